Background: an optimization exercise with open tools, aiming at small area and a short achievable clock period. Do not read the settings as production practice. Only simulation tests tie the RTL to the original design; equivalence was not proved. Order is by start time. A run may have started before the one above it ended, and the first run may already hold edits. Some runs may be left out. An edit can pass the tests and still lose a function that they never use. Power is estimated from default activity; no workload was simulated.

==> config.mk <==
export PLATFORM = sky130hd
export DESIGN_NAME = vid_top
export DESIGN_NICKNAME = vid_top
export VERILOG_FILES = /design/flow/design.v
export SDC_FILE = /design/flow/constraint.sdc
export NUM_CORES = 4
export LEC_CHECK = 0
export CAP_MARGIN = 20
export CORE_MARGIN = 2
export CORE_UTILIZATION = 40
export SETUP_SLACK_MARGIN = 4.0
export SLEW_MARGIN = 20
==> constraint.sdc <==
create_clock -name core_clock -period 7.0 [get_ports {clk}]
set_input_delay 1.4000 -clock core_clock [delete_from_list [all_inputs] [get_ports {clk}]]
set_output_delay 1.4000 -clock core_clock [all_outputs]
set_load 0.01 [all_outputs]
==> design.v <==
`default_nettype none
package vid_pkg;
typedef logic [15:0] word_t;         
typedef logic [7:0]  addr_t;         
typedef logic [11:0] rgb_t;          
typedef logic [3:0]  cidx_t;         
typedef logic [4:0]  xr_addr_t;      
typedef logic [1:0]  intr_t;         
localparam int INTR_LINE   = 0;      
localparam int INTR_VBLANK = 1;      
localparam logic [3:0] REG_INT_CTRL = 4'h0;     
localparam logic [3:0] REG_WR_ADDR  = 4'h1;     
localparam logic [3:0] REG_WR_INCR  = 4'h2;     
localparam logic [3:0] REG_DATA     = 4'h3;     
localparam logic [3:0] REG_RD_ADDR  = 4'h4;     
localparam logic [3:0] REG_XR_ADDR  = 4'h5;     
localparam logic [3:0] REG_XR_DATA  = 4'h6;     
localparam xr_addr_t XR_PALETTE_BASE = 5'h00;   
localparam xr_addr_t XR_LINE_CMP     = 5'h10;   
endpackage
`default_nettype wire
`default_nettype none
`timescale 1ns/10ps
module video_timing #(
    parameter int H_VISIBLE = 16,
    parameter int H_FRONT   = 2,
    parameter int H_SYNC    = 4,
    parameter int H_BACK    = 2,
    parameter int V_VISIBLE = 8,
    parameter int V_FRONT   = 1,
    parameter int V_SYNC    = 2,
    parameter int V_BACK    = 1
)(
    input  wire logic   clk,
    input  wire logic   reset_i,
    output logic [$clog2(H_VISIBLE+H_FRONT+H_SYNC+H_BACK)-1:0] h_count_o,
    output logic [$clog2(V_VISIBLE+V_FRONT+V_SYNC+V_BACK)-1:0] v_count_o,
    output logic        hsync_o,
    output logic        vsync_o,
    output logic        de_o,                
    output logic        line_start_o,        
    output logic        frame_start_o,       
    output logic        vblank_start_o       
);
localparam int H_TOTAL      = H_VISIBLE + H_FRONT + H_SYNC + H_BACK;
localparam int V_TOTAL      = V_VISIBLE + V_FRONT + V_SYNC + V_BACK;
localparam int H_SYNC_START = H_VISIBLE + H_FRONT;
localparam int V_SYNC_START = V_VISIBLE + V_FRONT;
always_ff @(posedge clk) begin
    if (reset_i) begin
        h_count_o <= '0;
        v_count_o <= '0;
    end else if (h_count_o == H_TOTAL - 1) begin
        h_count_o <= '0;
        if (v_count_o == V_TOTAL - 1) begin
            v_count_o <= '0;                 
        end else begin
            v_count_o <= v_count_o + 1'b1;
        end
    end else begin
        h_count_o <= h_count_o + 1'b1;
    end
end
assign hsync_o = (h_count_o >= H_SYNC_START) && (h_count_o < H_SYNC_START + H_SYNC);
assign vsync_o = (v_count_o >= V_SYNC_START) && (v_count_o < V_SYNC_START + V_SYNC);
assign de_o    = (h_count_o < H_VISIBLE) && (v_count_o < V_VISIBLE);
assign line_start_o   = (h_count_o == 0);
assign frame_start_o  = line_start_o && (v_count_o == 0);
assign vblank_start_o = line_start_o && (v_count_o == V_VISIBLE);
endmodule
`default_nettype wire
`default_nettype none
`timescale 1ns/10ps
module vram_arb(
    input  wire logic               clk,
    input  wire logic               reset_i,
    input  wire logic               vid_rd_i,        
    input  wire vid_pkg::addr_t     vid_addr_i,
    input  wire logic               cpu_req_i,       
    input  wire logic               cpu_wr_i,
    input  wire vid_pkg::addr_t     cpu_addr_i,
    input  wire vid_pkg::word_t     cpu_wdata_i,
    output vid_pkg::word_t          vid_data_o,      
    output logic                    cpu_ack_o,
    output vid_pkg::word_t          cpu_rdata_o      
);
logic [15:0] mem [0:255];
logic   cpu_go;          
logic   ack_due;         
assign cpu_go    = cpu_req_i && !vid_rd_i && !ack_due;
assign cpu_ack_o = ack_due && !vid_rd_i;    
always_ff @(posedge clk) begin
    if (vid_rd_i) begin
        vid_data_o <= mem[vid_addr_i];
    end else if (cpu_go) begin
        if (cpu_wr_i) begin
            mem[cpu_addr_i] <= cpu_wdata_i;
        end
        cpu_rdata_o <= mem[cpu_addr_i];      
    end
end
always_ff @(posedge clk) begin
    if (reset_i) begin
        ack_due <= 1'b0;
    end else if (cpu_go) begin
        ack_due <= 1'b1;
    end else if (cpu_ack_o) begin
        ack_due <= 1'b0;
    end
end
endmodule
`default_nettype wire
`default_nettype none
`timescale 1ns/10ps
module bus_regs(
    input  wire logic               clk,
    input  wire logic               reset_i,
    input  wire logic               bus_cs_n_i,      
    input  wire logic               bus_rd_nwr_i,    
    input  wire logic [3:0]         bus_reg_num_i,
    input  wire logic               bus_bytesel_i,   
    input  wire logic [7:0]         bus_data_i,
    input  wire logic               vram_ack_i,
    input  wire vid_pkg::word_t     vram_data_i,
    input  wire vid_pkg::intr_t     intr_status_i,
    output logic [7:0]              bus_data_o,
    output logic                    vram_req_o,      
    output logic                    vram_wr_o,
    output vid_pkg::addr_t          vram_addr_o,
    output vid_pkg::word_t          vram_wdata_o,
    output logic                    xr_wr_o,         
    output vid_pkg::xr_addr_t       xr_addr_o,
    output vid_pkg::word_t          xr_data_o,
    output vid_pkg::intr_t          intr_mask_o,
    output vid_pkg::intr_t          intr_clear_o
);
logic [7:0] hi_byte;         
vid_pkg::word_t      wr_word;         
logic       wr_commit;       
logic       rd_stb;
logic       rd_next;         
logic       start_req;       
vid_pkg::word_t      wr_addr;
vid_pkg::word_t      wr_incr;
vid_pkg::word_t      rd_addr;
vid_pkg::word_t      xr_addr;
vid_pkg::word_t      prefetch;        
vid_pkg::word_t      rd_word;         
assign wr_word   = {hi_byte, bus_data_i};
assign wr_commit = !bus_cs_n_i && !bus_rd_nwr_i && bus_bytesel_i;
assign rd_stb    = !bus_cs_n_i && bus_rd_nwr_i;
assign rd_next   = rd_stb && bus_bytesel_i && (bus_reg_num_i == vid_pkg::REG_DATA);
assign start_req = rd_next || (wr_commit &&
                   (bus_reg_num_i == vid_pkg::REG_DATA || bus_reg_num_i == vid_pkg::REG_RD_ADDR));
assign xr_addr_o = xr_addr[4:0];
always_comb begin
    case (bus_reg_num_i)
        vid_pkg::REG_INT_CTRL: rd_word = {6'b0, intr_mask_o, 6'b0, intr_status_i};
        vid_pkg::REG_WR_ADDR:  rd_word = wr_addr;
        vid_pkg::REG_WR_INCR:  rd_word = wr_incr;
        vid_pkg::REG_DATA:     rd_word = prefetch;
        vid_pkg::REG_RD_ADDR:  rd_word = rd_addr;
        vid_pkg::REG_XR_ADDR:  rd_word = xr_addr;
        vid_pkg::REG_XR_DATA:  rd_word = xr_data_o;      
        default:      rd_word = '0;
    endcase
end
always_ff @(posedge clk) begin
    if (reset_i) begin
        bus_data_o   <= '0;
        vram_req_o   <= 1'b0;
        xr_wr_o      <= 1'b0;
        intr_mask_o  <= '0;
        intr_clear_o <= '0;
        wr_addr      <= '0;
        wr_incr      <= '0;
        rd_addr      <= '0;
        xr_addr      <= '0;
    end else begin
        xr_wr_o      <= 1'b0;
        intr_clear_o <= '0;
        if (xr_wr_o) begin
            xr_addr <= xr_addr + 1'b1;               
        end
        if (vram_ack_i) begin
            vram_req_o <= 1'b0;
            if (vram_wr_o) begin
                wr_addr <= wr_addr + wr_incr;
            end
        end
        if (rd_stb) begin
            bus_data_o <= bus_bytesel_i ? rd_word[7:0] : rd_word[15:8];
        end
        if (rd_next) begin
            rd_addr    <= rd_addr + wr_incr;
            vram_req_o <= 1'b1;                      
        end
        if (wr_commit) begin
            case (bus_reg_num_i)
                vid_pkg::REG_INT_CTRL: begin
                    intr_mask_o  <= wr_word[9:8];
                    intr_clear_o <= wr_word[1:0];    
                end
                vid_pkg::REG_WR_ADDR:  wr_addr <= wr_word;
                vid_pkg::REG_WR_INCR:  wr_incr <= wr_word;
                vid_pkg::REG_DATA:     vram_req_o <= 1'b1;
                vid_pkg::REG_RD_ADDR: begin
                    rd_addr    <= wr_word;
                    vram_req_o <= 1'b1;
                end
                vid_pkg::REG_XR_ADDR:  xr_addr <= wr_word;
                vid_pkg::REG_XR_DATA:  xr_wr_o <= 1'b1;
                default: ;
            endcase
        end
    end
end
always_ff @(posedge clk) begin
    if (!bus_cs_n_i && !bus_rd_nwr_i && !bus_bytesel_i) begin
        hi_byte <= bus_data_i;
    end
    if (vram_ack_i && !vram_wr_o) begin
        prefetch <= vram_data_i;
    end
    if (rd_next) begin
        vram_wr_o   <= 1'b0;
        vram_addr_o <= rd_addr[7:0] + wr_incr[7:0];
    end
    if (wr_commit && bus_reg_num_i == vid_pkg::REG_DATA) begin
        vram_wr_o    <= 1'b1;
        vram_addr_o  <= wr_addr[7:0];
        vram_wdata_o <= wr_word;
    end
    if (wr_commit && bus_reg_num_i == vid_pkg::REG_RD_ADDR) begin
        vram_wr_o   <= 1'b0;
        vram_addr_o <= wr_word[7:0];
    end
    if (wr_commit && bus_reg_num_i == vid_pkg::REG_XR_DATA) begin
        xr_data_o <= wr_word;
    end
end
endmodule
`default_nettype wire
`default_nettype none
`timescale 1ns/10ps
module pixel_pipe #(
    parameter int H_VISIBLE = 16
)(
    input  wire logic                           clk,
    input  wire logic                           reset_i,
    input  wire logic [$clog2(H_VISIBLE)-1:0]   h_count_i,   
    input  wire vid_pkg::addr_t                 v_count_i,
    input  wire logic                           de_i,
    input  wire logic                           hsync_i,
    input  wire logic                           vsync_i,
    input  wire logic                           xr_wr_i,
    input  wire vid_pkg::xr_addr_t              xr_addr_i,
    input  wire vid_pkg::word_t                 xr_data_i,
    input  wire vid_pkg::word_t                 vram_data_i,     
    output logic                                vram_rd_o,
    output vid_pkg::addr_t                      vram_addr_o,
    output vid_pkg::rgb_t                       rgb_o,
    output logic                                hsync_o,
    output logic                                vsync_o,
    output logic                                dv_de_o
);
localparam int WORDS_PER_LINE = H_VISIBLE / 4;
vid_pkg::rgb_t       palette [16];
vid_pkg::word_t      pix_word;        
vid_pkg::cidx_t      pix_idx;
logic       word_due;        
logic [2:0] de_d;            
logic [2:0] hs_d;
logic [2:0] vs_d;
assign vram_rd_o   = de_i && (h_count_i[1:0] == 2'd0);      
assign vram_addr_o = vid_pkg::addr_t'(v_count_i * WORDS_PER_LINE) + vid_pkg::addr_t'(h_count_i >> 2);
assign pix_idx     = pix_word[15:12];
assign dv_de_o     = de_d[2];
assign hsync_o     = hs_d[2];
assign vsync_o     = vs_d[2];
always_ff @(posedge clk) begin
    if (word_due) begin
        pix_word <= vram_data_i;
    end else begin
        pix_word <= {pix_word[11:0], 4'h0};     
    end
    if (xr_wr_i && (xr_addr_i & 5'h10) == vid_pkg::XR_PALETTE_BASE) begin
        palette[xr_addr_i[3:0]] <= xr_data_i[11:0];
    end
end
always_ff @(posedge clk) begin
    if (reset_i) begin
        word_due <= 1'b0;
        de_d     <= '0;
        hs_d     <= '0;
        vs_d     <= '0;
        rgb_o    <= '0;
    end else begin
        word_due <= vram_rd_o;
        de_d     <= {de_d[1:0], de_i};
        hs_d     <= {hs_d[1:0], hsync_i};
        vs_d     <= {vs_d[1:0], vsync_i};
        rgb_o    <= de_d[1] ? palette[pix_idx] : '0;   
    end
end
endmodule
`default_nettype wire
`default_nettype none
`timescale 1ns/10ps
module intr_ctrl(
    input  wire logic               clk,
    input  wire logic               reset_i,
    input  wire logic               line_start_i,
    input  wire logic               vblank_start_i,
    input  wire vid_pkg::word_t     v_count_i,
    input  wire logic               xr_wr_i,
    input  wire vid_pkg::xr_addr_t  xr_addr_i,
    input  wire vid_pkg::word_t     xr_data_i,
    input  wire vid_pkg::intr_t     intr_mask_i,
    input  wire vid_pkg::intr_t     intr_clear_i,    
    output vid_pkg::intr_t          intr_status_o,   
    output logic                    bus_intr_o
);
vid_pkg::word_t  line_cmp;        
vid_pkg::intr_t  trigger;
always_comb begin
    trigger              = '0;
    trigger[vid_pkg::INTR_LINE]   = line_start_i && (v_count_i == line_cmp);
    trigger[vid_pkg::INTR_VBLANK] = vblank_start_i;
end
always_ff @(posedge clk) begin
    if (reset_i) begin
        line_cmp      <= '0;
        intr_status_o <= '0;
        bus_intr_o    <= 1'b0;
    end else begin
        if (xr_wr_i && xr_addr_i == vid_pkg::XR_LINE_CMP) begin
            line_cmp <= xr_data_i;
        end
        bus_intr_o    <= |(trigger & intr_mask_i & ~intr_status_o);
        intr_status_o <= (intr_status_o | trigger) & ~intr_clear_i;     
    end
end
endmodule
`default_nettype wire
`default_nettype none
`timescale 1ns/10ps
module vid_top #(
    parameter int H_VISIBLE = 16,
    parameter int H_FRONT   = 2,
    parameter int H_SYNC    = 4,
    parameter int H_BACK    = 2,
    parameter int V_VISIBLE = 8,
    parameter int V_FRONT   = 1,
    parameter int V_SYNC    = 2,
    parameter int V_BACK    = 1
)(
    input  wire logic           clk,
    input  wire logic           reset_i,
    input  wire logic           bus_cs_n_i,
    input  wire logic           bus_rd_nwr_i,
    input  wire logic [3:0]     bus_reg_num_i,
    input  wire logic           bus_bytesel_i,
    input  wire logic [7:0]     bus_data_i,
    output logic      [7:0]     bus_data_o,
    output logic                bus_intr_o,
    output logic      [3:0]     red_o,
    output logic      [3:0]     green_o,
    output logic      [3:0]     blue_o,
    output logic                hsync_o,
    output logic                vsync_o,
    output logic                dv_de_o
);
localparam int H_W = $clog2(H_VISIBLE + H_FRONT + H_SYNC + H_BACK);
localparam int V_W = $clog2(V_VISIBLE + V_FRONT + V_SYNC + V_BACK);
logic [H_W-1:0] h_count;
logic [V_W-1:0] v_count;
logic           hsync;
logic           vsync;
logic           de;
logic           line_start;
logic           vblank_start;
logic           vid_rd;              
vid_pkg::addr_t          vid_addr;
vid_pkg::word_t          vid_data;
logic           cpu_req;             
logic           cpu_wr;
logic           cpu_ack;
vid_pkg::addr_t          cpu_addr;
vid_pkg::word_t          cpu_wdata;
vid_pkg::word_t          cpu_rdata;
logic           xr_wr;               
vid_pkg::xr_addr_t       xr_addr;
vid_pkg::word_t          xr_data;
vid_pkg::intr_t          intr_mask;
vid_pkg::intr_t          intr_clear;
vid_pkg::intr_t          intr_status;
bus_regs bus_regs(
    .clk(clk),                          .reset_i(reset_i),
    .bus_cs_n_i(bus_cs_n_i),            .bus_rd_nwr_i(bus_rd_nwr_i),
    .bus_reg_num_i(bus_reg_num_i),      .bus_bytesel_i(bus_bytesel_i),
    .bus_data_i(bus_data_i),            .bus_data_o(bus_data_o),
    .vram_ack_i(cpu_ack),               .vram_data_i(cpu_rdata),
    .intr_status_i(intr_status),
    .vram_req_o(cpu_req),               .vram_wr_o(cpu_wr),
    .vram_addr_o(cpu_addr),             .vram_wdata_o(cpu_wdata),
    .xr_wr_o(xr_wr),                    .xr_addr_o(xr_addr),
    .xr_data_o(xr_data),
    .intr_mask_o(intr_mask),            .intr_clear_o(intr_clear)
);
vram_arb vram_arb(
    .clk(clk),                          .reset_i(reset_i),
    .vid_rd_i(vid_rd),                  .vid_addr_i(vid_addr),
    .vid_data_o(vid_data),
    .cpu_req_i(cpu_req),                .cpu_wr_i(cpu_wr),
    .cpu_addr_i(cpu_addr),              .cpu_wdata_i(cpu_wdata),
    .cpu_ack_o(cpu_ack),                .cpu_rdata_o(cpu_rdata)
);
video_timing #(
    .H_VISIBLE(H_VISIBLE), .H_FRONT(H_FRONT), .H_SYNC(H_SYNC), .H_BACK(H_BACK),
    .V_VISIBLE(V_VISIBLE), .V_FRONT(V_FRONT), .V_SYNC(V_SYNC), .V_BACK(V_BACK)
) video_timing(
    .clk(clk),                          .reset_i(reset_i),
    .h_count_o(h_count),                .v_count_o(v_count),
    .hsync_o(hsync),                    .vsync_o(vsync),
    .de_o(de),                          .line_start_o(line_start),
    .frame_start_o(),                   .vblank_start_o(vblank_start)
);
pixel_pipe #(
    .H_VISIBLE(H_VISIBLE)
) pixel_pipe(
    .clk(clk),                          .reset_i(reset_i),
    .h_count_i(h_count[$clog2(H_VISIBLE)-1:0]),
    .v_count_i(vid_pkg::addr_t'(v_count)),
    .de_i(de),                          .hsync_i(hsync),
    .vsync_i(vsync),
    .xr_wr_i(xr_wr),                    .xr_addr_i(xr_addr),
    .xr_data_i(xr_data),
    .vram_data_i(vid_data),             .vram_rd_o(vid_rd),
    .vram_addr_o(vid_addr),
    .rgb_o({red_o, green_o, blue_o}),
    .hsync_o(hsync_o),                  .vsync_o(vsync_o),
    .dv_de_o(dv_de_o)
);
intr_ctrl intr_ctrl(
    .clk(clk),                          .reset_i(reset_i),
    .line_start_i(line_start),          .vblank_start_i(vblank_start),
    .v_count_i(vid_pkg::word_t'(v_count)),
    .xr_wr_i(xr_wr),                    .xr_addr_i(xr_addr),
    .xr_data_i(xr_data),
    .intr_mask_i(intr_mask),            .intr_clear_i(intr_clear),
    .intr_status_o(intr_status),        .bus_intr_o(bus_intr_o)
);
endmodule
`default_nettype wire
==> run.sh <==
#!/bin/bash
# synth_recipe.tcl (not shown) runs the flow's synth.tcl, then flattens the netlist and writes it again
# the make line also repeats each setting of config.mk as NAME=value (left out here)
make -C /OpenROAD-flow-scripts/flow DESIGN_CONFIG=/design/flow/config.mk WORK_HOME=/design/flow/orfs CLKGATE_MAP_FILE= SYNTH_SCRIPT=/design/flow/synth_recipe.tcl finish
==> results of run 1 <==
[logic make-up after synthesis]
| kind of cell | count (synthesis) |
|---|---|
| buffers and inverters | 514 |
| AOI/OAI and AO/OA | 296 |
| DFF | 4530 |
| adders and majority gates | 41 |
| xor gates and xnor gates | 38 |
| muxes | 1754 |
| and+or+nand+nor | 807 |
[synth_stat cells (17+ instances only)]
master,instances
inv_1,17
nor2_1,362
a22oi_1,43
buf_1,58
nand2b_1,18
nand2_1,189
nor2b_1,29
mux2i_1,19
a311oi_1,18
buf_2,110
clkbuf_1,311
nand4_1,17
xnor2_1,24
ha_1,39
edfxtp_1,4384
o21ai_0,34
dfxtp_1,146
nand3_1,83
and2_1,25
nor3_1,44
mux4_2,1722
a211oi_1,33
a21oi_1,84
[placed cells by master, fill, tap and decap left out, types with 96 or more instances in the layout]
cell type	netlist	final
nand2_1	189	175
clkinv_1	0	102
edfxtp_1	4384	4384
clkbuf_1	311	99
buf_4	9	339
clkbuf_16	0	478
buf_12	0	250
nor2_1	362	96
nor2_4	0	189
dfxtp_1	146	125
mux4_2	1722	1722
[stage by stage]
step | instances | setup slack [ns] | cell area (sq um)
2_1_floorplan | 7980 | 2.95 | 184000
3_3_place_gp | 13800 | 1.83 | 192000
3_5_place_dp | 13800 | 1.90 | 192000
4_1_cts | 15000 | 3.29 | 215000
5_1_grt | 15100 | 3.24 | 217000
6_report | 15100 | 3.23 | 217000
[layer usage]
metal | global-route usage [%] | vias up
met5 | 0 | -
met4 | 6.91 | 4
met3 | 4.08 | 823
met2 | 35.8 | 5243
met1 | 31.2 | 50600
li1 | - | 36100
[flip-flops by register name (all words and copies together), names as in the netlist, 12 cells and up]
register,cells
pixel_pipe.palette,192
pixel_pipe.rgb_o,12
bus_regs.wr_addr,16
vram_arb.cpu_rdata_o,16
bus_regs.wr_incr,16
bus_regs.rd_addr,16
bus_regs.xr_data_o,16
intr_ctrl.line_cmp,16
pixel_pipe.pix_word,16
bus_regs.vram_wdata_o,16
vram_arb.vid_data_o,16
bus_regs.prefetch,16
vram_arb.mem,4096
bus_regs.xr_addr,16
[power by group through the flow]
| stage | clock (mW) | sequential (mW) | combinational (mW) |
|---|---|---|---|
| global route | 25.5 | 29.4 | 0.850 |
| floorplan | 0 | 29.9 | 0.522 |
| finish | 24.2 | 29.4 | 0.812 |
| detailed placement | 0 | 30.0 | 0.731 |
| CTS | 24.5 | 29.4 | 0.779 |
| global placement | 0 | 30.0 | 0.726 |
[worst max-delay path, stage by stage (launching register included)]
cell and delay (ns):
edfxtp_1 0.40, buf_12 0.20, buf_16 0.15, buf_16 0.16
buf_4 0.15, buf_16 0.15, mux4_2 0.52, mux4_2 0.58
mux4_2 0.64, a22oi_2 0.38, nand2_1 0.12
[final cells by class]
type	instances	area [sq um]	share of cell area, %
diodes	10	25.0	0.0116
clock buffers	569	12000	5.55
clock inverters	278	2710	1.25
inverters	17	101	0.0468
multi-input cells	2937	48100	22.2
flip-flops and latches	4530	135000	62.1
well taps	5976	7480	3.45
repair buffers	796	11600	5.35
[path summary, 6_finish.rpt]
check	slack (ns)	end	from	depth (start not counted)
worst min register to register	0.40	intr_ctrl.intr_status_o[0]	bus_regs.intr_clear_o[0]	1
worst max-delay path	3.23	vram_arb.cpu_rdata_o[12]	bus_regs.vram_addr_o[0]	10
worst min-delay path	0.40	intr_ctrl.intr_status_o[0]	bus_regs.intr_clear_o[0]	1
worst max register to register	3.23	vram_arb.cpu_rdata_o[12]	bus_regs.vram_addr_o[0]	10
[what timing repair did]
action | CTS | global route
resized for setup | 387 | 99
endpoints found under the setup margin | 4252 | 1220
hold buffers | 0 | 0
setup buffers | 353 | 79
cloned | 49 | 19
pin swaps | 197 | 44
==> reports/metrics.yaml, run 1 <==
outcome:
  run_status: "no timing/DRC/antenna violations"
worst_setup_path:
  critPathRequiredTime_ns: 7.74
  critPathArrivalTime_ns: 4.51
  critPathLaunchType: "flop"
  setup.worst_path.class: "flop to flop"
  path_max_fanout: 8
  end_kind: "flop"
timing:
  timing.final.crit_period_ns: 3.77
  timing.fmax_ghz: 0.266
  finClkSkew_ns: 0.0762
  drv_slew: 0
  rsz0062_at_grt: "yes"
  hold_viol: 0
  tightest_slew_ns: 1.26
  finalSetupViolCount: 0
  setup_tns_ns: 0
  slew_headroom_pct: 15.9
  finalCritPeriodShare_pct: 53.8
  worst_hold_slack_ns: 0.404
synthesis:
  synthSimpleGateAreaFrac_pct: 1.94
  yosys-mux-area-fraction_pct: 21.5
  synth_top_area_cell: "edfxtp_1"
  synth_edf_count: 4384
  yosysSeqAreaShare_pct: 73.8
  ys_types: 59
  synth-seq-cells: 4530
  yosys_warnings: 5
  synth_adder_area_share_pct: 0.290
  netlist_instances: 7980
  synth_area_leaders: "edfxtp_1, mux4_2, dfxtp_1"
  synthesis.nets: 8038
  synth-xor-area-share_pct: 0.183
  yosys.area.top_type_share_pct: 72.2
  async_flop_share_pct: 0
  synth_flop_cell: "edfxtp_1"
  synth_area_sq_um: 182000
  synth_comb_area_leader: "multiplexers"
  synth.avg_cell_area_sq_um: 22.8
  synth-compound-area-share_pct: 1.11
clocking:
  cts_htree_levels: 5
  clk_path_buf_depth: 4
  clk_latency_ns: 1.01
  path_clk_slew_ns: 0.06
  cts_tree: "built"
  cts_buffers: 454
  clock_sinks: 4530
  root_buffer: "clkbuf_16"
place:
  gp_congestion: 0.842
  port_buffers: 40
  place.detailed.hpwl_um: 287000
route:
  drt_pre_antenna_iters: 12
  wl_met2_um: 253000
  first_iter_violations: 13100
  final_antenna_net_count: 0
  via_count: 92800
  routedWlPerCell_um: 34.8
  top_layer_used: "met5"
  drc_errors: 0
  viasPerCell: 6.14
  drt-total-wl_um: 526000
  dr_wl_met3_um: 50000
  wl_met1_um: 205000
floorplanning:
  io_pins: 41
  coreArea_sq_um: 453000
  fp.dieW_um: 679
  initial_core_util_pct: 40.2
  num_rows: 247
  die_area_sq_um: 461000
  die_h_um: 679
global_route:
  grt_start_max_net_pins: 193
  grt_pass1_wl_um: 727000
  grt_pass1_vias: 91900
  grt_overflow: 0
  grt_antenna_before_repair: 29
  grt.total_usage_pct: 22.3
pwr:
  power.internal_mw: 43.5
  p_sw_share_pct: 20.0
  power_frac_clock_pct: 44.4
  switchingPower_mw: 10.9
  fin_total_pwr_mw: 54.4
  seqPwrFrac_pct: 54.1
  comb_power_share_pct: 1.5
  peakVddDrop_mv: 0.249
  p_leak_nw: 65.5
  p_per_area_nw_per_um2: 251
worst_hold_path:
  min_path_type: "flop to flop"
final_layout:
  fill_cells: 36100
  area_growth_syn_to_layout_pct: 18.8
  drive_gt1_share_pct: 39.2
  final_nets: 8794
  fin_util_pct: 47.8
job:
  max-cap-violations: 0
==> run 2: changes to the inputs <==
==> design.v (replaced) <==
`default_nettype none
package vid_pkg;
typedef logic [15:0] word_t;         
typedef logic [7:0]  addr_t;         
typedef logic [11:0] rgb_t;          
typedef logic [3:0]  cidx_t;         
typedef logic [4:0]  xr_addr_t;      
typedef logic [1:0]  intr_t;         
localparam int INTR_LINE   = 0;      
localparam int INTR_VBLANK = 1;      
localparam logic [3:0] REG_INT_CTRL = 4'h0;     
localparam logic [3:0] REG_WR_ADDR  = 4'h1;     
localparam logic [3:0] REG_WR_INCR  = 4'h2;     
localparam logic [3:0] REG_DATA     = 4'h3;     
localparam logic [3:0] REG_RD_ADDR  = 4'h4;     
localparam logic [3:0] REG_XR_ADDR  = 4'h5;     
localparam logic [3:0] REG_XR_DATA  = 4'h6;     
localparam xr_addr_t XR_PALETTE_BASE = 5'h00;   
localparam xr_addr_t XR_LINE_CMP     = 5'h10;   
endpackage
`default_nettype wire
`default_nettype none
`timescale 1ns/10ps
module vram_arb(
    input  wire logic           clk,
    input  wire logic [2:0]     ph,
    input  wire logic [1:0]     ph4,
    input  wire logic [7:0]     wr_addr_i,
    input  wire logic [15:0]    wr_data_i,
    input  wire logic [7:0]     rd_addr_i,
    output logic                rd_hit_o,
    output logic [15:0]         rd_data_o,
    input  wire logic [2:0]     vid_ring_i,      
    input  wire logic [2:0]     vid_pos_i,
    output logic [15:0]         vid_data_o
);
localparam int N_RING = 37;
localparam logic [31:0] XMAP0 = 32'ha54a952a;
localparam logic [31:0] XMAP1 = 32'hc993264c;
localparam logic [31:0] XMAP2 = 32'h0e1c3870;
localparam logic [31:0] XMAP3 = 32'h0fe03f80;
localparam logic [31:0] XMAP4 = 32'h0fffc000;
localparam logic [31:0] XMAP5 = 32'hf0000000;
function automatic logic [5:0] xmap(input logic [4:0] q);
    xmap = {XMAP5[q], XMAP4[q], XMAP3[q], XMAP2[q], XMAP1[q], XMAP0[q]};
endfunction
logic [N_RING*16-1:0]   taps;
logic [5*7*16-1:0]      vid_cand;
logic       w_x;
logic [5:0] w_xmap;
logic [4:0] w_ring;
logic [2:0] w_slot;
logic       w_hit7;
logic       w_hit4;
assign w_x    = (wr_addr_i[2:0] == 3'd7);
assign w_xmap = xmap(wr_addr_i[7:3]);
assign w_ring = w_x ? {2'b0, w_xmap[5:3]} : wr_addr_i[7:3];
assign w_slot = w_x ? w_xmap[2:0] : wr_addr_i[2:0];
assign w_hit7 = (w_slot == ph);
assign w_hit4 = (w_slot[1:0] == ph4);
for (genvar r = 0; r < N_RING; r++) begin : g_ring
    localparam int LEN = (r == N_RING - 1) ? 4 : 7;
    logic [LEN*16-1:0]  q;
    logic               we;
    if (r < 32) begin : g_we
        assign we = !w_x && (w_ring == 5'(r)) && w_hit7;
    end else if (r < N_RING - 1) begin : g_we
        assign we = w_x && (w_ring == 5'(r - 32)) && w_hit7;
    end else begin : g_we
        assign we = w_x && (w_ring == 5'(r - 32)) && w_hit4;
    end
    always_ff @(posedge clk) begin
        q <= {q[(LEN-1)*16-1:0], we ? wr_data_i : q[LEN*16-1 -: 16]};
    end
    assign taps[r*16 +: 16] = q[LEN*16-1 -: 16];
    if (r < 4) begin : g_vid
        assign vid_cand[r*7*16 +: 7*16] = q;
    end else if (r == 32) begin : g_vid
        assign vid_cand[4*7*16 +: 7*16] = q;
    end
end
logic       r_x;
logic [5:0] r_xmap;
logic [2:0] r_xring;
logic [2:0] r_slot;
logic [15:0] r_main;
logic [15:0] r_extra;
assign r_x      = (rd_addr_i[2:0] == 3'd7);
assign r_xmap   = xmap(rd_addr_i[7:3]);
assign r_xring  = r_xmap[5:3];
assign r_slot   = r_x ? r_xmap[2:0] : rd_addr_i[2:0];
assign rd_hit_o = (r_x && r_xring == 3'd4) ? (r_slot[1:0] == ph4) : (r_slot == ph);
assign r_main   = taps[rd_addr_i[7:3]*16 +: 16];
assign r_extra  = taps[(32 + r_xring)*16 +: 16];
assign rd_data_o = r_x ? r_extra : r_main;
logic [5*16-1:0] vid_at_pos;
for (genvar r = 0; r < 5; r++) begin : g_vpos
    logic [7*16-1:0] c;
    assign c = vid_cand[r*7*16 +: 7*16];
    assign vid_at_pos[r*16 +: 16] = c[vid_pos_i*16 +: 16];
end
assign vid_data_o = vid_at_pos[vid_ring_i*16 +: 16];
endmodule
`default_nettype wire
`default_nettype none
`timescale 1ns/10ps
module vid_top #(
    parameter int H_VISIBLE = 16,
    parameter int H_FRONT   = 2,
    parameter int H_SYNC    = 4,
    parameter int H_BACK    = 2,
    parameter int V_VISIBLE = 8,
    parameter int V_FRONT   = 1,
    parameter int V_SYNC    = 2,
    parameter int V_BACK    = 1
)(
    input  wire logic           clk,
    input  wire logic           reset_i,
    input  wire logic           bus_cs_n_i,
    input  wire logic           bus_rd_nwr_i,
    input  wire logic [3:0]     bus_reg_num_i,
    input  wire logic           bus_bytesel_i,
    input  wire logic [7:0]     bus_data_i,
    output logic      [7:0]     bus_data_o,
    output logic                bus_intr_o,
    output logic      [3:0]     red_o,
    output logic      [3:0]     green_o,
    output logic      [3:0]     blue_o,
    output logic                hsync_o,
    output logic                vsync_o,
    output logic                dv_de_o
);
localparam int H_TOTAL      = H_VISIBLE + H_FRONT + H_SYNC + H_BACK;
localparam int V_TOTAL      = V_VISIBLE + V_FRONT + V_SYNC + V_BACK;
localparam int H_SYNC_START = H_VISIBLE + H_FRONT;
localparam int V_SYNC_START = V_VISIBLE + V_FRONT;
localparam int H_W          = $clog2(H_TOTAL);
localparam int V_W          = $clog2(V_TOTAL);
logic [7:0]     hi_byte;
logic [15:0]    wword;
logic           wr_lo;
logic           wr_hi;
logic [7:0]     wsel;            
logic           rd_next;         
logic [15:0]    wr_addr;
logic [15:0]    wr_incr;
logic [15:0]    rd_addr;
logic [15:0]    xr_addr;
logic [15:0]    xr_data;
logic [15:0]    prefetch;
logic           xr_wr;
logic [1:0]     intr_mask;
logic [1:0]     intr_clear;
logic [1:0]     intr_status;
logic [15:0]    rd_word;
logic [7:0]     pend_addr;       
logic [15:0]    pend_data;
logic           fwd_ok;          
logic           rpend;           
logic           rd_hit;
logic [15:0]    rd_data;
assign wword   = {hi_byte, bus_data_i};
assign wr_lo   = !bus_cs_n_i && !bus_rd_nwr_i && bus_bytesel_i;
assign wr_hi   = !bus_cs_n_i && !bus_rd_nwr_i && !bus_bytesel_i;
assign rd_next = !bus_cs_n_i && bus_rd_nwr_i && bus_bytesel_i && (bus_reg_num_i == vid_pkg::REG_DATA);
always_comb begin
    for (int i = 0; i < 8; i++) begin
        wsel[i] = wr_lo && (bus_reg_num_i == 4'(i));
    end
end
always_comb begin
    case (bus_reg_num_i)
        vid_pkg::REG_INT_CTRL: rd_word = {6'b0, intr_mask, 6'b0, intr_status};
        vid_pkg::REG_WR_ADDR:  rd_word = wr_addr;
        vid_pkg::REG_WR_INCR:  rd_word = wr_incr;
        vid_pkg::REG_DATA:     rd_word = prefetch;
        vid_pkg::REG_RD_ADDR:  rd_word = rd_addr;
        vid_pkg::REG_XR_ADDR:  rd_word = xr_addr;
        vid_pkg::REG_XR_DATA:  rd_word = xr_data;
        default:               rd_word = '0;
    endcase
end
always_ff @(posedge clk) begin
    if (reset_i) begin
        bus_data_o <= '0;
    end else if (!bus_cs_n_i && bus_rd_nwr_i) begin
        bus_data_o <= bus_bytesel_i ? rd_word[7:0] : rd_word[15:8];
    end
end
always_ff @(posedge clk) begin
    if (reset_i) begin
        intr_mask  <= '0;
        intr_clear <= '0;
        xr_wr      <= 1'b0;
        wr_addr    <= '0;
        wr_incr    <= '0;
        rd_addr    <= '0;
        xr_addr    <= '0;
        rpend      <= 1'b0;
    end else begin
        xr_wr      <= wsel[vid_pkg::REG_XR_DATA];
        intr_clear <= wsel[vid_pkg::REG_INT_CTRL] ? wword[1:0] : 2'b0;
        if (wsel[vid_pkg::REG_INT_CTRL]) begin
            intr_mask <= wword[9:8];
        end
        if (wsel[vid_pkg::REG_WR_ADDR]) begin
            wr_addr <= wword;
        end else if (wsel[vid_pkg::REG_DATA]) begin
            wr_addr <= wr_addr + wr_incr;
        end
        if (wsel[vid_pkg::REG_WR_INCR]) begin
            wr_incr <= wword;
        end
        if (wsel[vid_pkg::REG_RD_ADDR]) begin
            rd_addr <= wword;
        end else if (rd_next) begin
            rd_addr <= rd_addr + wr_incr;
        end
        if (wsel[vid_pkg::REG_XR_ADDR]) begin
            xr_addr <= wword;
        end else if (xr_wr) begin
            xr_addr <= xr_addr + 1'b1;
        end
        if (wsel[vid_pkg::REG_RD_ADDR] || rd_next) begin
            rpend <= 1'b1;
        end else if (rd_hit) begin
            rpend <= 1'b0;
        end
    end
end
always_ff @(posedge clk) begin
    if (wr_hi) begin
        hi_byte <= bus_data_i;
    end
    if (wsel[vid_pkg::REG_XR_DATA]) begin
        xr_data <= wword;
    end
    if (wsel[vid_pkg::REG_DATA]) begin
        pend_addr <= wr_addr[7:0];
        pend_data <= wword;
    end
    fwd_ok <= !wsel[vid_pkg::REG_DATA];
    if (rpend && rd_hit) begin
        prefetch <= rd_data;
    end
end
logic [H_W-1:0] h_count, h_next;
logic [V_W-1:0] v_count, v_next;
logic [2:0]     ph, ph_next;         
logic [1:0]     ph4;
logic           de;
logic           fetch;
logic [4:0]     vid_word;
always_comb begin
    h_next = h_count + 1'b1;
    v_next = v_count;
    if (h_count == H_W'(H_TOTAL - 1)) begin
        h_next = '0;
        v_next = (v_count == V_W'(V_TOTAL - 1)) ? '0 : v_count + 1'b1;
    end
    if (reset_i) begin
        h_next = '0;
        v_next = '0;
    end
    ph_next = (ph == 3'd0) ? 3'd6 : ph - 1'b1;
end
always_ff @(posedge clk) begin
    h_count <= h_next;
    v_count <= v_next;
    ph      <= ph_next;
    ph4     <= ph4 - 1'b1;
end
assign de       = (h_count < H_W'(H_VISIBLE)) && (v_count < V_W'(V_VISIBLE));
assign fetch    = de && (h_count[1:0] == 2'd0);
assign vid_word = {v_count[2:0], h_count[3:2]};
logic [H_W-1:0] h_inc;
logic [4:0]     wn;
logic [2:0]     sn;
logic [3:0]     pn;
logic [2:0]     posn;
logic [2:0]     vid_ring;        
logic [2:0]     vid_pos;         
logic [15:0]    vid_mem;
logic [15:0]    vid_data;
assign h_inc = h_count + 1'b1;
always_comb begin
    wn = {v_count[2:0], h_inc[3:2]};
    if (h_count == H_W'(H_TOTAL - 1)) begin
        wn = (v_count == V_W'(V_TOTAL - 1)) ? 5'd0 : {v_count[2:0] + 3'd1, 2'd0};
    end
    sn   = (wn[2:0] == 3'd7) ? {1'b0, wn[4:3]} : wn[2:0];
    pn   = {1'b0, sn} + {1'b0, 3'd6 - ph_next};
    posn = (pn >= 4'd7) ? 3'(pn - 4'd7) : pn[2:0];
end
always_ff @(posedge clk) begin
    if (reset_i) begin
        vid_ring <= 3'd0;
        vid_pos  <= 3'd6 - ph_next;
    end else begin
        vid_ring <= (wn[2:0] == 3'd7) ? 3'd4 : {1'b0, wn[4:3]};
        vid_pos  <= posn;
    end
end
vram_arb vram_arb(
    .clk(clk),
    .ph(ph),                    .ph4(ph4),
    .wr_addr_i(pend_addr),      .wr_data_i(pend_data),
    .rd_addr_i(rd_addr[7:0]),   .rd_hit_o(rd_hit),
    .rd_data_o(rd_data),
    .vid_ring_i(vid_ring),      .vid_pos_i(vid_pos),
    .vid_data_o(vid_mem)
);
always_ff @(posedge clk) begin
    if (fetch) begin
        vid_data <= (fwd_ok && pend_addr == {3'b0, vid_word}) ? pend_data : vid_mem;
    end
end
logic [11:0]    palette [16];
logic [3:0]     pix_idx;
logic [2:0]     de_d;
logic [2:0]     hs_d;
logic [2:0]     vs_d;
logic [11:0]    rgb;
always_ff @(posedge clk) begin
    case (h_count[1:0])
        2'd1: pix_idx <= vid_data[15:12];
        2'd2: pix_idx <= vid_data[11:8];
        2'd3: pix_idx <= vid_data[7:4];
        default: pix_idx <= vid_data[3:0];
    endcase
    if (xr_wr && !xr_addr[4]) begin
        palette[xr_addr[3:0]] <= xr_data[11:0];
    end
end
always_ff @(posedge clk) begin
    if (reset_i) begin
        de_d <= '0;
        hs_d <= '0;
        vs_d <= '0;
        rgb  <= '0;
    end else begin
        de_d <= {de_d[1:0], de};
        hs_d <= {hs_d[1:0], (h_count >= H_W'(H_SYNC_START)) && (h_count < H_W'(H_SYNC_START + H_SYNC))};
        vs_d <= {vs_d[1:0], (v_count >= V_W'(V_SYNC_START)) && (v_count < V_W'(V_SYNC_START + V_SYNC))};
        rgb  <= de_d[1] ? palette[pix_idx] : '0;
    end
end
assign {red_o, green_o, blue_o} = rgb;
assign dv_de_o = de_d[2];
assign hsync_o = hs_d[2];
assign vsync_o = vs_d[2];
logic [3:0]     lc_lo;           
logic           lc_hz;           
logic [1:0]     trigger;
assign trigger[vid_pkg::INTR_LINE]   = (h_count == '0) && lc_hz && (v_count == lc_lo);
assign trigger[vid_pkg::INTR_VBLANK] = (h_count == '0) && (v_count == V_W'(V_VISIBLE));
always_ff @(posedge clk) begin
    if (reset_i) begin
        lc_lo       <= '0;
        lc_hz       <= 1'b1;
        intr_status <= '0;
        bus_intr_o  <= 1'b0;
    end else begin
        if (xr_wr && xr_addr[4:0] == vid_pkg::XR_LINE_CMP) begin
            lc_lo <= xr_data[3:0];
            lc_hz <= (xr_data[15:4] == '0);
        end
        bus_intr_o  <= |(trigger & intr_mask & ~intr_status);
        intr_status <= (intr_status | trigger) & ~intr_clear;
    end
end
endmodule
`default_nettype wire
==> reports/metrics.yaml, run 2 <==
worst_hold_path:
  min_path_type: "flop to flop"
  whs_path_depth: 0
worst_setup_path:
  critPathLaunchType: "flop"
  cpMostUsedCell: "buf_4"
  reg2reg_slack_ns: 3.54
  path_buf_inv: 4
  reg2reg_from: "pend_addr[3]"
  worst-r2r-cell-count: 12
  worstSetupEndpoint: "vram_arb.g_ring[4].q[9]"
  path_delay_family: "multiplexers"
  startpoint: "pend_addr[3]"
  path_cells: "buf_4 -> ha_4 -> mux4_2 -> and2_4 -> o31ai_4 -> xnor2_4 -> or2_4 -> buf_4 -> nor3_4 -> buf_12 -> clkbuf_16 -> mux2_4"
  cp_slowest_cell: "edfxtp_1"
  cpPeakStageDelay_ns: 0.50
  path_max_fanout: 8
  worstReg2RegEnd: "vram_arb.g_ring[4].q[9]"
  critPathArrivalTime_ns: 4.21
  critical_path_cell_count: 12
  critPathRequiredTime_ns: 7.76
  end_kind: "flop"
  setup.worst_path.class: "flop to flop"
synthesis:
  synth-seq-cells: 4500
  async_flop_share_pct: 0
  synthTopCellsByCount: "dfxtp_1, mux2_2, mux4_2"
  netlist_instances: 7017
  ys_types: 76
  synth.avg_cell_area_sq_um: 16.7
  synth_edf_count: 272
  synthesis.nets: 7097
  yosysSeqAreaShare_pct: 79.3
  synth_area_sq_um: 117000
  synth_top_area_cell: "dfxtp_1"
  synthMostInstantiatedCell: "dfxtp_1"
  yosys_warnings: 2
  synth_flop_cell: "dfxtp_1"
  synth_area_leaders: "dfxtp_1, edfxtp_1, mux4_2"
  yosys.area.top_type_share_pct: 72.3
timing:
  finalCritPeriodShare_pct: 49.4
  setup_tns_ns: 0
  hold_viol: 0
  finalSetupViolCount: 0
  rsz0062_at_grt: "yes"
  drv_slew: 0
  setup_slack_ns: 3.54
  slew_headroom_pct: 30.9
  tightest_slew_ns: 1.04
  finClkSkew_ns: 0.0768
  timing.final.crit_period_ns: 3.46
  timing.fmax_ghz: 0.289
pwr:
  p_per_area_nw_per_um2: 349
  p_leak_nw: 54.4
  peakVddDrop_mv: 0.225
place:
  dp.cells: 10700
  placed_area_sq_um: 123000
  gp_congestion: 0.859
  dp_slack_ns: 2.13
  place.detailed.hpwl_um: 146000
  port_buffers: 40
route:
  via_count: 55000
  first_iter_violations: 4152
  drt-total-wl_um: 265000
  routedWlPerCell_um: 22.7
  viasPerCell: 4.71
  final_antenna_net_count: 0
  drc_errors: 0
  drt_pre_antenna_iters: 8
final_layout:
  drive_gt1_share_pct: 26.2
  layout.cells.most_common: "dfxtp_1"
  area_growth_syn_to_layout_pct: 20.4
  largest_reg_flops: 4096
  fin_area_sq_um: 141000
  regMostFlops: "vram_arb.g_ring.q"
  final_cell_mix: "dfxtp_1, clkbuf_16, mux2_2, mux4_2, edfxtp_1"
  final_nets: 7514
  instances_no_fill: 11700
clocking:
  cts_buffers: 412
  clock_sinks: 4500
  path_clk_slew_ns: 0.06
  ctsHoldBuffers: 0
  cts_htree_levels: 5
  clk_latency_ns: 0.92
  clk_path_buf_depth: 4
  cts_tree: "built"
  root_buffer: "clkbuf_16"
floorplanning:
  die_area_sq_um: 297000
  die_h_um: 545
  num_rows: 198
  initial_core_util_pct: 40.2
  fp.dieW_um: 545
  io_pins: 41
  coreArea_sq_um: 291000
global_route:
  grt_pass1_wl_um: 376000
  grt_overflow: 0
  grt_start_max_net_pins: 71
  grt_antenna_before_repair: 16
  grt_pass1_vias: 56600
  grt.total_usage_pct: 17.0
job:
  max-cap-violations: 0
outcome:
  run_status: "no timing/DRC/antenna violations"
-- run 2: how the worst min path moves through the flow --
stage | from | slack (ns) | endpoint
after floorplan | vram_arb.g_ring[10].q[84] | 0.31 | vram_arb.g_ring[10].q[100]
after global placement | vram_arb.g_ring[36].q[3] | 0.31 | vram_arb.g_ring[36].q[19]
after detailed placement | vram_arb.g_ring[10].q[17] | 0.31 | vram_arb.g_ring[10].q[33]
after CTS | vram_arb.g_ring[28].q[70] | 0.25 | vram_arb.g_ring[28].q[86]
after global routing | vram_arb.g_ring[28].q[70] | 0.26 | vram_arb.g_ring[28].q[86]
final | vram_arb.g_ring[6].q[66] | 0.26 | vram_arb.g_ring[6].q[82]
-- run 2: repair_timing --
item | 4_1_cts | 5_1_grt
setup endpoints to repair | 741 | 623
pin swaps | 27 | 41
cloned | 16 | 24
resized for setup | 238 | 222
endpoints found under the hold margin | 0 | 0
setup buffers | 83 | 48
-- run 2: area by class of cell --
class,count,area (sq um)
Clock buffer,596,11900
Inverter,37,170
Tap cell,3900,4880
Timing Repair Buffer,295,4230
Clock inverter,149,2120
Sequential cell,4500,92900
Multi-Input combinational cell,2188,24700
Antenna cell,9,22.5
Fill cell,24000,150000
-- run 2: power breakdown --
group          leakage (nW)  internal (mW)  switching [mW]
Combinational          10.9          0.225           0.248
Sequential             36.6           25.9          0.0576
Clock                  6.89           13.4            9.43
Total                  54.4           39.5            9.74
-- run 2: cells by family (layout without fill, tap and decap cells) --
family | count (synthesis) | in the layout | synth area share [%]
muxes | 1059 | 1059 | 13.4
buffers and inverters | 335 | 1077 | 1.15
other | 0 | 9 | 0
and+or+nand+nor | 552 | 558 | 2.35
DFF | 4500 | 4500 | 79.3
adders and majority gates | 64 | 64 | 0.701
AOI/OAI and AO/OA | 447 | 447 | 2.69
xor gates and xnor gates | 60 | 60 | 0.455
-- run 2: per-layer routing --
| layer | GRT usage (%) | wire length (um) | up-vias |
|---|---|---|---|
| met2 | 26.5 | 120000 | 1460 |
| met5 | 0 | 0 | - |
| met4 | 6.45 | 9570 | 0 |
| li1 | - | - | 25300 |
| met1 | 23.6 | 121000 | 27800 |
| met3 | 3.11 | 14600 | 478 |
-- run 2: stage by stage --
step	total power, mW	hold slack (ns)	utilization (%)
3_3_place_gp	26.9	0.310	42.1
4_1_cts	49.6	0.249	47.7
6_report	49.2	0.257	48.4
5_1_grt	50.7	0.265	48.4
3_5_place_dp	26.9	0.312	42.1
2_1_floorplan	26.8	0.310	-
==> run 3: changes to the inputs <==
--- a/config.mk
+++ b/config.mk
@@ -9,3 +9,5 @@
 export CORE_MARGIN = 2
-export CORE_UTILIZATION = 40
+export CORE_UTILIZATION = 60
+export CTS_BUF_LIST = sky130_fd_sc_hd__clkbuf_4 sky130_fd_sc_hd__clkbuf_8
+export CTS_CLUSTER_SIZE = 30
 export SETUP_SLACK_MARGIN = 4.0
==> reports/metrics.yaml, run 3 <==
worst_setup_path:
  critPathArrivalTime_ns: 4.22
  critPathRequiredTime_ns: 7.94
  setup.worst_path.class: "flop to flop"
  end_kind: "flop"
  reg2reg_from: "pend_addr[3]"
  reg2reg_slack_ns: 3.71
  worstReg2RegEnd: "vram_arb.g_ring[20].q[2]"
  path_max_fanout: 16
  critPathLaunchType: "flop"
  worst-r2r-cell-count: 11
final_layout:
  regMostFlops: "vram_arb.g_ring.q"
  area_growth_syn_to_layout_pct: 18.8
  final_nets: 7763
  fin_util_pct: 71.6
  drive_gt1_share_pct: 31.1
  fill_cells: 12500
  layout.cells.most_common: "dfxtp_1"
  final_cell_mix: "dfxtp_1, clkbuf_8, mux4_2, mux2_2, mux2_4"
  largest_reg_flops: 4096
global_route:
  grt_start_max_net_pins: 71
  grt_pass1_wl_um: 380000
  grt_overflow: 0
  grt_antenna_before_repair: 17
  grt.total_usage_pct: 26.2
  grt_pass1_vias: 57400
worst_hold_path:
  whs_path_depth: 0
  holdCritStartpoint: "vram_arb.g_ring[27].q[22]"
  min_path_type: "flop to flop"
  whs_endpoint: "vram_arb.g_ring[27].q[38]"
pwr:
  peakVddDrop_mv: 0.307
  seqPwrFrac_pct: 54.2
  p_per_area_nw_per_um2: 344
  comb_power_share_pct: 1.0
  power.internal_mw: 38.3
  p_leak_nw: 55.0
  power_frac_clock_pct: 44.8
  p_sw_share_pct: 20.1
  switchingPower_mw: 9.60
place:
  gp_congestion: 0.876
  port_buffers: 40
  place.detailed.hpwl_um: 147000
route:
  via_count: 56400
  final_antenna_net_count: 0
  drc_errors: 0
  drt_pre_antenna_iters: 9
  drt-total-wl_um: 265000
  viasPerCell: 5.26
  first_iter_violations: 4018
  routedWlPerCell_um: 24.7
clocking:
  cts_htree_levels: 6
  clk_path_buf_depth: 4
  clock_sinks: 4500
  cts_buffers: 659
  cts_tree: "built"
  clk_latency_ns: 1.07
  path_clk_slew_ns: 0.06
  root_buffer: "clkbuf_8"
synthesis:
  synth-compound-area-share_pct: 2.69
  synth_area_leaders: "dfxtp_1, edfxtp_1, mux4_2"
  synthMostInstantiatedCell: "dfxtp_1"
  synthSimpleGateAreaFrac_pct: 2.35
  yosys.area.top_type_share_pct: 72.3
  synth_flop_cell: "dfxtp_1"
  synth-seq-cells: 4500
  synth.avg_cell_area_sq_um: 16.7
  synth_top_area_cell: "dfxtp_1"
  synthesis.nets: 7097
  synth_area_sq_um: 117000
  synth-xor-area-share_pct: 0.455
  yosysSeqAreaShare_pct: 79.3
  synth_adder_area_share_pct: 0.701
  ys_types: 76
  netlist_instances: 7017
  synth_edf_count: 272
  yosys_warnings: 2
  synthTopCellsByCount: "dfxtp_1, mux2_2, mux4_2"
  yosys-mux-area-fraction_pct: 13.4
  synth_comb_area_leader: "multiplexers"
  async_flop_share_pct: 0
floorplanning:
  die_h_um: 446
  io_pins: 41
  num_rows: 162
  coreArea_sq_um: 194000
  fp.dieW_um: 446
  initial_core_util_pct: 60.2
  die_area_sq_um: 199000
timing:
  drv_slew: 0
  rsz0062_at_grt: "yes"
  finalSetupViolCount: 0
  tightest_slew_ns: 1.19
  setup_tns_ns: 0
  finalCritPeriodShare_pct: 47.0
  hold_viol: 0
  finClkSkew_ns: 0.0487
  timing.fmax_ghz: 0.304
  timing.final.crit_period_ns: 3.29
  slew_headroom_pct: 20.1
outcome:
  run_status: "no timing/DRC/antenna violations"
job:
  max-cap-violations: 0
-- run 3: cell counts after synthesis --
Identical to the previous run, type by type.
-- run 3: what timing repair did --
action | 4_1_cts | 5_1_grt
setup endpoints to repair | 722 | 673
pin swaps | 30 | 26
cloned | 22 | 11
hold buffers | 0 | 0
resized for setup | 459 | 132
setup buffers | 94 | 41
-- run 3: through the flow --
stage	cells	total power, mW	setup slack (ns)	hold slack, ns	area [sq um]
after global placement	9391	26.9	2.15	0.310	121000
after floorplan	7017	26.8	3.79	0.310	118000
after detailed placement	9395	26.9	2.07	0.312	121000
after CTS	10600	48.3	3.74	0.291	138000
after global routing	10700	49.4	3.65	0.309	139000
final	10700	47.9	3.71	0.303	139000
-- run 3: layout make-up --
cell class	instances	area, sq um	share of cell area, %
Antenna cell	20	50.0	0.0360
Clock buffer	1042	13200	9.47
Clock inverter	94	711	0.511
Inverter	37	156	0.112
Multi-Input combinational cell	2191	25000	18.0
Sequential cell	4500	92900	66.8
Tap cell	2542	3180	2.29
Timing Repair Buffer	294	3940	2.83
-- run 3: critical path, cell delays in order, from the launching register on --
cell and delay (ns):
edfxtp_1 0.48, inv_2 0.14, ha_4 0.22, mux4_2 0.44
and2_4 0.16, o31ai_4 0.32, xnor2_4 0.14, or2_4 0.35
buf_12 0.16, nor2_4 0.11, buf_12 0.22, mux2_2 0.37
-- run 3: routing by layer --
metal	track usage [%]	wire length, um
met2	39.9	120000
met4	9.87	9420
met1	37.5	121000
met3	4.89	14500
met5	0	0
-- run 3: logic make-up (layout without fill, tap and decap cells) --
group | count (synthesis) | count (layout)
simple gates | 552 | 561
buf+inv | 335 | 1467
other cells | 0 | 20
compound gates | 447 | 447
flops | 4500 | 4500
mux | 1059 | 1059
xor+xnor | 60 | 60
fa+ha+maj | 64 | 64
-- run 3: worst max-delay path by stage --
stage                      from                         to  cells past startpoint
6_report           pend_addr[3]   vram_arb.g_ring[20].q[2]                     11
4_1_cts            pend_addr[3]  vram_arb.g_ring[24].q[14]                     12
5_1_grt            pend_addr[3]   vram_arb.g_ring[23].q[4]                     11
2_1_floorplan      pend_addr[4]   vram_arb.g_ring[8].q[10]                     12
3_5_place_dp   bus_reg_num_i[1]                wr_addr[14]                      9
3_3_place_gp   bus_reg_num_i[1]                wr_addr[14]                      9
-- run 3: power groups by stage --
stage	Combinational [mW]	Clock [mW]	Sequential (mW)
CTS	0.435	21.9	26.0
global route	0.491	23.0	25.9
finish	0.464	21.5	25.9
global placement	0.412	0	26.5
floorplan	0.328	0	26.5
detailed placement	0.411	0	26.5
==> run 4: changes to the inputs <==
--- a/design.v
+++ b/design.v
@@ -27,5 +27,10 @@
     input  wire logic [1:0]     ph4,
-    input  wire logic [7:0]     wr_addr_i,
+    input  wire logic           wr_start_i,      
+    input  wire logic           wr_en_i,         
+    output logic                wr_hit_o,        
+    input  wire logic [7:0]     wr_addr_i,       
     input  wire logic [15:0]    wr_data_i,
-    input  wire logic [7:0]     rd_addr_i,
+    input  wire logic           rd_start_i,      
+    input  wire logic [7:0]     rd_addr_next_i,
+    input  wire logic [7:0]     rd_addr_i,       
     output logic                rd_hit_o,
@@ -43,4 +48,10 @@
 localparam logic [31:0] XMAP5 = 32'hf0000000;
-function automatic logic [5:0] xmap(input logic [4:0] q);
-    xmap = {XMAP5[q], XMAP4[q], XMAP3[q], XMAP2[q], XMAP1[q], XMAP0[q]};
+function automatic logic [6:0] amap(input logic [7:0] a);
+    logic [4:0] q;
+    q = a[7:3];
+    if (a[2:0] == 3'd7) begin
+        amap = {1'b1, XMAP5[q], XMAP4[q], XMAP3[q], XMAP2[q], XMAP1[q], XMAP0[q]};
+    end else begin
+        amap = {1'b0, 3'd0, a[2:0]};
+    end
 endfunction
@@ -49,4 +60,3 @@
 logic       w_x;
-logic [5:0] w_xmap;
-logic [4:0] w_ring;
+logic [2:0] w_xring;
 logic [2:0] w_slot;
@@ -54,8 +64,10 @@
 logic       w_hit4;
-assign w_x    = (wr_addr_i[2:0] == 3'd7);
-assign w_xmap = xmap(wr_addr_i[7:3]);
-assign w_ring = w_x ? {2'b0, w_xmap[5:3]} : wr_addr_i[7:3];
-assign w_slot = w_x ? w_xmap[2:0] : wr_addr_i[2:0];
-assign w_hit7 = (w_slot == ph);
-assign w_hit4 = (w_slot[1:0] == ph4);
+always_ff @(posedge clk) begin
+    if (wr_start_i) begin
+        {w_x, w_xring, w_slot} <= amap(wr_addr_i);
+    end
+end
+assign w_hit7   = wr_en_i && (w_slot == ph);
+assign w_hit4   = wr_en_i && (w_slot[1:0] == ph4);
+assign wr_hit_o = (w_x && w_xring == 3'd4) ? w_hit4 : w_hit7;
 for (genvar r = 0; r < N_RING; r++) begin : g_ring
@@ -65,7 +77,7 @@
     if (r < 32) begin : g_we
-        assign we = !w_x && (w_ring == 5'(r)) && w_hit7;
+        assign we = !w_x && (wr_addr_i[7:3] == 5'(r)) && w_hit7;
     end else if (r < N_RING - 1) begin : g_we
-        assign we = w_x && (w_ring == 5'(r - 32)) && w_hit7;
+        assign we = w_x && (w_xring == 3'(r - 32)) && w_hit7;
     end else begin : g_we
-        assign we = w_x && (w_ring == 5'(r - 32)) && w_hit4;
+        assign we = w_x && (w_xring == 3'(r - 32)) && w_hit4;
     end
@@ -82,3 +94,2 @@
 logic       r_x;
-logic [5:0] r_xmap;
 logic [2:0] r_xring;
@@ -87,9 +98,10 @@
 logic [15:0] r_extra;
-assign r_x      = (rd_addr_i[2:0] == 3'd7);
-assign r_xmap   = xmap(rd_addr_i[7:3]);
-assign r_xring  = r_xmap[5:3];
-assign r_slot   = r_x ? r_xmap[2:0] : rd_addr_i[2:0];
-assign rd_hit_o = (r_x && r_xring == 3'd4) ? (r_slot[1:0] == ph4) : (r_slot == ph);
-assign r_main   = taps[rd_addr_i[7:3]*16 +: 16];
-assign r_extra  = taps[(32 + r_xring)*16 +: 16];
+always_ff @(posedge clk) begin
+    if (rd_start_i) begin
+        {r_x, r_xring, r_slot} <= amap(rd_addr_next_i);
+    end
+end
+assign rd_hit_o  = (r_x && r_xring == 3'd4) ? (r_slot[1:0] == ph4) : (r_slot == ph);
+assign r_main    = taps[rd_addr_i[7:3]*16 +: 16];
+assign r_extra   = taps[(32 + r_xring)*16 +: 16];
 assign rd_data_o = r_x ? r_extra : r_main;
@@ -155,4 +167,5 @@
 logic [15:0]    rd_word;
-logic [7:0]     pend_addr;       
-logic [15:0]    pend_data;
+logic           wpend;           
+logic [7:0]     pend_lo;         
+logic           wr_hit;
 logic           fwd_ok;          
@@ -199,2 +212,3 @@
         rpend      <= 1'b0;
+        wpend      <= 1'b0;
     end else begin
@@ -207,4 +221,4 @@
             wr_addr <= wword;
-        end else if (wsel[vid_pkg::REG_DATA]) begin
-            wr_addr <= wr_addr + wr_incr;
+        end else if (wpend && wr_hit) begin
+            wr_addr <= wr_addr + wr_incr;        
         end
@@ -223,2 +237,7 @@
         end
+        if (wsel[vid_pkg::REG_DATA]) begin
+            wpend <= 1'b1;
+        end else if (wr_hit) begin
+            wpend <= 1'b0;
+        end
         if (wsel[vid_pkg::REG_RD_ADDR] || rd_next) begin
@@ -238,4 +257,3 @@
     if (wsel[vid_pkg::REG_DATA]) begin
-        pend_addr <= wr_addr[7:0];
-        pend_data <= wword;
+        pend_lo <= bus_data_i;
     end
@@ -306,3 +324,7 @@
     .ph(ph),                    .ph4(ph4),
-    .wr_addr_i(pend_addr),      .wr_data_i(pend_data),
+    .wr_start_i(wsel[vid_pkg::REG_DATA]),
+    .wr_en_i(wpend),            .wr_hit_o(wr_hit),
+    .wr_addr_i(wr_addr[7:0]),   .wr_data_i({hi_byte, pend_lo}),
+    .rd_start_i(wsel[vid_pkg::REG_RD_ADDR] || rd_next),
+    .rd_addr_next_i(wsel[vid_pkg::REG_RD_ADDR] ? bus_data_i : rd_addr[7:0] + wr_incr[7:0]),
     .rd_addr_i(rd_addr[7:0]),   .rd_hit_o(rd_hit),
@@ -314,3 +336,3 @@
     if (fetch) begin
-        vid_data <= (fwd_ok && pend_addr == {3'b0, vid_word}) ? pend_data : vid_mem;
+        vid_data <= (wpend && fwd_ok && wr_addr[7:0] == {3'b0, vid_word}) ? {hi_byte, pend_lo} : vid_mem;
     end
--- a/config.mk
+++ b/config.mk
@@ -9,5 +9,3 @@
 export CORE_MARGIN = 2
-export CORE_UTILIZATION = 60
-export CTS_BUF_LIST = sky130_fd_sc_hd__clkbuf_4 sky130_fd_sc_hd__clkbuf_8
-export CTS_CLUSTER_SIZE = 30
+export CORE_UTILIZATION = 40
 export SETUP_SLACK_MARGIN = 4.0
==> reports/metrics.yaml, run 4 <==
outcome:
  run_status: "no timing/DRC/antenna violations"
timing:
  setup_slack_ns: 3.95
  tightest_slew_ns: 1.08
  worst_hold_slack_ns: 0.286
  timing.final.crit_period_ns: 3.05
  hold_viol: 0
  timing.fmax_ghz: 0.328
  slew_headroom_pct: 28.2
  drv_slew: 0
  finClkSkew_ns: 0.0545
  finalSetupViolCount: 0
  setup_tns_ns: 0
  rsz0062_at_grt: "yes"
  finalCritPeriodShare_pct: 43.6
synthesis:
  synth_area_sq_um: 117000
  async_flop_share_pct: 0
  synth_edf_count: 270
  synth_flop_cell: "dfxtp_1"
  synthMostInstantiatedCell: "dfxtp_1"
  synthTopCellsByCount: "dfxtp_1, mux2_2, mux4_2"
  synth.avg_cell_area_sq_um: 16.5
  yosys_warnings: 2
  netlist_instances: 7095
  yosys.area.top_type_share_pct: 72.5
  yosysSeqAreaShare_pct: 79.4
  ys_types: 74
  synthesis.nets: 7171
  synth_area_leaders: "dfxtp_1, edfxtp_1, mux4_2"
  synth-seq-cells: 4499
  synth_top_area_cell: "dfxtp_1"
place:
  placed_area_sq_um: 122000
  port_buffers: 40
  place.detailed.hpwl_um: 134000
  dp_slack_ns: 1.03
  gp_congestion: 0.844
worst_setup_path:
  end_kind: "flop"
  path_max_fanout: 16
  startpoint: "vram_arb.w_slot[1]"
  critPathArrivalTime_ns: 3.80
  critPathRequiredTime_ns: 7.75
  setup.worst_path.class: "flop to flop"
  critPathLaunchType: "flop"
  reg2reg_from: "vram_arb.w_slot[1]"
global_route:
  grt_antenna_before_repair: 13
  grt_start_max_net_pins: 90
  grt_pass1_wl_um: 355000
  grt_pass1_vias: 55600
  grt.total_usage_pct: 15.8
  grt_overflow: 0
final_layout:
  fin_area_sq_um: 137000
  final_cell_mix: "dfxtp_1, mux2_2, clkbuf_16, mux4_2, edfxtp_1"
  final_nets: 7469
  fin_util_pct: 46.9
  regMostFlops: "vram_arb.g_ring.q"
  largest_reg_flops: 4096
  layout.cells.most_common: "dfxtp_1"
  drive_gt1_share_pct: 24.7
  area_growth_syn_to_layout_pct: 16.9
clocking:
  clk_path_buf_depth: 4
  cts_tree: "built"
  cts_htree_levels: 5
  clk_latency_ns: 0.90
  root_buffer: "clkbuf_16"
  path_clk_slew_ns: 0.06
  clock_sinks: 4499
  cts_buffers: 402
route:
  drc_errors: 0
  final_antenna_net_count: 0
  drt-total-wl_um: 237000
  via_count: 53900
  drt_pre_antenna_iters: 8
  viasPerCell: 4.64
  routedWlPerCell_um: 20.4
  first_iter_violations: 3707
pwr:
  p_per_area_nw_per_um2: 355
  peakVddDrop_mv: 0.241
  p_leak_nw: 53.0
floorplanning:
  num_rows: 198
  die_h_um: 544
  coreArea_sq_um: 291000
  initial_core_util_pct: 40.2
  die_area_sq_um: 296000
  io_pins: 41
  fp.dieW_um: 544
worst_hold_path:
  holdCritStartpoint: "vram_arb.g_ring[20].q[10]"
  min_path_type: "flop to flop"
job:
  max-cap-violations: 0
run 4: cell types whose count changed in the layout (fill, tap and decap cells not counted), sizes merged, moves of 31 or more:
cell and change:
clkbuf -465, buf -115, nor2 +73, a21oi +65, o2bb2ai -64, o21ai +31
run 4: worst paths after layout:
kind	endpoint	cells after the start	slack (ns)
worst max-delay path	vram_arb.g_ring[18].q[9]	7	3.95
worst min-delay path	vram_arb.g_ring[20].q[26]	0	0.29
worst max register to register	vram_arb.g_ring[18].q[9]	7	3.95
worst min register to register	vram_arb.g_ring[20].q[26]	0	0.29
run 4: cells by family after synthesis:
kind of cell             after synthesis  synth area share, %
XOR/XNOR                              54                0.405
AND/OR/NAND/NOR                      610                 2.44
AO/OA/AOI/OAI                        469                 2.61
flip-flops                          4499                 79.4
adder cells (fa/ha/maj)               60                0.660
multiplexers                        1062                 13.3
buffers and inverters                341                 1.13
run 4: power breakdown:
group          leakage, nW  internal (mW)  total (mW)  switching [mW]
Clock                 6.62           12.7        22.0            9.26
Sequential            36.5           25.8        25.9          0.0543
Combinational         9.91          0.227       0.542           0.315
run 4: layout make-up:
cell class / instances / area [sq um]
Inverter: 42 / 161
Timing Repair Buffer: 191 / 1830
Fill cell: 24700 / 154000
Sequential cell: 4499 / 92800
Clock inverter: 141 / 1730
Antenna cell: 2 / 5.00
Tap cell: 3900 / 4880
Multi-Input combinational cell: 2257 / 23300
Clock buffer: 583 / 11700
run 4: per-stage QoR:
stage                     std cells  total power, mW
after floorplan                7095             26.8
after global placement        10800             27.0
after detailed placement      10800             27.0
after CTS                     11600             48.9
after global routing          11600             50.0
final                         11600             48.4
run 4: critical path, stage by stage (launching register included):
cell and delay, ns:
edfxtp_1 0.43, xnor2_1 0.16, nand4_1 0.20, nor2_1 0.23
nand2_1 0.15, nor3_2 0.51, nand2_2 0.68, mux2_2 0.51
run 4: metal layers:
metal | GRT usage (%) | share of wire [%] | vias up
li1 | - | - | 25200
met1 | 22.2 | 47 | 27000
met2 | 24.9 | 45 | 1241
met3 | 2.65 | 4.8 | 428
met4 | 5.13 | 2.8 | 4
met5 | 0 | 0.011 | -
run 4: repair_timing:
item / CTS / global route
pin swaps: 17 / 28
gates resized for setup: 140 / 70
hold buffers: 0 / 0
setup endpoints to repair: 258 / 360
setup buffers: 47 / 24
cloned: 5 / 1
==> run 5: changes to the inputs <==
--- a/design.v
+++ b/design.v
@@ -26,59 +26,23 @@
     input  wire logic [2:0]     ph,
-    input  wire logic [1:0]     ph4,
-    input  wire logic           wr_start_i,      
     input  wire logic           wr_en_i,         
-    output logic                wr_hit_o,        
-    input  wire logic [7:0]     wr_addr_i,       
+    input  wire logic [7:0]     wr_addr_i,
     input  wire logic [15:0]    wr_data_i,
-    input  wire logic           rd_start_i,      
-    input  wire logic [7:0]     rd_addr_next_i,
-    input  wire logic [7:0]     rd_addr_i,       
+    output logic                wr_hit_o,        
+    input  wire logic [7:0]     rd_addr_i,
     output logic                rd_hit_o,
     output logic [15:0]         rd_data_o,
-    input  wire logic [2:0]     vid_ring_i,      
-    input  wire logic [2:0]     vid_pos_i,
+    input  wire logic [1:0]     vid_ring_i,
+    input  wire logic [2:0]     vid_pos_i,       
     output logic [15:0]         vid_data_o
 );
-localparam int N_RING = 37;
-localparam logic [31:0] XMAP0 = 32'ha54a952a;
-localparam logic [31:0] XMAP1 = 32'hc993264c;
-localparam logic [31:0] XMAP2 = 32'h0e1c3870;
-localparam logic [31:0] XMAP3 = 32'h0fe03f80;
-localparam logic [31:0] XMAP4 = 32'h0fffc000;
-localparam logic [31:0] XMAP5 = 32'hf0000000;
-function automatic logic [6:0] amap(input logic [7:0] a);
-    logic [4:0] q;
-    q = a[7:3];
-    if (a[2:0] == 3'd7) begin
-        amap = {1'b1, XMAP5[q], XMAP4[q], XMAP3[q], XMAP2[q], XMAP1[q], XMAP0[q]};
-    end else begin
-        amap = {1'b0, 3'd0, a[2:0]};
-    end
-endfunction
+localparam int N_RING = 32;
+localparam int LEN    = 8;
 logic [N_RING*16-1:0]   taps;
-logic [5*7*16-1:0]      vid_cand;
-logic       w_x;
-logic [2:0] w_xring;
-logic [2:0] w_slot;
-logic       w_hit7;
-logic       w_hit4;
-always_ff @(posedge clk) begin
-    if (wr_start_i) begin
-        {w_x, w_xring, w_slot} <= amap(wr_addr_i);
-    end
-end
-assign w_hit7   = wr_en_i && (w_slot == ph);
-assign w_hit4   = wr_en_i && (w_slot[1:0] == ph4);
-assign wr_hit_o = (w_x && w_xring == 3'd4) ? w_hit4 : w_hit7;
+logic [4*LEN*16-1:0]    vid_cand;
+assign wr_hit_o = wr_en_i && (wr_addr_i[2:0] == ph);
+assign rd_hit_o = (rd_addr_i[2:0] == ph);
 for (genvar r = 0; r < N_RING; r++) begin : g_ring
-    localparam int LEN = (r == N_RING - 1) ? 4 : 7;
     logic [LEN*16-1:0]  q;
     logic               we;
-    if (r < 32) begin : g_we
-        assign we = !w_x && (wr_addr_i[7:3] == 5'(r)) && w_hit7;
-    end else if (r < N_RING - 1) begin : g_we
-        assign we = w_x && (w_xring == 3'(r - 32)) && w_hit7;
-    end else begin : g_we
-        assign we = w_x && (w_xring == 3'(r - 32)) && w_hit4;
-    end
+    assign we = wr_hit_o && (wr_addr_i[7:3] == 5'(r));
     always_ff @(posedge clk) begin
@@ -88,25 +52,10 @@
     if (r < 4) begin : g_vid
-        assign vid_cand[r*7*16 +: 7*16] = q;
-    end else if (r == 32) begin : g_vid
-        assign vid_cand[4*7*16 +: 7*16] = q;
-    end
-end
-logic       r_x;
-logic [2:0] r_xring;
-logic [2:0] r_slot;
-logic [15:0] r_main;
-logic [15:0] r_extra;
-always_ff @(posedge clk) begin
-    if (rd_start_i) begin
-        {r_x, r_xring, r_slot} <= amap(rd_addr_next_i);
+        assign vid_cand[r*LEN*16 +: LEN*16] = q;
     end
 end
-assign rd_hit_o  = (r_x && r_xring == 3'd4) ? (r_slot[1:0] == ph4) : (r_slot == ph);
-assign r_main    = taps[rd_addr_i[7:3]*16 +: 16];
-assign r_extra   = taps[(32 + r_xring)*16 +: 16];
-assign rd_data_o = r_x ? r_extra : r_main;
-logic [5*16-1:0] vid_at_pos;
-for (genvar r = 0; r < 5; r++) begin : g_vpos
-    logic [7*16-1:0] c;
-    assign c = vid_cand[r*7*16 +: 7*16];
+assign rd_data_o = taps[rd_addr_i[7:3]*16 +: 16];
+logic [4*16-1:0] vid_at_pos;
+for (genvar r = 0; r < 4; r++) begin : g_vpos
+    logic [LEN*16-1:0] c;
+    assign c = vid_cand[r*LEN*16 +: LEN*16];
     assign vid_at_pos[r*16 +: 16] = c[vid_pos_i*16 +: 16];
@@ -168,2 +117,3 @@
 logic           wpend;           
+logic [7:0]     pend_addr;       
 logic [7:0]     pend_lo;         
@@ -188,3 +138,3 @@
         vid_pkg::REG_WR_INCR:  rd_word = wr_incr;
-        vid_pkg::REG_DATA:     rd_word = prefetch;
+        vid_pkg::REG_DATA:     rd_word = (rpend && rd_hit) ? rd_data : prefetch;
         vid_pkg::REG_RD_ADDR:  rd_word = rd_addr;
@@ -221,4 +171,4 @@
             wr_addr <= wword;
-        end else if (wpend && wr_hit) begin
-            wr_addr <= wr_addr + wr_incr;        
+        end else if (wsel[vid_pkg::REG_DATA]) begin
+            wr_addr <= wr_addr + wr_incr;
         end
@@ -257,3 +207,4 @@
     if (wsel[vid_pkg::REG_DATA]) begin
-        pend_lo <= bus_data_i;
+        pend_addr <= wr_addr[7:0];
+        pend_lo   <= bus_data_i;
     end
@@ -267,3 +218,2 @@
 logic [2:0]     ph, ph_next;         
-logic [1:0]     ph4;
 logic           de;
@@ -282,3 +232,3 @@
     end
-    ph_next = (ph == 3'd0) ? 3'd6 : ph - 1'b1;
+    ph_next = ph - 1'b1;
 end
@@ -288,3 +238,2 @@
     ph      <= ph_next;
-    ph4     <= ph4 - 1'b1;
 end
@@ -295,6 +244,3 @@
 logic [4:0]     wn;
-logic [2:0]     sn;
-logic [3:0]     pn;
-logic [2:0]     posn;
-logic [2:0]     vid_ring;        
+logic [1:0]     vid_ring;        
 logic [2:0]     vid_pos;         
@@ -308,5 +254,2 @@
     end
-    sn   = (wn[2:0] == 3'd7) ? {1'b0, wn[4:3]} : wn[2:0];
-    pn   = {1'b0, sn} + {1'b0, 3'd6 - ph_next};
-    posn = (pn >= 4'd7) ? 3'(pn - 4'd7) : pn[2:0];
 end
@@ -314,7 +257,7 @@
     if (reset_i) begin
-        vid_ring <= 3'd0;
-        vid_pos  <= 3'd6 - ph_next;
+        vid_ring <= 2'd0;
+        vid_pos  <= 3'd0 - ph;
     end else begin
-        vid_ring <= (wn[2:0] == 3'd7) ? 3'd4 : {1'b0, wn[4:3]};
-        vid_pos  <= posn;
+        vid_ring <= wn[4:3];
+        vid_pos  <= wn[2:0] - ph;
     end
@@ -322,9 +265,6 @@
 vram_arb vram_arb(
-    .clk(clk),
-    .ph(ph),                    .ph4(ph4),
-    .wr_start_i(wsel[vid_pkg::REG_DATA]),
-    .wr_en_i(wpend),            .wr_hit_o(wr_hit),
-    .wr_addr_i(wr_addr[7:0]),   .wr_data_i({hi_byte, pend_lo}),
-    .rd_start_i(wsel[vid_pkg::REG_RD_ADDR] || rd_next),
-    .rd_addr_next_i(wsel[vid_pkg::REG_RD_ADDR] ? bus_data_i : rd_addr[7:0] + wr_incr[7:0]),
+    .clk(clk),                  .ph(ph),
+    .wr_en_i(wpend),            .wr_addr_i(pend_addr),
+    .wr_data_i({hi_byte, pend_lo}),
+    .wr_hit_o(wr_hit),
     .rd_addr_i(rd_addr[7:0]),   .rd_hit_o(rd_hit),
@@ -336,3 +276,3 @@
     if (fetch) begin
-        vid_data <= (wpend && fwd_ok && wr_addr[7:0] == {3'b0, vid_word}) ? {hi_byte, pend_lo} : vid_mem;
+        vid_data <= (wpend && fwd_ok && pend_addr == {3'b0, vid_word}) ? {hi_byte, pend_lo} : vid_mem;
     end
--- a/config.mk
+++ b/config.mk
@@ -9,3 +9,5 @@
 export CORE_MARGIN = 2
-export CORE_UTILIZATION = 40
+export CORE_UTILIZATION = 60
+export CTS_CLUSTER_DIAMETER = 50
+export CTS_CLUSTER_SIZE = 30
 export SETUP_SLACK_MARGIN = 4.0
==> reports/metrics.yaml, run 5 <==
global_route:
  grt_pass1_vias: 48900
  grt_start_max_net_pins: 70
  grt_antenna_before_repair: 18
  grt_overflow: 0
  grt_pass1_wl_um: 320000
  grt.total_usage_pct: 22.5
final_layout:
  area_growth_syn_to_layout_pct: 11.2
  final_cell_mix: "dfxtp_1, mux2_2, mux4_2, edfxtp_1, clkbuf_16"
  layout.cells.most_common: "dfxtp_1"
  drive_gt1_share_pct: 21.4
  fill_cells: 12900
  fin_area_sq_um: 127000
  regMostFlops: "vram_arb.g_ring.q"
  largest_reg_flops: 4096
  final_nets: 6879
timing:
  timing.fmax_ghz: 0.335
  hold_viol: 0
  setup_tns_ns: 0
  timing.final.crit_period_ns: 2.99
  tightest_slew_ns: 1.11
  finalSetupViolCount: 0
  finalCritPeriodShare_pct: 42.7
  drv_slew: 0
  rsz0062_at_grt: "yes"
  finClkSkew_ns: 0.0450
  slew_headroom_pct: 26.0
  worst_hold_slack_ns: 0.306
worst_setup_path:
  setup.worst_path.class: "flop to flop"
  critPathLaunchType: "flop"
  path_max_fanout: 21
  end_kind: "flop"
  critPathArrivalTime_ns: 3.76
  reg2reg_slack_ns: 4.01
  critPathRequiredTime_ns: 7.77
floorplanning:
  fp.dieW_um: 439
  die_area_sq_um: 193000
  num_rows: 159
  coreArea_sq_um: 188000
  initial_core_util_pct: 60.5
  die_h_um: 439
  io_pins: 41
synthesis:
  synth.avg_cell_area_sq_um: 17.1
  synth_area_leaders: "dfxtp_1, edfxtp_1, mux4_2"
  synth_area_sq_um: 114000
  synth_edf_count: 248
  netlist_instances: 6664
  synth-seq-cells: 4490
  synth_top_area_cell: "dfxtp_1"
  yosys.area.top_type_share_pct: 74.6
  synth_flop_cell: "dfxtp_1"
  yosys_warnings: 2
  async_flop_share_pct: 0
  ys_types: 72
  yosysSeqAreaShare_pct: 81.2
  synthesis.nets: 6728
  synthMostInstantiatedCell: "dfxtp_1"
  synthTopCellsByCount: "dfxtp_1, mux2_2, mux4_2"
pwr:
  peakVddDrop_mv: 0.369
  p_leak_nw: 49.0
  p_per_area_nw_per_um2: 337
place:
  gp_congestion: 0.888
  place.detailed.hpwl_um: 130000
  placed_area_sq_um: 117000
  port_buffers: 40
route:
  routedWlPerCell_um: 22.7
  first_iter_violations: 3132
  final_antenna_net_count: 1
  drt-total-wl_um: 217000
  viasPerCell: 5.15
  drt_pre_antenna_iters: 5
  drc_errors: 0
  via_count: 49200
clocking:
  path_clk_slew_ns: 0.10
  root_buffer: "clkbuf_16"
  clock_sinks: 4490
  clk_path_buf_depth: 3
  cts_tree: "built"
  clk_latency_ns: 0.90
  cts_htree_levels: 4
  cts_buffers: 237
worst_hold_path:
  min_path_type: "flop to flop"
outcome:
  run_status: "failed layout checks"
  so.violations: "antenna rules"
job:
  max-cap-violations: 0
-- run 5: cell types whose count changed after synthesis, sizes merged, moves of 28 or more --
cell | before | now
o211ai | 36 | 3
mux2 | 611 | 525
clkbuf | 234 | 157
nor2 | 192 | 123
nand2 | 196 | 119
o21ai | 96 | 34
a22oi | 33 | 61
-- run 5: where the power goes --
part	switching, mW	total [mW]	internal [mW]
Combinational	0.264	0.457	0.193
Sequential	0.0463	25.8	25.8
Clock	8.81	16.4	7.61
-- run 5: final cells by class --
class,instances,area [sq um],area share [%]
sequential,4490,92400,73.0
multi-input combinational,1890,20600,16.3
clock buffer,267,6300,4.98
tap,2495,3120,2.47
clock inverter,182,2410,1.90
timing repair buffer,161,1560,1.23
inverter,35,136,0.108
antenna,21,52.6,0.0415
-- run 5: logic make-up (layout without fill, tap and decap cells) --
logic type | count (synthesis) | count (layout) | share of synthesized area (%)
flops | 4490 | 4490 | 81.2
simple gates | 472 | 472 | 2.08
compound gates | 359 | 359 | 2.09
other cells | 0 | 21 | 0
xor+xnor | 60 | 60 | 0.462
buf+inv | 284 | 645 | 1.10
mux | 952 | 952 | 12.6
fa+ha+maj | 47 | 47 | 0.537
-- run 5: final timing paths --
path / cells past startpoint / end / start
setup / recovery: 10 / bus_data_o[4] / rd_addr[6]
setup reg to reg: 10 / bus_data_o[4] / rd_addr[6]
hold reg to reg: 0 / vram_arb.g_ring[25].q[31] / vram_arb.g_ring[25].q[15]
hold / removal: 0 / vram_arb.g_ring[25].q[31] / vram_arb.g_ring[25].q[15]
-- run 5: repair_timing --
| item | 4_1_cts | 5_1_grt |
|---|---|---|
| setup buffers | 23 | 3 |
| hold buffers | 0 | 0 |
| pin swaps | 9 | 4 |
| gates resized for setup | 102 | 29 |
| gates cloned | 1 | 1 |
| setup endpoints to repair | 189 | 123 |
-- run 5: worst max-delay path, cell delays in order (launching register included) --
cell and delay [ns]:
dfxtp_1 0.31, buf_4 0.44, nor2b_1 0.09, buf_4 0.21, and2_1 0.20, buf_4 0.23, a22oi_1 0.46, nand4_1 0.16
buf_4 0.20, or3_1 0.34, a32o_1 0.21
-- run 5: metrics by stage --
stage | total power [mW] | setup slack, ns | instances | utilization, %
after CTS | 43.0 | 3.80 | 9516 | 67.1
final | 42.7 | 4.01 | 9541 | 67.3
after floorplan | 26.7 | 4.00 | 6664 | -
after global routing | 44.0 | 3.89 | 9521 | 67.2
after detailed placement | 26.9 | 2.32 | 9043 | 62.2
after global placement | 26.9 | 2.35 | 9040 | 62.2
-- run 5: routing by layer --
layer | routed length, um | share of wire, % | track usage, % | up-vias
met5 | 13 | 0.0060 | 0 | -
li1 | - | - | - | 23200
met1 | 104000 | 48 | 33.5 | 24500
met2 | 96300 | 44 | 34.5 | 1015
met4 | 6070 | 2.8 | 6.74 | 2
met3 | 9770 | 4.5 | 3.36 | 351
==> run 6: changes to the inputs <==
--- a/config.mk
+++ b/config.mk
@@ -9,5 +9,3 @@
 export CORE_MARGIN = 2
-export CORE_UTILIZATION = 60
-export CTS_CLUSTER_DIAMETER = 50
-export CTS_CLUSTER_SIZE = 30
+export CORE_UTILIZATION = 40
 export SETUP_SLACK_MARGIN = 4.0
==> reports/metrics.yaml, run 6 <==
route:
  first_iter_violations: 3578
  drt-total-wl_um: 224000
  final_antenna_net_count: 0
  drt_pre_antenna_iters: 7
  routedWlPerCell_um: 20.2
  drc_errors: 0
  via_count: 50400
  viasPerCell: 4.56
final_layout:
  regMostFlops: "vram_arb.g_ring.q"
  layout.cells.most_common: "dfxtp_1"
  final_cell_mix: "dfxtp_1, mux2_2, clkbuf_16, mux4_2, edfxtp_1"
  largest_reg_flops: 4096
  final_nets: 7052
  instances_no_fill: 11100
  fin_area_sq_um: 133000
  fill_cells: 23700
  drive_gt1_share_pct: 23.2
  area_growth_syn_to_layout_pct: 17.3
synthesis:
  synth_edf_count: 248
  synth_area_sq_um: 114000
  yosysSeqAreaShare_pct: 81.2
  synthTopCellsByCount: "dfxtp_1, mux2_2, mux4_2"
  synth_top_area_cell: "dfxtp_1"
  yosys.area.top_type_share_pct: 74.6
  synth-seq-cells: 4490
  synthMostInstantiatedCell: "dfxtp_1"
  synth_area_leaders: "dfxtp_1, edfxtp_1, mux4_2"
  yosys_warnings: 2
  synth_flop_cell: "dfxtp_1"
  netlist_instances: 6664
  synth.avg_cell_area_sq_um: 17.1
  async_flop_share_pct: 0
  ys_types: 72
  synthesis.nets: 6728
timing:
  timing.final.crit_period_ns: 3.03
  finalCritPeriodShare_pct: 43.3
  finalSetupViolCount: 0
  tightest_slew_ns: 0.988
  drv_slew: 0
  slew_headroom_pct: 34.1
  hold_viol: 0
  timing.fmax_ghz: 0.330
  setup_tns_ns: 0
  finClkSkew_ns: 0.0655
  rsz0062_at_grt: "yes"
floorplanning:
  die_area_sq_um: 289000
  io_pins: 41
  fp.dieW_um: 537
  num_rows: 195
  die_h_um: 537
  coreArea_sq_um: 283000
  initial_core_util_pct: 40.3
clocking:
  cts_buffers: 415
  clk_path_buf_depth: 4
  clk_latency_ns: 0.93
  cts_tree: "built"
  ctsHoldBuffers: 0
  clock_sinks: 4490
  cts_htree_levels: 5
  path_clk_slew_ns: 0.06
  root_buffer: "clkbuf_16"
global_route:
  grt_pass1_vias: 52400
  grt_overflow: 0
  grt.total_usage_pct: 15.3
  grt_start_max_net_pins: 84
  grt_antenna_before_repair: 14
  grt_pass1_wl_um: 333000
pwr:
  switchingPower_mw: 9.49
  p_sw_share_pct: 19.4
  power_frac_clock_pct: 46.3
  peakVddDrop_mv: 0.222
  comb_power_share_pct: 0.9
  power.internal_mw: 39.4
  p_leak_nw: 51.7
  seqPwrFrac_pct: 52.8
  p_per_area_nw_per_um2: 367
worst_setup_path:
  path_cells: "buf_4 -> bufbuf_16 -> mux4_2 -> a22oi_2 -> nand4_1 -> or3_1 -> a32o_1"
  cpPeakStageDelay_ns: 0.58
  critPathRequiredTime_ns: 7.81
  critPathArrivalTime_ns: 3.84
  startpoint: "rd_addr[3]"
  cp_slowest_cell: "mux4_2"
  critPathLaunchType: "flop"
  setup.worst_path.class: "flop to flop"
  path_max_fanout: 11
  reg2reg_from: "rd_addr[3]"
  end_kind: "flop"
place:
  gp_congestion: 0.857
  dp.cells: 10300
  port_buffers: 40
  place.detailed.hpwl_um: 130000
  placed_area_sq_um: 119000
worst_hold_path:
  holdCritStartpoint: "vram_arb.g_ring[25].q[16]"
  min_path_type: "flop to flop"
job:
  max-cap-violations: 0
outcome:
  run_status: "no timing/DRC/antenna violations"
-- run 6: through the flow --
step	setup slack [ns]	total power, mW	utilization (%)	hold slack [ns]
floorplan	4.00	26.7	-	0.310
global placement	2.26	26.8	42.0	0.310
detailed placement	2.24	26.8	42.0	0.312
CTS	4.00	49.4	47.1	0.270
global route	3.94	50.5	47.2	0.267
finish	3.97	48.9	47.2	0.272
-- run 6: layer usage --
metal | vias to the layer above | global-route usage [%] | wire [um]
met5 | - | 0 | 23
li1 | 23600 | - | -
met2 | 1142 | 23.6 | 99000
met4 | 4 | 5.75 | 7490
met1 | 25200 | 21.6 | 107000
met3 | 456 | 2.75 | 10500
-- run 6: what timing repair did --
item / CTS / global route
setup buffers: 16 / 13
pin swaps: 3 / 9
gates resized for setup: 106 / 26
setup endpoints to repair: 357 / 210
gates cloned: 6 / 2
-- run 6: cell families after synthesis --
kind of cell	count (synthesis)	synth area share (%)
DFF	4490	81.2
muxes	952	12.6
and+or+nand+nor	472	2.08
AOI/OAI and AO/OA	359	2.09
buffers and inverters	284	1.10
xor gates and xnor gates	60	0.462
adders and majority gates	47	0.537
-- run 6: worst max-delay path: cells and delay by family (launching register included) --
| family | cells | cell delay (ns) |
|---|---|---|
| AND/OR/NAND/NOR | 2 | 0.73 |
| AO/OA/AOI/OAI | 2 | 0.60 |
| multiplexers | 1 | 0.58 |
| buffers and inverters | 2 | 0.56 |
| flip-flops | 1 | 0.43 |
-- run 6: final timing paths --
path / to / slack [ns] / cells past startpoint
setup / recovery: bus_data_o[7] / 3.97 / 7
hold / removal: vram_arb.g_ring[25].q[32] / 0.27 / 0
setup reg to reg: bus_data_o[7] / 3.97 / 7
hold reg to reg: vram_arb.g_ring[25].q[32] / 0.27 / 0
-- run 6: layout make-up --
class	count	area, sq um	area share [%]
Antenna cell	9	22.5	0.0169
Inverter	35	136	0.102
Tap cell	3743	4680	3.51
Clock buffer	579	11900	8.91
Clock inverter	153	2080	1.56
Timing Repair Buffer	156	1730	1.30
Sequential cell	4490	92400	69.3
Multi-Input combinational cell	1890	20500	15.4
-- run 6: power by group through the flow --
stage               logic [mW]  clock network (mW)  registers (mW)
finish                   0.461                22.7            25.8
global route             0.491                24.2            25.8
global placement         0.446                   0            26.4
CTS                      0.455                23.1            25.8
floorplan                0.303                   0            26.4
detailed placement       0.448                   0            26.4
==> run 7: changes to the inputs <==
--- a/design.v
+++ b/design.v
@@ -26,6 +26,5 @@
     input  wire logic [2:0]     ph,
-    input  wire logic           wr_en_i,         
+    input  wire logic           wr_hit_i,        
     input  wire logic [7:0]     wr_addr_i,
     input  wire logic [15:0]    wr_data_i,
-    output logic                wr_hit_o,        
     input  wire logic [7:0]     rd_addr_i,
@@ -41,3 +40,2 @@
 logic [4*LEN*16-1:0]    vid_cand;
-assign wr_hit_o = wr_en_i && (wr_addr_i[2:0] == ph);
 assign rd_hit_o = (rd_addr_i[2:0] == ph);
@@ -46,3 +44,3 @@
     logic               we;
-    assign we = wr_hit_o && (wr_addr_i[7:3] == 5'(r));
+    assign we = wr_hit_i && (wr_addr_i[7:3] == 5'(r));
     always_ff @(posedge clk) begin
@@ -119,3 +117,3 @@
 logic [7:0]     pend_lo;         
-logic           wr_hit;
+logic           wr_hit;          
 logic           fwd_ok;          
@@ -264,7 +262,15 @@
 end
+always_ff @(posedge clk) begin
+    if (reset_i) begin
+        wr_hit <= 1'b0;
+    end else if (wsel[vid_pkg::REG_DATA]) begin
+        wr_hit <= (wr_addr[2:0] == ph_next);
+    end else begin
+        wr_hit <= wpend && !wr_hit && (pend_addr[2:0] == ph_next);
+    end
+end
 vram_arb vram_arb(
     .clk(clk),                  .ph(ph),
-    .wr_en_i(wpend),            .wr_addr_i(pend_addr),
+    .wr_hit_i(wr_hit),          .wr_addr_i(pend_addr),
     .wr_data_i({hi_byte, pend_lo}),
-    .wr_hit_o(wr_hit),
     .rd_addr_i(rd_addr[7:0]),   .rd_hit_o(rd_hit),
--- a/config.mk
+++ b/config.mk
@@ -9,3 +9,5 @@
 export CORE_MARGIN = 2
-export CORE_UTILIZATION = 40
+export CORE_UTILIZATION = 60
+export CTS_CLUSTER_DIAMETER = 50
+export CTS_CLUSTER_SIZE = 30
 export SETUP_SLACK_MARGIN = 4.0
==> reports/metrics.yaml, run 7 <==
synthesis:
  async_flop_share_pct: 0
  netlist_instances: 6627
  synth_area_leaders: "dfxtp_1, mux4_2, edfxtp_1"
  synth_adder_area_share_pct: 0.537
  synth-xor-area-share_pct: 0.355
  yosys_warnings: 2
  synth_area_sq_um: 114000
  synth-seq-cells: 4491
  synth_comb_area_leader: "multiplexers"
  yosys-mux-area-fraction_pct: 12.5
  synth.avg_cell_area_sq_um: 17.1
  synthesis.nets: 6691
  yosys.area.top_type_share_pct: 74.7
  synth_edf_count: 248
  ys_types: 75
  synth_top_area_cell: "dfxtp_1"
  synth_flop_cell: "dfxtp_1"
  synthSimpleGateAreaFrac_pct: 1.98
  yosysSeqAreaShare_pct: 81.3
  synth-compound-area-share_pct: 2.26
  synthTopCellsByCount: "dfxtp_1, mux2_2, mux4_2"
  synthMostInstantiatedCell: "dfxtp_1"
final_layout:
  largest_reg_flops: 4096
  layout.cells.most_common: "dfxtp_1"
  multi_input_area_sq_um: 20400
  area_growth_syn_to_layout_pct: 11.3
  final_nets: 6832
  seqCellArea_sq_um: 92400
  fin_area_sq_um: 126000
  final_cell_mix: "dfxtp_1, mux2_2, mux4_2, edfxtp_1, clkbuf_16"
  fill_cells: 12900
  regMostFlops: "vram_arb.g_ring.q"
  drive_gt1_share_pct: 22.2
worst_setup_path:
  worst-r2r-cell-count: 7
  critPathLaunchType: "flop"
  reg2reg_from: "rd_addr[4]"
  end_kind: "flop"
  critPathRequiredTime_ns: 7.78
  path_cells: "buf_8 -> mux4_2 -> a22oi_1 -> nand4_1 -> o22ai_1 -> o21a_1 -> o21ai_0"
  reg2reg_slack_ns: 3.97
  startpoint: "rd_addr[4]"
  cpPeakStageDelay_ns: 0.59
  setup.worst_path.class: "flop to flop"
  cp_slowest_cell: "mux4_2"
  path_max_fanout: 25
  critPathArrivalTime_ns: 3.81
clocking:
  clk_latency_ns: 0.89
  clk_path_buf_depth: 3
  cts_htree_levels: 4
  root_buffer: "clkbuf_16"
  path_clk_slew_ns: 0.10
  cts_tree: "built"
  cts_buffers: 241
  clock_sinks: 4491
worst_hold_path:
  min_path_type: "flop to flop"
  holdCritStartpoint: "vram_arb.g_ring[28].q[69]"
  whs_path_depth: 0
pwr:
  comb_power_share_pct: 0.9
  p_sw_share_pct: 21.7
  switchingPower_mw: 9.28
  p_per_area_nw_per_um2: 338
  power.internal_mw: 33.5
  peakVddDrop_mv: 0.266
  p_leak_nw: 48.7
  power_frac_clock_pct: 38.6
  seqPwrFrac_pct: 60.4
floorplanning:
  coreArea_sq_um: 188000
  io_pins: 41
  fp.dieW_um: 439
  die_area_sq_um: 193000
  num_rows: 159
  die_h_um: 439
  initial_core_util_pct: 60.4
timing:
  finClkSkew_ns: 0.0300
  timing.final.crit_period_ns: 3.03
  finalCritPeriodShare_pct: 43.3
  setup_tns_ns: 0
  setup_slack_ns: 3.97
  drv_slew: 0
  finalSetupViolCount: 0
  rsz0062_at_grt: "yes"
  worst_hold_slack_ns: 0.308
  hold_viol: 0
  slew_headroom_pct: 31.3
  timing.fmax_ghz: 0.330
  tightest_slew_ns: 1.03
place:
  port_buffers: 40
  placed_area_sq_um: 117000
  place.detailed.hpwl_um: 127000
  dp_slack_ns: 2.06
  gp_congestion: 0.875
job:
  max-cap-violations: 0
route:
  drc_errors: 0
  viasPerCell: 5.16
  final_antenna_net_count: 0
  first_iter_violations: 3221
  routedWlPerCell_um: 22.7
  drt_pre_antenna_iters: 8
  drt-total-wl_um: 215000
  via_count: 48900
global_route:
  grt_pass1_wl_um: 320000
  grt_pass1_vias: 48900
  grt_start_max_net_pins: 60
  grt_overflow: 0
  grt_antenna_before_repair: 13
  grt.total_usage_pct: 22.4
outcome:
  run_status: "no timing/DRC/antenna violations"
==> run 7: per-stage QoR <==
| stage | instances | power [mW] | util [%] |
|---|---|---|---|
| floorplan | 6627 | 26.7 | - |
| global placement | 8994 | 26.8 | 62.2 |
| detailed placement | 8996 | 26.8 | 62.3 |
| CTS | 9471 | 43.1 | 67.2 |
| global route | 9476 | 44.1 | 67.3 |
| finish | 9482 | 42.8 | 67.3 |
==> run 7: worst max-delay path, delay by kind of cell, from the launching register on <==
family          cells  cell delay (ns)
buf+inv             1             0.37
compound gates      4             0.95
simple gates        1             0.46
flops               1             0.53
mux                 1             0.59
==> run 7: timing repair <==
| action | CTS | global route |
|---|---|---|
| setup buffers | 18 | 4 |
| gates cloned | 1 | 0 |
| hold buffers | 0 | 0 |
| endpoints found under the setup margin | 135 | 62 |
| hold endpoints to repair | 0 | 0 |
| gates resized for setup | 106 | 14 |
| pin swaps | 6 | 5 |
==> run 7: layout make-up <==
class	count	share of cell area, %
clock buffers	272	5.05
well taps	2495	2.47
multi-input cells	1844	16.2
flip-flops and latches	4491	73.1
diodes	6	0.0119
inverters	37	0.116
repair buffers	153	1.15
clock inverters	184	1.95
==> run 7: worst paths after layout <==
path | end
setup / recovery | bus_data_o[6]
hold / removal | vram_arb.g_ring[28].q[85]
setup reg to reg | bus_data_o[6]
hold reg to reg | vram_arb.g_ring[28].q[85]
==> run 7: cells by family (layout without fill, tap and decap cells) <==
kind of cell             count (synthesis)  after routing
XOR/XNOR                                46             46
flip-flops                            4491           4491
AND/OR/NAND/NOR                        452            452
multiplexers                           921            921
adder cells (fa/ha/maj)                 47             47
buffers and inverters                  292            646
AO/OA/AOI/OAI                          378            378
other                                    0              6
==> run 7: power by group through the flow <==
stage / registers [mW] / logic [mW] / clock network (mW)
finish: 25.8 / 0.401 / 16.5
global route: 25.8 / 0.425 / 17.8
CTS: 25.8 / 0.401 / 16.9
detailed placement: 26.4 / 0.386 / 0
global placement: 26.4 / 0.385 / 0
floorplan: 26.4 / 0.290 / 0
==> run 7: metal layers <==
layer / up-vias / part of all wire [%] / global-route usage [%]
li1: 23100 / - / -
met4: 0 / 2.6 / 6.52
met5: - / 0 / 0
met2: 1012 / 45 / 34.4
met1: 24400 / 48 / 33.3
met3: 310 / 4.9 / 3.34
==> run 8: changes to the inputs <==
--- a/config.mk
+++ b/config.mk
@@ -9,3 +9,3 @@
 export CORE_MARGIN = 2
-export CORE_UTILIZATION = 60
+export CORE_UTILIZATION = 40
 export CTS_CLUSTER_DIAMETER = 50
==> reports/metrics.yaml, run 8 <==
synthesis:
  synthTopCellsByCount: "dfxtp_1, mux2_2, mux4_2"
  synth_flop_cell: "dfxtp_1"
  ys_types: 75
  synth-seq-cells: 4491
  synth_area_sq_um: 114000
  yosys_warnings: 2
  yosys.area.top_type_share_pct: 74.7
  synth_area_leaders: "dfxtp_1, mux4_2, edfxtp_1"
  synthMostInstantiatedCell: "dfxtp_1"
  synthesis.nets: 6691
  yosysSeqAreaShare_pct: 81.3
  netlist_instances: 6627
  synth_edf_count: 248
  synth.avg_cell_area_sq_um: 17.1
  synth_top_area_cell: "dfxtp_1"
  async_flop_share_pct: 0
clocking:
  clock_sinks: 4491
  root_buffer: "clkbuf_16"
  clk_path_buf_depth: 4
  cts_tree: "built"
  path_clk_slew_ns: 0.08
  ctsHoldBuffers: 0
  cts_buffers: 317
  clk_latency_ns: 0.94
  cts_htree_levels: 5
timing:
  finalSetupViolCount: 0
  finClkSkew_ns: 0.0723
  timing.final.crit_period_ns: 2.97
  slew_headroom_pct: 30.9
  setup_slack_ns: 4.03
  hold_viol: 0
  tightest_slew_ns: 1.03
  rsz0062_at_grt: "yes"
  timing.fmax_ghz: 0.337
  drv_slew: 0
  setup_tns_ns: 0
  finalCritPeriodShare_pct: 42.4
global_route:
  grt.total_usage_pct: 15.2
  grt_start_max_net_pins: 69
  grt_antenna_before_repair: 9
  grt_pass1_vias: 50400
  grt_pass1_wl_um: 329000
  grt_overflow: 0
route:
  drt_pre_antenna_iters: 5
  drc_errors: 0
  via_count: 49500
  first_iter_violations: 3311
  final_antenna_net_count: 0
  drt-total-wl_um: 222000
  routedWlPerCell_um: 20.5
  viasPerCell: 4.57
floorplanning:
  die_area_sq_um: 288000
  fp.dieW_um: 537
  die_h_um: 537
  initial_core_util_pct: 40.2
  io_pins: 41
  num_rows: 195
  coreArea_sq_um: 283000
final_layout:
  fill_cells: 24000
  area_growth_syn_to_layout_pct: 14.7
  drive_gt1_share_pct: 23.5
  layout.cells.most_common: "dfxtp_1"
  multi_input_area_sq_um: 20400
  regMostFlops: "vram_arb.g_ring.q"
  final_cell_mix: "dfxtp_1, mux2_2, mux4_2, clkbuf_16, edfxtp_1"
  seqCellArea_sq_um: 92400
  final_nets: 6910
  largest_reg_flops: 4096
pwr:
  p_per_area_nw_per_um2: 350
  p_sw_share_pct: 21.8
  switchingPower_mw: 9.94
  fin_total_pwr_mw: 45.6
  p_leak_nw: 49.9
  power.internal_mw: 35.7
  seqPwrFrac_pct: 56.6
  peakVddDrop_mv: 0.189
  comb_power_share_pct: 0.9
  power_frac_clock_pct: 42.5
worst_setup_path:
  cpMostUsedCell: "buf_4"
  cpPeakStageDelay_ns: 0.81
  setup.worst_path.class: "flop to flop"
  path_cells: "buf_4 -> nor3b_4 -> buf_4 -> a22oi_1 -> buf_4 -> nand4_1 -> o22ai_1 -> o21a_1 -> o21ai_0"
  cp_slowest_cell: "nor3b_4"
  critPathLaunchType: "flop"
  path_max_fanout: 19
  end_kind: "flop"
  critPathArrivalTime_ns: 3.80
  path_buf_inv: 3
  path_delay_family: "simple AND/OR/NAND/NOR gates"
  critPathRequiredTime_ns: 7.84
place:
  place.detailed.hpwl_um: 130000
  gp_congestion: 0.875
  port_buffers: 40
  dp_slack_ns: 2.33
job:
  max-cap-violations: 0
worst_hold_path:
  min_path_type: "flop to flop"
outcome:
  run_status: "no timing/DRC/antenna violations"
## run 8: final cells by class
class / count / area share [%]
antenna: 9 / 0.0173
clock buffer: 349 / 6.42
clock inverter: 212 / 2.16
inverter: 37 / 0.112
multi-input combinational: 1844 / 15.7
sequential: 4491 / 70.9
tap: 3743 / 3.59
timing repair buffer: 155 / 1.13
## run 8: worst paths after layout
path                        startpoint                         to  slack (ns)  cells past startpoint
max                         rd_addr[5]              bus_data_o[2]        4.03                      9
min          vram_arb.g_ring[17].q[53]  vram_arb.g_ring[17].q[69]        0.27                      0
min reg2reg  vram_arb.g_ring[17].q[53]  vram_arb.g_ring[17].q[69]        0.27                      0
max reg2reg                 rd_addr[5]              bus_data_o[2]        4.03                      9
## run 8: layer usage
layer	vias up	share of wire, %	track usage (%)	wire length (um)
met5	-	0	0	0
met4	0	2.5	4.66	5600
met3	346	4.4	2.43	9730
met2	1011	45	23.7	100000
met1	24800	48	21.8	106000
li1	23300	-	-	-
## run 8: logic make-up after synthesis
logic type               share of synthesized area, %
AO/OA/AOI/OAI                                    2.26
XOR/XNOR                                        0.355
adder cells (fa/ha/maj)                         0.537
buffers and inverters                            1.07
flip-flops                                       81.3
multiplexers                                     12.5
AND/OR/NAND/NOR                                  1.98
## run 8: timing repair
item                       in CTS  in global routing
resized for setup             116                 27
setup endpoints to repair     154                 43
gates cloned                    1                  2
setup buffers                  11                 16
pin swaps                       5                 14
## run 8: through the flow
step	area (sq um)	utilization, %	hold WS [ns]	instances
floorplan	114000	-	0.310	6627
global placement	119000	42.0	0.309	10200
detailed placement	119000	42.0	0.312	10200
CTS	130000	46.0	0.259	10800
global route	130000	46.1	0.281	10800
finish	130000	46.1	0.272	10800
## run 8: power by group through the flow
stage	clock (mW)	sequential [mW]	combinational [mW]
floorplan	0	26.4	0.290
global placement	0	26.4	0.397
detailed placement	0	26.4	0.399
CTS	19.8	25.8	0.405
global route	20.8	25.8	0.429
finish	19.4	25.8	0.407
## run 8: worst register-to-register path: stages, from the launching register on
cell	delay, ns
dfxtp_1	0.31
buf_4	0.41
nor3b_4	0.84
buf_4	0.34
a22oi_1	0.12
buf_4	0.21
nand4_1	0.22
o22ai_1	0.11
o21a_1	0.18
o21ai_0	0.14
==> run 9: changes to the inputs <==
==> flow/run.sh (new file) <==
#!/bin/bash
# The standard layout (standard.sh) with three changes: the port buffers are
# buf_4 cells, the resizer may swap a cell for one of another footprint, and
# CTS clusters sinks into larger groups without dummy loads. Make's output
# goes to make.log here; each ORFS step keeps its own log under orfs/logs/.
set -euo pipefail
bash standard.sh \
    MATCH_CELL_FOOTPRINT=0 \
    "BUFFER_PORTS_ARGS=-buffer_cell sky130_fd_sc_hd__buf_4" \
    "CTS_ARGS=-sink_clustering_enable -repair_clock_nets -sink_clustering_size 30 -sink_clustering_max_diameter 50 -dont_use_dummy_load" \
    finish > make.log 2>&1
==> standard.sh (new file) <==
#!/bin/bash
# synth_recipe.tcl (not shown) runs the flow's synth.tcl, then flattens the netlist and writes it again
# the make line also repeats each setting of config.mk as NAME=value (left out here)
make -C /OpenROAD-flow-scripts/flow DESIGN_CONFIG=/design/flow/config.mk WORK_HOME=/design/flow/orfs CLKGATE_MAP_FILE= SYNTH_SCRIPT=/design/flow/synth_recipe.tcl "${@:-finish}"
--- a/config.mk
+++ b/config.mk
@@ -9,5 +9,3 @@
 export CORE_MARGIN = 2
-export CORE_UTILIZATION = 40
-export CTS_CLUSTER_DIAMETER = 50
-export CTS_CLUSTER_SIZE = 30
+export CORE_UTILIZATION = 60
 export SETUP_SLACK_MARGIN = 4.0
removed: run.sh
==> reports/metrics.yaml, run 9 <==
outcome:
  run_status: "no timing/DRC/antenna violations"
worst_setup_path:
  path_buf_inv: 1
  reg2reg_slack_ns: 4.04
  worst-r2r-cell-count: 7
  path_delay_family: "compound AO/OA/AOI/OAI gates"
  cp_slowest_cell: "a22oi_1"
  worstSetupEndpoint: "bus_data_o[2]"
  reg2reg_from: "rd_addr[3]"
  path_cells: "buf_4 -> mux4_2 -> a22oi_1 -> nand4_1 -> o22ai_1 -> o21a_1 -> o21ai_0"
  startpoint: "rd_addr[3]"
  critical_path_cell_count: 7
  setup.worst_path.class: "flop to flop"
  path_max_fanout: 12
  cpPeakStageDelay_ns: 0.81
  critPathArrivalTime_ns: 3.73
  critPathLaunchType: "flop"
  end_kind: "flop"
  worstReg2RegEnd: "bus_data_o[2]"
  critPathRequiredTime_ns: 7.77
floorplanning:
  die_h_um: 439
  io_pins: 41
  die_area_sq_um: 193000
  num_rows: 159
  initial_core_util_pct: 60.4
  fp.dieW_um: 439
  coreArea_sq_um: 188000
synthesis:
  synth_area_leaders: "dfxtp_1, mux4_2, edfxtp_1"
  synth_flop_cell: "dfxtp_1"
  yosys.area.top_type_share_pct: 74.7
  synth-seq-cells: 4491
  synthTopCellsByCount: "dfxtp_1, mux2_2, mux4_2"
  async_flop_share_pct: 0
  synthesis.nets: 6691
  synth_top_area_cell: "dfxtp_1"
  yosysSeqAreaShare_pct: 81.3
  synthMostInstantiatedCell: "dfxtp_1"
  synth_area_sq_um: 114000
  synth.avg_cell_area_sq_um: 17.1
  synth_edf_count: 248
  ys_types: 75
  netlist_instances: 6627
  yosys_warnings: 2
global_route:
  grt_pass1_vias: 48800
  grt_antenna_before_repair: 10
  grt_pass1_wl_um: 323000
  grt_overflow: 0
  grt.total_usage_pct: 22.8
  grt_start_max_net_pins: 55
final_layout:
  multi_input_area_sq_um: 20400
  largest_reg_flops: 4096
  final_cell_mix: "dfxtp_1, mux2_2, mux4_2, clkbuf_16, edfxtp_1"
  final_nets: 6854
  drive_gt1_share_pct: 20.5
  regMostFlops: "vram_arb.g_ring.q"
  seqCellArea_sq_um: 92400
  layout.cells.most_common: "dfxtp_1"
  fill_cells: 13000
  area_growth_syn_to_layout_pct: 9.37
route:
  top_layer_used: "met4"
  drc_errors: 0
  final_antenna_net_count: 0
  drt-total-wl_um: 220000
  wl_met2_um: 97800
  first_iter_violations: 3328
  viasPerCell: 5.27
  drt_pre_antenna_iters: 5
  dr_wl_met3_um: 9850
  via_count: 48900
  wl_met1_um: 106000
  routedWlPerCell_um: 23.6
pwr:
  p_per_area_nw_per_um2: 328
  peakVddDrop_mv: 0.306
  p_leak_nw: 47.7
timing:
  timing.fmax_ghz: 0.338
  finalCritPeriodShare_pct: 42.3
  finalSetupViolCount: 0
  hold_viol: 0
  setup_tns_ns: 0
  slew_headroom_pct: 23.0
  setup_slack_ns: 4.04
  tightest_slew_ns: 1.16
  timing.final.crit_period_ns: 2.96
  rsz0062_at_grt: "no"
  finClkSkew_ns: 0.0686
  drv_slew: 0
place:
  gp_congestion: 0.890
  dp_slack_ns: 2.94
  port_buffers: 40
  place.detailed.hpwl_um: 132000
job:
  max-cap-violations: 0
clocking:
  root_buffer: "clkbuf_16"
  clk_path_buf_depth: 4
  clk_latency_ns: 0.94
  cts_htree_levels: 5
  cts_buffers: 275
  clock_sinks: 4491
  ctsHoldBuffers: 0
  path_clk_slew_ns: 0.10
  cts_tree: "built"
worst_hold_path:
  whs_path_depth: 0
  min_path_type: "flop to flop"
-- run 9: changes by cell type in the layout (fill, tap and decap cells not counted), sizes merged, moves of 9 or more --
| cell | change |
|---|---|
| clkinv | -75 |
| buf | +18 |
| inv | -113 |
| clkbuf | -76 |
| clkinvlp | -12 |
| dlygate4sd2 | -10 |
| clkdlybuf4s50 | -10 |
| clkdlybuf4s15 | -9 |
| bufinv | -12 |
-- run 9: per-layer routing --
layer,vias up,GRT usage (%)
met5,-,0
met4,0,6.64
met3,395,3.38
met2,1044,35.1
met1,24600,33.8
li1,22900,-
-- run 9: metrics by stage --
step	total power, mW	std cells	area (sq um)	utilization [%]	hold slack (ns)
after floorplan	26.7	6627	114000	-	0.310
after global placement	26.8	8993	117000	62.2	0.309
after detailed placement	26.8	8994	117000	62.2	0.312
after CTS	41.2	9277	124000	66.0	0.277
after global routing	42.1	9283	124000	66.1	0.271
final	40.8	9291	124000	66.1	0.275
-- run 9: what timing repair did --
| action | 4_1_cts | 5_1_grt |
|---|---|---|
| endpoints found under the hold margin | 0 | 0 |
| pin swaps | 0 | 1 |
| resized for setup | 38 | 8 |
| setup endpoints to repair | 48 | 13 |
| gates cloned | 1 | 1 |
| setup buffers | 7 | 4 |
-- run 9: cells by family after synthesis --
family                     Yosys count  share of synthesized area [%]
xor gates and xnor gates            46                          0.355
DFF                               4491                           81.3
muxes                              921                           12.5
adders and majority gates           47                          0.537
AOI/OAI and AO/OA                  378                           2.26
and+or+nand+nor                    452                           1.98
buffers and inverters              292                           1.07
-- run 9: worst min path at each step --
stage / startpoint / to
2_1_floorplan: vram_arb.g_ring[10].q[84] / vram_arb.g_ring[10].q[100]
3_3_place_gp: vram_arb.g_ring[23].q[43] / vram_arb.g_ring[23].q[59]
3_5_place_dp: vram_arb.g_ring[12].q[107] / vram_arb.g_ring[12].q[123]
4_1_cts: vram_arb.g_ring[23].q[13] / vram_arb.g_ring[23].q[29]
5_1_grt: vram_arb.g_ring[8].q[44] / vram_arb.g_ring[8].q[60]
6_report: vram_arb.g_ring[8].q[44] / vram_arb.g_ring[8].q[60]
-- run 9: power by group --
group	switching [mW]	internal, mW	total, mW
clock	7.55	6.99	14.5
sequential	0.0570	25.8	25.8
combinational	0.237	0.182	0.419
total	7.85	32.9	40.8
-- run 9: cell type report --
class	instances	share of cell area (%)
well taps	2495	2.51
flip-flops and latches	4491	74.4
multi-input cells	1844	16.4
diodes	8	0.0161
inverters	37	0.114
repair buffers	141	1.04
clock buffers	275	5.54
==> run 10: changes to the inputs <==
--- a/design.v
+++ b/design.v
@@ -53,10 +53,16 @@
 end
-assign rd_data_o = taps[rd_addr_i[7:3]*16 +: 16];
-logic [4*16-1:0] vid_at_pos;
-for (genvar r = 0; r < 4; r++) begin : g_vpos
-    logic [LEN*16-1:0] c;
-    assign c = vid_cand[r*LEN*16 +: LEN*16];
-    assign vid_at_pos[r*16 +: 16] = c[vid_pos_i*16 +: 16];
+logic [N_RING-1:0]  rd_sel;
+logic [4*LEN-1:0]   vid_sel;
+always_comb begin
+    rd_data_o = '0;
+    for (int r = 0; r < N_RING; r++) begin
+        rd_sel[r] = (rd_addr_i[7:3] == 5'(r));
+        rd_data_o = rd_data_o | (taps[r*16 +: 16] & {16{rd_sel[r]}});
+    end
+    vid_data_o = '0;
+    for (int i = 0; i < 4*LEN; i++) begin
+        vid_sel[i] = ({vid_ring_i, vid_pos_i} == 5'(i));
+        vid_data_o = vid_data_o | (vid_cand[i*16 +: 16] & {16{vid_sel[i]}});
+    end
 end
-assign vid_data_o = vid_at_pos[vid_ring_i*16 +: 16];
 endmodule
@@ -291,2 +297,9 @@
 logic [11:0]    rgb;
+logic [11:0]    pal_out;
+always_comb begin
+    pal_out = '0;
+    for (int i = 0; i < 16; i++) begin
+        pal_out = pal_out | (palette[i] & {12{pix_idx == 4'(i)}});
+    end
+end
 always_ff @(posedge clk) begin
@@ -312,3 +325,3 @@
         vs_d <= {vs_d[1:0], (v_count >= V_W'(V_SYNC_START)) && (v_count < V_W'(V_SYNC_START + V_SYNC))};
-        rgb  <= de_d[1] ? palette[pix_idx] : '0;
+        rgb  <= de_d[1] ? pal_out : '0;
     end
==> run.sh (new file) <==
#!/bin/bash
# synth_recipe.tcl (not shown) runs the flow's synth.tcl, then flattens the netlist and writes it again
# the make line also repeats each setting of config.mk as NAME=value (left out here)
make -C /OpenROAD-flow-scripts/flow DESIGN_CONFIG=/design/flow/config.mk WORK_HOME=/design/flow/orfs CLKGATE_MAP_FILE= SYNTH_SCRIPT=/design/flow/synth_recipe.tcl finish
--- a/config.mk
+++ b/config.mk
@@ -10,2 +10,4 @@
 export CORE_UTILIZATION = 60
+export CTS_CLUSTER_DIAMETER = 50
+export CTS_CLUSTER_SIZE = 30
 export SETUP_SLACK_MARGIN = 4.0
removed: flow/run.sh
removed: standard.sh
==> reports/metrics.yaml, run 10 <==
synthesis:
  synth_area_leaders: "dfxtp_1, edfxtp_1, mux2_2"
  synthesis.nets: 7374
  synthMostInstantiatedCell: "dfxtp_1"
  yosysSeqAreaShare_pct: 82.3
  synth_top_area_cell: "dfxtp_1"
  synth_flop_cell: "dfxtp_1"
  synth_edf_count: 248
  yosys_warnings: 2
  synthTopCellsByCount: "dfxtp_1, mux2_2, a22oi_1"
  ys_types: 80
  synth-seq-cells: 4491
  netlist_instances: 7311
  synth_area_sq_um: 112000
  synth.avg_cell_area_sq_um: 15.4
  async_flop_share_pct: 0
  yosys.area.top_type_share_pct: 75.6
floorplanning:
  die_area_sq_um: 191000
  die_h_um: 437
  fp.dieW_um: 437
  initial_core_util_pct: 60.5
  io_pins: 41
  num_rows: 158
  coreArea_sq_um: 186000
clocking:
  cts_tree: "built"
  clk_path_buf_depth: 3
  clock_sinks: 4491
  clk_latency_ns: 0.90
  cts_htree_levels: 4
  root_buffer: "clkbuf_16"
  path_clk_slew_ns: 0.11
  cts_buffers: 235
route:
  via_count: 56700
  drt-total-wl_um: 288000
  drt_pre_antenna_iters: 8
  viasPerCell: 5.59
  routedWlPerCell_um: 28.4
  drc_errors: 0
  final_antenna_net_count: 0
  first_iter_violations: 6355
worst_hold_path:
  whs_path_depth: 0
  holdCritStartpoint: "vram_arb.g_ring[10].q[38]"
  min_path_type: "flop to flop"
  whs_endpoint: "vram_arb.g_ring[10].q[54]"
timing:
  rsz0062_at_grt: "yes"
  finalCritPeriodShare_pct: 44.6
  setup_tns_ns: 0
  slew_headroom_pct: 21.6
  finClkSkew_ns: 0.0543
  setup_slack_ns: 3.88
  hold_viol: 0
  timing.fmax_ghz: 0.321
  tightest_slew_ns: 1.17
  drv_slew: 0
  finalSetupViolCount: 0
  timing.final.crit_period_ns: 3.12
job:
  max-cap-violations: 0
worst_setup_path:
  path_max_fanout: 15
  critPathRequiredTime_ns: 7.79
  path_delay_family: "simple AND/OR/NAND/NOR gates"
  cp_slowest_cell: "and2_1"
  setup.worst_path.class: "flop to flop"
  critPathArrivalTime_ns: 3.91
  end_kind: "flop"
  critical_path_cell_count: 10
  reg2reg_slack_ns: 3.88
  path_buf_inv: 3
  cpMostUsedCell: "buf_12"
  worstReg2RegEnd: "bus_data_o[1]"
  critPathLaunchType: "flop"
  path_cells: "buf_12 -> nor3b_2 -> buf_12 -> and2_1 -> a22oi_1 -> nand3_1 -> nor4_1 -> buf_4 -> o21ai_0 -> o2111a_1"
  cpPeakStageDelay_ns: 0.55
  reg2reg_from: "rd_addr[6]"
  worst-r2r-cell-count: 10
place:
  gp_congestion: 0.927
  place.detailed.hpwl_um: 184000
  port_buffers: 40
  dp_slack_ns: 2.40
final_layout:
  drive_gt1_share_pct: 16.6
  regMostFlops: "vram_arb.g_ring.q"
  area_growth_syn_to_layout_pct: 11.5
  layout.cells.most_common: "dfxtp_1"
  final_cell_mix: "dfxtp_1, mux2_2, a22oi_1, edfxtp_1, nand3_1"
  final_nets: 7526
  largest_reg_flops: 4096
  fill_cells: 12900
pwr:
  p_leak_nw: 49.2
  p_per_area_nw_per_um2: 338
  peakVddDrop_mv: 0.368
global_route:
  grt_overflow: 0
  grt_start_max_net_pins: 64
  grt_pass1_wl_um: 401000
  grt_antenna_before_repair: 36
  grt.total_usage_pct: 29.7
  grt_pass1_vias: 53800
outcome:
  run_status: "no timing/DRC/antenna violations"
run 10: cell types whose count changed after synthesis, sizes merged, moves of 59 or more:
cell    before  now
nand3       20  243
mux4       344    0
and3        14   86
nand4       26   91
nand2      135  206
clkbuf     169  279
a22oi       86  376
a22o         7   66
run 10: worst max path at each step:
stage,start,endpoint,slack [ns]
2_1_floorplan,bus_reg_num_i[3],rd_addr[13],4.00
3_3_place_gp,bus_bytesel_i,wr_addr[15],2.47
3_5_place_dp,bus_reg_num_i[0],wr_addr[15],2.40
4_1_cts,rd_addr[6],bus_data_o[7],3.93
5_1_grt,rd_addr[4],bus_data_o[1],3.94
6_report,rd_addr[6],bus_data_o[1],3.88
run 10: layout make-up:
cell class / instances / area (sq um) / share of cell area, %
tap: 2480 / 3100 / 2.48
sequential: 4491 / 92400 / 73.8
clock inverter: 185 / 2420 / 1.94
inverter: 33 / 129 / 0.103
clock buffer: 251 / 6020 / 4.81
multi-input combinational: 2467 / 19100 / 15.2
antenna: 7 / 17.5 / 0.0140
timing repair buffer: 235 / 2020 / 1.61
run 10: cells by family after synthesis:
logic type / Yosys count / share of synthesized area [%]
adder cells (fa/ha/maj): 46 / 0.533
flip-flops: 4491 / 82.3
AND/OR/NAND/NOR: 1057 / 4.94
AO/OA/AOI/OAI: 765 / 5.15
XOR/XNOR: 48 / 0.374
multiplexers: 550 / 5.49
buffers and inverters: 354 / 1.24
run 10: worst register-to-register path: stages (launching register included):
cell and delay [ns]:
dfxtp_4 0.38, buf_12 0.16, nor3b_2 0.52, buf_12 0.24
and2_1 0.56, a22oi_1 0.19, nand3_1 0.16, nor4_1 0.08
buf_4 0.18, o21ai_0 0.31, o2111a_1 0.27
run 10: metrics by stage:
| step | cells | hold WS [ns] | utilization (%) | cell area (sq um) | power (mW) |
|---|---|---|---|---|---|
| final | 10100 | 0.306 | 67.5 | 125000 | 42.4 |
| after global routing | 10100 | 0.319 | 67.5 | 125000 | 43.5 |
| after CTS | 10100 | 0.308 | 67.4 | 125000 | 42.6 |
| after detailed placement | 9673 | 0.312 | 62.5 | 116000 | 26.8 |
| after global placement | 9670 | 0.309 | 62.5 | 116000 | 26.8 |
| after floorplan | 7311 | 0.310 | - | 112000 | 26.6 |
run 10: repair_timing:
item | in CTS | in global routing
gates cloned | 4 | 1
hold buffers | 0 | 0
setup buffers | 23 | 5
setup endpoints to repair | 114 | 27
resized for setup | 120 | 27
pin swaps | 9 | 10
run 10: power by group:
part / internal (mW) / switching [mW]
sequential: 25.8 / 0.0389
combinational: 0.122 / 0.269
clock: 7.27 / 8.89
run 10: metal layers:
metal,track usage (%),share of wire (%),up-vias
li1,-,-,25600
met2,44.8,43,2402
met5,0,0.030,-
met3,5.38,7.5,588
met4,10.9,4.1,14
met1,43.2,45,28100
==> run 11: changes to the inputs <==
==> flow/run.sh (new file) <==
#!/bin/bash
# The standard layout (standard.sh) with three changes: the port buffers are
# buf_4 cells, the resizer may swap a cell for one of another footprint, and
# CTS clusters sinks into larger groups without dummy loads. Make's output
# goes to make.log here; each ORFS step keeps its own log under orfs/logs/.
set -euo pipefail
bash standard.sh \
    MATCH_CELL_FOOTPRINT=0 \
    "BUFFER_PORTS_ARGS=-buffer_cell sky130_fd_sc_hd__buf_4" \
    "CTS_ARGS=-sink_clustering_enable -repair_clock_nets -sink_clustering_size 30 -sink_clustering_max_diameter 50 -dont_use_dummy_load" \
    finish > make.log 2>&1
==> standard.sh (new file) <==
#!/bin/bash
# synth_recipe.tcl (not shown) runs the flow's synth.tcl, then flattens the netlist and writes it again
# the make line also repeats each setting of config.mk as NAME=value (left out here)
make -C /OpenROAD-flow-scripts/flow DESIGN_CONFIG=/design/flow/config.mk WORK_HOME=/design/flow/orfs CLKGATE_MAP_FILE= SYNTH_SCRIPT=/design/flow/synth_recipe.tcl "${@:-finish}"
--- a/config.mk
+++ b/config.mk
@@ -10,5 +10,3 @@
 export CORE_UTILIZATION = 60
-export CTS_CLUSTER_DIAMETER = 50
-export CTS_CLUSTER_SIZE = 30
-export SETUP_SLACK_MARGIN = 4.0
+export SETUP_SLACK_MARGIN = 4.3
 export SLEW_MARGIN = 20
removed: run.sh
==> reports/metrics.yaml, run 11 <==
route:
  final_antenna_net_count: 0
  viasPerCell: 5.67
  first_iter_violations: 5924
  drt-total-wl_um: 292000
  drt_pre_antenna_iters: 9
  drc_errors: 0
  routedWlPerCell_um: 29.2
  via_count: 56800
synthesis:
  synth.avg_cell_area_sq_um: 15.4
  synth_area_sq_um: 112000
  synth_top_area_cell: "dfxtp_1"
  synth_area_leaders: "dfxtp_1, edfxtp_1, mux2_2"
  yosysSeqAreaShare_pct: 82.3
  synth_edf_count: 248
  yosys_warnings: 2
  synth-seq-cells: 4491
  synth_flop_cell: "dfxtp_1"
  synthesis.nets: 7374
  synthTopCellsByCount: "dfxtp_1, mux2_2, a22oi_1"
  yosys.area.top_type_share_pct: 75.6
  async_flop_share_pct: 0
  netlist_instances: 7311
  synthMostInstantiatedCell: "dfxtp_1"
  ys_types: 80
final_layout:
  fill_cells: 13100
  regMostFlops: "vram_arb.g_ring.q"
  drive_gt1_share_pct: 16.9
  layout.cells.most_common: "dfxtp_1"
  final_nets: 7586
  instances_no_fill: 10000
  area_growth_syn_to_layout_pct: 10.3
  seqCellArea_sq_um: 92500
  largest_reg_flops: 4096
  multi_input_area_sq_um: 19600
  fin_util_pct: 66.7
  final_cell_mix: "dfxtp_1, mux2_2, a22oi_1, edfxtp_1, clkbuf_16"
timing:
  rsz0062_at_grt: "yes"
  finClkSkew_ns: 0.0846
  hold_viol: 0
  drv_slew: 0
  timing.fmax_ghz: 0.334
  finalSetupViolCount: 0
  setup_tns_ns: 0
  timing.final.crit_period_ns: 3.00
  tightest_slew_ns: 1.08
  slew_headroom_pct: 27.9
  finalCritPeriodShare_pct: 42.8
floorplanning:
  die_h_um: 437
  io_pins: 41
  num_rows: 158
  initial_core_util_pct: 60.5
  die_area_sq_um: 191000
  fp.dieW_um: 437
  coreArea_sq_um: 186000
global_route:
  grt_antenna_before_repair: 28
  grt_overflow: 0
  grt_pass1_vias: 53800
  grt_start_max_net_pins: 55
  grt_pass1_wl_um: 406000
  grt.total_usage_pct: 30.1
worst_setup_path:
  critPathLaunchType: "flop"
  end_kind: "flop"
  worst-r2r-cell-count: 9
  path_max_fanout: 7
  critPathRequiredTime_ns: 7.70
  setup.worst_path.class: "flop to flop"
  critPathArrivalTime_ns: 3.69
outcome:
  run_status: "no timing/DRC/antenna violations"
clocking:
  clk_latency_ns: 0.90
  ctsHoldBuffers: 0
  clock_sinks: 4491
  clk_path_buf_depth: 3
  root_buffer: "clkbuf_16"
  cts_buffers: 233
  path_clk_slew_ns: 0.10
  cts_tree: "built"
  cts_htree_levels: 4
worst_hold_path:
  whs_path_depth: 0
  min_path_type: "flop to flop"
pwr:
  p_leak_nw: 48.5
  peakVddDrop_mv: 0.289
  p_per_area_nw_per_um2: 319
place:
  place.detailed.hpwl_um: 181000
  port_buffers: 40
  dp.cells: 9651
  gp_congestion: 0.924
job:
  max-cap-violations: 0
==> run 11: metrics by stage <==
step,area (sq um),hold slack [ns],worst slack [ns],power [mW]
finish,124000,0.246,4.00,39.5
global route,124000,0.236,4.02,40.6
CTS,123000,0.228,4.05,39.7
detailed placement,116000,0.312,2.51,26.8
global placement,116000,0.309,1.96,26.8
floorplan,113000,0.310,4.15,26.6
==> run 11: area by class of cell <==
type / count / share of cell area [%]
Inverter: 33 / 0.109
Timing Repair Buffer: 293 / 2.23
Multi-Input combinational cell: 2471 / 15.8
Clock buffer: 233 / 4.71
Tap cell: 2480 / 2.50
Antenna cell: 10 / 0.0202
Sequential cell: 4491 / 74.6
==> run 11: power by group <==
| group | total (mW) | internal, mW | switching (mW) |
|---|---|---|---|
| Combinational | 0.400 | 0.128 | 0.272 |
| Sequential | 25.8 | 25.8 | 0.0392 |
| Clock | 13.3 | 5.88 | 7.42 |
==> run 11: path summary, 6_finish.rpt <==
kind,from,end,slack [ns]
min reg2reg,vram_arb.g_ring[12].q[13],vram_arb.g_ring[12].q[29],0.25
min,vram_arb.g_ring[12].q[13],vram_arb.g_ring[12].q[29],0.25
max,rd_addr[6],bus_data_o[1],4.00
max reg2reg,rd_addr[6],bus_data_o[1],4.00
==> run 11: worst max-delay path, stage by stage, from the launching register on <==
cell,delay [ns]
dfxtp_4,0.39
clkbuf_16,0.18
buf_4,0.14
and3b_4,0.26
and3_1,0.21
a2111oi_0,0.37
nand4_1,0.41
o32a_4,0.52
or2_0,0.25
o2111a_1,0.12
==> run 11: kinds of logic after synthesis <==
group                      after synthesis  share of synthesized area (%)
AOI/OAI and AO/OA                      765                           5.15
xor gates and xnor gates                48                          0.374
adders and majority gates               46                          0.533
buffers and inverters                  354                           1.24
DFF                                   4491                           82.3
muxes                                  550                           5.49
and+or+nand+nor                       1057                           4.94
==> run 11: metal layers <==
metal  vias up  global-route usage [%]  part of all wire (%)
li1      25400                       -                     -
met1     28400                    44.3                    45
met2      2395                    44.4                    43
met3       576                    5.77                   7.8
met4         8                    11.4                   4.3
met5         -                       0                 0.018
==> run 11: timing repair <==
action                                  4_1_cts  5_1_grt
endpoints found under the setup margin      149       91
hold endpoints to repair                      0        0
gates cloned                                 16        0
pin swaps                                    51       13
gates resized for setup                     238       47
setup buffers                                73       28
==> run 12: changes to the inputs <==
--- a/design.v
+++ b/design.v
@@ -26,7 +26,5 @@
     input  wire logic [2:0]     ph,
-    input  wire logic           wr_hit_i,        
-    input  wire logic [7:0]     wr_addr_i,
+    input  wire logic [31:0]    wr_ring_i,       
     input  wire logic [15:0]    wr_data_i,
-    input  wire logic [7:0]     rd_addr_i,
-    output logic                rd_hit_o,
+    input  wire logic [31:0]    rd_sel_i,        
     output logic [15:0]         rd_data_o,
@@ -40,3 +38,2 @@
 logic [4*LEN*16-1:0]    vid_cand;
-assign rd_hit_o = (rd_addr_i[2:0] == ph);
 for (genvar r = 0; r < N_RING; r++) begin : g_ring
@@ -44,3 +41,3 @@
     logic               we;
-    assign we = wr_hit_i && (wr_addr_i[7:3] == 5'(r));
+    assign we = wr_ring_i[r];
     always_ff @(posedge clk) begin
@@ -53,3 +50,2 @@
 end
-logic [N_RING-1:0]  rd_sel;
 logic [4*LEN-1:0]   vid_sel;
@@ -58,4 +54,3 @@
     for (int r = 0; r < N_RING; r++) begin
-        rd_sel[r] = (rd_addr_i[7:3] == 5'(r));
-        rd_data_o = rd_data_o | (taps[r*16 +: 16] & {16{rd_sel[r]}});
+        rd_data_o = rd_data_o | (taps[r*16 +: 16] & {16{rd_sel_i[r]}});
     end
@@ -126,3 +121,5 @@
 logic           rpend;           
-logic           rd_hit;
+logic [15:0]    rd_addr_d;       
+logic           rd_hit;          
+logic [31:0]    rd_sel;          
 logic [15:0]    rd_data;
@@ -163,3 +160,2 @@
         wr_incr    <= '0;
-        rd_addr    <= '0;
         xr_addr    <= '0;
@@ -181,7 +177,2 @@
         end
-        if (wsel[vid_pkg::REG_RD_ADDR]) begin
-            rd_addr <= wword;
-        end else if (rd_next) begin
-            rd_addr <= rd_addr + wr_incr;
-        end
         if (wsel[vid_pkg::REG_XR_ADDR]) begin
@@ -203,2 +194,18 @@
 end
+always_comb begin
+    rd_addr_d = rd_addr;
+    if (reset_i) begin
+        rd_addr_d = '0;
+    end else if (wsel[vid_pkg::REG_RD_ADDR]) begin
+        rd_addr_d = wword;
+    end else if (rd_next) begin
+        rd_addr_d = rd_addr + wr_incr;
+    end
+end
+always_ff @(posedge clk) begin
+    rd_addr <= rd_addr_d;
+    for (int r = 0; r < 32; r++) begin
+        rd_sel[r] <= (rd_addr_d[7:3] == 5'(r));
+    end
+end
 always_ff @(posedge clk) begin
@@ -268,10 +275,21 @@
 end
-always_ff @(posedge clk) begin
+logic [7:0]     pend_addr_d;
+logic           wr_hit_d;
+logic [31:0]    wr_ring;         
+always_comb begin
+    pend_addr_d = wsel[vid_pkg::REG_DATA] ? wr_addr[7:0] : pend_addr;
     if (reset_i) begin
-        wr_hit <= 1'b0;
+        wr_hit_d = 1'b0;
     end else if (wsel[vid_pkg::REG_DATA]) begin
-        wr_hit <= (wr_addr[2:0] == ph_next);
+        wr_hit_d = (wr_addr[2:0] == ph_next);
     end else begin
-        wr_hit <= wpend && !wr_hit && (pend_addr[2:0] == ph_next);
+        wr_hit_d = wpend && !wr_hit && (pend_addr[2:0] == ph_next);
+    end
+end
+always_ff @(posedge clk) begin
+    wr_hit <= wr_hit_d;
+    for (int r = 0; r < 32; r++) begin
+        wr_ring[r] <= wr_hit_d && (pend_addr_d[7:3] == 5'(r));
     end
+    rd_hit <= (rd_addr_d[2:0] == ph_next);
 end
@@ -279,5 +297,5 @@
     .clk(clk),                  .ph(ph),
-    .wr_hit_i(wr_hit),          .wr_addr_i(pend_addr),
+    .wr_ring_i(wr_ring),
     .wr_data_i({hi_byte, pend_lo}),
-    .rd_addr_i(rd_addr[7:0]),   .rd_hit_o(rd_hit),
+    .rd_sel_i(rd_sel),
     .rd_data_o(rd_data),
==> reports/metrics.yaml, run 12 <==
final_layout:
  drive_gt1_share_pct: 17.1
  largest_reg_flops: 4096
  final_cell_mix: "dfxtp_1, mux2_2, a22oi_1, clkbuf_16, edfxtp_1"
  regMostFlops: "vram_arb.g_ring.q"
  final_nets: 7493
  fin_util_pct: 66.5
  area_growth_syn_to_layout_pct: 10.3
  layout.cells.most_common: "dfxtp_1"
  fill_cells: 13300
  fin_area_sq_um: 125000
floorplanning:
  fp.dieW_um: 439
  initial_core_util_pct: 60.4
  io_pins: 41
  coreArea_sq_um: 188000
  die_h_um: 439
  die_area_sq_um: 192000
  num_rows: 159
route:
  first_iter_violations: 5413
  routedWlPerCell_um: 28.8
  drc_errors: 0
  drt_pre_antenna_iters: 19
  final_antenna_net_count: 0
  drt-total-wl_um: 286000
  via_count: 55700
  viasPerCell: 5.61
worst_setup_path:
  path_cells: "buf_6"
  critPathRequiredTime_ns: 5.60
  critPathArrivalTime_ns: 1.38
  path_buf_inv: 1
  end_kind: "output port"
  setup.worst_path.class: "flop to output port"
  path_delay_family: "flip-flops"
  startpoint: "bus_intr_o"
  critPathLaunchType: "flop"
  path_max_fanout: 1
  reg2reg_from: "rd_sel[22]"
  cpPeakStageDelay_ns: 0.36
  cp_slowest_cell: "dfxtp_4"
timing:
  tightest_slew_ns: 1.11
  setup_slack_ns: 4.22
  finClkSkew_ns: 0.0896
  setup_tns_ns: 0
  hold_viol: 0
  slew_headroom_pct: 25.9
  drv_slew: 0
  rsz0062_at_grt: "yes"
  timing.final.crit_period_ns: 2.78
  finalCritPeriodShare_pct: 39.7
  timing.fmax_ghz: 0.360
  finalSetupViolCount: 0
global_route:
  grt_pass1_vias: 54000
  grt_overflow: 0
  grt_antenna_before_repair: 13
  grt.total_usage_pct: 29.3
  grt_pass1_wl_um: 399000
  grt_start_max_net_pins: 52
worst_hold_path:
  holdCritStartpoint: "vram_arb.g_ring[25].q[74]"
  min_path_type: "flop to flop"
place:
  place.detailed.hpwl_um: 177000
  dp_slack_ns: 2.28
  gp_congestion: 0.911
  port_buffers: 40
  placed_area_sq_um: 117000
synthesis:
  synth_flop_cell: "dfxtp_1"
  synth_area_sq_um: 113000
  synthTopCellsByCount: "dfxtp_1, mux2_2, a22oi_1"
  synth_top_area_cell: "dfxtp_1"
  synth-seq-cells: 4556
  synth_edf_count: 243
  synth.avg_cell_area_sq_um: 15.6
  async_flop_share_pct: 0
  synthMostInstantiatedCell: "dfxtp_1"
  yosys.area.top_type_share_pct: 76.2
  synthesis.nets: 7338
  netlist_instances: 7275
  yosysSeqAreaShare_pct: 82.6
  synth_area_leaders: "dfxtp_1, edfxtp_1, mux2_2"
  ys_types: 86
  yosys_warnings: 2
clocking:
  cts_buffers: 274
  cts_tree: "built"
  root_buffer: "clkbuf_16"
  ctsHoldBuffers: 0
  path_clk_slew_ns: 0.10
  clock_sinks: 4556
  clk_latency_ns: 0.94
  cts_htree_levels: 5
  clk_path_buf_depth: 4
pwr:
  p_sw_share_pct: 19.8
  comb_power_share_pct: 1.3
  power_frac_clock_pct: 35.6
  power.internal_mw: 33.3
  peakVddDrop_mv: 0.287
  seqPwrFrac_pct: 63.1
  p_leak_nw: 48.7
  fin_total_pwr_mw: 41.5
  p_per_area_nw_per_um2: 332
  switchingPower_mw: 8.20
job:
  max-cap-violations: 0
outcome:
  run_status: "no timing/DRC/antenna violations"
run 12: changes by cell type after synthesis, moves of 31 or more:
cell,delta
a221oi_1,-36
a22oi_1,+76
and3_1,-56
dfxtp_1,+70
mux2i_1,+31
nand2_1,-67
nand3_1,-174
nor2_1,+71
run 12: cells by family after synthesis:
group	after synthesis	synth area share, %
buf+inv	373	1.29
xor+xnor	62	0.479
fa+ha+maj	46	0.528
compound gates	868	5.75
flops	4556	82.6
simple gates	786	3.53
mux	584	5.81
run 12: worst paths after layout:
check | slack [ns] | endpoint | cells after the start
max reg2reg | 4.29 | bus_data_o[6] | 7
max | 4.22 | bus_intr_o | 1
min reg2reg | 0.28 | vram_arb.g_ring[25].q[90] | 0
min | 0.28 | vram_arb.g_ring[25].q[90] | 0
run 12: power by group through the flow:
stage | Clock, mW | Sequential, mW | Combinational, mW
final | 14.8 | 26.2 | 0.547
after global routing | 15.9 | 26.2 | 0.570
after CTS | 14.9 | 26.2 | 0.530
after detailed placement | 0 | 26.8 | 0.509
after global placement | 0 | 26.8 | 0.507
after floorplan | 0 | 26.8 | 0.299
run 12: timing repair:
item | 4_1_cts | 5_1_grt
pin swaps | 25 | 19
gates resized for setup | 219 | 68
endpoints found under the setup margin | 181 | 120
cloned | 1 | 2
setup buffers | 27 | 14
run 12: final cells by class:
cell class / count / area, sq um / share of cell area [%]
timing repair buffer: 213 / 1970 / 1.58
clock buffer: 274 / 6860 / 5.49
antenna: 6 / 15.0 / 0.0120
inverter: 37 / 159 / 0.127
tap: 2495 / 3120 / 2.50
sequential: 4556 / 93800 / 75.0
multi-input combinational: 2348 / 19100 / 15.3
run 12: layer usage:
metal,up-vias,routed length [um],track usage (%),part of all wire (%)
met5,-,0,0,0
met4,0,9620,10.0,3.4
met3,538,17400,4.43,6.1
met2,2001,126000,44.3,44
met1,28100,133000,43.4,47
li1,25100,-,-,-
run 12: per-stage QoR:
step | hold WS (ns) | cells
final | 0.276 | 9929
after global routing | 0.278 | 9924
after detailed placement | 0.312 | 9605
after global placement | 0.309 | 9603
after floorplan | 0.310 | 7275
after CTS | 0.280 | 9907
==> run 13: changes to the inputs <==
--- a/config.mk
+++ b/config.mk
@@ -9,4 +9,4 @@
 export CORE_MARGIN = 2
-export CORE_UTILIZATION = 60
-export SETUP_SLACK_MARGIN = 4.3
+export CORE_UTILIZATION = 65
+export SETUP_SLACK_MARGIN = 4.5
 export SLEW_MARGIN = 20
==> reports/metrics.yaml, run 13 <==
outcome:
  run_status: "no timing/DRC/antenna violations"
clocking:
  cts_buffers: 222
  clk_latency_ns: 0.89
  cts_htree_levels: 4
  cts_tree: "built"
  path_clk_slew_ns: 0.09
  clock_sinks: 4556
  root_buffer: "clkbuf_16"
  ctsHoldBuffers: 0
  clk_path_buf_depth: 3
final_layout:
  fill_cells: 11300
  seqCellArea_sq_um: 93800
  multi_input_area_sq_um: 19600
  fin_area_sq_um: 125000
  drive_gt1_share_pct: 19.1
  final_nets: 7564
  regMostFlops: "vram_arb.g_ring.q"
  final_cell_mix: "dfxtp_1, mux2_2, a22oi_1, edfxtp_1, clkbuf_16"
  area_growth_syn_to_layout_pct: 10.7
  layout.cells.most_common: "dfxtp_1"
  largest_reg_flops: 4096
timing:
  hold_viol: 0
  worst_hold_slack_ns: 0.277
  tightest_slew_ns: 1.25
  timing.fmax_ghz: 0.365
  drv_slew: 0
  finalSetupViolCount: 0
  slew_headroom_pct: 16.4
  timing.final.crit_period_ns: 2.74
  rsz0062_at_grt: "yes"
  setup_slack_ns: 4.26
  finClkSkew_ns: 0.0792
  finalCritPeriodShare_pct: 39.2
  setup_tns_ns: 0
synthesis:
  synth-seq-cells: 4556
  yosysSeqAreaShare_pct: 82.6
  synth_area_sq_um: 113000
  synth.avg_cell_area_sq_um: 15.6
  yosys_warnings: 2
  yosys.area.top_type_share_pct: 76.2
  ys_types: 86
  synth_top_area_cell: "dfxtp_1"
  synthTopCellsByCount: "dfxtp_1, mux2_2, a22oi_1"
  synth_edf_count: 243
  netlist_instances: 7275
  synth_area_leaders: "dfxtp_1, edfxtp_1, mux2_2"
  synthesis.nets: 7338
  synthMostInstantiatedCell: "dfxtp_1"
  async_flop_share_pct: 0
  synth_flop_cell: "dfxtp_1"
global_route:
  grt_pass1_wl_um: 397000
  grt_overflow: 0
  grt_antenna_before_repair: 20
  grt_pass1_vias: 54600
  grt.total_usage_pct: 31.4
  grt_start_max_net_pins: 59
worst_hold_path:
  min_path_type: "flop to flop"
worst_setup_path:
  critPathRequiredTime_ns: 7.70
  cpPeakStageDelay_ns: 0.75
  cp_slowest_cell: "nor4_4"
  path_cells: "buf_12 -> buf_8 -> a22oi_2 -> nand4_1 -> nor4_4 -> a21oi_2 -> and4b_1 -> o31ai_1"
  critPathArrivalTime_ns: 3.44
  end_kind: "flop"
  setup.worst_path.class: "flop to flop"
  critPathLaunchType: "flop"
  path_max_fanout: 4
place:
  dp_slack_ns: 2.24
  gp_congestion: 0.925
  place.detailed.hpwl_um: 172000
  placed_area_sq_um: 117000
  port_buffers: 40
route:
  routedWlPerCell_um: 28.9
  final_antenna_net_count: 0
  via_count: 56400
  drt_pre_antenna_iters: 9
  drc_errors: 0
  first_iter_violations: 6536
  viasPerCell: 5.74
  drt-total-wl_um: 284000
floorplanning:
  num_rows: 153
  die_h_um: 422
  fp.dieW_um: 422
  coreArea_sq_um: 174000
  die_area_sq_um: 178000
  initial_core_util_pct: 65.3
  io_pins: 41
pwr:
  peakVddDrop_mv: 0.315
  p_per_area_nw_per_um2: 317
  fin_total_pwr_mw: 39.8
  p_leak_nw: 49.0
job:
  max-cap-violations: 0
==> run 13: cell count changes in the layout (fill, tap and decap cells not counted), moves of 7 or more <==
cell,previous run,this run
dfxtp_2,41,53
a22oi_1,432,403
and2_4,19,30
and2_2,11,4
clkbuf_16,276,225
buf_4,149,218
buf_8,6,14
a22oi_2,20,49
dfxtp_1,4252,4238
buf_12,10,37
buf_6,45,61
==> run 13: path summary, 6_finish.rpt <==
| check | from | endpoint | slack, ns | cells past startpoint |
|---|---|---|---|---|
| worst max register to register | rd_sel[9] | bus_data_o[4] | 4.26 | 8 |
| worst min-delay path | vram_arb.g_ring[23].q[29] | vram_arb.g_ring[23].q[45] | 0.28 | 0 |
| worst max-delay path | rd_sel[9] | bus_data_o[4] | 4.26 | 8 |
| worst min register to register | vram_arb.g_ring[23].q[29] | vram_arb.g_ring[23].q[45] | 0.28 | 0 |
==> run 13: cell type report <==
class,instances,share of cell area [%]
inverters,37,0.127
flip-flops and latches,4556,74.7
diodes,4,0.00798
multi-input cells,2347,15.6
well taps,2325,2.32
clock buffers,222,4.43
repair buffers,337,2.75
==> run 13: cells by family (layout without fill, tap and decap cells) <==
| kind of cell | count (synthesis) | after routing | synth area share, % |
|---|---|---|---|
| DFF | 4556 | 4556 | 82.6 |
| AOI/OAI and AO/OA | 868 | 868 | 5.75 |
| and+or+nand+nor | 786 | 787 | 3.53 |
| muxes | 584 | 584 | 5.81 |
| buffers and inverters | 373 | 596 | 1.29 |
| xor gates and xnor gates | 62 | 62 | 0.479 |
| adders and majority gates | 46 | 46 | 0.528 |
| other | 0 | 4 | 0 |
==> run 13: report_power, final <==
part	switching [mW]	internal, mW	leakage, nW	total, mW
registers	0.0381	26.1	37.0	26.2
logic	0.391	0.181	9.23	0.572
clock network	7.45	5.62	2.74	13.1
total	7.88	31.9	49.0	39.8
==> run 13: what timing repair did <==
item / CTS / global route
cloned: 3 / 1
gates resized for setup: 354 / 170
setup buffers: 106 / 59
pin swaps: 56 / 71
setup endpoints to repair: 214 / 159
==> run 13: through the flow <==
| step | util [%] | cells |
|---|---|---|
| 2_1_floorplan | - | 7275 |
| 3_3_place_gp | 67.1 | 9432 |
| 3_5_place_dp | 67.1 | 9433 |
| 4_1_cts | 71.5 | 9764 |
| 5_1_grt | 72.3 | 9824 |
| 6_report | 72.3 | 9828 |
==> run 13: worst max-delay path, delay by kind of cell (launching register included) <==
family / cells / cell delay (ns)
AOI/OAI and AO/OA: 3 / 0.43
buffers and inverters: 2 / 0.29
DFF: 1 / 0.34
and+or+nand+nor: 3 / 1.50
==> run 13: per-layer routing <==
metal | vias up | share of wire (%) | global-route usage, %
met4 | 8 | 4.1 | 11.6
li1 | 25300 | - | -
met2 | 2244 | 44 | 47.9
met3 | 561 | 6.8 | 4.99
met5 | - | 0.020 | 0
met1 | 28400 | 45 | 45.7
==> run 14: changes to the inputs <==
--- a/config.mk
+++ b/config.mk
@@ -9,4 +9,4 @@
 export CORE_MARGIN = 2
-export CORE_UTILIZATION = 65
-export SETUP_SLACK_MARGIN = 4.5
+export CORE_UTILIZATION = 70
+export SETUP_SLACK_MARGIN = 4.6
 export SLEW_MARGIN = 20
==> reports/metrics.yaml, run 14 <==
synthesis:
  ys_types: 86
  synth-xor-area-share_pct: 0.479
  yosys_warnings: 2
  synth-compound-area-share_pct: 5.75
  synth_area_leaders: "dfxtp_1, edfxtp_1, mux2_2"
  synth_edf_count: 243
  synth_top_area_cell: "dfxtp_1"
  synthMostInstantiatedCell: "dfxtp_1"
  yosys.area.top_type_share_pct: 76.2
  synth_comb_area_leader: "multiplexers"
  synthSimpleGateAreaFrac_pct: 3.53
  synth.avg_cell_area_sq_um: 15.6
  synth_flop_cell: "dfxtp_1"
  synth_area_sq_um: 113000
  synthesis.nets: 7338
  netlist_instances: 7275
  synth_adder_area_share_pct: 0.528
  synthTopCellsByCount: "dfxtp_1, mux2_2, a22oi_1"
  yosysSeqAreaShare_pct: 82.6
  synth-seq-cells: 4556
  yosys-mux-area-fraction_pct: 5.81
  async_flop_share_pct: 0
final_layout:
  fill_cells: 8900
  seqCellArea_sq_um: 93800
  regMostFlops: "vram_arb.g_ring.q"
  fin_area_sq_um: 125000
  multi_input_area_sq_um: 20000
  drive_gt1_share_pct: 20.1
  layout.cells.most_common: "dfxtp_1"
  largest_reg_flops: 4096
  final_nets: 7566
  fin_util_pct: 78.0
  area_growth_syn_to_layout_pct: 10.7
  final_cell_mix: "dfxtp_1, mux2_2, a22oi_1, edfxtp_1, buf_4"
place:
  place.detailed.hpwl_um: 171000
  port_buffers: 40
  dp_slack_ns: 2.10
  gp_congestion: 0.930
  placed_area_sq_um: 116000
clocking:
  path_clk_slew_ns: 0.09
  cts_buffers: 210
  ctsHoldBuffers: 0
  clk_path_buf_depth: 3
  cts_tree: "built"
  clk_latency_ns: 0.89
  clock_sinks: 4556
  cts_htree_levels: 4
  root_buffer: "clkbuf_16"
route:
  drt_pre_antenna_iters: 10
  final_antenna_net_count: 0
  viasPerCell: 5.90
  drc_errors: 0
  routedWlPerCell_um: 29.6
  first_iter_violations: 6511
  via_count: 57000
  drt-total-wl_um: 286000
pwr:
  fin_total_pwr_mw: 39.5
  p_per_area_nw_per_um2: 315
  p_leak_nw: 49.0
  peakVddDrop_mv: 0.296
timing:
  timing.final.crit_period_ns: 2.75
  hold_viol: 0
  setup_slack_ns: 4.25
  tightest_slew_ns: 1.23
  timing.fmax_ghz: 0.364
  slew_headroom_pct: 18.3
  setup_tns_ns: 0
  drv_slew: 0
  finalCritPeriodShare_pct: 39.3
  finClkSkew_ns: 0.109
  finalSetupViolCount: 0
  rsz0062_at_grt: "yes"
worst_setup_path:
  critPathLaunchType: "flop"
  end_kind: "flop"
  path_max_fanout: 16
  cpPeakStageDelay_ns: 0.69
  reg2reg_slack_ns: 4.25
  critPathArrivalTime_ns: 3.42
  startpoint: "rd_sel[5]"
  cp_slowest_cell: "a22oi_1"
  setup.worst_path.class: "flop to flop"
  critPathRequiredTime_ns: 7.67
  reg2reg_from: "rd_sel[5]"
  path_cells: "buf_4 -> a22oi_1 -> nand4_1 -> nor4_2 -> a21oi_1 -> a21o_1 -> a32o_1"
job:
  max-cap-violations: 0
outcome:
  run_status: "no timing/DRC/antenna violations"
global_route:
  grt_antenna_before_repair: 16
  grt.total_usage_pct: 34.1
  grt_start_max_net_pins: 59
  grt_pass1_vias: 55600
  grt_pass1_wl_um: 397000
  grt_overflow: 0
floorplanning:
  io_pins: 41
  die_area_sq_um: 165000
  fp.dieW_um: 406
  die_h_um: 406
  num_rows: 147
  initial_core_util_pct: 70.5
  coreArea_sq_um: 161000
worst_hold_path:
  min_path_type: "flop to flop"
  holdCritStartpoint: "vram_arb.g_ring[14].q[91]"
==> run 14: cell count changes in the layout (fill, tap and decap cells not counted), moves of 4 or more <==
cell,change
buf_12,-6
nor2_2,+7
nor4_4,+4
nor3_1,-10
nor3_2,+11
a22oi_2,+16
buf_4,+5
clkbuf_16,-12
buf_6,+12
nor2_1,-10
nor4_1,-6
a22oi_1,-16
==> run 14: per-stage QoR <==
step                      std cells  hold slack (ns)
after floorplan                7275            0.310
after global placement         9267            0.310
after detailed placement       9267            0.312
after CTS                      9592            0.292
after global routing           9662            0.296
final                          9662            0.290
==> run 14: final timing paths <==
kind	to	cells past startpoint
setup / recovery	bus_data_o[6]	7
hold reg to reg	vram_arb.g_ring[14].q[107]	0
setup reg to reg	bus_data_o[6]	7
hold / removal	vram_arb.g_ring[14].q[107]	0
==> run 14: what timing repair did <==
| action | in CTS | in global routing |
|---|---|---|
| cloned | 4 | 4 |
| setup buffers | 111 | 65 |
| gates resized for setup | 431 | 186 |
| pin swaps | 88 | 91 |
| hold endpoints to repair | 0 | 0 |
| endpoints found under the setup margin | 218 | 198 |
==> run 14: kinds of logic after synthesis <==
group / count (synthesis)
buffers and inverters: 373
xor gates and xnor gates: 62
adders and majority gates: 46
and+or+nand+nor: 786
AOI/OAI and AO/OA: 868
DFF: 4556
muxes: 584
==> run 14: critical path: cells and delay by family (launching register included) <==
kind	cells	cell delay, ns
compound gates	4	1.38
simple gates	2	0.58
buf+inv	1	0.32
flops	1	0.30
==> run 14: layer usage <==
layer	track usage [%]	share of wire (%)
met1	48.8	43
met2	52.4	45
met3	5.84	8.0
met4	13.2	4.4
met5	0	0.0088
==> run 14: power by group <==
part,switching (mW),internal [mW],total [mW],leakage [nW]
registers,0.0433,26.1,26.2,37.0
logic,0.386,0.194,0.580,9.40
clock network,7.43,5.34,12.8,2.59
==> run 14: cell type report <==
cell class                      instances  area share (%)
Inverter                               37           0.133
Multi-Input combinational cell       2350            16.0
Sequential cell                      4556            74.8
Timing Repair Buffer                  348            2.76
Clock buffer                          210            4.19
Antenna cell                            1         0.00200
Tap cell                             2160            2.15
==> run 15: changes to the inputs <==
--- a/flow/run.sh
+++ b/flow/run.sh
@@ -9,3 +9,3 @@
     "BUFFER_PORTS_ARGS=-buffer_cell sky130_fd_sc_hd__buf_4" \
-    "CTS_ARGS=-sink_clustering_enable -repair_clock_nets -sink_clustering_size 30 -sink_clustering_max_diameter 50 -dont_use_dummy_load" \
+    "CTS_ARGS=-sink_clustering_enable -repair_clock_nets -sink_clustering_size 24 -sink_clustering_max_diameter 40 -dont_use_dummy_load" \
     finish > make.log 2>&1
--- a/config.mk
+++ b/config.mk
@@ -9,3 +9,3 @@
 export CORE_MARGIN = 2
-export CORE_UTILIZATION = 70
+export CORE_UTILIZATION = 65
 export SETUP_SLACK_MARGIN = 4.6
==> reports/metrics.yaml, run 15 <==
outcome:
  run_status: "failed layout checks"
  so.violations: "antenna rules"
synthesis:
  synth_flop_cell: "dfxtp_1"
  synth_edf_count: 243
  yosys.area.top_type_share_pct: 76.2
  synth_area_leaders: "dfxtp_1, edfxtp_1, mux2_2"
  synthMostInstantiatedCell: "dfxtp_1"
  yosys_warnings: 2
  async_flop_share_pct: 0
  synth_top_area_cell: "dfxtp_1"
  ys_types: 86
  synth-seq-cells: 4556
  synth_area_sq_um: 113000
  yosysSeqAreaShare_pct: 82.6
  synth.avg_cell_area_sq_um: 15.6
  synthTopCellsByCount: "dfxtp_1, mux2_2, a22oi_1"
  netlist_instances: 7275
  synthesis.nets: 7338
place:
  port_buffers: 40
  place.detailed.hpwl_um: 177000
  gp_congestion: 0.917
floorplanning:
  die_area_sq_um: 178000
  fp.dieW_um: 422
  io_pins: 41
  coreArea_sq_um: 174000
  num_rows: 153
  die_h_um: 422
  initial_core_util_pct: 65.3
worst_setup_path:
  startpoint: "de_d[2]"
  critPathLaunchType: "flop"
  worstSetupEndpoint: "dv_de_o"
  path_delay_family: "flip-flops"
  path_max_fanout: 1
  path_cells: "buf_6"
  critical_path_cell_count: 1
  worst-r2r-cell-count: 9
  critPathArrivalTime_ns: 1.39
  cp_slowest_cell: "dfxtp_2"
  critPathRequiredTime_ns: 5.60
  worstReg2RegEnd: "vid_data[9]"
  end_kind: "output port"
  reg2reg_from: "vid_pos[2]"
  path_buf_inv: 1
  reg2reg_slack_ns: 4.21
  cpPeakStageDelay_ns: 0.32
  setup.worst_path.class: "flop to output port"
global_route:
  grt_start_max_net_pins: 74
  grt_pass1_vias: 57700
  grt_overflow: 0
  grt_antenna_before_repair: 12
  grt_pass1_wl_um: 412000
  grt.total_usage_pct: 32.5
final_layout:
  final_cell_mix: "dfxtp_1, mux2_2, clkbuf_16, a22oi_1, edfxtp_1"
  fill_cells: 10400
  area_growth_syn_to_layout_pct: 15.0
  drive_gt1_share_pct: 21.4
  layout.cells.most_common: "dfxtp_1"
  multi_input_area_sq_um: 19900
  regMostFlops: "vram_arb.g_ring.q"
  final_nets: 7728
  largest_reg_flops: 4096
  seqCellArea_sq_um: 93800
pwr:
  seqPwrFrac_pct: 57.6
  power.internal_mw: 36.6
  power_frac_clock_pct: 41.2
  comb_power_share_pct: 1.2
  p_leak_nw: 51.2
  peakVddDrop_mv: 0.282
  p_sw_share_pct: 19.5
  switchingPower_mw: 8.89
  p_per_area_nw_per_um2: 349
timing:
  timing.fmax_ghz: 0.358
  timing.final.crit_period_ns: 2.79
  finalSetupViolCount: 0
  setup_tns_ns: 0
  finalCritPeriodShare_pct: 39.9
  tightest_slew_ns: 1.18
  hold_viol: 0
  rsz0062_at_grt: "yes"
  slew_headroom_pct: 21.4
  drv_slew: 0
  worst_hold_slack_ns: 0.260
  finClkSkew_ns: 0.129
worst_hold_path:
  min_path_type: "flop to flop"
route:
  first_iter_violations: 6202
  viasPerCell: 5.78
  drc_errors: 0
  via_count: 57800
  drt_pre_antenna_iters: 6
  routedWlPerCell_um: 29.3
  final_antenna_net_count: 1
  drt-total-wl_um: 293000
clocking:
  ctsHoldBuffers: 0
  cts_tree: "built"
  root_buffer: "clkbuf_16"
  clock_sinks: 4556
  path_clk_slew_ns: 0.09
  clk_path_buf_depth: 4
  cts_buffers: 411
  clk_latency_ns: 0.98
  cts_htree_levels: 5
job:
  max-cap-violations: 0
run 15: what timing repair did:
item                                    CTS  global route
resized for setup                       407           172
pin swaps                                82           100
setup buffers                           101            47
cloned                                    3             1
endpoints found under the setup margin  219           152
run 15: per-layer routing:
layer / GRT usage, % / wire [um] / up-vias
li1: - / - / 25600
met1: 46.8 / 129000 / 29000
met2: 49.4 / 130000 / 2539
met3: 5.88 / 21800 / 632
met4: 12.2 / 11600 / 2
met5: 0 / 11 / -
run 15: layout make-up:
| cell class | count | area share (%) |
|---|---|---|
| diodes | 8 | 0.0154 |
| clock buffers | 411 | 7.89 |
| inverters | 37 | 0.125 |
| multi-input cells | 2347 | 15.3 |
| flip-flops and latches | 4556 | 72.0 |
| well taps | 2325 | 2.23 |
| repair buffers | 312 | 2.51 |
run 15: worst min path at each step:
stage / from / to / slack [ns] / depth (start not counted)
after detailed placement: vram_arb.g_ring[13].q[111] / vram_arb.g_ring[13].q[127] / 0.31 / 0
after floorplan: vram_arb.g_ring[10].q[84] / vram_arb.g_ring[10].q[100] / 0.31 / 0
final: vram_arb.g_ring[18].q[3] / vram_arb.g_ring[18].q[19] / 0.26 / 0
after global routing: vram_arb.g_ring[23].q[77] / vram_arb.g_ring[23].q[93] / 0.27 / 0
after CTS: vram_arb.g_ring[18].q[3] / vram_arb.g_ring[18].q[19] / 0.26 / 0
after global placement: vram_arb.g_ring[13].q[82] / vram_arb.g_ring[13].q[98] / 0.31 / 0
run 15: metrics by stage:
stage / instances / power [mW] / setup slack [ns] / utilization (%) / cell area (sq um)
6_report: 9996 / 45.5 / 4.21 / 75.1 / 130000
5_1_grt: 9988 / 46.7 / 4.16 / 75.1 / 130000
4_1_cts: 9940 / 45.6 / 4.15 / 74.4 / 129000
3_5_place_dp: 9425 / 27.3 / 2.61 / 67.1 / 116000
3_3_place_gp: 9423 / 27.3 / 2.72 / 67.1 / 116000
2_1_floorplan: 7275 / 27.1 / 3.87 / - / 114000
run 15: logic make-up after synthesis:
group,synth area share (%)
DFF,82.6
xor gates and xnor gates,0.479
adders and majority gates,0.528
AOI/OAI and AO/OA,5.75
buffers and inverters,1.29
muxes,5.81
and+or+nand+nor,3.53
run 15: power by group through the flow:
stage	combinational (mW)	clock, mW	sequential (mW)
6_report	0.562	18.7	26.2
5_1_grt	0.586	19.9	26.2
4_1_cts	0.533	18.9	26.2
3_5_place_dp	0.493	0	26.8
3_3_place_gp	0.491	0	26.8
2_1_floorplan	0.300	0	26.8
==> run 16: changes to the inputs <==
--- a/flow/run.sh
+++ b/flow/run.sh
@@ -9,3 +9,3 @@
     "BUFFER_PORTS_ARGS=-buffer_cell sky130_fd_sc_hd__buf_4" \
-    "CTS_ARGS=-sink_clustering_enable -repair_clock_nets -sink_clustering_size 24 -sink_clustering_max_diameter 40 -dont_use_dummy_load" \
+    "CTS_ARGS=-sink_clustering_enable -repair_clock_nets -sink_clustering_size 30 -sink_clustering_max_diameter 50 -dont_use_dummy_load" \
     finish > make.log 2>&1
--- a/config.mk
+++ b/config.mk
@@ -10,3 +10,4 @@
 export CORE_UTILIZATION = 65
-export SETUP_SLACK_MARGIN = 4.6
+export SETUP_SLACK_MARGIN = 4.5
 export SLEW_MARGIN = 20
+export TNS_END_PERCENT = 10
==> reports/metrics.yaml, run 16 <==
route:
  first_iter_violations: 6359
  viasPerCell: 5.71
  final_antenna_net_count: 0
  drc_errors: 0
  via_count: 55700
  drt-total-wl_um: 281000
  routedWlPerCell_um: 28.8
  drt_pre_antenna_iters: 7
pwr:
  peakVddDrop_mv: 0.304
  p_per_area_nw_per_um2: 322
  p_leak_nw: 48.3
  fin_total_pwr_mw: 39.8
final_layout:
  largest_reg_flops: 4096
  final_cell_mix: "dfxtp_1, mux2_2, a22oi_1, edfxtp_1, clkbuf_16"
  drive_gt1_share_pct: 16.7
  final_nets: 7490
  regMostFlops: "vram_arb.g_ring.q"
  area_growth_syn_to_layout_pct: 9.15
  layout.cells.most_common: "dfxtp_1"
  fin_util_pct: 71.3
timing:
  finalSetupViolCount: 0
  setup_slack_ns: 4.14
  tightest_slew_ns: 1.16
  finClkSkew_ns: 0.0871
  setup_tns_ns: 0
  timing.final.crit_period_ns: 2.86
  timing.fmax_ghz: 0.349
  rsz0062_at_grt: "yes"
  slew_headroom_pct: 22.4
  hold_viol: 0
  worst_hold_slack_ns: 0.279
  drv_slew: 0
  finalCritPeriodShare_pct: 40.9
synthesis:
  async_flop_share_pct: 0
  yosys.area.top_type_share_pct: 76.2
  yosysSeqAreaShare_pct: 82.6
  synth.avg_cell_area_sq_um: 15.6
  synth_area_sq_um: 113000
  synth_flop_cell: "dfxtp_1"
  synthMostInstantiatedCell: "dfxtp_1"
  ys_types: 86
  netlist_instances: 7275
  synth_area_leaders: "dfxtp_1, edfxtp_1, mux2_2"
  synth_edf_count: 243
  synthTopCellsByCount: "dfxtp_1, mux2_2, a22oi_1"
  yosys_warnings: 2
  synth-seq-cells: 4556
  synthesis.nets: 7338
  synth_top_area_cell: "dfxtp_1"
worst_hold_path:
  holdCritStartpoint: "vram_arb.g_ring[11].q[74]"
  whs_path_depth: 0
  whs_endpoint: "vram_arb.g_ring[11].q[90]"
  min_path_type: "flop to flop"
global_route:
  grt_pass1_wl_um: 393000
  grt_start_max_net_pins: 61
  grt_pass1_vias: 53900
  grt_overflow: 0
  grt_antenna_before_repair: 12
  grt.total_usage_pct: 31.0
worst_setup_path:
  critPathLaunchType: "flop"
  cpPeakStageDelay_ns: 0.47
  reg2reg_from: "rd_sel[7]"
  cp_slowest_cell: "nand4_1"
  startpoint: "rd_sel[7]"
  end_kind: "flop"
  setup.worst_path.class: "flop to flop"
  worstReg2RegEnd: "bus_data_o[6]"
  cpMostUsedCell: "buf_4"
  path_max_fanout: 16
  critPathRequiredTime_ns: 7.72
  path_cells: "buf_4 -> a22oi_2 -> nand4_1 -> nor3_2 -> a31oi_1 -> buf_4 -> o311ai_0 -> o211ai_1 -> a32o_1"
  critPathArrivalTime_ns: 3.58
  reg2reg_slack_ns: 4.14
  worst-r2r-cell-count: 9
job:
  max-cap-violations: 0
floorplanning:
  fp.dieW_um: 422
  die_h_um: 422
  die_area_sq_um: 178000
  num_rows: 153
  coreArea_sq_um: 174000
  io_pins: 41
  initial_core_util_pct: 65.3
clocking:
  cts_htree_levels: 4
  clock_sinks: 4556
  ctsHoldBuffers: 0
  cts_buffers: 222
  cts_tree: "built"
  clk_latency_ns: 0.89
  root_buffer: "clkbuf_16"
  path_clk_slew_ns: 0.10
  clk_path_buf_depth: 3
place:
  dp_slack_ns: 2.39
  gp_congestion: 0.922
  port_buffers: 40
  place.detailed.hpwl_um: 174000
outcome:
  run_status: "no timing/DRC/antenna violations"
run 16: through the flow:
step | cell area, sq um | std cells
after global placement | 116000 | 9437
after global routing | 124000 | 9750
after CTS | 123000 | 9673
final | 124000 | 9751
after detailed placement | 116000 | 9437
after floorplan | 113000 | 7275
run 16: where the power goes:
group          switching [mW]  internal (mW)
registers              0.0385           26.1
clock network            7.46           5.62
logic                   0.374          0.162
run 16: worst max path at each step:
stage | end | slack, ns | cells after the start
after floorplan | wr_ring[1] | 3.87 | 9
after global placement | wr_ring[0] | 2.46 | 9
after detailed placement | wr_ring[31] | 2.39 | 8
after CTS | bus_intr_o | 4.19 | 1
after global routing | bus_intr_o | 4.20 | 1
final | bus_data_o[6] | 4.14 | 9
run 16: metal layers:
| layer | global-route usage (%) | wire length (um) | up-vias |
|---|---|---|---|
| met5 | 0 | 0 | - |
| met4 | 10.6 | 10500 | 0 |
| met1 | 45.8 | 127000 | 27900 |
| li1 | - | - | 25100 |
| met3 | 4.93 | 19600 | 517 |
| met2 | 47.1 | 124000 | 2127 |
run 16: logic make-up after synthesis:
family          synth area share (%)
flops                           82.6
compound gates                  5.75
simple gates                    3.53
mux                             5.81
buf+inv                         1.29
xor+xnor                       0.479
fa+ha+maj                      0.528
run 16: worst max-delay path: cells and delay by family, from the launching register on:
family | cells | cell delay (ns)
AO/OA/AOI/OAI | 5 | 1.01
AND/OR/NAND/NOR | 2 | 0.85
buffers and inverters | 2 | 0.51
flip-flops | 1 | 0.31
run 16: cell type report:
cell class | instances | area (sq um)
antenna | 1 | 2.50
clock buffer | 222 | 5560
fill | 11400 | 49900
inverter | 37 | 158
multi-input combinational | 2348 | 19000
sequential | 4556 | 93700
tap | 2325 | 2910
timing repair buffer | 262 | 2360
run 16: what timing repair did:
action	4_1_cts	5_1_grt
pin swaps	12	36
cloned	3	2
setup endpoints to repair	202	192
resized for setup	130	136
setup buffers	11	75
==> run 17: changes to the inputs <==
--- a/config.mk
+++ b/config.mk
@@ -7,3 +7,3 @@
 export LEC_CHECK = 0
-export CAP_MARGIN = 20
+export CAP_MARGIN = 5
 export CORE_MARGIN = 2
@@ -11,3 +11,3 @@
 export SETUP_SLACK_MARGIN = 4.5
-export SLEW_MARGIN = 20
-export TNS_END_PERCENT = 10
+export SLEW_MARGIN = 5
+export TNS_END_PERCENT = 30
==> reports/metrics.yaml, run 17 <==
outcome:
  run_status: "no timing/DRC/antenna violations"
synthesis:
  synth-compound-area-share_pct: 5.75
  synth_edf_count: 243
  synthSimpleGateAreaFrac_pct: 3.53
  synthTopCellsByCount: "dfxtp_1, mux2_2, a22oi_1"
  synth_area_leaders: "dfxtp_1, edfxtp_1, mux2_2"
  synth_top_area_cell: "dfxtp_1"
  yosys_warnings: 2
  synthesis.nets: 7338
  ys_types: 86
  netlist_instances: 7275
  yosys-mux-area-fraction_pct: 5.81
  yosysSeqAreaShare_pct: 82.6
  synth.avg_cell_area_sq_um: 15.6
  synth-xor-area-share_pct: 0.479
  yosys.area.top_type_share_pct: 76.2
  async_flop_share_pct: 0
  synth_area_sq_um: 113000
  synth_comb_area_leader: "multiplexers"
  synth-seq-cells: 4556
  synth_flop_cell: "dfxtp_1"
  synth_adder_area_share_pct: 0.528
  synthMostInstantiatedCell: "dfxtp_1"
pwr:
  fin_total_pwr_mw: 39.8
  p_per_area_nw_per_um2: 320
  p_sw_share_pct: 19.7
  p_leak_nw: 48.5
  power_frac_clock_pct: 33.0
  switchingPower_mw: 7.86
  comb_power_share_pct: 1.4
  peakVddDrop_mv: 0.284
  seqPwrFrac_pct: 65.7
  power.internal_mw: 32.0
global_route:
  grt_antenna_before_repair: 14
  grt_overflow: 0
  grt_start_max_net_pins: 61
  grt_pass1_wl_um: 391000
  grt_pass1_vias: 54000
  grt.total_usage_pct: 30.9
place:
  place.detailed.hpwl_um: 170000
  gp_congestion: 0.931
  port_buffers: 40
  placed_area_sq_um: 116000
worst_setup_path:
  critPathLaunchType: "flop"
  path_cells: "buf_6"
  startpoint: "bus_intr_o"
  end_kind: "output port"
  path_max_fanout: 1
  reg2reg_from: "rd_sel[8]"
  critPathArrivalTime_ns: 1.32
  cpPeakStageDelay_ns: 0.37
  path_buf_inv: 1
  path_delay_family: "flip-flops"
  cp_slowest_cell: "dfxtp_2"
  critPathRequiredTime_ns: 5.60
  setup.worst_path.class: "flop to output port"
clocking:
  clock_sinks: 4556
  clk_latency_ns: 0.89
  root_buffer: "clkbuf_16"
  ctsHoldBuffers: 0
  cts_htree_levels: 4
  clk_path_buf_depth: 3
  cts_buffers: 225
  cts_tree: "built"
  path_clk_slew_ns: 0.11
floorplanning:
  die_area_sq_um: 178000
  io_pins: 41
  die_h_um: 422
  coreArea_sq_um: 174000
  fp.dieW_um: 422
  initial_core_util_pct: 65.3
  num_rows: 153
final_layout:
  area_growth_syn_to_layout_pct: 9.84
  drive_gt1_share_pct: 17.7
  final_nets: 7514
  layout.cells.most_common: "dfxtp_1"
  largest_reg_flops: 4096
  regMostFlops: "vram_arb.g_ring.q"
  final_cell_mix: "dfxtp_1, mux2_2, a22oi_1, edfxtp_1, clkbuf_16"
  fill_cells: 11200
  seqCellArea_sq_um: 93800
  multi_input_area_sq_um: 19300
  fin_area_sq_um: 124000
worst_hold_path:
  holdCritStartpoint: "vram_arb.g_ring[25].q[87]"
  min_path_type: "flop to flop"
timing:
  hold_viol: 0
  finClkSkew_ns: 0.0740
  setup_tns_ns: 0
  timing.final.crit_period_ns: 2.72
  worst_hold_slack_ns: 0.283
  finalCritPeriodShare_pct: 38.9
  finalSetupViolCount: 0
  tightest_slew_ns: 1.36
  slew_headroom_pct: 9.27
  drv_slew: 0
  timing.fmax_ghz: 0.367
  rsz0062_at_grt: "yes"
route:
  via_count: 55900
  viasPerCell: 5.71
  drt-total-wl_um: 279000
  drc_errors: 0
  first_iter_violations: 5845
  drt_pre_antenna_iters: 8
  routedWlPerCell_um: 28.5
  final_antenna_net_count: 0
job:
  max-cap-violations: 0
run 17: final cells by class:
class	count	share of cell area [%]
diodes	4	0.00804
clock buffers	225	4.52
inverters	37	0.131
multi-input cells	2347	15.5
flip-flops and latches	4556	75.3
well taps	2325	2.34
repair buffers	284	2.18
run 17: final timing paths:
path / to / slack (ns) / cells past startpoint
max: bus_intr_o / 4.28 / 1
min: vram_arb.g_ring[25].q[103] / 0.28 / 0
max reg2reg: bus_data_o[6] / 4.28 / 8
min reg2reg: vram_arb.g_ring[25].q[103] / 0.28 / 0
run 17: cells by family (layout without fill, tap and decap cells):
kind of cell | Yosys count | in the layout
compound gates | 868 | 868
xor+xnor | 62 | 62
fa+ha+maj | 46 | 46
buf+inv | 373 | 546
flops | 4556 | 4556
mux | 584 | 584
other cells | 0 | 4
simple gates | 786 | 787
run 17: power by group through the flow:
stage,Combinational [mW],Clock (mW),Sequential (mW)
2_1_floorplan,0.296,0,26.8
4_1_cts,0.530,13.3,26.2
5_1_grt,0.566,14.2,26.2
6_report,0.544,13.1,26.2
3_5_place_dp,0.498,0,26.8
3_3_place_gp,0.496,0,26.8
run 17: layer usage:
layer	track usage (%)	part of all wire [%]
met1	45.0	45
met2	47.1	44
met3	5.16	7.1
met4	10.9	3.8
met5	0	0.0047
run 17: through the flow:
stage,util [%],setup WS (ns),cells
floorplan,-,3.87,7275
finish,71.7,4.28,9778
global route,71.7,4.22,9774
global placement,67.1,2.25,9438
CTS,71.3,4.14,9749
detailed placement,67.1,2.17,9438
run 17: what timing repair did:
item / in CTS / in global routing
gates cloned: 3 / 0
resized for setup: 265 / 130
pin swaps: 40 / 27
setup buffers: 83 / 25
setup endpoints to repair: 231 / 173
==> run 18: changes to the inputs <==
--- a/flow/run.sh
+++ b/flow/run.sh
@@ -9,3 +9,3 @@
     "BUFFER_PORTS_ARGS=-buffer_cell sky130_fd_sc_hd__buf_4" \
-    "CTS_ARGS=-sink_clustering_enable -repair_clock_nets -sink_clustering_size 30 -sink_clustering_max_diameter 50 -dont_use_dummy_load" \
+    "CTS_ARGS=-sink_clustering_enable -repair_clock_nets -sink_clustering_size 30 -sink_clustering_max_diameter 50 -dont_use_dummy_load -apply_ndr half" \
     finish > make.log 2>&1
--- a/config.mk
+++ b/config.mk
@@ -7,3 +7,3 @@
 export LEC_CHECK = 0
-export CAP_MARGIN = 5
+export CAP_MARGIN = 20
 export CORE_MARGIN = 2
@@ -11,3 +11,2 @@
 export SETUP_SLACK_MARGIN = 4.5
-export SLEW_MARGIN = 5
-export TNS_END_PERCENT = 30
+export SLEW_MARGIN = 20
==> reports/metrics.yaml, run 18 <==
synthesis:
  synth-seq-cells: 4556
  yosys.area.top_type_share_pct: 76.2
  synth_top_area_cell: "dfxtp_1"
  synth_area_sq_um: 113000
  synthTopCellsByCount: "dfxtp_1, mux2_2, a22oi_1"
  yosysSeqAreaShare_pct: 82.6
  ys_types: 86
  synth.avg_cell_area_sq_um: 15.6
  synthesis.nets: 7338
  yosys_warnings: 2
  async_flop_share_pct: 0
  synth_area_leaders: "dfxtp_1, edfxtp_1, mux2_2"
  synth_edf_count: 243
  synth_flop_cell: "dfxtp_1"
  netlist_instances: 7275
  synthMostInstantiatedCell: "dfxtp_1"
pwr:
  comb_power_share_pct: 1.4
  p_per_area_nw_per_um2: 317
  power.internal_mw: 31.9
  seqPwrFrac_pct: 65.7
  p_leak_nw: 49.0
  p_sw_share_pct: 19.8
  switchingPower_mw: 7.88
  power_frac_clock_pct: 32.8
  peakVddDrop_mv: 0.315
worst_setup_path:
  worst-r2r-cell-count: 8
  path_cells: "buf_12 -> buf_8 -> a22oi_2 -> nand4_1 -> nor4_4 -> a21oi_2 -> and4b_1 -> o31ai_1"
  end_kind: "flop"
  path_buf_inv: 2
  cpPeakStageDelay_ns: 0.75
  cp_slowest_cell: "nor4_4"
  reg2reg_slack_ns: 4.26
  critPathRequiredTime_ns: 7.70
  reg2reg_from: "rd_sel[9]"
  setup.worst_path.class: "flop to flop"
  worstReg2RegEnd: "bus_data_o[4]"
  critPathLaunchType: "flop"
  path_delay_family: "simple AND/OR/NAND/NOR gates"
  path_max_fanout: 4
  critPathArrivalTime_ns: 3.44
final_layout:
  drive_gt1_share_pct: 19.1
  instances_no_fill: 9828
  layout.cells.most_common: "dfxtp_1"
  final_cell_mix: "dfxtp_1, mux2_2, a22oi_1, edfxtp_1, clkbuf_16"
  largest_reg_flops: 4096
  regMostFlops: "vram_arb.g_ring.q"
  final_nets: 7564
  area_growth_syn_to_layout_pct: 10.7
floorplanning:
  die_h_um: 422
  num_rows: 153
  io_pins: 41
  coreArea_sq_um: 174000
  die_area_sq_um: 178000
  initial_core_util_pct: 65.3
  fp.dieW_um: 422
place:
  dp_slack_ns: 2.24
  gp_congestion: 0.925
  port_buffers: 40
  place.detailed.hpwl_um: 172000
  dp.cells: 9433
timing:
  rsz0062_at_grt: "yes"
  finalSetupViolCount: 0
  slew_headroom_pct: 16.4
  finalCritPeriodShare_pct: 39.2
  timing.fmax_ghz: 0.365
  setup_slack_ns: 4.26
  setup_tns_ns: 0
  hold_viol: 0
  finClkSkew_ns: 0.0792
  timing.final.crit_period_ns: 2.74
  drv_slew: 0
  tightest_slew_ns: 1.25
worst_hold_path:
  whs_path_depth: 0
  min_path_type: "flop to flop"
  whs_endpoint: "vram_arb.g_ring[23].q[45]"
  holdCritStartpoint: "vram_arb.g_ring[23].q[29]"
route:
  final_antenna_net_count: 0
  drt_pre_antenna_iters: 9
  routedWlPerCell_um: 28.9
  drt-total-wl_um: 284000
  first_iter_violations: 6536
  via_count: 56400
  viasPerCell: 5.74
  drc_errors: 0
global_route:
  grt_start_max_net_pins: 59
  grt_antenna_before_repair: 20
  grt.total_usage_pct: 31.4
  grt_pass1_vias: 54600
  grt_pass1_wl_um: 397000
  grt_overflow: 0
clocking:
  clock_sinks: 4556
  cts_htree_levels: 4
  cts_tree: "built"
  clk_latency_ns: 0.89
  cts_buffers: 222
  path_clk_slew_ns: 0.09
  root_buffer: "clkbuf_16"
  clk_path_buf_depth: 3
job:
  max-cap-violations: 0
outcome:
  run_status: "no timing/DRC/antenna violations"
run 18: cell counts after synthesis:
Identical to the previous run, type by type.
run 18: metrics by stage:
stage | hold WS [ns] | area, sq um | util, % | total power, mW
after floorplan | 0.310 | 114000 | - | 27.1
after global placement | 0.309 | 116000 | 67.1 | 27.3
after detailed placement | 0.312 | 117000 | 67.1 | 27.3
after CTS | 0.280 | 124000 | 71.5 | 39.9
after global routing | 0.278 | 125000 | 72.3 | 40.9
final | 0.277 | 125000 | 72.3 | 39.8
run 18: worst max-delay path by stage:
stage                                start             to  depth (start not counted)
after floorplan           bus_reg_num_i[3]     wr_ring[1]                          9
after global placement    bus_reg_num_i[2]     wr_ring[7]                         10
after detailed placement  bus_reg_num_i[2]     wr_ring[1]                         10
after CTS                       bus_intr_o     bus_intr_o                          1
after global routing            bus_intr_o     bus_intr_o                          1
final                            rd_sel[9]  bus_data_o[4]                          8
run 18: repair_timing:
item	in CTS	in global routing
hold buffers	0	0
gates cloned	3	1
setup buffers	106	59
gates resized for setup	354	170
pin swaps	56	71
setup endpoints to repair	214	159
run 18: cell type report:
class | count | area [sq um]
sequential | 4556 | 93800
fill | 11300 | 48100
multi-input combinational | 2347 | 19600
clock buffer | 222 | 5560
timing repair buffer | 337 | 3450
tap | 2325 | 2910
inverter | 37 | 159
antenna | 4 | 10.0
run 18: logic make-up (layout without fill, tap and decap cells):
| logic type | count (synthesis) | count (layout) | synth area share, % |
|---|---|---|---|
| AO/OA/AOI/OAI | 868 | 868 | 5.75 |
| XOR/XNOR | 62 | 62 | 0.479 |
| adder cells (fa/ha/maj) | 46 | 46 | 0.528 |
| buffers and inverters | 373 | 596 | 1.29 |
| flip-flops | 4556 | 4556 | 82.6 |
| multiplexers | 584 | 584 | 5.81 |
| other | 0 | 4 | 0 |
| AND/OR/NAND/NOR | 786 | 787 | 3.53 |
run 18: power groups by stage:
stage	registers, mW	logic (mW)	clock network (mW)
global route	26.2	0.596	14.1
detailed placement	26.8	0.501	0
CTS	26.2	0.539	13.2
floorplan	26.8	0.300	0
global placement	26.8	0.499	0
finish	26.2	0.572	13.1
run 18: routing by layer:
| layer | global-route usage, % | wire length, um | vias up |
|---|---|---|---|
| li1 | - | - | 25300 |
| met1 | 45.7 | 128000 | 28400 |
| met2 | 47.9 | 125000 | 2244 |
| met3 | 4.99 | 19300 | 561 |
| met4 | 11.6 | 11700 | 8 |
| met5 | 0 | 57 | - |
==> run 19: changes to the inputs <==
--- a/flow/run.sh
+++ b/flow/run.sh
@@ -9,3 +9,3 @@
     "BUFFER_PORTS_ARGS=-buffer_cell sky130_fd_sc_hd__buf_4" \
-    "CTS_ARGS=-sink_clustering_enable -repair_clock_nets -sink_clustering_size 30 -sink_clustering_max_diameter 50 -dont_use_dummy_load -apply_ndr half" \
+    "CTS_ARGS=-sink_clustering_enable -repair_clock_nets -sink_clustering_size 20 -sink_clustering_max_diameter 40 -dont_use_dummy_load -root_buf sky130_fd_sc_hd__clkbuf_16 -buf_list {sky130_fd_sc_hd__clkbuf_8 sky130_fd_sc_hd__clkbuf_16} -sink_clustering_buffer sky130_fd_sc_hd__clkbuf_8" \
     finish > make.log 2>&1
==> reports/metrics.yaml, run 19 <==
worst_setup_path:
  setup.worst_path.class: "flop to output port"
  path_cells: "buf_6"
  critPathLaunchType: "flop"
  cp_slowest_cell: "dfxtp_4"
  path_buf_inv: 1
  cpPeakStageDelay_ns: 0.36
  critPathArrivalTime_ns: 1.39
  path_max_fanout: 1
  path_delay_family: "flip-flops"
  critPathRequiredTime_ns: 5.60
  end_kind: "output port"
route:
  drc_errors: 0
  drt_pre_antenna_iters: 6
  via_count: 56900
  first_iter_violations: 5739
  routedWlPerCell_um: 28.3
  final_antenna_net_count: 0
  drt-total-wl_um: 283000
  viasPerCell: 5.68
global_route:
  grt_pass1_wl_um: 397000
  grt_antenna_before_repair: 17
  grt_busiest_layer: "met2"
  grt_util_met1_pct: 45.3
  grtUsageMet3_pct: 5.82
  use_met2_pct: 47.2
  grt_pass1_vias: 55500
  grt_overflow: 0
  grt.total_usage_pct: 31.4
  grt_start_max_net_pins: 59
synthesis:
  synth_area_sq_um: 113000
  async_flop_share_pct: 0
  yosys.area.top_type_share_pct: 76.2
  yosys_warnings: 2
  synthMostInstantiatedCell: "dfxtp_1"
  ys_types: 86
  synth_top_area_cell: "dfxtp_1"
  netlist_instances: 7275
  synth_area_leaders: "dfxtp_1, edfxtp_1, mux2_2"
  synthesis.nets: 7338
  synthTopCellsByCount: "dfxtp_1, mux2_2, a22oi_1"
  synth_edf_count: 243
  synth-seq-cells: 4556
  synth.avg_cell_area_sq_um: 15.6
  synth_flop_cell: "dfxtp_1"
  yosysSeqAreaShare_pct: 82.6
pwr:
  peakVddDrop_mv: 0.276
  p_leak_nw: 49.3
  comb_power_share_pct: 1.4
  seqPwrFrac_pct: 64.9
  power.internal_mw: 32.2
  power_frac_clock_pct: 33.7
  p_sw_share_pct: 20.2
  switchingPower_mw: 8.16
  fin_total_pwr_mw: 40.3
  p_per_area_nw_per_um2: 320
floorplanning:
  num_rows: 153
  die_h_um: 422
  io_pins: 41
  coreArea_sq_um: 174000
  die_area_sq_um: 178000
  fp.dieW_um: 422
  initial_core_util_pct: 65.3
timing:
  hold_viol: 0
  timing.fmax_ghz: 0.359
  drv_slew: 0
  slew_headroom_pct: 23.1
  timing.final.crit_period_ns: 2.79
  finClkSkew_ns: 0.0992
  rsz0062_at_grt: "yes"
  setup_tns_ns: 0
  finalCritPeriodShare_pct: 39.8
  finalSetupViolCount: 0
  tightest_slew_ns: 1.15
final_layout:
  area_growth_syn_to_layout_pct: 11.0
  layout.cells.most_common: "dfxtp_1"
  final_nets: 7739
  instances_no_fill: 10000
  final_cell_mix: "dfxtp_1, mux2_2, a22oi_1, clkbuf_8, edfxtp_1"
  fin_util_pct: 72.5
  regMostFlops: "vram_arb.g_ring.q"
  drive_gt1_share_pct: 20.6
  largest_reg_flops: 4096
clocking:
  clock_sinks: 4556
  clk_latency_ns: 0.94
  path_clk_slew_ns: 0.10
  ctsHoldBuffers: 0
  cts_htree_levels: 5
  root_buffer: "clkbuf_16"
  clk_path_buf_depth: 4
  cts_buffers: 408
  cts_tree: "built"
place:
  dp.cells: 9433
  place.detailed.hpwl_um: 172000
  port_buffers: 40
  gp_congestion: 0.925
worst_hold_path:
  min_path_type: "flop to flop"
outcome:
  run_status: "no timing/DRC/antenna violations"
job:
  max-cap-violations: 0
-- run 19: cell counts after synthesis --
Identical to the previous run, type by type.
-- run 19: repair_timing --
action	4_1_cts	5_1_grt
pin swaps	47	72
setup endpoints to repair	212	136
gates resized for setup	337	122
gates cloned	3	2
setup buffers	83	70
-- run 19: power by group through the flow --
stage               registers (mW)  clock network, mW  logic [mW]
finish                        26.2               13.6       0.575
global route                  26.2               14.7       0.598
detailed placement            26.8                  0       0.501
CTS                           26.2               13.8       0.540
global placement              26.8                  0       0.499
floorplan                     26.8                  0       0.300
-- run 19: area by class of cell --
type                    instances  area [sq um]
flip-flops and latches       4556         93800
fillers                     11300         47800
multi-input cells            2347         19600
clock buffers                 408          6170
repair buffers                326          3250
well taps                    2325          2910
inverters                      37           159
diodes                          6          15.0
-- run 19: routing by layer --
metal  up-vias  part of all wire (%)
li1      25600                     -
met1     28300                    45
met2      2309                    44
met3       587                   7.3
met4         6                   4.2
met5         -                 0.015
-- run 19: logic make-up (layout without fill, tap and decap cells) --
kind of cell	Yosys count	count (layout)	share of synthesized area, %
xor gates and xnor gates	62	62	0.479
muxes	584	584	5.81
buffers and inverters	373	771	1.29
adders and majority gates	46	46	0.528
DFF	4556	4556	82.6
AOI/OAI and AO/OA	868	868	5.75
other	0	6	0
and+or+nand+nor	786	787	3.53
-- run 19: final timing paths --
check	from	endpoint	slack, ns	cells after the start
worst min-delay path	vram_arb.g_ring[25].q[31]	vram_arb.g_ring[25].q[47]	0.26	0
worst max register to register	rd_sel[9]	bus_data_o[6]	4.31	10
worst max-delay path	bus_intr_o	bus_intr_o	4.21	1
worst min register to register	vram_arb.g_ring[25].q[31]	vram_arb.g_ring[25].q[47]	0.26	0
-- run 19: stage by stage --
stage | setup WS, ns | hold WS [ns] | area [sq um]
2_1_floorplan | 3.87 | 0.310 | 114000
3_3_place_gp | 2.31 | 0.309 | 116000
3_5_place_dp | 2.24 | 0.312 | 117000
4_1_cts | 4.15 | 0.261 | 125000
5_1_grt | 4.17 | 0.261 | 126000
6_report | 4.21 | 0.260 | 126000
==> run 20: changes to the inputs <==
--- a/flow/run.sh
+++ b/flow/run.sh
@@ -9,3 +9,3 @@
     "BUFFER_PORTS_ARGS=-buffer_cell sky130_fd_sc_hd__buf_4" \
-    "CTS_ARGS=-sink_clustering_enable -repair_clock_nets -sink_clustering_size 20 -sink_clustering_max_diameter 40 -dont_use_dummy_load -root_buf sky130_fd_sc_hd__clkbuf_16 -buf_list {sky130_fd_sc_hd__clkbuf_8 sky130_fd_sc_hd__clkbuf_16} -sink_clustering_buffer sky130_fd_sc_hd__clkbuf_8" \
+    "CTS_ARGS=-sink_clustering_enable -repair_clock_nets -sink_clustering_size 30 -sink_clustering_max_diameter 50 -dont_use_dummy_load" \
     finish > make.log 2>&1
--- a/config.mk
+++ b/config.mk
@@ -10,3 +10,3 @@
 export CORE_UTILIZATION = 65
-export SETUP_SLACK_MARGIN = 4.5
+export SETUP_SLACK_MARGIN = 4.35
 export SLEW_MARGIN = 20
==> reports/metrics.yaml, run 20 <==
synthesis:
  synth_top_area_cell: "dfxtp_1"
  netlist_instances: 7275
  synth_area_leaders: "dfxtp_1, edfxtp_1, mux2_2"
  yosysSeqAreaShare_pct: 82.6
  yosys.area.top_type_share_pct: 76.2
  ys_types: 86
  async_flop_share_pct: 0
  synthTopCellsByCount: "dfxtp_1, mux2_2, a22oi_1"
  synth_edf_count: 243
  synth_area_sq_um: 113000
  synthMostInstantiatedCell: "dfxtp_1"
  synth-seq-cells: 4556
  yosys_warnings: 2
  synth.avg_cell_area_sq_um: 15.6
  synth_flop_cell: "dfxtp_1"
  synthesis.nets: 7338
timing:
  finClkSkew_ns: 0.0938
  finalCritPeriodShare_pct: 39.3
  timing.final.crit_period_ns: 2.75
  setup_tns_ns: 0
  slew_headroom_pct: 21.7
  hold_viol: 0
  drv_slew: 0
  setup_slack_ns: 4.25
  finalSetupViolCount: 0
  tightest_slew_ns: 1.17
  rsz0062_at_grt: "yes"
  timing.fmax_ghz: 0.364
final_layout:
  final_nets: 7448
  layout.cells.most_common: "dfxtp_1"
  regMostFlops: "vram_arb.g_ring.q"
  largest_reg_flops: 4096
  area_growth_syn_to_layout_pct: 8.94
  final_cell_mix: "dfxtp_1, mux2_2, a22oi_1, edfxtp_1, clkbuf_16"
  drive_gt1_share_pct: 16.8
worst_setup_path:
  worstReg2RegEnd: "bus_data_o[4]"
  worst-r2r-cell-count: 8
  setup.worst_path.class: "flop to output port"
  end_kind: "output port"
  startpoint: "bus_intr_o"
  path_delay_family: "flip-flops"
  path_buf_inv: 1
  reg2reg_from: "rd_sel[8]"
  cpPeakStageDelay_ns: 0.37
  critPathRequiredTime_ns: 5.60
  critPathLaunchType: "flop"
  path_max_fanout: 1
  cp_slowest_cell: "dfxtp_4"
  critPathArrivalTime_ns: 1.35
  reg2reg_slack_ns: 4.27
  path_cells: "buf_6"
place:
  dp_slack_ns: 2.54
  gp_congestion: 0.952
  place.detailed.hpwl_um: 173000
  port_buffers: 40
clocking:
  cts_buffers: 220
  clock_sinks: 4556
  clk_latency_ns: 0.89
  root_buffer: "clkbuf_16"
  clk_path_buf_depth: 3
  cts_tree: "built"
  path_clk_slew_ns: 0.10
  cts_htree_levels: 4
floorplanning:
  io_pins: 41
  die_h_um: 422
  coreArea_sq_um: 174000
  die_area_sq_um: 178000
  initial_core_util_pct: 65.3
  fp.dieW_um: 422
  num_rows: 153
route:
  via_count: 55600
  drt_pre_antenna_iters: 8
  final_antenna_net_count: 0
  viasPerCell: 5.72
  routedWlPerCell_um: 28.8
  first_iter_violations: 6143
  drt-total-wl_um: 280000
  drc_errors: 0
global_route:
  grt_pass1_wl_um: 393000
  grt_pass1_vias: 54100
  grt_overflow: 0
  grt_antenna_before_repair: 21
  grt_start_max_net_pins: 62
  grt.total_usage_pct: 31.0
pwr:
  peakVddDrop_mv: 0.293
  p_per_area_nw_per_um2: 322
  p_leak_nw: 48.1
outcome:
  run_status: "no timing/DRC/antenna violations"
worst_hold_path:
  holdCritStartpoint: "vram_arb.g_ring[4].q[87]"
  min_path_type: "flop to flop"
  whs_path_depth: 0
  whs_endpoint: "vram_arb.g_ring[4].q[103]"
job:
  max-cap-violations: 0
-- run 20: cell count changes in the layout (fill, tap and decap cells not counted), moves of 7 or more --
cell	before	now
dfxtp_4	22	15
buf_12	30	8
a22oi_2	44	21
buf_4	220	162
clkbuf_8	359	0
clkbuf_16	53	220
buf_6	59	47
a22oi_1	408	431
dfxtp_1	4242	4249
-- run 20: logic make-up after synthesis --
kind of cell             after synthesis  synth area share [%]
AND/OR/NAND/NOR                      786                  3.53
AO/OA/AOI/OAI                        868                  5.75
adder cells (fa/ha/maj)               46                 0.528
XOR/XNOR                              62                 0.479
multiplexers                         584                  5.81
flip-flops                          4556                  82.6
buffers and inverters                373                  1.29
-- run 20: how the worst max path moves through the flow --
stage               slack, ns         end  cells after the start
floorplan                3.87  wr_ring[1]                      9
global placement         2.52  wr_ring[3]                      8
detailed placement       2.54  wr_ring[3]                      8
CTS                      4.18  bus_intr_o                      1
global route             4.21  bus_intr_o                      1
finish                   4.25  bus_intr_o                      1
-- run 20: area by class of cell --
class	instances	area (sq um)
Antenna cell	3	7.51
Clock buffer	220	5510
Fill cell	11400	50100
Inverter	37	163
Multi-Input combinational cell	2347	19200
Sequential cell	4556	93800
Tap cell	2325	2910
Timing Repair Buffer	223	1990
-- run 20: layer usage --
metal  global-route usage, %  routed length, um  vias to the layer above
met5                       0                 36                        -
met4                    12.0              11500                        6
met3                    4.81              18900                      576
met2                    46.8             123000                     2155
met1                    45.5             127000                    27800
li1                        -                  -                    25100
-- run 20: report_power, final --
group	switching [mW]	internal [mW]	leakage [nW]
Combinational	0.377	0.164	8.37
Sequential	0.0412	26.1	37.0
Clock	7.44	5.58	2.71
-- run 20: stage by stage --
step	hold slack (ns)	std cells	power, mW	instance area (sq um)	util (%)
6_report	0.277	9711	39.7	123000	71.1
5_1_grt	0.273	9708	40.8	123000	71.1
3_5_place_dp	0.312	9431	27.3	116000	67.1
3_3_place_gp	0.309	9431	27.3	116000	67.1
2_1_floorplan	0.310	7275	27.1	114000	-
4_1_cts	0.273	9672	39.8	123000	70.8
-- run 20: repair_timing --
action / 4_1_cts / 5_1_grt
cloned: 0 / 2
setup endpoints to repair: 184 / 117
setup buffers: 21 / 34
resized for setup: 233 / 81
hold buffers: 0 / 0
pin swaps: 32 / 32
==> run 21: changes to the inputs <==
--- a/config.mk
+++ b/config.mk
@@ -10,3 +10,4 @@
 export CORE_UTILIZATION = 65
-export SETUP_SLACK_MARGIN = 4.35
+export PLACE_DENSITY = 0.75
+export SETUP_SLACK_MARGIN = 4.5
 export SLEW_MARGIN = 20
==> reports/metrics.yaml, run 21 <==
outcome:
  run_status: "no timing/DRC/antenna violations"
pwr:
  peakVddDrop_mv: 0.281
  p_leak_nw: 48.7
  p_per_area_nw_per_um2: 316
synthesis:
  synthesis.nets: 7338
  synthMostInstantiatedCell: "dfxtp_1"
  yosys_warnings: 2
  synth-seq-cells: 4556
  netlist_instances: 7275
  synth_edf_count: 243
  yosysSeqAreaShare_pct: 82.6
  synth_top_area_cell: "dfxtp_1"
  async_flop_share_pct: 0
  synth-compound-area-share_pct: 5.75
  synth_area_sq_um: 113000
  ys_types: 86
  synth-xor-area-share_pct: 0.479
  synth.avg_cell_area_sq_um: 15.6
  synth_area_leaders: "dfxtp_1, edfxtp_1, mux2_2"
  synth_flop_cell: "dfxtp_1"
  synthTopCellsByCount: "dfxtp_1, mux2_2, a22oi_1"
  synth_adder_area_share_pct: 0.528
  synthSimpleGateAreaFrac_pct: 3.53
  synth_comb_area_leader: "multiplexers"
  yosys.area.top_type_share_pct: 76.2
  yosys-mux-area-fraction_pct: 5.81
worst_setup_path:
  critPathRequiredTime_ns: 5.60
  path_delay_family: "flip-flops"
  cpPeakStageDelay_ns: 0.37
  end_kind: "output port"
  critPathArrivalTime_ns: 1.34
  setup.worst_path.class: "flop to output port"
  path_max_fanout: 2
  critPathLaunchType: "flop"
  cp_slowest_cell: "dfxtp_2"
  path_buf_inv: 1
  path_cells: "buf_6"
route:
  final_antenna_net_count: 0
  drt-total-wl_um: 279000
  via_count: 56900
  viasPerCell: 5.81
  drc_errors: 0
  routedWlPerCell_um: 28.5
  first_iter_violations: 6295
  drt_pre_antenna_iters: 6
clocking:
  cts_htree_levels: 4
  cts_tree: "built"
  clk_latency_ns: 0.86
  root_buffer: "clkbuf_16"
  clk_path_buf_depth: 3
  ctsHoldBuffers: 0
  clock_sinks: 4556
  cts_buffers: 214
  path_clk_slew_ns: 0.10
job:
  max-cap-violations: 0
timing:
  timing.final.crit_period_ns: 2.74
  finalCritPeriodShare_pct: 39.1
  drv_slew: 0
  slew_headroom_pct: 18.0
  hold_viol: 0
  finClkSkew_ns: 0.119
  timing.fmax_ghz: 0.365
  setup_tns_ns: 0
  tightest_slew_ns: 1.23
  finalSetupViolCount: 0
  rsz0062_at_grt: "yes"
global_route:
  grtUsageMet3_pct: 5.44
  grt_busiest_layer: "met2"
  grt.total_usage_pct: 30.8
  grt_pass1_vias: 55700
  grt_antenna_before_repair: 17
  grt_overflow: 0
  grt_start_max_net_pins: 61
  grt_pass1_wl_um: 395000
  use_met2_pct: 47.1
  grt_util_met1_pct: 43.6
place:
  place.detailed.hpwl_um: 168000
  port_buffers: 40
  gp_congestion: 0.916
  placed_area_sq_um: 116000
final_layout:
  drive_gt1_share_pct: 18.8
  area_growth_syn_to_layout_pct: 10.3
  antenna_cells: 0
  fill_cells: 10600
  largest_reg_flops: 4096
  layout.cells.most_common: "dfxtp_1"
  seqCellArea_sq_um: 93800
  regMostFlops: "vram_arb.g_ring.q"
  fin_area_sq_um: 125000
  final_nets: 7536
  multi_input_area_sq_um: 19600
  final_cell_mix: "dfxtp_1, mux2_2, a22oi_1, edfxtp_1, clkbuf_16"
worst_hold_path:
  min_path_type: "flop to flop"
floorplanning:
  die_h_um: 422
  io_pins: 41
  fp.dieW_um: 422
  coreArea_sq_um: 174000
  num_rows: 153
  initial_core_util_pct: 65.3
  die_area_sq_um: 178000
run 21: cell types whose count changed in the layout (fill, tap and decap cells not counted), moves of 15 or more:
| cell | previous run | this run |
|---|---|---|
| dfxtp_1 | 4249 | 4234 |
| buf_6 | 47 | 64 |
| buf_4 | 162 | 201 |
| buf_12 | 8 | 32 |
| a22oi_1 | 431 | 401 |
| a22oi_2 | 21 | 51 |
run 21: final cells by class:
| class | instances | area share [%] |
|---|---|---|
| timing repair buffer | 316 | 2.57 |
| inverter | 37 | 0.130 |
| sequential | 4556 | 75.0 |
| tap | 2325 | 2.33 |
| multi-input combinational | 2348 | 15.7 |
| clock buffer | 214 | 4.28 |
run 21: cell families after synthesis:
group                    Yosys count
buffers and inverters            373
adder cells (fa/ha/maj)           46
multiplexers                     584
XOR/XNOR                          62
AO/OA/AOI/OAI                    868
AND/OR/NAND/NOR                  786
flip-flops                      4556
run 21: metal layers:
| layer | wire (um) | up-vias |
|---|---|---|
| met4 | 13800 | 12 |
| met3 | 23000 | 689 |
| li1 | - | 25200 |
| met2 | 123000 | 2620 |
| met1 | 119000 | 28300 |
| met5 | 87 | - |
run 21: path summary, 6_finish.rpt:
| check | start | end | slack, ns | cells past startpoint |
|---|---|---|---|---|
| min | vram_arb.g_ring[23].q[64] | vram_arb.g_ring[23].q[80] | 0.27 | 0 |
| max reg2reg | vid_pos[2] | vid_data[3] | 4.36 | 12 |
| max | bus_data_o[1] | bus_data_o[1] | 4.26 | 1 |
| min reg2reg | vram_arb.g_ring[23].q[64] | vram_arb.g_ring[23].q[80] | 0.27 | 0 |
run 21: where the power goes:
group / internal (mW) / switching [mW] / total (mW)
sequential: 26.1 / 0.0390 / 26.2
clock: 5.43 / 7.41 / 12.8
combinational: 0.182 / 0.383 / 0.565
total: 31.7 / 7.83 / 39.6
run 21: through the flow:
stage                     utilization, %  setup WS, ns  hold WS, ns  cells  power [mW]
after floorplan                        -          3.87        0.310   7275        27.1
after global placement              67.1          2.15        0.309   9423        27.3
after detailed placement            67.1          2.12        0.312   9423        27.3
after CTS                           71.5          4.20        0.270   9763        39.6
after global routing                72.0          4.21        0.267   9796        40.6
final                               72.0          4.26        0.267   9796        39.6
run 21: what timing repair did:
item	4_1_cts	5_1_grt
pin swaps	72	76
resized for setup	371	126
endpoints found under the setup margin	206	157
setup buffers	122	31
gates cloned	4	2
endpoints found under the hold margin	0	0
==> run 22: changes to the inputs <==
--- a/flow/run.sh
+++ b/flow/run.sh
@@ -9,3 +9,3 @@
     "BUFFER_PORTS_ARGS=-buffer_cell sky130_fd_sc_hd__buf_4" \
-    "CTS_ARGS=-sink_clustering_enable -repair_clock_nets -sink_clustering_size 30 -sink_clustering_max_diameter 50 -dont_use_dummy_load" \
+    "CTS_ARGS=-sink_clustering_enable -repair_clock_nets -sink_clustering_size 34 -sink_clustering_max_diameter 45 -dont_use_dummy_load" \
     finish > make.log 2>&1
--- a/config.mk
+++ b/config.mk
@@ -10,4 +10,3 @@
 export CORE_UTILIZATION = 65
-export PLACE_DENSITY = 0.75
-export SETUP_SLACK_MARGIN = 4.5
+export SETUP_SLACK_MARGIN = 4.4
 export SLEW_MARGIN = 20
==> reports/metrics.yaml, run 22 <==
outcome:
  run_status: "no timing/DRC/antenna violations"
global_route:
  grt.total_usage_pct: 31.6
  grt_pass1_vias: 55400
  grt_antenna_before_repair: 13
  grt_pass1_wl_um: 401000
  grt_overflow: 0
  grt_start_max_net_pins: 61
worst_setup_path:
  path_buf_inv: 1
  path_max_fanout: 1
  cp_slowest_cell: "dfxtp_4"
  critPathArrivalTime_ns: 1.40
  path_delay_family: "flip-flops"
  worst-r2r-cell-count: 7
  worstReg2RegEnd: "bus_data_o[4]"
  end_kind: "output port"
  critPathRequiredTime_ns: 5.60
  cpPeakStageDelay_ns: 0.36
  reg2reg_slack_ns: 4.30
  path_cells: "buf_6"
  reg2reg_from: "rd_sel[10]"
  critPathLaunchType: "flop"
  worstSetupEndpoint: "bus_intr_o"
  setup.worst_path.class: "flop to output port"
  critical_path_cell_count: 1
  startpoint: "bus_intr_o"
timing:
  worst_hold_slack_ns: 0.271
  finalCritPeriodShare_pct: 39.9
  tightest_slew_ns: 1.16
  setup_tns_ns: 0
  drv_slew: 0
  rsz0062_at_grt: "yes"
  finalSetupViolCount: 0
  timing.final.crit_period_ns: 2.80
  hold_viol: 0
  finClkSkew_ns: 0.105
  slew_headroom_pct: 22.8
  timing.fmax_ghz: 0.358
final_layout:
  layout.cells.most_common: "dfxtp_1"
  area_growth_syn_to_layout_pct: 12.1
  final_nets: 7617
  regMostFlops: "vram_arb.g_ring.q"
  drive_gt1_share_pct: 19.1
  fin_util_pct: 73.2
  instances_no_fill: 9881
  largest_reg_flops: 4096
  final_cell_mix: "dfxtp_1, mux2_2, a22oi_1, clkbuf_16, edfxtp_1"
route:
  final_antenna_net_count: 0
  drt-total-wl_um: 285000
  drt_pre_antenna_iters: 9
  first_iter_violations: 6267
  viasPerCell: 5.73
  routedWlPerCell_um: 28.8
  drc_errors: 0
  via_count: 56600
place:
  place.detailed.hpwl_um: 172000
  gp_congestion: 0.930
  dp.cells: 9436
  port_buffers: 40
synthesis:
  synthTopCellsByCount: "dfxtp_1, mux2_2, a22oi_1"
  yosysSeqAreaShare_pct: 82.6
  synth_flop_cell: "dfxtp_1"
  synthMostInstantiatedCell: "dfxtp_1"
  yosys.area.top_type_share_pct: 76.2
  synth_top_area_cell: "dfxtp_1"
  async_flop_share_pct: 0
  synth-seq-cells: 4556
  synth_area_leaders: "dfxtp_1, edfxtp_1, mux2_2"
  yosys_warnings: 2
  synthesis.nets: 7338
  synth_area_sq_um: 113000
  ys_types: 86
  synth.avg_cell_area_sq_um: 15.6
  netlist_instances: 7275
  synth_edf_count: 243
clocking:
  clk_path_buf_depth: 4
  ctsHoldBuffers: 0
  clk_latency_ns: 0.95
  cts_buffers: 324
  cts_htree_levels: 5
  clock_sinks: 4556
  path_clk_slew_ns: 0.11
  root_buffer: "clkbuf_16"
  cts_tree: "built"
floorplanning:
  num_rows: 153
  die_area_sq_um: 178000
  io_pins: 41
  initial_core_util_pct: 65.3
  fp.dieW_um: 422
  coreArea_sq_um: 174000
  die_h_um: 422
pwr:
  fin_total_pwr_mw: 42.9
  peakVddDrop_mv: 0.307
  p_leak_nw: 49.8
  p_per_area_nw_per_um2: 338
job:
  max-cap-violations: 0
worst_hold_path:
  min_path_type: "flop to flop"
run 22: cell count changes in the layout (fill, tap and decap cells not counted), moves of 4 or more:
cell	change
diode_2	+4
buf_8	-5
nor4_1	+7
buf_6	-16
a31oi_2	+4
clkbuf_16	+108
dfxtp_1	+9
a22oi_2	-16
dfxtp_2	-8
a22oi_1	+16
buf_12	-12
nor4_2	-5
buf_4	+7
run 22: through the flow:
step	setup WS, ns	area [sq um]
after floorplan	3.87	114000
after global placement	2.56	117000
after detailed placement	2.49	117000
after CTS	4.15	126000
after global routing	4.17	127000
final	4.20	127000
run 22: final cells by class:
class / count / area [sq um]
fillers: 11000 / 46600
inverters: 37 / 163
well taps: 2325 / 2910
diodes: 4 / 10.0
clock buffers: 324 / 8110
flip-flops and latches: 4556 / 93800
repair buffers: 288 / 2720
multi-input cells: 2347 / 19300
run 22: worst min path at each step:
stage	from	end	slack, ns	cells after the start
4_1_cts	vram_arb.g_ring[6].q[57]	vram_arb.g_ring[6].q[73]	0.27	0
3_3_place_gp	vram_arb.g_ring[27].q[20]	vram_arb.g_ring[27].q[36]	0.31	0
2_1_floorplan	vram_arb.g_ring[10].q[84]	vram_arb.g_ring[10].q[100]	0.31	0
5_1_grt	vram_arb.g_ring[23].q[70]	vram_arb.g_ring[23].q[86]	0.27	0
6_report	vram_arb.g_ring[21].q[110]	vram_arb.g_ring[21].q[126]	0.27	0
3_5_place_dp	vram_arb.g_ring[12].q[69]	vram_arb.g_ring[12].q[85]	0.31	0
run 22: logic make-up after synthesis:
kind of cell	share of synthesized area, %
simple gates	3.53
buf+inv	1.29
compound gates	5.75
mux	5.81
flops	82.6
fa+ha+maj	0.528
xor+xnor	0.479
run 22: repair_timing:
item | CTS | global route
pin swaps | 40 | 51
gates resized for setup | 255 | 134
hold endpoints to repair | 0 | 0
gates cloned | 2 | 1
endpoints found under the setup margin | 185 | 149
setup buffers | 56 | 58
run 22: report_power, final:
part | switching (mW) | total (mW) | internal (mW) | leakage (nW)
Combinational | 0.365 | 0.536 | 0.171 | 8.85
Clock | 7.99 | 16.2 | 8.18 | 3.99
Sequential | 0.0532 | 26.2 | 26.1 | 37.0
Total | 8.41 | 42.9 | 34.5 | 49.8
run 22: metal layers:
layer / vias to the layer above / track usage, % / share of wire (%)
li1: 25400 / - / -
met1: 28500 / 46.1 / 45
met2: 2231 / 48.1 / 45
met3: 533 / 5.37 / 7.0
met4: 2 / 11.4 / 3.6
met5: - / 0 / 0.0032
==> run 23: changes to the inputs <==
--- a/flow/run.sh
+++ b/flow/run.sh
@@ -9,3 +9,3 @@
     "BUFFER_PORTS_ARGS=-buffer_cell sky130_fd_sc_hd__buf_4" \
-    "CTS_ARGS=-sink_clustering_enable -repair_clock_nets -sink_clustering_size 34 -sink_clustering_max_diameter 45 -dont_use_dummy_load" \
+    "CTS_ARGS=-sink_clustering_enable -repair_clock_nets -sink_clustering_size 30 -sink_clustering_max_diameter 50 -dont_use_dummy_load" \
     finish > make.log 2>&1
--- a/config.mk
+++ b/config.mk
@@ -7,3 +7,3 @@
 export LEC_CHECK = 0
-export CAP_MARGIN = 20
+export CAP_MARGIN = 10
 export CORE_MARGIN = 2
@@ -11,2 +11,2 @@
 export SETUP_SLACK_MARGIN = 4.4
-export SLEW_MARGIN = 20
+export SLEW_MARGIN = 10
==> reports/metrics.yaml, run 23 <==
synthesis:
  synth_top_area_cell: "dfxtp_1"
  synth.avg_cell_area_sq_um: 15.6
  synth-seq-cells: 4556
  synth_edf_count: 243
  ys_types: 86
  yosysSeqAreaShare_pct: 82.6
  yosys_warnings: 2
  async_flop_share_pct: 0
  synth_area_sq_um: 113000
  synthesis.nets: 7338
  synthTopCellsByCount: "dfxtp_1, mux2_2, a22oi_1"
  synth_area_leaders: "dfxtp_1, edfxtp_1, mux2_2"
  yosys.area.top_type_share_pct: 76.2
  synthMostInstantiatedCell: "dfxtp_1"
  netlist_instances: 7275
  synth_flop_cell: "dfxtp_1"
route:
  dr_wl_met3_um: 20400
  drc_errors: 0
  routedWlPerCell_um: 28.7
  drt_pre_antenna_iters: 6
  wl_met1_um: 126000
  via_count: 56100
  top_layer_used: "met5"
  first_iter_violations: 6071
  viasPerCell: 5.73
  final_antenna_net_count: 0
  wl_met2_um: 123000
  drt-total-wl_um: 281000
floorplanning:
  die_h_um: 422
  fp.dieW_um: 422
  num_rows: 153
  io_pins: 41
  die_area_sq_um: 178000
  coreArea_sq_um: 174000
  initial_core_util_pct: 65.3
clocking:
  ctsHoldBuffers: 0
  cts_buffers: 222
  root_buffer: "clkbuf_16"
  clk_path_buf_depth: 3
  clock_sinks: 4556
  path_clk_slew_ns: 0.08
  cts_tree: "built"
  cts_htree_levels: 4
  clk_latency_ns: 0.89
pwr:
  power.internal_mw: 31.9
  power_frac_clock_pct: 32.9
  p_per_area_nw_per_um2: 320
  p_leak_nw: 48.5
  comb_power_share_pct: 1.4
  switchingPower_mw: 7.88
  peakVddDrop_mv: 0.324
  seqPwrFrac_pct: 65.8
  p_sw_share_pct: 19.8
final_layout:
  fin_area_sq_um: 124000
  regMostFlops: "vram_arb.g_ring.q"
  largest_reg_flops: 4096
  fin_util_pct: 71.6
  area_growth_syn_to_layout_pct: 9.75
  drive_gt1_share_pct: 17.9
  layout.cells.most_common: "dfxtp_1"
  final_cell_mix: "dfxtp_1, mux2_2, a22oi_1, edfxtp_1, clkbuf_16"
  final_nets: 7520
timing:
  finalSetupViolCount: 0
  slew_headroom_pct: 9.64
  tightest_slew_ns: 1.36
  setup_tns_ns: 0
  setup_slack_ns: 4.26
  finClkSkew_ns: 0.0829
  timing.fmax_ghz: 0.365
  worst_hold_slack_ns: 0.283
  drv_slew: 0
  timing.final.crit_period_ns: 2.74
  finalCritPeriodShare_pct: 39.2
  hold_viol: 0
  rsz0062_at_grt: "yes"
place:
  gp_congestion: 0.930
  placed_area_sq_um: 117000
  dp_slack_ns: 2.49
  port_buffers: 40
  place.detailed.hpwl_um: 172000
outcome:
  run_status: "no timing/DRC/antenna violations"
global_route:
  grt_start_max_net_pins: 61
  grt_antenna_before_repair: 11
  grt_pass1_wl_um: 394000
  grt.total_usage_pct: 31.1
  grt_overflow: 0
  grt_pass1_vias: 54400
worst_setup_path:
  end_kind: "flop"
  critPathArrivalTime_ns: 3.44
  critPathRequiredTime_ns: 7.70
  critPathLaunchType: "flop"
  worst-r2r-cell-count: 7
  startpoint: "rd_sel[6]"
  path_max_fanout: 7
  worstSetupEndpoint: "bus_data_o[4]"
  reg2reg_slack_ns: 4.26
  setup.worst_path.class: "flop to flop"
  reg2reg_from: "rd_sel[6]"
  worstReg2RegEnd: "bus_data_o[4]"
worst_hold_path:
  min_path_type: "flop to flop"
job:
  max-cap-violations: 0
## run 23: cell count changes in the layout (fill, tap and decap cells not counted), sizes merged
cell / change
buf: +3
diode: -1
or2: +1
clkbuf: -101
## run 23: worst max-delay path, stage by stage, from the launching register on
cell	delay [ns]
dfxtp_1	0.33
buf_8	0.17
a22oi_2	0.20
nand4_1	0.47
nor4_4	0.83
a21oi_4	0.20
and4b_1	0.28
o31ai_1	0.07
## run 23: power by group through the flow
stage	Clock [mW]	Combinational, mW	Sequential (mW)
CTS	13.2	0.505	26.2
global placement	0	0.480	26.8
floorplan	0	0.299	26.8
global route	14.1	0.569	26.2
detailed placement	0	0.481	26.8
finish	13.1	0.544	26.2
## run 23: repair_timing
item | 4_1_cts | 5_1_grt
setup buffers | 61 | 57
setup endpoints to repair | 186 | 160
resized for setup | 262 | 116
pin swaps | 40 | 39
cloned | 0 | 4
## run 23: area by class of cell
cell class / instances / area, sq um
clock buffers: 222 / 5560
inverters: 37 / 163
diodes: 3 / 7.51
flip-flops and latches: 4556 / 93800
fillers: 11300 / 49200
multi-input cells: 2348 / 19300
well taps: 2325 / 2910
repair buffers: 292 / 2670
## run 23: layer usage
metal,vias up,GRT usage [%]
li1,25200,-
met1,28100,45.7
met2,2231,46.7
met3,524,5.24
met4,2,11.7
met5,-,0
## run 23: how the worst min path moves through the flow
stage	from	endpoint	slack (ns)	depth (start not counted)
2_1_floorplan	vram_arb.g_ring[10].q[84]	vram_arb.g_ring[10].q[100]	0.31	0
3_3_place_gp	vram_arb.g_ring[27].q[20]	vram_arb.g_ring[27].q[36]	0.31	0
3_5_place_dp	vram_arb.g_ring[19].q[99]	vram_arb.g_ring[19].q[115]	0.31	0
6_report	vram_arb.g_ring[6].q[36]	vram_arb.g_ring[6].q[52]	0.28	0
4_1_cts	vram_arb.g_ring[6].q[36]	vram_arb.g_ring[6].q[52]	0.29	0
5_1_grt	vram_arb.g_ring[9].q[111]	vram_arb.g_ring[9].q[127]	0.28	0
## run 23: through the flow
stage	std cells	power, mW
2_1_floorplan	7275	27.1
3_3_place_gp	9436	27.3
3_5_place_dp	9436	27.3
4_1_cts	9719	39.9
5_1_grt	9780	40.9
6_report	9783	39.8
## run 23: logic make-up after synthesis
group	share of synthesized area [%]
buf+inv	1.29
fa+ha+maj	0.528
simple gates	3.53
xor+xnor	0.479
mux	5.81
flops	82.6
compound gates	5.75
==> run 24: changes to the inputs <==
--- a/config.mk
+++ b/config.mk
@@ -7,6 +7,7 @@
 export LEC_CHECK = 0
-export CAP_MARGIN = 10
+export CAP_MARGIN = 20
 export CORE_MARGIN = 2
 export CORE_UTILIZATION = 65
-export SETUP_SLACK_MARGIN = 4.4
-export SLEW_MARGIN = 10
+export GPL_TIMING_DRIVEN = 0
+export SETUP_SLACK_MARGIN = 4.5
+export SLEW_MARGIN = 20
==> reports/metrics.yaml, run 24 <==
pwr:
  p_leak_nw: 49.4
  p_per_area_nw_per_um2: 314
  peakVddDrop_mv: 0.285
worst_setup_path:
  reg2reg_from: "rd_sel[10]"
  critPathRequiredTime_ns: 7.71
  critPathLaunchType: "flop"
  end_kind: "flop"
  path_max_fanout: 2
  critPathArrivalTime_ns: 3.63
  startpoint: "rd_sel[10]"
  setup.worst_path.class: "flop to flop"
timing:
  worst_hold_slack_ns: 0.284
  timing.final.crit_period_ns: 2.92
  hold_viol: 0
  finalSetupViolCount: 0
  rsz0062_at_grt: "yes"
  finalCritPeriodShare_pct: 41.7
  slew_headroom_pct: 20.0
  timing.fmax_ghz: 0.342
  setup_slack_ns: 4.08
  finClkSkew_ns: 0.0989
  tightest_slew_ns: 1.20
  setup_tns_ns: 0
  drv_slew: 0
clocking:
  path_clk_slew_ns: 0.11
  clock_sinks: 4556
  cts_htree_levels: 4
  root_buffer: "clkbuf_16"
  cts_buffers: 219
  cts_tree: "built"
  clk_latency_ns: 0.90
  clk_path_buf_depth: 3
synthesis:
  ys_types: 86
  yosysSeqAreaShare_pct: 82.6
  synth_flop_cell: "dfxtp_1"
  yosys.area.top_type_share_pct: 76.2
  synth.avg_cell_area_sq_um: 15.6
  synth_top_area_cell: "dfxtp_1"
  synthTopCellsByCount: "dfxtp_1, mux2_2, a22oi_1"
  synth_area_sq_um: 113000
  synthMostInstantiatedCell: "dfxtp_1"
  netlist_instances: 7275
  async_flop_share_pct: 0
  synth_edf_count: 243
  synth-seq-cells: 4556
  synth_area_leaders: "dfxtp_1, edfxtp_1, mux2_2"
  yosys_warnings: 2
  synthesis.nets: 7338
route:
  first_iter_violations: 6681
  drt-total-wl_um: 296000
  drt_pre_antenna_iters: 9
  viasPerCell: 5.75
  routedWlPerCell_um: 29.6
  drc_errors: 0
  final_antenna_net_count: 0
  via_count: 57400
final_layout:
  instances_no_fill: 9993
  drive_gt1_share_pct: 19.0
  regMostFlops: "vram_arb.g_ring.q"
  largest_reg_flops: 4096
  layout.cells.most_common: "dfxtp_1"
  final_cell_mix: "dfxtp_1, mux2_2, a22oi_1, edfxtp_1, clkbuf_16"
  final_nets: 7730
  area_growth_syn_to_layout_pct: 11.7
global_route:
  grt_pass1_wl_um: 412000
  grt_pass1_vias: 55800
  grt.total_usage_pct: 32.9
  grt_overflow: 0
  grt_start_max_net_pins: 31
  grt_antenna_before_repair: 17
floorplanning:
  num_rows: 153
  die_h_um: 422
  fp.dieW_um: 422
  die_area_sq_um: 178000
  initial_core_util_pct: 65.3
  io_pins: 41
  coreArea_sq_um: 174000
place:
  dp_slack_ns: 2.84
  place.detailed.hpwl_um: 200000
  port_buffers: 39
  dp.cells: 9679
  gp_congestion: 0.958
job:
  max-cap-violations: 0
worst_hold_path:
  min_path_type: "flop to flop"
  holdCritStartpoint: "vram_arb.g_ring[7].q[75]"
outcome:
  run_status: "no timing/DRC/antenna violations"
==> run 24: cell count changes in the layout (fill, tap and decap cells not counted), moves of 22 or more <==
cell	delta
buf_6	+40
dfxtp_1	+24
a22oi_2	+30
buf_12	+22
clkbuf_2	+58
buf_4	-92
a22oi_1	-30
clkbuf_1	+108
==> run 24: area by class of cell <==
type / count / area (sq um)
inverter: 37 / 155
buffer: 336 / 2560
timing repair buffer: 171 / 1960
antenna: 3 / 7.51
clock buffer: 219 / 5480
tap: 2325 / 2910
fill: 11000 / 47000
sequential: 4556 / 93700
multi-input combinational: 2346 / 19800
==> run 24: worst paths after layout <==
check	endpoint	slack, ns	cells past startpoint
setup / recovery	bus_data_o[3]	4.08	9
hold reg to reg	vram_arb.g_ring[7].q[91]	0.28	0
hold / removal	vram_arb.g_ring[7].q[91]	0.28	0
setup reg to reg	bus_data_o[3]	4.08	9
==> run 24: through the flow <==
| stage | power, mW | instance area (sq um) | util [%] |
|---|---|---|---|
| 5_1_grt | 40.8 | 127000 | 72.9 |
| 6_report | 39.8 | 127000 | 72.9 |
| 3_3_place_gp | 27.3 | 117000 | 67.3 |
| 4_1_cts | 39.9 | 126000 | 72.4 |
| 3_5_place_dp | 27.3 | 118000 | 67.8 |
| 2_1_floorplan | 27.1 | 114000 | - |
==> run 24: cell families after synthesis <==
group	after synthesis	share of synthesized area, %
simple gates	786	3.53
mux	584	5.81
fa+ha+maj	46	0.528
buf+inv	373	1.29
xor+xnor	62	0.479
compound gates	868	5.75
flops	4556	82.6
==> run 24: per-layer routing <==
metal / GRT usage [%] / part of all wire, %
met1: 48.4 / 44
met2: 49.5 / 44
met3: 4.93 / 7.6
met4: 12.8 / 4.2
met5: 0 / 0.0091
==> run 24: repair_timing <==
| action | CTS | global route |
|---|---|---|
| pin swaps | 112 | 88 |
| resized for setup | 937 | 158 |
| cloned | 0 | 2 |
| endpoints found under the hold margin | 0 | 0 |
| setup buffers | 55 | 35 |
| hold buffers | 0 | 0 |
| endpoints found under the setup margin | 182 | 128 |
==> run 24: power by group <==
| group | internal, mW | switching (mW) | total (mW) | leakage (nW) |
|---|---|---|---|---|
| clock network | 5.55 | 7.47 | 13.0 | 2.70 |
| logic | 0.185 | 0.436 | 0.620 | 9.73 |
| registers | 26.1 | 0.0403 | 26.2 | 37.0 |
==> run 24: critical path: stages (launching register included) <==
cell,delay (ns)
dfxtp_2,0.34
buf_12,0.13
buf_12,0.12
buf_16,0.13
a22oi_2,0.49
nand4_1,0.58
nor4_4,0.45
a21oi_4,0.20
o21ai_1,0.18
o21ai_1,0.08
==> run 25: changes to the inputs <==
--- a/flow/run.sh
+++ b/flow/run.sh
@@ -9,3 +9,3 @@
     "BUFFER_PORTS_ARGS=-buffer_cell sky130_fd_sc_hd__buf_4" \
-    "CTS_ARGS=-sink_clustering_enable -repair_clock_nets -sink_clustering_size 30 -sink_clustering_max_diameter 50 -dont_use_dummy_load" \
+    "CTS_ARGS=-sink_clustering_enable -repair_clock_nets -sink_clustering_size 30 -sink_clustering_max_diameter 60 -dont_use_dummy_load" \
     finish > make.log 2>&1
--- a/config.mk
+++ b/config.mk
@@ -10,3 +10,2 @@
 export CORE_UTILIZATION = 65
-export GPL_TIMING_DRIVEN = 0
 export SETUP_SLACK_MARGIN = 4.5
==> reports/metrics.yaml, run 25 <==
worst_hold_path:
  holdCritStartpoint: "vram_arb.g_ring[15].q[46]"
  whs_endpoint: "vram_arb.g_ring[15].q[62]"
  whs_path_depth: 0
  min_path_type: "flop to flop"
timing:
  slew_headroom_pct: 26.1
  timing.final.crit_period_ns: 2.70
  hold_viol: 0
  setup_tns_ns: 0
  tightest_slew_ns: 1.11
  worst_hold_slack_ns: 0.237
  rsz0062_at_grt: "yes"
  finClkSkew_ns: 0.118
  timing.fmax_ghz: 0.370
  drv_slew: 0
  finalSetupViolCount: 0
  finalCritPeriodShare_pct: 38.6
floorplanning:
  initial_core_util_pct: 65.3
  die_h_um: 422
  fp.dieW_um: 422
  num_rows: 153
  io_pins: 41
  die_area_sq_um: 178000
  coreArea_sq_um: 174000
clocking:
  cts_tree: "built"
  ctsHoldBuffers: 0
  cts_buffers: 193
  clock_sinks: 4556
  path_clk_slew_ns: 0.09
  clk_latency_ns: 0.88
  root_buffer: "clkbuf_16"
  cts_htree_levels: 4
  clk_path_buf_depth: 3
route:
  drc_errors: 0
  drt-total-wl_um: 280000
  routedWlPerCell_um: 28.7
  final_antenna_net_count: 0
  via_count: 55500
  drt_pre_antenna_iters: 8
  first_iter_violations: 6077
  viasPerCell: 5.69
pwr:
  fin_total_pwr_mw: 39.0
  peakVddDrop_mv: 0.284
  p_per_area_nw_per_um2: 314
  p_leak_nw: 48.3
worst_setup_path:
  path_buf_inv: 1
  path_delay_family: "flip-flops"
  worstReg2RegEnd: "bus_data_o[4]"
  critPathLaunchType: "flop"
  critPathArrivalTime_ns: 1.30
  cpPeakStageDelay_ns: 0.37
  reg2reg_slack_ns: 4.31
  cp_slowest_cell: "dfxtp_4"
  end_kind: "output port"
  setup.worst_path.class: "flop to output port"
  reg2reg_from: "rd_sel[9]"
  worst-r2r-cell-count: 8
  path_max_fanout: 1
  critPathRequiredTime_ns: 5.60
  path_cells: "buf_6"
synthesis:
  yosys.area.top_type_share_pct: 76.2
  synth_edf_count: 243
  netlist_instances: 7275
  yosys_warnings: 2
  synth-seq-cells: 4556
  synthTopCellsByCount: "dfxtp_1, mux2_2, a22oi_1"
  synth_area_leaders: "dfxtp_1, edfxtp_1, mux2_2"
  synth_area_sq_um: 113000
  synthesis.nets: 7338
  synthMostInstantiatedCell: "dfxtp_1"
  synth.avg_cell_area_sq_um: 15.6
  synth_flop_cell: "dfxtp_1"
  yosysSeqAreaShare_pct: 82.6
  ys_types: 86
  async_flop_share_pct: 0
  synth_top_area_cell: "dfxtp_1"
final_layout:
  drive_gt1_share_pct: 18.2
  layout.cells.most_common: "dfxtp_1"
  final_cell_mix: "dfxtp_1, mux2_2, a22oi_1, edfxtp_1, buf_4"
  regMostFlops: "vram_arb.g_ring.q"
  fill_cells: 11500
  fin_util_pct: 71.5
  instances_no_fill: 9760
  final_nets: 7499
  largest_reg_flops: 4096
  area_growth_syn_to_layout_pct: 9.59
global_route:
  grt_antenna_before_repair: 13
  grt_pass1_wl_um: 393000
  grt_start_max_net_pins: 59
  grt_overflow: 0
  grt_pass1_vias: 53900
  grt.total_usage_pct: 31.1
place:
  dp.cells: 9433
  gp_congestion: 0.925
  port_buffers: 40
  place.detailed.hpwl_um: 172000
outcome:
  run_status: "no timing/DRC/antenna violations"
job:
  max-cap-violations: 0
[run 25: changes by cell type in the layout (fill, tap and decap cells not counted), moves of 16 or more]
cell / delta
a22oi_1: +20
clkbuf_1: -108
and2_4: +22
clkbuf_4: -19
dfxtp_1: -31
and2_1: -22
buf_6: -33
clkbuf_16: -24
buf_8: -21
buf_2: -16
dfxtp_4: +19
clkbuf_2: -58
buf_4: +80
a22oi_2: -20
[run 25: timing repair]
action | CTS | global route
pin swaps | 57 | 56
setup buffers | 77 | 52
gates cloned | 3 | 1
gates resized for setup | 332 | 128
endpoints found under the setup margin | 217 | 155
[run 25: per-layer routing]
metal / track usage, % / vias to the layer above / wire length [um]
met1: 45.5 / 27800 / 127000
li1: - / 25100 / -
met2: 47.2 / 2066 / 124000
met3: 4.75 / 506 / 18200
met4: 11.4 / 4 / 11200
met5: 0 / - / 22
[run 25: layout make-up]
| class | count | area, sq um | area share (%) |
|---|---|---|---|
| Inverter | 37 | 159 | 0.128 |
| Antenna cell | 1 | 2.50 | 0.00201 |
| Tap cell | 2325 | 2910 | 2.34 |
| Timing Repair Buffer | 301 | 3000 | 2.42 |
| Sequential cell | 4556 | 93800 | 75.5 |
| Multi-Input combinational cell | 2347 | 19500 | 15.7 |
| Clock buffer | 193 | 4830 | 3.89 |
[run 25: power breakdown]
group	total [mW]	leakage (nW)	switching, mW	internal (mW)
Combinational	0.568	8.98	0.387	0.181
Clock	12.2	2.38	7.30	4.94
Sequential	26.2	37.0	0.0370	26.1
[run 25: logic make-up (layout without fill, tap and decap cells)]
logic type	count (synthesis)	in the layout	share of synthesized area (%)
multiplexers	584	584	5.81
AO/OA/AOI/OAI	868	868	5.75
flip-flops	4556	4556	82.6
XOR/XNOR	62	62	0.479
other	0	1	0
buffers and inverters	373	531	1.29
adder cells (fa/ha/maj)	46	46	0.528
AND/OR/NAND/NOR	786	787	3.53
[run 25: per-stage QoR]
| stage | cell area [sq um] | setup slack [ns] |
|---|---|---|
| after floorplan | 114000 | 3.87 |
| after global placement | 116000 | 2.31 |
| after detailed placement | 117000 | 2.24 |
| after CTS | 123000 | 4.23 |
| after global routing | 124000 | 4.24 |
| final | 124000 | 4.30 |
[run 25: worst max-delay path by stage]
stage	startpoint	slack, ns	cells after the start	to
CTS	hs_d[2]	4.23	1	hsync_o
finish	bus_intr_o	4.30	1	bus_intr_o
global placement	bus_reg_num_i[2]	2.31	10	wr_ring[7]
detailed placement	bus_reg_num_i[2]	2.24	10	wr_ring[1]
floorplan	bus_reg_num_i[3]	3.87	9	wr_ring[1]
global route	hs_d[2]	4.24	1	hsync_o
==> run 26: changes to the inputs <==
--- a/config.mk
+++ b/config.mk
@@ -10,3 +10,3 @@
 export CORE_UTILIZATION = 65
-export SETUP_SLACK_MARGIN = 4.5
+export SETUP_SLACK_MARGIN = 4.6
 export SLEW_MARGIN = 20
==> reports/metrics.yaml, run 26 <==
clocking:
  clock_sinks: 4556
  clk_path_buf_depth: 3
  cts_htree_levels: 4
  cts_buffers: 194
  path_clk_slew_ns: 0.11
  cts_tree: "built"
  ctsHoldBuffers: 0
  clk_latency_ns: 0.85
  root_buffer: "clkbuf_16"
synthesis:
  yosys_warnings: 2
  synthMostInstantiatedCell: "dfxtp_1"
  async_flop_share_pct: 0
  synth-seq-cells: 4556
  synthesis.nets: 7338
  synth_flop_cell: "dfxtp_1"
  yosys.area.top_type_share_pct: 76.2
  ys_types: 86
  synth_area_sq_um: 113000
  synth.avg_cell_area_sq_um: 15.6
  synth_edf_count: 243
  synth_top_area_cell: "dfxtp_1"
  netlist_instances: 7275
  synth_area_leaders: "dfxtp_1, edfxtp_1, mux2_2"
  yosysSeqAreaShare_pct: 82.6
  synthTopCellsByCount: "dfxtp_1, mux2_2, a22oi_1"
route:
  routedWlPerCell_um: 29.0
  via_count: 56200
  first_iter_violations: 6649
  drc_errors: 0
  final_antenna_net_count: 0
  drt-total-wl_um: 284000
  viasPerCell: 5.73
  drt_pre_antenna_iters: 10
pwr:
  power.internal_mw: 31.3
  power_frac_clock_pct: 31.4
  p_leak_nw: 48.8
  peakVddDrop_mv: 0.281
  comb_power_share_pct: 1.5
  switchingPower_mw: 7.74
  fin_total_pwr_mw: 39.0
  seqPwrFrac_pct: 67.1
  p_per_area_nw_per_um2: 311
  p_sw_share_pct: 19.8
floorplanning:
  die_area_sq_um: 178000
  io_pins: 41
  initial_core_util_pct: 65.3
  fp.dieW_um: 422
  die_h_um: 422
  coreArea_sq_um: 174000
  num_rows: 153
worst_setup_path:
  path_delay_family: "flip-flops"
  critPathLaunchType: "flop"
  path_buf_inv: 1
  cp_slowest_cell: "dfxtp_4"
  reg2reg_slack_ns: 4.44
  end_kind: "output port"
  cpPeakStageDelay_ns: 0.37
  setup.worst_path.class: "flop to output port"
  critPathArrivalTime_ns: 1.34
  critPathRequiredTime_ns: 5.60
  path_max_fanout: 1
  path_cells: "buf_6"
final_layout:
  largest_reg_flops: 4096
  layout.cells.most_common: "dfxtp_1"
  regMostFlops: "vram_arb.g_ring.q"
  drive_gt1_share_pct: 19.6
  final_nets: 7548
  fin_util_pct: 72.2
  final_cell_mix: "dfxtp_1, mux2_2, a22oi_1, edfxtp_1, buf_4"
  area_growth_syn_to_layout_pct: 10.5
  fill_cells: 11100
timing:
  setup_slack_ns: 4.26
  timing.final.crit_period_ns: 2.74
  rsz0062_at_grt: "yes"
  hold_viol: 0
  tightest_slew_ns: 1.18
  finClkSkew_ns: 0.0931
  drv_slew: 0
  timing.fmax_ghz: 0.365
  slew_headroom_pct: 21.3
  finalSetupViolCount: 0
  setup_tns_ns: 0
  finalCritPeriodShare_pct: 39.2
global_route:
  grt_pass1_wl_um: 396000
  grt.total_usage_pct: 31.2
  grt_pass1_vias: 54300
  grt_start_max_net_pins: 74
  grt_overflow: 0
  grt_antenna_before_repair: 14
outcome:
  run_status: "no timing/DRC/antenna violations"
place:
  port_buffers: 40
  place.detailed.hpwl_um: 177000
  dp_slack_ns: 2.61
  gp_congestion: 0.917
worst_hold_path:
  min_path_type: "flop to flop"
job:
  max-cap-violations: 0
run 26: cell counts after synthesis:
No cell type changed its count.
run 26: cell families after synthesis:
logic type / share of synthesized area (%)
and+or+nand+nor: 3.53
buffers and inverters: 1.29
muxes: 5.81
xor gates and xnor gates: 0.479
DFF: 82.6
adders and majority gates: 0.528
AOI/OAI and AO/OA: 5.75
run 26: layout make-up:
| type | instances | area [sq um] | share of cell area (%) |
|---|---|---|---|
| diodes | 6 | 15.0 | 0.0120 |
| clock buffers | 194 | 4850 | 3.88 |
| inverters | 37 | 166 | 0.133 |
| multi-input cells | 2349 | 19900 | 15.9 |
| flip-flops and latches | 4556 | 93800 | 74.9 |
| well taps | 2325 | 2910 | 2.32 |
| repair buffers | 347 | 3580 | 2.86 |
run 26: worst reg2reg max path, delay by kind of cell, from the launching register on:
kind,cells,cell delay (ns)
buffers and inverters,2,0.30
and+or+nand+nor,5,1.30
DFF,1,0.38
AOI/OAI and AO/OA,2,0.35
run 26: worst paths after layout:
| check | from | endpoint | cells after the start |
|---|---|---|---|
| worst max-delay path | bus_intr_o | bus_intr_o | 1 |
| worst min-delay path | vram_arb.g_ring[15].q[91] | vram_arb.g_ring[15].q[107] | 0 |
| worst max register to register | vid_pos[2] | vid_data[9] | 9 |
| worst min register to register | vram_arb.g_ring[15].q[91] | vram_arb.g_ring[15].q[107] | 0 |
run 26: stage by stage:
step	cell area, sq um	hold WS (ns)	instances
floorplan	114000	0.310	7275
global placement	116000	0.309	9423
detailed placement	116000	0.312	9425
CTS	124000	0.296	9732
global route	125000	0.286	9809
finish	125000	0.293	9814
run 26: power groups by stage:
stage	combinational (mW)	sequential, mW	clock, mW
3_5_place_dp	0.493	26.8	0
6_report	0.574	26.2	12.3
4_1_cts	0.532	26.2	12.4
3_3_place_gp	0.491	26.8	0
2_1_floorplan	0.300	26.8	0
5_1_grt	0.597	26.2	13.3
run 26: metal layers:
layer / GRT usage (%) / wire, um
met4: 11.1 / 10900
met3: 4.93 / 20400
met5: 0 / 27
met2: 47.1 / 125000
met1: 46.2 / 128000
run 26: what timing repair did:
action / 4_1_cts / 5_1_grt
pin swaps: 80 / 97
cloned: 4 / 4
gates resized for setup: 413 / 177
endpoints found under the setup margin: 237 / 185
setup buffers: 109 / 72
==> run 27: changes to the inputs <==
--- a/flow/run.sh
+++ b/flow/run.sh
@@ -9,3 +9,3 @@
     "BUFFER_PORTS_ARGS=-buffer_cell sky130_fd_sc_hd__buf_4" \
-    "CTS_ARGS=-sink_clustering_enable -repair_clock_nets -sink_clustering_size 30 -sink_clustering_max_diameter 60 -dont_use_dummy_load" \
+    "CTS_ARGS=-sink_clustering_enable -repair_clock_nets -sink_clustering_size 30 -sink_clustering_max_diameter 50 -dont_use_dummy_load -sink_clustering_levels 2" \
     finish > make.log 2>&1
--- a/config.mk
+++ b/config.mk
@@ -10,3 +10,3 @@
 export CORE_UTILIZATION = 65
-export SETUP_SLACK_MARGIN = 4.6
+export SETUP_SLACK_MARGIN = 4.5
 export SLEW_MARGIN = 20
==> reports/metrics.yaml, run 27 <==
worst_setup_path:
  critPathRequiredTime_ns: 7.70
  critPathArrivalTime_ns: 3.44
  reg2reg_from: "rd_sel[9]"
  setup.worst_path.class: "flop to flop"
  worstSetupEndpoint: "bus_data_o[4]"
  worstReg2RegEnd: "bus_data_o[4]"
  reg2reg_slack_ns: 4.26
  critPathLaunchType: "flop"
  startpoint: "rd_sel[9]"
  path_max_fanout: 4
  end_kind: "flop"
  worst-r2r-cell-count: 8
global_route:
  grt_start_max_net_pins: 59
  grt_pass1_vias: 54600
  grt_overflow: 0
  grt_antenna_before_repair: 20
  grt.total_usage_pct: 31.4
  grt_pass1_wl_um: 397000
route:
  via_count: 56400
  drc_errors: 0
  drt_pre_antenna_iters: 9
  routedWlPerCell_um: 28.9
  first_iter_violations: 6536
  drt-total-wl_um: 284000
  final_antenna_net_count: 0
  viasPerCell: 5.74
clocking:
  ctsHoldBuffers: 0
  clock_sinks: 4556
  cts_htree_levels: 4
  root_buffer: "clkbuf_16"
  clk_latency_ns: 0.89
  cts_buffers: 222
  cts_tree: "built"
  path_clk_slew_ns: 0.09
  clk_path_buf_depth: 3
timing:
  hold_viol: 0
  finClkSkew_ns: 0.0792
  setup_tns_ns: 0
  timing.fmax_ghz: 0.365
  timing.final.crit_period_ns: 2.74
  rsz0062_at_grt: "yes"
  finalSetupViolCount: 0
  tightest_slew_ns: 1.25
  setup_slack_ns: 4.26
  finalCritPeriodShare_pct: 39.2
  drv_slew: 0
  slew_headroom_pct: 16.4
final_layout:
  final_cell_mix: "dfxtp_1, mux2_2, a22oi_1, edfxtp_1, clkbuf_16"
  fin_util_pct: 72.3
  drive_gt1_share_pct: 19.1
  regMostFlops: "vram_arb.g_ring.q"
  largest_reg_flops: 4096
  layout.cells.most_common: "dfxtp_1"
  area_growth_syn_to_layout_pct: 10.7
  fill_cells: 11300
  final_nets: 7564
floorplanning:
  io_pins: 41
  num_rows: 153
  coreArea_sq_um: 174000
  fp.dieW_um: 422
  die_h_um: 422
  die_area_sq_um: 178000
  initial_core_util_pct: 65.3
synthesis:
  async_flop_share_pct: 0
  synthMostInstantiatedCell: "dfxtp_1"
  synth.avg_cell_area_sq_um: 15.6
  yosys-mux-area-fraction_pct: 5.81
  yosysSeqAreaShare_pct: 82.6
  synth_comb_area_leader: "multiplexers"
  synth_area_leaders: "dfxtp_1, edfxtp_1, mux2_2"
  yosys.area.top_type_share_pct: 76.2
  synth-compound-area-share_pct: 5.75
  synth-seq-cells: 4556
  synth_area_sq_um: 113000
  netlist_instances: 7275
  synth_flop_cell: "dfxtp_1"
  synthTopCellsByCount: "dfxtp_1, mux2_2, a22oi_1"
  yosys_warnings: 2
  ys_types: 86
  synthesis.nets: 7338
  synthSimpleGateAreaFrac_pct: 3.53
  synth-xor-area-share_pct: 0.479
  synth_top_area_cell: "dfxtp_1"
  synth_adder_area_share_pct: 0.528
  synth_edf_count: 243
outcome:
  run_status: "no timing/DRC/antenna violations"
pwr:
  p_per_area_nw_per_um2: 317
  p_leak_nw: 49.0
  peakVddDrop_mv: 0.315
  fin_total_pwr_mw: 39.8
place:
  place.detailed.hpwl_um: 172000
  gp_congestion: 0.925
  dp_slack_ns: 2.24
  port_buffers: 40
worst_hold_path:
  min_path_type: "flop to flop"
job:
  max-cap-violations: 0
## run 27: kinds of logic (layout without fill, tap and decap cells)
| logic type | count (synthesis) | count (layout) |
|---|---|---|
| xor gates and xnor gates | 62 | 62 |
| AOI/OAI and AO/OA | 868 | 868 |
| other | 0 | 4 |
| muxes | 584 | 584 |
| and+or+nand+nor | 786 | 787 |
| buffers and inverters | 373 | 596 |
| adders and majority gates | 46 | 46 |
| DFF | 4556 | 4556 |
## run 27: layout make-up
cell class | instances | area [sq um] | share of cell area [%]
flip-flops and latches | 4556 | 93800 | 74.7
multi-input cells | 2347 | 19600 | 15.6
clock buffers | 222 | 5560 | 4.43
repair buffers | 337 | 3450 | 2.75
well taps | 2325 | 2910 | 2.32
inverters | 37 | 159 | 0.127
diodes | 4 | 10.0 | 0.00798
## run 27: report_power, final
group / leakage [nW] / internal [mW] / total [mW] / switching (mW)
combinational: 9.23 / 0.181 / 0.572 / 0.391
clock: 2.74 / 5.62 / 13.1 / 7.45
sequential: 37.0 / 26.1 / 26.2 / 0.0381
total: 49.0 / 31.9 / 39.8 / 7.88
## run 27: worst max-delay path, stage by stage (launching register included)
cell     delay, ns
dfxtp_2       0.34
buf_12        0.15
buf_8         0.14
a22oi_2       0.16
nand4_1       0.43
nor4_4        0.75
a21oi_2       0.21
and4b_1       0.32
o31ai_1       0.06
## run 27: worst min path at each step
stage / startpoint / end / slack [ns] / cells past startpoint
after floorplan: vram_arb.g_ring[10].q[84] / vram_arb.g_ring[10].q[100] / 0.31 / 0
after global placement: vram_arb.g_ring[24].q[111] / vram_arb.g_ring[24].q[127] / 0.31 / 0
after detailed placement: vram_arb.g_ring[15].q[106] / vram_arb.g_ring[15].q[122] / 0.31 / 0
after CTS: vram_arb.g_ring[8].q[93] / vram_arb.g_ring[8].q[109] / 0.28 / 0
after global routing: vram_arb.g_ring[14].q[68] / vram_arb.g_ring[14].q[84] / 0.28 / 0
final: vram_arb.g_ring[23].q[29] / vram_arb.g_ring[23].q[45] / 0.28 / 0
## run 27: metrics by stage
step	cell area, sq um	hold slack, ns	instances
after global routing	125000	0.278	9824
after global placement	116000	0.309	9432
final	125000	0.277	9828
after CTS	124000	0.280	9764
after detailed placement	117000	0.312	9433
after floorplan	114000	0.310	7275
## run 27: layer usage
layer  share of wire, %  global-route usage, %
met1                 45                   45.7
met2                 44                   47.9
met3                6.8                   4.99
met4                4.1                   11.6
met5              0.020                      0
## run 27: repair_timing
action | CTS | global route
gates resized for setup | 354 | 170
setup endpoints to repair | 214 | 159
setup buffers | 106 | 59
pin swaps | 56 | 71
gates cloned | 3 | 1

## re-timing with driven ports
No port has a modelled driver above. Below, the same layouts with a new extraction and two added sets of constraints. Step 1: set_driving_cell puts a clkbuf_16 on clk and a buf_2 on each other input, an assumption about the parent block. Step 2 also shifts input and output timing later by t, the mid clock arrival at the registers, as if the neighbouring blocks saw the same clock. Slacks: ideal / step 1 / step 2; pairs: ideal / step 1.
| run | shift t [ns] | slack for setup (ns) | worst register clock-pin slew, ns |
|---|---|---|---|
| run 1 | 1.079 | 3.235 / 3.235 / 3.097 | 0.07 / 0.07 |
| run 2 | 0.976 | 3.542 / 3.542 / 3.160 | 0.07 / 0.07 |
| run 3 | 1.119 | 3.710 / 3.710 / 3.001 | 0.07 / 0.07 |
| run 4 | 0.972 | 3.949 / 3.943 / 2.970 | 0.07 / 0.07 |
| run 5 | 0.950 | 4.011 / 4.011 / 3.103 | 0.11 / 0.11 |
| run 6 | 0.996 | 3.971 / 3.971 / 3.012 | 0.07 / 0.07 |
| run 7 | 0.962 | 3.971 / 3.971 / 3.161 | 0.11 / 0.11 |
| run 8 | 1.004 | 4.033 / 3.976 / 3.165 | 0.11 / 0.11 |
| run 9 | 0.980 | 4.041 / 3.992 / 3.129 | 0.10 / 0.10 |
| run 10 | 0.962 | 3.880 / 3.880 / 3.295 | 0.11 / 0.11 |
| run 11 | 0.936 | 4.004 / 4.004 / 3.540 | 0.11 / 0.11 |
| run 12 | 0.984 | 4.221 / 4.137 / 3.434 | 0.11 / 0.11 |
| run 13 | 0.947 | 4.258 / 4.168 / 3.515 | 0.11 / 0.11 |
| run 14 | 0.911 | 4.250 / 4.182 / 3.439 | 0.11 / 0.11 |
| run 15 | 1.009 | 4.207 / 4.113 / 3.526 | 0.09 / 0.09 |
| run 16 | 0.941 | 4.138 / 4.138 / 3.431 | 0.11 / 0.11 |
| run 17 | 0.944 | 4.276 / 4.184 / 3.432 | 0.11 / 0.11 |
| run 18 | 0.947 | 4.258 / 4.168 / 3.515 | 0.11 / 0.11 |
| run 19 | 0.974 | 4.214 / 4.129 / 3.543 | 0.11 / 0.11 |
| run 20 | 0.935 | 4.250 / 4.159 / 3.531 | 0.11 / 0.11 |
| run 21 | 0.901 | 4.261 / 4.175 / 3.502 | 0.11 / 0.11 |
| run 22 | 0.994 | 4.204 / 4.108 / 3.442 | 0.11 / 0.11 |
| run 23 | 0.941 | 4.257 / 4.166 / 3.512 | 0.12 / 0.12 |
| run 24 | 0.942 | 4.078 / 4.078 / 3.553 | 0.11 / 0.11 |
| run 25 | 0.912 | 4.295 / 4.204 / 3.560 | 0.11 / 0.11 |
| run 26 | 0.899 | 4.257 / 4.169 / 3.602 | 0.11 / 0.11 |
| run 27 | 0.947 | 4.258 / 4.168 / 3.515 | 0.11 / 0.11 |
The setup slack of run 4, which loses most, moves by -0.006 ns with the drivers and by -0.979 ns with both steps.
